From an optimization exercise on the open Yosys and OpenROAD flow, aimed at small area; shortcuts taken in it are not production practice.
In this exercise RTL edits were held to simulation tests only and were not proved equivalent to the original.
The runs stand in the order in which they began. Some may have run side by side, so a run need not build on the results above it, and the first need not be the original design.
The series may have gaps, and a smaller design here may also do less where the tests do not look.
Power is estimated from default activity; no workload was simulated. No driver is modelled on the clock port, so clocking that relies on it looks cheaper here than on a real chip.

## flow/constraint.sdc

```tcl
create_clock -name core_clock -period 8.0 [get_ports {clk}]
set_input_delay 1.6000 -clock core_clock [delete_from_list [all_inputs] [get_ports {clk}]]
set_output_delay 1.6000 -clock core_clock [all_outputs]
set_load 0.01 [all_outputs]
```

## flow/run.sh

```bash
#!/bin/bash
# synth_recipe.tcl (not shown) runs the flow's synth.tcl, then flattens the netlist and writes it again
# the make line also repeats each setting of config.mk as NAME=value (left out here)
make -C /OpenROAD-flow-scripts/flow DESIGN_CONFIG=/design/flow/config.mk WORK_HOME=/design/flow/orfs CLKGATE_MAP_FILE= SYNTH_SCRIPT=/design/flow/synth_recipe.tcl finish
```

## flow/design.v

```verilog
module regfile_scoreboard #(
    parameter int XLEN   = 32,
    parameter int AW     = 5,
    parameter int NUM_RD = 2,
    parameter int BYPASS = 1
) (
    input  logic                   clk,
    input  logic                   rst,
    input  logic                   wr_en,
    input  logic [AW-1:0]          wr_addr,
    input  logic [XLEN-1:0]        wr_data,
    input  logic [NUM_RD*AW-1:0]   rd_addr,
    output logic [NUM_RD*XLEN-1:0] rd_data,
    output logic [NUM_RD-1:0]      rd_busy,
    input  logic                   iss_en,
    input  logic [AW-1:0]          iss_addr,
    output logic                   iss_ready,
    input  logic                   flush,
    output logic [(1<<AW)-1:0]     busy_vec,
    output logic [AW:0]            pend_cnt
);
    localparam int NREGS = 1 << AW;
    logic [XLEN-1:0]  r_regs [NREGS];
    logic [NREGS-1:0] r_busy;
    logic [AW:0]      r_pendCnt;
    logic [NREGS-1:0] w_busyNext;
    logic [AW:0]      w_popCount;
    logic             w_wrLive;
    logic             w_issHitWr;
    logic             w_issFire;
    assign w_wrLive   = wr_en && (wr_addr != '0);
    assign w_issHitWr = (BYPASS != 0) && w_wrLive && (wr_addr == iss_addr);
    assign iss_ready  = (iss_addr == '0) || !r_busy[iss_addr] || w_issHitWr;
    assign w_issFire  = iss_en && iss_ready && (iss_addr != '0) && !flush;
    always_comb begin
        w_busyNext = r_busy;
        if (w_wrLive) begin
            w_busyNext[wr_addr] = 1'b0;
        end
        if (flush) begin
            w_busyNext = '0;
        end else if (w_issFire) begin
            w_busyNext[iss_addr] = 1'b1;
        end
        w_busyNext[0] = 1'b0;
    end
    always_comb begin
        w_popCount = '0;
        for (int k = 0; k < NREGS; k++) begin
            w_popCount = w_popCount + {{AW{1'b0}}, w_busyNext[k]};
        end
    end
    always_ff @(posedge clk) begin
        if (rst) begin
            r_busy    <= '0;
            r_pendCnt <= '0;
            for (int k = 0; k < NREGS; k++) begin
                r_regs[k] <= '0;
            end
        end else begin
            r_busy    <= w_busyNext;
            r_pendCnt <= w_popCount;
            if (w_wrLive) begin
                r_regs[wr_addr] <= wr_data;
            end
        end
    end
    for (genvar g = 0; g < NUM_RD; g++) begin : g_rd
        logic [AW-1:0] w_addr;
        logic          w_fwd;
        assign w_addr = rd_addr[g*AW +: AW];
        assign w_fwd  = (BYPASS != 0) && w_wrLive && (wr_addr == w_addr);
        assign rd_data[g*XLEN +: XLEN] = (w_addr == '0) ? '0 :
                                         w_fwd ? wr_data : r_regs[w_addr];
        assign rd_busy[g] = r_busy[w_addr] && !w_fwd;
    end
    assign busy_vec = r_busy;
    assign pend_cnt = r_pendCnt;
endmodule
```

## flow/config.mk

```make
export PLATFORM = sky130hd
export DESIGN_NAME = regfile_scoreboard
export DESIGN_NICKNAME = regfile_scoreboard
export VERILOG_FILES = /design/flow/design.v
export SDC_FILE = /design/flow/constraint.sdc
export NUM_CORES = 8
export LEC_CHECK = 0
export CAP_MARGIN = 20
export CORE_MARGIN = 2
export CORE_UTILIZATION = 40
export SLEW_MARGIN = 20
```

==> impl_metrics.py, run 1 <==
metrics = {
    "yosys": {
        "postSynthAreaPerCell_um2": 15.5,
        "multiplexer_area_fraction_after_synthesis_pct": 25.0,
        "synth.most_common_cell": "sky130_fd_sc_hd__and2_1",
        "post_synth_num_cell_types": 55,
        "combinational_family_with_the_most_area_after_synthesis": "multiplexers",
        "cell_area_after_synthesis_um2": 58800,
        "yosys-top-cells-count": "sky130_fd_sc_hd__and2_1, sky130_fd_sc_hd__edfxtp_1, sky130_fd_sc_hd__mux4_2",
        "yosys.area_share.adder_pct": 1.15,
        "synth.ff_latch_count": 1061,
        "yosysTopAreaCellShare_pct": 52.3,
        "synth_area_leaders": "sky130_fd_sc_hd__edfxtp_1, sky130_fd_sc_hd__mux4_2, sky130_fd_sc_hd__and2_1",
        "post_synth_xor_area_fraction_pct": 0.313,
        "synthSimpleGateAreaFrac_pct": 13.1,
        "synth_compound_gate_area_share_pct": 3.50,
        "yosysWarningCount": 1,
        "synth-edff-count": 1024,
        "sequential_area_share_after_synthesis_pct": 53.6,
        "synthDominantAreaCellType": "sky130_fd_sc_hd__edfxtp_1",
        "syn-instance-count": 3803,
        "async_reset_ff_share_pct": 0,
        "most_common_flop_cell_mapped_by_yosys": "sky130_fd_sc_hd__edfxtp_1",
    },
    "die": {
        "fp-row-count": 140,
        "fp.coreArea_um2": 146000,
        "number_of_placed_i_o_pins": 162,
        "initial_utilization_pct": 40.3,
        "die-width_um": 387,
        "dieHeight_um": 387,
        "die-area_um2": 150000,
    },
    "critical_path": {
        "critical_path_required_ns": 8.59,
        "crit-reg2reg-launch": "r_busy[18]",
        "cp-start-kind": "input port",
        "regToRegEndpoint": "r_pendCnt[4]",
        "critical_path.max_stage_delay_ns": 0.53,
        "combined_buffer_and_inverter_count_along_the_critical_path": 7,
        "critical_path_arrival_ns": 8.26,
        "highest_fanout_seen_on_the_critical_path": 7,
        "crit_path_frequent_cell": "sky130_fd_sc_hd__fa_1",
        "crit_family": "adder cells",
        "worst_path_max_delay_cell": "sky130_fd_sc_hd__fa_1",
        "rrSetupSlack_ns": 1.45,
        "endpoint_kind": "flip-flop",
        "reg2reg_depth": 20,
        "criticalPathCategory": "input port to flip-flop",
    },
    "power_and_ir_drop": {
        "power_per_cell_area_nw_per_um2": 205,
        "vdd.ir_drop.worst_mv": 0.190,
        "power_leakage_nw": 22.7,
    },
    "layout": {
        "final_layout_size_suffix_gt1_share_pct": 28.4,
        "finalNetCount": 4013,
        "finalInstanceArea_um2": 67100,
        "final_core_area_utilization_pct": 46.0,
        "flow.area_growth_from_synthesis_pct": 14.1,
    },
    "detailed_routing": {
        "drcViolationCount": 0,
        "drt_pre_antenna_iters": 6,
        "final_routed_wire_length_divided_by_cell_count_um": 36.0,
        "detail_route.iter0.violations": 5685,
        "drt.antenna.violating_nets": 0,
        "postRouteWirelength_um": 214000,
        "detailroute.via_count": 37900,
        "routed_via_density": 6.38,
    },
    "outcome": {
        "status": "timing/DRC/antenna clean",
    },
    "clocking": {
        "postCtsHoldBufs": 0,
        "numCtsBuffers": 118,
        "clock_latency_on_the_worst_skew_pair_ns": 0.72,
        "cts_buffer_depth": 3,
        "cts_tree": "done",
        "cts_setup_buffers": 0,
        "clkSlewWorstSetupHoldPaths_ns": 0.06,
        "htreeDepth": 3,
        "clock_sinks": 1061,
        "root_buffer": "sky130_fd_sc_hd__clkbuf_16",
        "post_cts_resize_count": 0,
    },
    "grt": {
        "grt_most_used_layer": "met2",
        "globalRouteOverflowTotal": 0,
        "use_met3_pct": 7.26,
        "grt.met1_usage_pct": 38.6,
        "groute.layer.met2.usage_pct": 44.2,
        "grt_pass1_wl_um": 298000,
        "pin_count_of_the_biggest_net_entering_global_routing": 124,
        "number_of_antenna_violations_at_the_first_check_in_global_routing": 30,
        "globalRouteTotalUtil_pct": 28.4,
        "vias_in_the_first_global_route": 37500,
    },
    "timing": {
        "rsz0062_at_grt": "no",
        "slew-limit-headroom_pct": 23.8,
        "finalSetupViolations": 0,
        "timing.final.crit_share_pct": 95.9,
        "worst-slew-pin-transition_ns": 1.14,
        "fin_worst_hold_slack_ns": 0.666,
        "setup_total_negative_slack_ns": 0,
        "fmax_ghz": 0.130,
        "slew_viol_final": 0,
        "final_setup_skew_ns": 0.00673,
        "layout_min_cycle_time_ns": 7.67,
        "finalHoldViolCount": 0,
    },
    "placed_design": {
        "dp_hpwl_um": 124000,
        "placement.cell_area_um2": 63400,
        "placement.io_buffers": 160,
        "place_congestion": 0.907,
    },
    "min_path": {
        "hold_path_class": "flip-flop to flip-flop",
        "whs_endpoint": "r_busy[29]",
        "min-delay-start": "r_busy[29]",
        "holdPathStages": 3,
    },
    "flow_run": {
        "cap_violations": 0,
    },
}
[cells by family after synthesis]
family	Yosys count
buffers and inverters	447
multiplexers	672
XOR/XNOR	21
adder cells (fa/ha/maj)	40
AND/OR/NAND/NOR	1285
flip-flops	1061
AO/OA/AOI/OAI	276
other	1
[stage by stage]
| stage | power (mW) | setup slack (ns) | cells |
|---|---|---|---|
| finish | 13.7 | 0.328 | 5936 |
| global route | 14.1 | 0.0414 | 5928 |
| detailed placement | 8.51 | -0.482 | 5713 |
| CTS | 13.8 | 0.242 | 5927 |
| floorplan | 7.68 | 0.0168 | 3803 |
| global placement | 8.49 | -0.561 | 5713 |
[worst max-delay path by stage]
stage | startpoint | depth (start not counted) | endpoint
3_3_place_gp | wr_addr[0] | 25 | r_pendCnt[4]
3_5_place_dp | iss_addr[0] | 25 | r_pendCnt[4]
5_1_grt | wr_addr[1] | 26 | r_pendCnt[4]
2_1_floorplan | iss_addr[1] | 25 | r_pendCnt[4]
4_1_cts | iss_addr[0] | 25 | r_pendCnt[4]
6_report | iss_addr[0] | 25 | r_pendCnt[4]
[registers in the layout, summed over array words and instances (netlist names)]
name / flops
r_busy: 31
r_pendCnt: 6
r_regs: 1024
[power breakdown]
part / switching, mW / internal [mW] / total (mW)
Sequential: 0.140 / 6.38 / 6.52
Clock: 2.35 / 2.98 / 5.33
Combinational: 1.05 / 0.846 / 1.90
[layout make-up]
class / instances / area (um^2)
Fill cell: 12600 / 78700
Sequential cell: 1061 / 31500
Multi-Input combinational cell: 2295 / 25700
Timing Repair Buffer: 403 / 3670
Clock buffer: 147 / 3170
Tap cell: 1917 / 2400
Clock inverter: 67 / 533
Inverter: 37 / 139
Antenna cell: 9 / 22.5
[worst reg2reg max path, cell delays in order (launching register included)]
cell                       delay, ns
sky130_fd_sc_hd__dfxtp_1        0.44
sky130_fd_sc_hd__mux4_1         0.54
sky130_fd_sc_hd__mux2i_1        0.19
sky130_fd_sc_hd__a221oi_1       0.12
sky130_fd_sc_hd__and4_4         0.28
sky130_fd_sc_hd__o32a_1         0.40
sky130_fd_sc_hd__fa_1           0.53
sky130_fd_sc_hd__fa_1           0.53
sky130_fd_sc_hd__inv_1          0.05
sky130_fd_sc_hd__fa_1           0.48
sky130_fd_sc_hd__inv_1          0.05
sky130_fd_sc_hd__fa_1           0.47
sky130_fd_sc_hd__fa_1           0.49
sky130_fd_sc_hd__inv_1          0.05
sky130_fd_sc_hd__fa_1           0.45
sky130_fd_sc_hd__fa_2           0.37
sky130_fd_sc_hd__fa_1           0.44
sky130_fd_sc_hd__a21o_1         0.20
sky130_fd_sc_hd__a21oi_2        0.14
sky130_fd_sc_hd__xor2_1         0.14
sky130_fd_sc_hd__nor2_1         0.05
[per-layer routing]
layer | vias up | routed length (um)
li1 | 15000 | -
met1 | 19700 | 80600
met2 | 2638 | 98200
met3 | 496 | 25800
met4 | 14 | 9290
met5 | - | 85
[cells in the final DEF, fill, tap and decap left out, types with 23 or more instances in the layout]
| master | n |
|---|---|
| sky130_fd_sc_hd__a211o_1 | 23 |
| sky130_fd_sc_hd__a211oi_1 | 47 |
| sky130_fd_sc_hd__and2_1 | 1025 |
| sky130_fd_sc_hd__buf_4 | 221 |
| sky130_fd_sc_hd__clkbuf_1 | 23 |
| sky130_fd_sc_hd__clkbuf_16 | 122 |
| sky130_fd_sc_hd__clkdlybuf4s50_1 | 143 |
| sky130_fd_sc_hd__clkinv_1 | 31 |
| sky130_fd_sc_hd__dfxtp_1 | 37 |
| sky130_fd_sc_hd__edfxtp_1 | 1024 |
| sky130_fd_sc_hd__inv_1 | 36 |
| sky130_fd_sc_hd__mux2i_1 | 34 |
| sky130_fd_sc_hd__mux4_2 | 635 |
| sky130_fd_sc_hd__nand2_1 | 50 |
| sky130_fd_sc_hd__nor2_1 | 35 |
| sky130_fd_sc_hd__nor2_4 | 33 |
| sky130_fd_sc_hd__nor2b_1 | 52 |
| sky130_fd_sc_hd__o21ai_0 | 49 |
| sky130_fd_sc_hd__o32ai_1 | 36 |
| sky130_fd_sc_hd__or2_2 | 31 |
==> run 2: changes to the inputs <==
==> flow/design.v (replaced) <==
module rf_hold (
    input  logic q,
    input  logic keep,
    input  logic d,
    input  logic load,
    output logic n
);
    assign n = (q & keep) | (d & load);
endmodule
module rf_aoi3 (
    input  logic [2:0] d,
    input  logic [2:0] s,
    output logic       y_n
);
    assign y_n = !((d[0] & s[0]) | (d[1] & s[1]) | (d[2] & s[2]));
endmodule
module rf_merge11 (
    input  logic [10:0] p_n,
    output logic        y
);
    assign y = !(&p_n);
endmodule
module regfile_scoreboard #(
    parameter int XLEN   = 32,
    parameter int AW     = 5,
    parameter int NUM_RD = 2,
    parameter int BYPASS = 1
) (
    input  logic                   clk,
    input  logic                   rst,
    input  logic                   wr_en,
    input  logic [AW-1:0]          wr_addr,
    input  logic [XLEN-1:0]        wr_data,
    input  logic [NUM_RD*AW-1:0]   rd_addr,
    output logic [NUM_RD*XLEN-1:0] rd_data,
    output logic [NUM_RD-1:0]      rd_busy,
    input  logic                   iss_en,
    input  logic [AW-1:0]          iss_addr,
    output logic                   iss_ready,
    input  logic                   flush,
    output logic [(1<<AW)-1:0]     busy_vec,
    output logic [AW:0]            pend_cnt
);
    localparam int NREGS = 1 << AW;
    logic [XLEN-1:0]  r_regs [1:NREGS-1];
    logic [XLEN-1:0]  w_regsNext [1:NREGS-1];
    logic [NREGS-1:1] r_busy;
    logic [AW:0]      r_pendCnt;
    logic [NREGS-1:0] w_busyAll;
    logic [NREGS-1:1] w_wrSel;
    logic [NREGS-1:1] w_issSel;
    logic [NREGS-1:1] w_keep;
    logic [NREGS-1:1] w_load;
    logic             w_wrLive;
    logic             w_issHitWr;
    logic             w_issFire;
    logic             w_inc;
    logic             w_dec;
    assign w_busyAll = {r_busy, 1'b0};
    assign w_wrLive   = wr_en && (wr_addr != '0);
    assign w_issHitWr = w_wrLive && (wr_addr == iss_addr);
    assign iss_ready  = !w_busyAll[iss_addr] || w_issHitWr;
    assign w_issFire  = iss_en && iss_ready && (iss_addr != '0) && !flush;
    for (genvar k = 1; k < NREGS; k++) begin : g_row
        assign w_wrSel[k]  = wr_en && (wr_addr == AW'(k));
        assign w_issSel[k] = w_issFire && (iss_addr == AW'(k));
        assign w_keep[k]   = !rst && !w_wrSel[k];
        assign w_load[k]   = !rst && w_wrSel[k];
        for (genvar b = 0; b < XLEN; b++) begin : g_bit
            rf_hold u_hold (
                .q(r_regs[k][b]), .keep(w_keep[k]), .d(wr_data[b]), .load(w_load[k]),
                .n(w_regsNext[k][b])
            );
        end
    end
    always_ff @(posedge clk) begin
        for (int k = 1; k < NREGS; k++) begin
            r_regs[k] <= w_regsNext[k];
        end
    end
    always_ff @(posedge clk) begin
        for (int k = 1; k < NREGS; k++) begin
            r_busy[k] <= !rst && !flush && (w_issSel[k] || (r_busy[k] && !w_wrSel[k]));
        end
    end
    assign w_inc = w_issFire && !w_busyAll[iss_addr];
    assign w_dec = w_wrLive && w_busyAll[wr_addr] && !(w_issFire && (wr_addr == iss_addr));
    always_ff @(posedge clk) begin
        if (rst || flush) begin
            r_pendCnt <= '0;
        end else if (w_inc && !w_dec) begin
            r_pendCnt <= r_pendCnt + 1'b1;
        end else if (w_dec && !w_inc) begin
            r_pendCnt <= r_pendCnt - 1'b1;
        end
    end
    for (genvar g = 0; g < NUM_RD; g++) begin : g_rd
        logic [AW-1:0] w_addr;
        logic          w_fwd;
        logic [32:0]   w_sel;
        assign w_addr = rd_addr[g*AW +: AW];
        assign w_fwd  = w_wrLive && (wr_addr == w_addr);
        assign w_sel[0] = w_fwd;
        for (genvar k = 1; k < NREGS; k++) begin : g_sel
            assign w_sel[k] = !w_fwd && (w_addr == AW'(k));
        end
        assign w_sel[32] = 1'b0;
        for (genvar b = 0; b < XLEN; b++) begin : g_bit
            logic [32:0] w_in;
            logic [10:0] w_part;
            assign w_in[0] = wr_data[b];
            for (genvar k = 1; k < NREGS; k++) begin : g_in
                assign w_in[k] = r_regs[k][b];
            end
            assign w_in[32] = 1'b0;
            for (genvar j = 0; j < 11; j++) begin : g_aoi
                rf_aoi3 u_aoi (.d(w_in[3*j +: 3]), .s(w_sel[3*j +: 3]), .y_n(w_part[j]));
            end
            rf_merge11 u_merge (.p_n(w_part), .y(rd_data[g*XLEN + b]));
        end
        assign rd_busy[g] = w_busyAll[w_addr] && !w_fwd;
    end
    assign busy_vec = w_busyAll;
    assign pend_cnt = r_pendCnt;
endmodule
--- a/flow/config.mk
+++ b/flow/config.mk
@@ -7,5 +7,6 @@
 export LEC_CHECK = 0
 export CAP_MARGIN = 20
 export CORE_MARGIN = 2
-export CORE_UTILIZATION = 40
+export CORE_UTILIZATION = 55
 export SLEW_MARGIN = 20
+export SYNTH_HIERARCHICAL = 1
==> impl_metrics.py, run 2 <==
metrics = {
    "placed_design": {
        "placedCellCount": 4932,
        "dp_hpwl_um": 128000,
        "post_place_worst_slack_ns": 0.356,
        "placement.io_buffers": 160,
        "place_congestion": 1.00,
    },
    "yosys": {
        "cell_area_after_synthesis_um2": 41100,
        "post_synth_num_cell_types": 50,
        "synth-edff-count": 0,
        "postSynthAreaPerCell_um2": 11.8,
        "syn-instance-count": 3482,
        "synth_area_leaders": "sky130_fd_sc_hd__dfxtp_1, sky130_fd_sc_hd__a22o_1, sky130_fd_sc_hd__a222oi_1",
        "most_common_flop_cell_mapped_by_yosys": "sky130_fd_sc_hd__dfxtp_1",
        "async_reset_ff_share_pct": 0,
        "synth.ff_latch_count": 1029,
        "sequential_area_share_after_synthesis_pct": 50.1,
        "yosysTopAreaCellShare_pct": 50.1,
        "yosys-top-cells-count": "sky130_fd_sc_hd__dfxtp_1, sky130_fd_sc_hd__a22o_1, sky130_fd_sc_hd__a222oi_1",
        "synthDominantAreaCellType": "sky130_fd_sc_hd__dfxtp_1",
        "synth.most_common_cell": "sky130_fd_sc_hd__dfxtp_1",
        "yosysWarningCount": 10,
    },
    "grt": {
        "number_of_antenna_violations_at_the_first_check_in_global_routing": 20,
        "vias_in_the_first_global_route": 43700,
        "pin_count_of_the_biggest_net_entering_global_routing": 39,
        "grt_pass1_wl_um": 300000,
        "globalRouteTotalUtil_pct": 52.6,
        "globalRouteOverflowTotal": 0,
    },
    "power_and_ir_drop": {
        "power_leakage_nw": 18.6,
        "vdd.ir_drop.worst_mv": 0.170,
        "power_per_cell_area_nw_per_um2": 224,
    },
    "layout": {
        "leading_cell_type_in_the_layout_fill_and_taps_excluded": "sky130_fd_sc_hd__dfxtp_1",
        "non_filler_cells_in_the_finished_layout": 5149,
        "final_layout_size_suffix_gt1_share_pct": 14.7,
        "flow.area_growth_from_synthesis_pct": 24.2,
        "max_flop_register": "r_regs",
        "largest_register_ff_count": 992,
        "final_cell_mix": "sky130_fd_sc_hd__dfxtp_1, sky130_fd_sc_hd__a22o_1, sky130_fd_sc_hd__a222oi_1",
        "largest_registers": "r_regs x992, r_busy x31, r_pendCnt x6",
        "finalNetCount": 4141,
    },
    "detailed_routing": {
        "drt_pre_antenna_iters": 19,
        "detailroute.via_count": 45800,
        "postRouteWirelength_um": 212000,
        "routed_via_density": 8.90,
        "drcViolationCount": 0,
        "drt.antenna.violating_nets": 0,
        "final_routed_wire_length_divided_by_cell_count_um": 41.3,
        "detail_route.iter0.violations": 13100,
    },
    "die": {
        "fp-row-count": 100,
        "die-width_um": 277,
        "initial_utilization_pct": 55.4,
        "fp.coreArea_um2": 74200,
        "number_of_placed_i_o_pins": 162,
        "die-area_um2": 76900,
        "dieHeight_um": 277,
    },
    "critical_path": {
        "criticalPathCategory": "input port to primary output",
        "regToRegEndpoint": "r_pendCnt[5]",
        "highest_fanout_seen_on_the_critical_path": 15,
        "critical_path_arrival_ns": 6.40,
        "critical_path.max_stage_delay_ns": 0.95,
        "rrSetupSlack_ns": 4.54,
        "crit-reg2reg-launch": "r_busy[8]",
        "crit_path_frequent_cell": "sky130_fd_sc_hd__buf_4",
        "cp-start-kind": "input port",
        "reg2reg_depth": 12,
        "worst_path_max_delay_cell": "sky130_fd_sc_hd__nor2_2",
        "critical_path_required_ns": 6.40,
        "endpoint_kind": "primary output",
        "critical_path.cell_chain": "clkdlybuf4s50_1 -> or2_2 -> o41ai_2 -> buf_4 -> nor4_2 -> buf_4 -> nand3b_1 -> buf_4 -> nor2_2 -> buf_4 -> a222oi_1 -> nand3_1 -> or3_1 -> clkdlybuf4s50_1",
    },
    "timing": {
        "slew-limit-headroom_pct": 8.61,
        "slew_viol_final": 0,
        "finalSetupViolations": 1,
        "timing.final.crit_share_pct": 100,
        "finalHoldViolCount": 0,
        "worst-slew-pin-transition_ns": 1.37,
        "final_setup_skew_ns": 0.00780,
        "layout_min_cycle_time_ns": 8.00,
        "rsz0062_at_grt": "no",
        "fmax_ghz": 0.125,
        "layout_setup_ws_ns": -0.00311,
    },
    "clocking": {
        "numCtsBuffers": 105,
        "htreeDepth": 3,
        "clkSlewWorstSetupHoldPaths_ns": 0.06,
        "clock_latency_on_the_worst_skew_pair_ns": 0.69,
        "cts_buffer_depth": 3,
        "clock_sinks": 1029,
        "root_buffer": "sky130_fd_sc_hd__clkbuf_16",
        "cts_tree": "done",
    },
    "outcome": {
        "status": "finished with violations",
        "failed_checks": "negative setup slack",
    },
    "min_path": {
        "min-delay-start": "r_regs[21][4]",
        "holdPathStages": 1,
        "hold_path_class": "flip-flop to flip-flop",
        "whs_endpoint": "r_regs[21][4]",
    },
    "flow_run": {
        "cap_violations": 0,
    },
}
run 2: per-module statistics from Yosys (local to each module, per instance):
module	cell area [um^2]	flops+latches	cells
rf_aoi3	10.0	0	1
rf_hold	8.76	0	1
regfile_scoreboard	23800	1029	1530
rf_merge11	23.8	0	4
run 2: power breakdown:
part           internal [mW]  switching [mW]  leakage, nW
registers               5.16          0.0347         8.29
clock network           3.18            2.23         1.85
logic                  0.221           0.621         8.45
total                   8.56            2.88         18.6
run 2: worst max path at each step:
| stage | endpoint | slack (ns) | from |
|---|---|---|---|
| 2_1_floorplan | rd_data[32] | 0.09 | wr_addr[3] |
| 3_3_place_gp | rd_data[56] | 0.33 | wr_addr[2] |
| 3_5_place_dp | rd_data[24] | 0.36 | wr_addr[3] |
| 4_1_cts | rd_data[24] | 0.33 | wr_addr[3] |
| 5_1_grt | rd_data[49] | 0.06 | wr_addr[3] |
| 6_report | rd_data[24] | -0.003 | wr_addr[3] |
run 2: cell type report:
type                    instances  area, um^2
multi-input cells            2516       21600
clock inverters                52         865
clock buffers                 143        2940
inverters                       8        30.0
diodes                         15        37.5
well taps                     969        1210
fillers                      5545       23100
repair buffers                417        3760
flip-flops and latches       1029       20600
run 2: per-stage QoR:
stage	hold WS (ns)	setup TNS [ns]	util, %	area, um^2	total power [mW]
after detailed placement	0.495	0	63.4	47100	6.08
after CTS	0.511	0	68.5	50900	11.3
after floorplan	0.477	0	-	41600	5.58
final	0.514	-0.00311	68.8	51000	11.4
after global placement	0.487	0	63.2	46900	6.06
after global routing	0.523	0	68.8	51000	11.6
run 2: metal layers:
layer,up-vias,track usage (%),wire [um]
li1,17200,-,-
met1,21800,63.8,70200
met2,5193,72.7,83100
met3,1578,24.0,38300
met4,26,38.8,20300
met5,-,1.75,569
run 2: critical path, delay by kind of cell:
kind | cells | cell delay (ns)
compound gates | 2 | 0.33
simple gates | 6 | 2.40
buf+inv | 6 | 2.06
run 2: cells by family (layout without fill, tap and decap cells):
logic type	Yosys count	after routing	synth area share, %
compound gates	1782	1782	39.7
xor+xnor	19	19	0.405
fa+ha+maj	7	7	0.231
buf+inv	65	620	0.679
flops	1029	1029	50.1
mux	43	43	2.03
other cells	1	144	0.00913
simple gates	536	536	6.80
run 2: what timing repair did:
| action | CTS | global route |
|---|---|---|
| resized for setup | 0 | 1 |
| hold buffers | 0 | 0 |
| endpoints found under the setup margin | 0 | 1 |
| setup buffers | 0 | 0 |
==> run 3: changes to the inputs <==
--- a/flow/design.v
+++ b/flow/design.v
@@ -14,11 +14,56 @@
 );
     assign y_n = !((d[0] & s[0]) | (d[1] & s[1]) | (d[2] & s[2]));
 endmodule
+module rf_aoi2 (
+    input  logic [1:0] d,
+    input  logic [1:0] s,
+    output logic       y_n
+);
+    assign y_n = !((d[0] & s[0]) | (d[1] & s[1]));
+endmodule
+module rf_aoi1 (
+    input  logic d,
+    input  logic s,
+    output logic y_n
+);
+    assign y_n = !(d & s);
+endmodule
+module rf_merge12 (
+    input  logic [11:0] p_n,
+    output logic        y
+);
+    assign y = !(&p_n);
+endmodule
 module rf_merge11 (
     input  logic [10:0] p_n,
     output logic        y
 );
     assign y = !(&p_n);
+endmodule
+module rf_sel32 (
+    input  logic [31:0] d,
+    input  logic [31:0] s,
+    output logic        y
+);
+    logic [11:0] w_part;
+    for (genvar j = 0; j < 10; j++) begin : g_aoi
+        rf_aoi3 u_aoi (.d(d[3*j +: 3]), .s(s[3*j +: 3]), .y_n(w_part[j]));
+    end
+    rf_aoi1 u_aoi1a (.d(d[30]), .s(s[30]), .y_n(w_part[10]));
+    rf_aoi1 u_aoi1b (.d(d[31]), .s(s[31]), .y_n(w_part[11]));
+    rf_merge12 u_merge (.p_n(w_part), .y(y));
+endmodule
+module rf_sel31 (
+    input  logic [30:0] d,
+    input  logic [30:0] s,
+    output logic        y
+);
+    logic [10:0] w_part;
+    for (genvar j = 0; j < 10; j++) begin : g_aoi
+        rf_aoi3 u_aoi (.d(d[3*j +: 3]), .s(s[3*j +: 3]), .y_n(w_part[j]));
+    end
+    rf_aoi1 u_aoi1 (.d(d[30]), .s(s[30]), .y_n(w_part[10]));
+    rf_merge11 u_merge (.p_n(w_part), .y(y));
 endmodule
 module regfile_scoreboard #(
     parameter int XLEN   = 32,
@@ -84,7 +129,7 @@
         end
     end
     assign w_inc = w_issFire && !w_busyAll[iss_addr];
-    assign w_dec = w_wrLive && w_busyAll[wr_addr] && !(w_issFire && (wr_addr == iss_addr));
+    assign w_dec = w_wrLive && w_busyAll[wr_addr] && !(w_issFire && w_issHitWr);
     always_ff @(posedge clk) begin
         if (rst || flush) begin
             r_pendCnt <= '0;
@@ -95,30 +140,22 @@
         end
     end
     for (genvar g = 0; g < NUM_RD; g++) begin : g_rd
-        logic [AW-1:0] w_addr;
-        logic          w_fwd;
-        logic [32:0]   w_sel;
+        logic [AW-1:0]    w_addr;
+        logic             w_fwd;
+        logic [NREGS-1:1] w_sel;
         assign w_addr = rd_addr[g*AW +: AW];
         assign w_fwd  = w_wrLive && (wr_addr == w_addr);
-        assign w_sel[0] = w_fwd;
         for (genvar k = 1; k < NREGS; k++) begin : g_sel
-            assign w_sel[k] = !w_fwd && (w_addr == AW'(k));
+            assign w_sel[k] = (w_addr == AW'(k)) && !w_wrSel[k];
         end
-        assign w_sel[32] = 1'b0;
         for (genvar b = 0; b < XLEN; b++) begin : g_bit
-            logic [32:0] w_in;
-            logic [10:0] w_part;
-            assign w_in[0] = wr_data[b];
+            logic [NREGS-1:1] w_in;
             for (genvar k = 1; k < NREGS; k++) begin : g_in
                 assign w_in[k] = r_regs[k][b];
             end
-            assign w_in[32] = 1'b0;
-            for (genvar j = 0; j < 11; j++) begin : g_aoi
-                rf_aoi3 u_aoi (.d(w_in[3*j +: 3]), .s(w_sel[3*j +: 3]), .y_n(w_part[j]));
-            end
-            rf_merge11 u_merge (.p_n(w_part), .y(rd_data[g*XLEN + b]));
+            rf_sel32 u_sel (.d({wr_data[b], w_in}), .s({w_fwd, w_sel}), .y(rd_data[g*XLEN + b]));
         end
-        assign rd_busy[g] = w_busyAll[w_addr] && !w_fwd;
+        rf_sel31 u_busy (.d(r_busy), .s(w_sel), .y(rd_busy[g]));
     end
     assign busy_vec = w_busyAll;
     assign pend_cnt = r_pendCnt;
--- a/flow/config.mk
+++ b/flow/config.mk
@@ -7,6 +7,6 @@
 export LEC_CHECK = 0
 export CAP_MARGIN = 20
 export CORE_MARGIN = 2
-export CORE_UTILIZATION = 55
+export CORE_UTILIZATION = 50
 export SLEW_MARGIN = 20
 export SYNTH_HIERARCHICAL = 1
==> impl_metrics.py, run 3 <==
metrics = {
    "clocking": {
        "htreeDepth": 3,
        "cts_buffer_depth": 3,
        "postCtsHoldBufs": 0,
        "cts_setup_buffers": 0,
        "numCtsBuffers": 106,
        "cts_tree": "done",
        "root_buffer": "sky130_fd_sc_hd__clkbuf_16",
        "clock_sinks": 1029,
        "post_cts_resize_count": 0,
        "clkSlewWorstSetupHoldPaths_ns": 0.06,
        "clock_latency_on_the_worst_skew_pair_ns": 0.71,
    },
    "power_and_ir_drop": {
        "vdd.ir_drop.worst_mv": 0.168,
        "power_per_cell_area_nw_per_um2": 223,
        "finalPower_mw": 11.1,
        "power_leakage_nw": 17.9,
    },
    "yosys": {
        "synth.ff_latch_count": 1029,
        "synth-edff-count": 0,
        "syn-instance-count": 3578,
        "cell_area_after_synthesis_um2": 41100,
        "synth.most_common_cell": "sky130_fd_sc_hd__dfxtp_1",
        "yosysWarningCount": 10,
        "postSynthAreaPerCell_um2": 11.5,
        "yosys-top-cells-count": "sky130_fd_sc_hd__dfxtp_1, sky130_fd_sc_hd__a22o_1, sky130_fd_sc_hd__a222oi_1",
        "synthDominantAreaCellType": "sky130_fd_sc_hd__dfxtp_1",
        "synth_area_leaders": "sky130_fd_sc_hd__dfxtp_1, sky130_fd_sc_hd__a22o_1, sky130_fd_sc_hd__a222oi_1",
        "most_common_flop_cell_mapped_by_yosys": "sky130_fd_sc_hd__dfxtp_1",
        "sequential_area_share_after_synthesis_pct": 50.2,
        "yosysTopAreaCellShare_pct": 50.2,
        "post_synth_num_cell_types": 54,
        "async_reset_ff_share_pct": 0,
    },
    "grt": {
        "globalRouteOverflowTotal": 0,
        "pin_count_of_the_biggest_net_entering_global_routing": 43,
        "number_of_antenna_violations_at_the_first_check_in_global_routing": 10,
        "globalRouteTotalUtil_pct": 48.4,
        "grt_pass1_wl_um": 303000,
        "vias_in_the_first_global_route": 43200,
    },
    "timing": {
        "finalHoldViolCount": 0,
        "timing.final.crit_share_pct": 97.5,
        "setup_total_negative_slack_ns": 0,
        "slew_viol_final": 0,
        "rsz0062_at_grt": "no",
        "finalSetupViolations": 0,
        "worst-slew-pin-transition_ns": 1.23,
        "fmax_ghz": 0.128,
        "layout_min_cycle_time_ns": 7.80,
        "final_setup_skew_ns": 0.0151,
        "slew-limit-headroom_pct": 17.1,
    },
    "placed_design": {
        "placement.io_buffers": 160,
        "place_congestion": 1.02,
        "dp_hpwl_um": 125000,
        "placedCellCount": 4947,
    },
    "critical_path": {
        "crit_family": "buffers and inverters",
        "critical_path.max_stage_delay_ns": 0.79,
        "reg2reg_depth": 14,
        "endpoint_kind": "primary output",
        "cp-start-kind": "input port",
        "crit_path_frequent_cell": "sky130_fd_sc_hd__buf_4",
        "criticalPathCategory": "input port to primary output",
        "timing.critical_path.depth": 12,
        "combined_buffer_and_inverter_count_along_the_critical_path": 5,
        "worst_path_max_delay_cell": "sky130_fd_sc_hd__clkdlybuf4s50_1",
        "critical_path.cell_chain": "clkdlybuf4s50_1 -> nor2b_1 -> nand2_1 -> nor2_1 -> nor3_2 -> buf_4 -> buf_4 -> a222oi_1 -> nand4_1 -> buf_4 -> or3_1 -> clkdlybuf4s50_1",
        "critical_path_required_ns": 6.40,
        "crit-reg2reg-launch": "r_busy[25]",
        "launch_point_of_the_worst_path": "wr_addr[3]",
        "highest_fanout_seen_on_the_critical_path": 21,
        "critical_path_arrival_ns": 6.20,
    },
    "min_path": {
        "hold_path_class": "flip-flop to flip-flop",
        "holdPathStages": 1,
        "min-delay-start": "r_regs[11][26]",
    },
    "detailed_routing": {
        "detailroute.wirelength.met2_um": 88000,
        "drt.antenna.violating_nets": 0,
        "top_layer": "met5",
        "routed_via_density": 8.57,
        "wl_met3_um": 32200,
        "drt_pre_antenna_iters": 14,
        "postRouteWirelength_um": 214000,
        "detail_route.wirelength.met1_um": 73400,
        "drcViolationCount": 0,
        "detailroute.via_count": 44200,
        "detail_route.iter0.violations": 10400,
        "final_routed_wire_length_divided_by_cell_count_um": 41.4,
    },
    "die": {
        "fp-row-count": 105,
        "fp.coreArea_um2": 81700,
        "die-width_um": 291,
        "number_of_placed_i_o_pins": 162,
        "initial_utilization_pct": 50.2,
        "dieHeight_um": 291,
        "die-area_um2": 84400,
    },
    "layout": {
        "finalNetCount": 4060,
        "leading_cell_type_in_the_layout_fill_and_taps_excluded": "sky130_fd_sc_hd__dfxtp_1",
        "flow.area_growth_from_synthesis_pct": 21.8,
        "final_layout_size_suffix_gt1_share_pct": 13.3,
        "non_filler_cells_in_the_finished_layout": 5165,
        "largest_register_ff_count": 992,
        "final_cell_mix": "sky130_fd_sc_hd__dfxtp_1, sky130_fd_sc_hd__a22o_1, sky130_fd_sc_hd__a222oi_1",
        "largest_registers": "r_regs x992, r_busy x31, r_pendCnt x6",
        "max_flop_register": "r_regs",
    },
    "flow_run": {
        "cap_violations": 0,
    },
    "outcome": {
        "status": "timing/DRC/antenna clean",
    },
}
[run 3: changes by cell type in the layout (fill, tap and decap cells not counted), sizes merged, moves of 29 or more]
cell and change:
a21oi -29, a222oi -44, nand4 +73, conb -128
nor3 +44, nand3 -55, nand2 +122, buf -63
[run 3: cell families (layout without fill, tap and decap cells)]
| logic type | count (synthesis) | after routing | share of synthesized area [%] |
|---|---|---|---|
| xor gates and xnor gates | 19 | 19 | 0.405 |
| buffers and inverters | 50 | 558 | 0.558 |
| AOI/OAI and AO/OA | 1704 | 1704 | 38.2 |
| and+or+nand+nor | 742 | 742 | 9.39 |
| muxes | 26 | 26 | 1.01 |
| adders and majority gates | 7 | 7 | 0.232 |
| DFF | 1029 | 1029 | 50.2 |
| other | 1 | 10 | 0.00913 |
[run 3: final cells by class]
class,count,area [um^2]
clock inverter,47,548
inverter,5,18.8
tap,1070,1340
fill,6614,31700
clock buffer,151,3120
antenna,9,22.5
timing repair buffer,355,3300
multi-input combinational,2499,21100
sequential,1029,20600
[run 3: final timing paths]
check / slack (ns) / endpoint
hold / removal: 0.51 / r_regs[11][26]
setup reg to reg: 4.20 / r_pendCnt[5]
setup / recovery: 0.20 / rd_data[0]
hold reg to reg: 0.51 / r_regs[11][26]
[run 3: stage by stage]
stage          hold slack, ns  setup slack [ns]  cell area [um^2]  util [%]
2_1_floorplan           0.477             0.738             41100         -
3_3_place_gp            0.487             0.475             46000      56.3
3_5_place_dp            0.492             0.445             46100      56.4
4_1_cts                 0.511             0.440             49700      60.8
5_1_grt                 0.524            0.0208             50000      61.2
6_report                0.513             0.201             50000      61.2
[run 3: worst reg2reg max path, delay by kind of cell, from the launching register on]
family	cells	cell delay, ns
AO/OA/AOI/OAI	5	0.96
adder cells (fa/ha/maj)	2	0.63
buffers and inverters	1	0.22
flip-flops	1	0.66
multiplexers	2	0.62
AND/OR/NAND/NOR	4	0.67
[run 3: report_power, final]
group / switching [mW] / internal, mW / leakage, nW
Clock: 2.20 / 3.04 / 1.83
Sequential: 0.0330 / 5.16 / 8.29
Combinational: 0.543 / 0.164 / 7.82
[run 3: per-layer routing]
layer	GRT usage (%)	up-vias
met5	0.510	-
met2	69.7	4444
met4	38.9	6
met1	58.2	21500
met3	17.4	1158
li1	-	17200
[run 3: Yosys stat by module, one instance, submodules excluded, excerpt]
module | cells inside | flops+latches | copies in the design | area, um^2
rf_aoi3 | 1 | 0 | 660 | 10.0
rf_merge12 | 4 | 0 | 64 | 25.0
rf_aoi1 | 1 | 0 | 130 | 3.75
regfile_scoreboard | 1532 | 1029 | 1 | 23600
rf_hold | 1 | 0 | 992 | 8.76
rf_merge11 | 4 | 0 | 2 | 23.8
==> run 4: changes to the inputs <==
==> flow/flow/run.sh (new file) <==
#!/bin/bash
# Standard ORFS layout with smaller port buffers and no CTS dummy loads.
set -euo pipefail
export BUFFER_PORTS_ARGS="-buffer_cell sky130_fd_sc_hd__buf_2"
export CTS_ARGS="-sink_clustering_enable -repair_clock_nets -dont_use_dummy_load -buf_list {sky130_fd_sc_hd__clkbuf_4 sky130_fd_sc_hd__clkbuf_8}"
bash standard.sh > standard.log 2>&1
==> flow/standard.sh (new file) <==
#!/bin/bash
# synth_recipe.tcl (not shown) runs the flow's synth.tcl, then flattens the netlist and writes it again
# the make line also repeats each setting of config.mk as NAME=value (left out here)
make -C /OpenROAD-flow-scripts/flow DESIGN_CONFIG=/design/flow/config.mk WORK_HOME=/design/flow/orfs CLKGATE_MAP_FILE= SYNTH_SCRIPT=/design/flow/synth_recipe.tcl "${@:-finish}"
--- a/flow/config.mk
+++ b/flow/config.mk
@@ -8,5 +8,6 @@
 export CAP_MARGIN = 20
 export CORE_MARGIN = 2
 export CORE_UTILIZATION = 50
+export CTS_BUF_LIST = sky130_fd_sc_hd__clkbuf_4 sky130_fd_sc_hd__clkbuf_8
 export SLEW_MARGIN = 20
 export SYNTH_HIERARCHICAL = 1
removed: flow/run.sh
==> impl_metrics.py, run 4 <==
metrics = {
    "power_and_ir_drop": {
        "vdd.ir_drop.worst_mv": 0.165,
        "finalPower_mw": 9.71,
        "power_per_cell_area_nw_per_um2": 205,
        "power_leakage_nw": 17.2,
    },
    "layout": {
        "largest_registers": "r_regs x992, r_busy x31, r_pendCnt x6",
        "flow.area_growth_from_synthesis_pct": 15.2,
        "largest_register_ff_count": 992,
        "finalNetCount": 4074,
        "max_flop_register": "r_regs",
        "non_filler_cells_in_the_finished_layout": 5103,
        "final.fill_count": 6967,
        "final_cell_mix": "sky130_fd_sc_hd__dfxtp_1, sky130_fd_sc_hd__a22o_1, sky130_fd_sc_hd__a222oi_1",
        "final_layout_size_suffix_gt1_share_pct": 15.9,
        "leading_cell_type_in_the_layout_fill_and_taps_excluded": "sky130_fd_sc_hd__dfxtp_1",
    },
    "detailed_routing": {
        "drt.antenna.violating_nets": 0,
        "detailroute.via_count": 45700,
        "postRouteWirelength_um": 230000,
        "routed_via_density": 8.96,
        "final_routed_wire_length_divided_by_cell_count_um": 45.0,
        "detail_route.iter0.violations": 12100,
        "drt_pre_antenna_iters": 14,
        "drcViolationCount": 0,
    },
    "timing": {
        "final_setup_skew_ns": 0.0470,
        "finalSetupViolations": 0,
        "setup_total_negative_slack_ns": 0,
        "rsz0062_at_grt": "no",
        "layout_min_cycle_time_ns": 6.95,
        "slew-limit-headroom_pct": 15.4,
        "worst-slew-pin-transition_ns": 1.26,
        "finalHoldViolCount": 0,
        "slew_viol_final": 0,
        "timing.final.crit_share_pct": 86.9,
        "fmax_ghz": 0.144,
    },
    "yosys": {
        "yosysWarningCount": 10,
        "synth_area_leaders": "sky130_fd_sc_hd__dfxtp_1, sky130_fd_sc_hd__a22o_1, sky130_fd_sc_hd__a222oi_1",
        "yosys.area_share.adder_pct": 0.232,
        "synthDominantAreaCellType": "sky130_fd_sc_hd__dfxtp_1",
        "post_synth_num_cell_types": 54,
        "postSynthAreaPerCell_um2": 11.5,
        "combinational_family_with_the_most_area_after_synthesis": "compound AO/OA/AOI/OAI gates",
        "yosys-top-cells-count": "sky130_fd_sc_hd__dfxtp_1, sky130_fd_sc_hd__a22o_1, sky130_fd_sc_hd__a222oi_1",
        "synth.ff_latch_count": 1029,
        "multiplexer_area_fraction_after_synthesis_pct": 1.01,
        "synth-edff-count": 0,
        "syn-instance-count": 3578,
        "async_reset_ff_share_pct": 0,
        "sequential_area_share_after_synthesis_pct": 50.2,
        "synthSimpleGateAreaFrac_pct": 9.39,
        "synth_compound_gate_area_share_pct": 38.2,
        "most_common_flop_cell_mapped_by_yosys": "sky130_fd_sc_hd__dfxtp_1",
        "yosysTopAreaCellShare_pct": 50.2,
        "synth.most_common_cell": "sky130_fd_sc_hd__dfxtp_1",
        "cell_area_after_synthesis_um2": 41100,
        "post_synth_xor_area_fraction_pct": 0.405,
    },
    "placed_design": {
        "dp_hpwl_um": 125000,
        "place_congestion": 0.988,
        "placedCellCount": 4910,
        "placement.io_buffers": 160,
    },
    "grt": {
        "vias_in_the_first_global_route": 44000,
        "globalRouteOverflowTotal": 0,
        "pin_count_of_the_biggest_net_entering_global_routing": 50,
        "number_of_antenna_violations_at_the_first_check_in_global_routing": 20,
        "globalRouteTotalUtil_pct": 52.0,
        "grt_pass1_wl_um": 320000,
    },
    "die": {
        "initial_utilization_pct": 50.2,
        "fp-row-count": 105,
        "die-area_um2": 84400,
        "dieHeight_um": 291,
        "die-width_um": 291,
        "number_of_placed_i_o_pins": 162,
        "fp.coreArea_um2": 81700,
    },
    "clocking": {
        "cts_setup_buffers": 0,
        "postCtsHoldBufs": 0,
        "htreeDepth": 4,
        "clock_sinks": 1029,
        "post_cts_resize_count": 0,
        "numCtsBuffers": 168,
        "cts_buffer_depth": 3,
        "root_buffer": "sky130_fd_sc_hd__clkbuf_8",
        "clock_latency_on_the_worst_skew_pair_ns": 0.83,
        "cts_tree": "done",
        "clkSlewWorstSetupHoldPaths_ns": 0.05,
    },
    "critical_path": {
        "launch_point_of_the_worst_path": "wr_addr[0]",
        "rrSetupSlack_ns": 4.21,
        "crit_family": "simple AND/OR/NAND/NOR gates",
        "critical_path.max_stage_delay_ns": 1.03,
        "highest_fanout_seen_on_the_critical_path": 24,
        "worst_path_max_delay_cell": "sky130_fd_sc_hd__nor3_2",
        "crit_path_frequent_cell": "sky130_fd_sc_hd__buf_2",
        "crit-reg2reg-launch": "r_busy[9]",
        "endpoint_kind": "primary output",
        "criticalPathCategory": "input port to primary output",
        "critical_path.cell_chain": "buf_2 -> nor2b_1 -> nand3_1 -> nor2_1 -> nor3_2 -> buf_4 -> a222oi_1 -> nand4_1 -> or3_1 -> buf_2",
        "critical_path_required_ns": 6.40,
        "combined_buffer_and_inverter_count_along_the_critical_path": 3,
        "critical_path_arrival_ns": 5.35,
        "cp-start-kind": "input port",
    },
    "min_path": {
        "min-delay-start": "r_regs[29][26]",
        "hold_path_class": "flip-flop to flip-flop",
    },
    "outcome": {
        "status": "timing/DRC/antenna clean",
    },
    "flow_run": {
        "cap_violations": 0,
    },
}
run 4: cell counts after synthesis:
Identical to the previous run, type by type.
run 4: cell families after synthesis:
| kind of cell | Yosys count |
|---|---|
| AO/OA/AOI/OAI | 1704 |
| flip-flops | 1029 |
| AND/OR/NAND/NOR | 742 |
| buffers and inverters | 50 |
| multiplexers | 26 |
| XOR/XNOR | 19 |
| adder cells (fa/ha/maj) | 7 |
| other | 1 |
run 4: path summary, 6_finish.rpt:
kind / to / cells after the start
worst min-delay path: r_regs[29][26] / 1
worst max register to register: r_pendCnt[5] / 14
worst max-delay path: rd_data[8] / 10
worst min register to register: r_regs[29][26] / 1
run 4: layout make-up:
type                    instances  area (um^2)  share of cell area, %
repair buffers                307         1910                   4.04
multi-input cells            2499        21100                   44.5
well taps                    1070         1340                   2.83
clock buffers                 168         2310                   4.89
flip-flops and latches       1029        20600                   43.5
inverters                       5         18.8                 0.0397
diodes                         25         62.6                  0.132
run 4: metal layers:
| layer | part of all wire (%) | vias to the layer above | global-route usage (%) |
|---|---|---|---|
| met4 | 9.4 | 24 | 39.0 |
| met3 | 19 | 1525 | 28.2 |
| li1 | - | 17100 | - |
| met5 | 0.21 | - | 2.78 |
| met2 | 38 | 5250 | 69.4 |
| met1 | 34 | 21800 | 62.0 |
run 4: report_power, final:
part	switching (mW)	internal, mW	total (mW)
clock	1.97	1.84	3.81
combinational	0.575	0.120	0.695
sequential	0.0330	5.17	5.20
run 4: per-stage QoR:
step                      worst slack (ns)  area (um^2)  hold slack (ns)  utilization, %
after floorplan                      0.738        41100            0.477               -
after global placement                1.26        44900            0.487            54.9
after detailed placement              1.37        44900            0.493            55.0
after CTS                             1.37        47200            0.510            57.8
after global routing                  1.06        47300            0.523            57.8
final                                 1.05        47300            0.508            57.9
run 4: modules after synthesis, one instance, submodules excluded, excerpt:
module	cell area [um^2]	flops+latches	cells
regfile_scoreboard	23600	1029	1532
rf_aoi3	10.0	0	1
rf_merge12	25.0	0	4
rf_aoi1	3.75	0	1
rf_hold	8.76	0	1
rf_merge11	23.8	0	4
==> run 5: changes to the inputs <==
--- a/flow/design.v
+++ b/flow/design.v
@@ -1,11 +1,11 @@
 module rf_hold (
     input  logic q,
+    input  logic load,
+    input  logic d,
     input  logic keep,
-    input  logic d,
-    input  logic load,
     output logic n
 );
-    assign n = (q & keep) | (d & load);
+    assign n = !((q | load) & (d | keep));
 endmodule
 module rf_aoi3 (
     input  logic [2:0] d,
@@ -28,11 +28,24 @@
 );
     assign y_n = !(d & s);
 endmodule
-module rf_merge12 (
-    input  logic [11:0] p_n,
-    output logic        y
+module rf_nand4 (
+    input  logic [3:0] p_n,
+    output logic       y
 );
     assign y = !(&p_n);
+endmodule
+module rf_or3 (
+    input  logic [2:0] p,
+    output logic       y
+);
+    assign y = |p;
+endmodule
+module rf_unphase (
+    input  logic y_ph,
+    input  logic inv,
+    output logic y
+);
+    assign y = y_ph ^ inv;
 endmodule
 module rf_merge11 (
     input  logic [10:0] p_n,
@@ -43,15 +56,22 @@
 module rf_sel32 (
     input  logic [31:0] d,
     input  logic [31:0] s,
+    input  logic        inv,
     output logic        y
 );
+    logic [2:0] w_p;
+    logic       w_yPh;
     logic [11:0] w_part;
     for (genvar j = 0; j < 10; j++) begin : g_aoi
         rf_aoi3 u_aoi (.d(d[3*j +: 3]), .s(s[3*j +: 3]), .y_n(w_part[j]));
     end
     rf_aoi1 u_aoi1a (.d(d[30]), .s(s[30]), .y_n(w_part[10]));
     rf_aoi1 u_aoi1b (.d(d[31]), .s(s[31]), .y_n(w_part[11]));
-    rf_merge12 u_merge (.p_n(w_part), .y(y));
+    for (genvar j = 0; j < 3; j++) begin : g_m
+        rf_nand4 u_nand (.p_n(w_part[4*j +: 4]), .y(w_p[j]));
+    end
+    rf_or3     u_or   (.p(w_p), .y(w_yPh));
+    rf_unphase u_unph (.y_ph(w_yPh), .inv(inv), .y(y));
 endmodule
 module rf_sel31 (
     input  logic [30:0] d,
@@ -89,6 +109,8 @@
     localparam int NREGS = 1 << AW;
     logic [XLEN-1:0]  r_regs [1:NREGS-1];
     logic [XLEN-1:0]  w_regsNext [1:NREGS-1];
+    logic             r_phase;
+    logic [XLEN-1:0]  w_wrDataPh;
     logic [NREGS-1:1] r_busy;
     logic [AW:0]      r_pendCnt;
     logic [NREGS-1:0] w_busyAll;
@@ -109,16 +131,18 @@
     for (genvar k = 1; k < NREGS; k++) begin : g_row
         assign w_wrSel[k]  = wr_en && (wr_addr == AW'(k));
         assign w_issSel[k] = w_issFire && (iss_addr == AW'(k));
-        assign w_keep[k]   = !rst && !w_wrSel[k];
-        assign w_load[k]   = !rst && w_wrSel[k];
+        assign w_load[k]   = rst || w_wrSel[k];
+        assign w_keep[k]   = rst || !w_wrSel[k];
         for (genvar b = 0; b < XLEN; b++) begin : g_bit
             rf_hold u_hold (
-                .q(r_regs[k][b]), .keep(w_keep[k]), .d(wr_data[b]), .load(w_load[k]),
+                .q(r_regs[k][b]), .load(w_load[k]), .d(w_wrDataPh[b]), .keep(w_keep[k]),
                 .n(w_regsNext[k][b])
             );
         end
     end
+    assign w_wrDataPh = wr_data ^ {XLEN{r_phase}};
     always_ff @(posedge clk) begin
+        r_phase <= !rst && !r_phase;
         for (int k = 1; k < NREGS; k++) begin
             r_regs[k] <= w_regsNext[k];
         end
@@ -148,12 +172,15 @@
         for (genvar k = 1; k < NREGS; k++) begin : g_sel
             assign w_sel[k] = (w_addr == AW'(k)) && !w_wrSel[k];
         end
+        logic w_inv;
+        assign w_inv = r_phase && (w_addr != '0) && !w_fwd;
         for (genvar b = 0; b < XLEN; b++) begin : g_bit
             logic [NREGS-1:1] w_in;
             for (genvar k = 1; k < NREGS; k++) begin : g_in
                 assign w_in[k] = r_regs[k][b];
             end
-            rf_sel32 u_sel (.d({wr_data[b], w_in}), .s({w_fwd, w_sel}), .y(rd_data[g*XLEN + b]));
+            rf_sel32 u_sel (.d({wr_data[b], w_in}), .s({w_fwd, w_sel}), .inv(w_inv),
+                            .y(rd_data[g*XLEN + b]));
         end
         rf_sel31 u_busy (.d(r_busy), .s(w_sel), .y(rd_busy[g]));
     end
==> flow/flow/run.sh (replaced) <==
#!/bin/bash
# Standard ORFS layout (standard.sh, standard synthesis) with
#  - single-drive buffers on the ports instead of the default delay cells,
#  - a clock tree of larger sink clusters and no dummy loads.
set -euo pipefail
export BUFFER_PORTS_ARGS="-buffer_cell sky130_fd_sc_hd__buf_1"
export CTS_ARGS="-sink_clustering_enable -repair_clock_nets -dont_use_dummy_load -buf_list sky130_fd_sc_hd__clkbuf_16 -sink_clustering_size 30 -sink_clustering_max_diameter 100"
bash standard.sh > standard.log 2>&1
--- a/flow/config.mk
+++ b/flow/config.mk
@@ -8,6 +8,5 @@
 export CAP_MARGIN = 20
 export CORE_MARGIN = 2
 export CORE_UTILIZATION = 50
-export CTS_BUF_LIST = sky130_fd_sc_hd__clkbuf_4 sky130_fd_sc_hd__clkbuf_8
 export SLEW_MARGIN = 20
 export SYNTH_HIERARCHICAL = 1
==> impl_metrics.py, run 5 <==
metrics = {
    "timing": {
        "setup_total_negative_slack_ns": 0,
        "layout_setup_ws_ns": 0.807,
        "timing.final.crit_share_pct": 89.9,
        "finalSetupViolations": 0,
        "rsz0062_at_grt": "no",
        "slew_viol_final": 0,
        "slew-limit-headroom_pct": 15.8,
        "fin_worst_hold_slack_ns": 0.476,
        "worst-slew-pin-transition_ns": 1.26,
        "fmax_ghz": 0.139,
        "final_setup_skew_ns": 0.0434,
        "finalHoldViolCount": 0,
        "layout_min_cycle_time_ns": 7.19,
    },
    "outcome": {
        "status": "timing/DRC/antenna clean",
    },
    "critical_path": {
        "combined_buffer_and_inverter_count_along_the_critical_path": 3,
        "highest_fanout_seen_on_the_critical_path": 32,
        "worst_path_max_delay_cell": "sky130_fd_sc_hd__nand4_1",
        "critical_path.cell_chain": "buf_1 -> nand4_1 -> nor2_1 -> nor3_2 -> buf_4 -> a222oi_1 -> nand4_1 -> or3_1 -> xor2_1 -> buf_1",
        "endpoint_kind": "primary output",
        "crit_family": "simple AND/OR/NAND/NOR gates",
        "critical_path.max_stage_delay_ns": 0.70,
        "critical_path_arrival_ns": 5.59,
        "cp-start-kind": "input port",
        "criticalPathCategory": "input port to primary output",
        "critical_path_required_ns": 6.40,
    },
    "yosys": {
        "postSynthAreaPerCell_um2": 10.9,
        "syn-instance-count": 3647,
        "yosysWarningCount": 10,
        "synth.most_common_cell": "sky130_fd_sc_hd__dfxtp_1",
        "yosysTopAreaCellShare_pct": 52.1,
        "cell_area_after_synthesis_um2": 39600,
        "async_reset_ff_share_pct": 0,
        "sequential_area_share_after_synthesis_pct": 52.1,
        "most_common_flop_cell_mapped_by_yosys": "sky130_fd_sc_hd__dfxtp_1",
        "synth.ff_latch_count": 1030,
        "yosys-top-cells-count": "sky130_fd_sc_hd__dfxtp_1, sky130_fd_sc_hd__o22ai_1, sky130_fd_sc_hd__a222oi_1",
        "synth_area_leaders": "sky130_fd_sc_hd__dfxtp_1, sky130_fd_sc_hd__a222oi_1, sky130_fd_sc_hd__o22ai_1",
        "synthDominantAreaCellType": "sky130_fd_sc_hd__dfxtp_1",
        "post_synth_num_cell_types": 63,
        "synth-edff-count": 0,
    },
    "power_and_ir_drop": {
        "vdd.ir_drop.worst_mv": 0.181,
        "power_leakage_nw": 15.5,
        "power_per_cell_area_nw_per_um2": 224,
    },
    "layout": {
        "final_cell_mix": "sky130_fd_sc_hd__dfxtp_1, sky130_fd_sc_hd__o22ai_1, sky130_fd_sc_hd__a222oi_1",
        "final_layout_size_suffix_gt1_share_pct": 9.72,
        "flow.area_growth_from_synthesis_pct": 12.0,
        "non_filler_cells_in_the_finished_layout": 5040,
        "largest_registers": "r_regs x992, r_busy x31, r_pendCnt x6",
        "leading_cell_type_in_the_layout_fill_and_taps_excluded": "sky130_fd_sc_hd__dfxtp_1",
        "largest_register_ff_count": 992,
        "finalNetCount": 4049,
        "max_flop_register": "r_regs",
    },
    "grt": {
        "grt.met1_usage_pct": 60.3,
        "vias_in_the_first_global_route": 41500,
        "number_of_antenna_violations_at_the_first_check_in_global_routing": 12,
        "groute.layer.met2.usage_pct": 66.6,
        "globalRouteTotalUtil_pct": 47.6,
        "pin_count_of_the_biggest_net_entering_global_routing": 66,
        "use_met3_pct": 18.0,
        "grt_most_used_layer": "met2",
        "globalRouteOverflowTotal": 0,
        "grt_pass1_wl_um": 288000,
    },
    "clocking": {
        "clock_sinks": 1030,
        "postCtsHoldBufs": 0,
        "htreeDepth": 2,
        "clock_latency_on_the_worst_skew_pair_ns": 0.66,
        "cts_setup_buffers": 0,
        "numCtsBuffers": 41,
        "root_buffer": "sky130_fd_sc_hd__clkbuf_16",
        "clkSlewWorstSetupHoldPaths_ns": 0.11,
        "cts_tree": "done",
        "cts_buffer_depth": 3,
        "post_cts_resize_count": 0,
    },
    "die": {
        "die-width_um": 285,
        "dieHeight_um": 285,
        "die-area_um2": 81400,
        "fp-row-count": 103,
        "initial_utilization_pct": 50.3,
        "fp.coreArea_um2": 78600,
        "number_of_placed_i_o_pins": 162,
    },
    "flow_run": {
        "cap_violations": 0,
    },
    "placed_design": {
        "post_place_worst_slack_ns": 1.04,
        "place_congestion": 1.03,
        "placement.io_buffers": 160,
        "placedCellCount": 4992,
        "dp_hpwl_um": 123000,
    },
    "detailed_routing": {
        "final_routed_wire_length_divided_by_cell_count_um": 40.5,
        "detailroute.via_count": 43800,
        "routed_via_density": 8.68,
        "drt_pre_antenna_iters": 13,
        "postRouteWirelength_um": 204000,
        "drcViolationCount": 0,
        "drt.antenna.violating_nets": 0,
        "detail_route.iter0.violations": 10300,
    },
    "min_path": {
        "hold_path_class": "flip-flop to flip-flop",
    },
}
-- run 5: modules after synthesis (local to each module, per instance), excerpt --
| module | cell area, um^2 | cells | flip-flops and latches |
|---|---|---|---|
| rf_or3 | 6.26 | 1 | 0 |
| rf_aoi1 | 3.75 | 1 | 0 |
| regfile_scoreboard | 24100 | 1537 | 1030 |
| rf_nand4 | 6.26 | 1 | 0 |
| rf_unphase | 8.76 | 1 | 0 |
| rf_merge11 | 23.8 | 4 | 0 |
-- run 5: path summary, 6_finish.rpt --
check                 start              to  slack [ns]  depth (start not counted)
max              wr_addr[3]     rd_data[58]        0.81                         10
max reg2reg      r_busy[11]    r_pendCnt[4]        4.09                         13
min reg2reg  r_regs[31][14]  r_regs[31][14]        0.48                          1
min          r_regs[31][14]  r_regs[31][14]        0.48                          1
-- run 5: metal layers --
layer  vias up  wire length (um)  part of all wire [%]
li1      17100                 -                     -
met1     20900             70500                    35
met2      4784             81900                    40
met3       976             34800                    17
met4        10             16900                   8.3
met5         -                60                 0.029
-- run 5: final cells by class --
cell class,instances,area (um^2)
clock buffer,41,1030
timing repair buffer,343,1980
inverter,7,26.3
sequential,1030,20600
antenna,7,17.5
fill,6881,34300
tap,1050,1310
multi-input combinational,2562,19300
-- run 5: logic make-up (layout without fill, tap and decap cells) --
| logic type | count (synthesis) | in the layout | share of synthesized area (%) |
|---|---|---|---|
| XOR/XNOR | 113 | 113 | 2.50 |
| multiplexers | 21 | 21 | 1.01 |
| buffers and inverters | 55 | 391 | 0.651 |
| AO/OA/AOI/OAI | 1717 | 1717 | 34.0 |
| AND/OR/NAND/NOR | 703 | 703 | 9.48 |
| adder cells (fa/ha/maj) | 7 | 7 | 0.240 |
| flip-flops | 1030 | 1030 | 52.1 |
| other | 1 | 8 | 0.00948 |
-- run 5: report_power, final --
group | internal [mW] | switching, mW | leakage [nW]
Sequential | 5.54 | 0.334 | 8.63
Clock | 0.931 | 1.62 | 0.505
Combinational | 0.479 | 1.03 | 6.32
Total | 6.95 | 2.99 | 15.5
-- run 5: worst reg2reg max path, stage by stage (launching register included) --
cell and delay, ns:
sky130_fd_sc_hd__dfxtp_1 0.41, sky130_fd_sc_hd__mux2_2 0.30, sky130_fd_sc_hd__a221oi_2 0.39, sky130_fd_sc_hd__o311ai_4 0.27
sky130_fd_sc_hd__and3_1 0.27, sky130_fd_sc_hd__nor2_1 0.28, sky130_fd_sc_hd__ha_1 0.35, sky130_fd_sc_hd__inv_1 0.19
sky130_fd_sc_hd__ha_1 0.32, sky130_fd_sc_hd__nor2b_1 0.13, sky130_fd_sc_hd__o21a_1 0.18, sky130_fd_sc_hd__o21ai_0 0.14
sky130_fd_sc_hd__or3b_2 0.45, sky130_fd_sc_hd__a21oi_1 0.14
-- run 5: per-stage QoR --
step	power [mW]	area, um^2	utilization, %
after floorplan	6.71	39600	-
after global placement	7.32	43300	55.0
after detailed placement	7.39	43300	55.0
after CTS	9.82	44300	56.3
after global routing	10.2	44300	56.3
final	9.93	44300	56.4
==> run 6: changes to the inputs <==
--- a/flow/design.v
+++ b/flow/design.v
@@ -14,13 +14,6 @@
 );
     assign y_n = !((d[0] & s[0]) | (d[1] & s[1]) | (d[2] & s[2]));
 endmodule
-module rf_aoi2 (
-    input  logic [1:0] d,
-    input  logic [1:0] s,
-    output logic       y_n
-);
-    assign y_n = !((d[0] & s[0]) | (d[1] & s[1]));
-endmodule
 module rf_aoi1 (
     input  logic d,
     input  logic s,
@@ -59,9 +52,9 @@
     input  logic        inv,
     output logic        y
 );
-    logic [2:0] w_p;
-    logic       w_yPh;
     logic [11:0] w_part;
+    logic [2:0]  w_p;
+    logic        w_yPh;
     for (genvar j = 0; j < 10; j++) begin : g_aoi
         rf_aoi3 u_aoi (.d(d[3*j +: 3]), .s(s[3*j +: 3]), .y_n(w_part[j]));
     end
@@ -84,6 +77,39 @@
     end
     rf_aoi1 u_aoi1 (.d(d[30]), .s(s[30]), .y_n(w_part[10]));
     rf_merge11 u_merge (.p_n(w_part), .y(y));
+endmodule
+module rf_nand2 (
+    input  logic a,
+    input  logic b,
+    output logic y
+);
+    assign y = !(a && b);
+endmodule
+module rf_nand3 (
+    input  logic a,
+    input  logic b,
+    input  logic c,
+    output logic y
+);
+    assign y = !(a && b && c);
+endmodule
+module rf_rdsel (
+    input  logic lo,
+    input  logic hi,
+    input  logic wsel_n,
+    output logic sel
+);
+    assign sel = lo && hi && wsel_n;
+endmodule
+module rf_busynx (
+    input  logic busy,
+    input  logic wsel_n,
+    input  logic keep_all,
+    input  logic lo,
+    input  logic hi,
+    output logic n
+);
+    assign n = (lo && hi) || (busy && wsel_n && keep_all);
 endmodule
 module regfile_scoreboard #(
     parameter int XLEN   = 32,
@@ -109,18 +135,25 @@
     localparam int NREGS = 1 << AW;
     logic [XLEN-1:0]  r_regs [1:NREGS-1];
     logic [XLEN-1:0]  w_regsNext [1:NREGS-1];
+    logic [NREGS-1:1] r_busy;
+    logic [NREGS-1:1] w_busyNext;
+    logic [AW:0]      r_pendCnt;
     logic             r_phase;
     logic [XLEN-1:0]  w_wrDataPh;
-    logic [NREGS-1:1] r_busy;
-    logic [AW:0]      r_pendCnt;
     logic [NREGS-1:0] w_busyAll;
-    logic [NREGS-1:1] w_wrSel;
-    logic [NREGS-1:1] w_issSel;
+    logic [NREGS-1:1] w_wrSelN;
     logic [NREGS-1:1] w_keep;
     logic [NREGS-1:1] w_load;
+    logic [3:0]       w_wrLo;
+    logic [7:0]       w_wrHi;
+    logic [3:0]       w_issLo;
+    logic [7:0]       w_issHi;
     logic             w_wrLive;
     logic             w_issHitWr;
     logic             w_issFire;
+    logic             w_issSet;
+    logic             w_busyKeep;
+    logic             w_rstN;
     logic             w_inc;
     logic             w_dec;
     assign w_busyAll = {r_busy, 1'b0};
@@ -128,11 +161,25 @@
     assign w_issHitWr = w_wrLive && (wr_addr == iss_addr);
     assign iss_ready  = !w_busyAll[iss_addr] || w_issHitWr;
     assign w_issFire  = iss_en && iss_ready && (iss_addr != '0) && !flush;
+    assign w_issSet   = w_issFire && !rst;
+    assign w_busyKeep = !rst && !flush;
+    assign w_rstN     = !rst;
+    for (genvar i = 0; i < 4; i++) begin : g_lo
+        assign w_wrLo[i]  = (wr_addr[1:0] == 2'(i));
+        assign w_issLo[i] = (iss_addr[1:0] == 2'(i));
+    end
+    for (genvar i = 0; i < 8; i++) begin : g_hi
+        assign w_wrHi[i]  = wr_en && (wr_addr[4:2] == 3'(i));
+        assign w_issHi[i] = w_issSet && (iss_addr[4:2] == 3'(i));
+    end
     for (genvar k = 1; k < NREGS; k++) begin : g_row
-        assign w_wrSel[k]  = wr_en && (wr_addr == AW'(k));
-        assign w_issSel[k] = w_issFire && (iss_addr == AW'(k));
-        assign w_load[k]   = rst || w_wrSel[k];
-        assign w_keep[k]   = rst || !w_wrSel[k];
+        rf_nand2 u_wsel (.a(w_wrLo[k%4]), .b(w_wrHi[k/4]), .y(w_wrSelN[k]));
+        rf_nand2 u_load (.a(w_wrSelN[k]), .b(w_rstN), .y(w_load[k]));
+        rf_nand3 u_keep (.a(w_wrLo[k%4]), .b(w_wrHi[k/4]), .c(w_rstN), .y(w_keep[k]));
+        rf_busynx u_busy (
+            .busy(r_busy[k]), .wsel_n(w_wrSelN[k]), .keep_all(w_busyKeep),
+            .lo(w_issLo[k%4]), .hi(w_issHi[k/4]), .n(w_busyNext[k])
+        );
         for (genvar b = 0; b < XLEN; b++) begin : g_bit
             rf_hold u_hold (
                 .q(r_regs[k][b]), .load(w_load[k]), .d(w_wrDataPh[b]), .keep(w_keep[k]),
@@ -148,9 +195,7 @@
         end
     end
     always_ff @(posedge clk) begin
-        for (int k = 1; k < NREGS; k++) begin
-            r_busy[k] <= !rst && !flush && (w_issSel[k] || (r_busy[k] && !w_wrSel[k]));
-        end
+        r_busy <= w_busyNext;
     end
     assign w_inc = w_issFire && !w_busyAll[iss_addr];
     assign w_dec = w_wrLive && w_busyAll[wr_addr] && !(w_issFire && w_issHitWr);
@@ -166,13 +211,21 @@
     for (genvar g = 0; g < NUM_RD; g++) begin : g_rd
         logic [AW-1:0]    w_addr;
         logic             w_fwd;
+        logic [3:0]       w_lo;
+        logic [7:0]       w_hi;
         logic [NREGS-1:1] w_sel;
+        logic             w_inv;
         assign w_addr = rd_addr[g*AW +: AW];
         assign w_fwd  = w_wrLive && (wr_addr == w_addr);
+        for (genvar i = 0; i < 4; i++) begin : g_lo
+            assign w_lo[i] = (w_addr[1:0] == 2'(i));
+        end
+        for (genvar i = 0; i < 8; i++) begin : g_hi
+            assign w_hi[i] = (w_addr[4:2] == 3'(i));
+        end
         for (genvar k = 1; k < NREGS; k++) begin : g_sel
-            assign w_sel[k] = (w_addr == AW'(k)) && !w_wrSel[k];
-        end
-        logic w_inv;
+            rf_rdsel u_sel (.lo(w_lo[k%4]), .hi(w_hi[k/4]), .wsel_n(w_wrSelN[k]), .sel(w_sel[k]));
+        end
         assign w_inv = r_phase && (w_addr != '0) && !w_fwd;
         for (genvar b = 0; b < XLEN; b++) begin : g_bit
             logic [NREGS-1:1] w_in;
==> flow/flow/run.sh (replaced) <==
#!/bin/bash
# Standard ORFS layout (standard.sh, standard synthesis) with
#  - single-drive buffers on the ports instead of the default delay cells,
#  - a clock tree of larger sink clusters and no dummy loads.
set -euo pipefail
export BUFFER_PORTS_ARGS="-buffer_cell sky130_fd_sc_hd__buf_1"
export CTS_ARGS="-sink_clustering_enable -repair_clock_nets -dont_use_dummy_load -buf_list sky130_fd_sc_hd__clkbuf_16 -sink_clustering_size 25 -sink_clustering_max_diameter 80"
bash standard.sh > standard.log 2>&1
==> impl_metrics.py, run 6 <==
metrics = {
    "power_and_ir_drop": {
        "power_per_cell_area_nw_per_um2": 233,
        "p_int_mw": 7.13,
        "share_seq_of_total_power_pct": 57.4,
        "power_leakage_nw": 15.7,
        "power.switching_mw": 3.09,
        "clock_power_share_pct": 27.5,
        "vdd.ir_drop.worst_mv": 0.168,
        "p_sw_share_pct": 30.2,
        "share_comb_of_total_power_pct": 15.1,
    },
    "yosys": {
        "most_common_flop_cell_mapped_by_yosys": "sky130_fd_sc_hd__dfxtp_1",
        "async_reset_ff_share_pct": 0,
        "synthSimpleGateAreaFrac_pct": 8.91,
        "post_synth_xor_area_fraction_pct": 2.53,
        "yosysTopAreaCellShare_pct": 52.7,
        "post_synth_num_cell_types": 53,
        "sequential_area_share_after_synthesis_pct": 52.7,
        "cell_area_after_synthesis_um2": 39100,
        "yosysWarningCount": 10,
        "syn-instance-count": 3569,
        "yosys-top-cells-count": "sky130_fd_sc_hd__dfxtp_1, sky130_fd_sc_hd__o22ai_1, sky130_fd_sc_hd__a222oi_1",
        "synth_compound_gate_area_share_pct": 33.9,
        "synth.ff_latch_count": 1030,
        "synth.most_common_cell": "sky130_fd_sc_hd__dfxtp_1",
        "postSynthAreaPerCell_um2": 11.0,
        "multiplexer_area_fraction_after_synthesis_pct": 1.14,
        "synth_area_leaders": "sky130_fd_sc_hd__dfxtp_1, sky130_fd_sc_hd__a222oi_1, sky130_fd_sc_hd__o22ai_1",
        "synth-edff-count": 0,
        "synthDominantAreaCellType": "sky130_fd_sc_hd__dfxtp_1",
        "combinational_family_with_the_most_area_after_synthesis": "compound AO/OA/AOI/OAI gates",
        "yosys.area_share.adder_pct": 0.243,
    },
    "clocking": {
        "clock_sinks": 1030,
        "root_buffer": "sky130_fd_sc_hd__clkbuf_16",
        "cts_buffer_depth": 3,
        "postCtsHoldBufs": 0,
        "cts_setup_buffers": 0,
        "clock_latency_on_the_worst_skew_pair_ns": 0.67,
        "clkSlewWorstSetupHoldPaths_ns": 0.07,
        "post_cts_resize_count": 0,
        "htreeDepth": 2,
        "numCtsBuffers": 50,
        "cts_tree": "done",
    },
    "timing": {
        "finalHoldViolCount": 0,
        "slew-limit-headroom_pct": 12.5,
        "slew_viol_final": 0,
        "finalSetupViolations": 0,
        "rsz0062_at_grt": "no",
        "final_setup_skew_ns": 0.0549,
        "layout_min_cycle_time_ns": 7.53,
        "fmax_ghz": 0.133,
        "layout_setup_ws_ns": 0.470,
        "fin_worst_hold_slack_ns": 0.474,
        "timing.final.crit_share_pct": 94.1,
        "worst-slew-pin-transition_ns": 1.31,
    },
    "grt": {
        "grt_pass1_wl_um": 296000,
        "number_of_antenna_violations_at_the_first_check_in_global_routing": 14,
        "globalRouteOverflowTotal": 0,
        "pin_count_of_the_biggest_net_entering_global_routing": 63,
        "globalRouteTotalUtil_pct": 49.6,
        "vias_in_the_first_global_route": 42100,
    },
    "layout": {
        "final_layout_size_suffix_gt1_share_pct": 7.87,
        "final_cell_mix": "sky130_fd_sc_hd__dfxtp_1, sky130_fd_sc_hd__o22ai_1, sky130_fd_sc_hd__a222oi_1",
        "final_core_area_utilization_pct": 56.6,
        "non_filler_cells_in_the_finished_layout": 4966,
        "leading_cell_type_in_the_layout_fill_and_taps_excluded": "sky130_fd_sc_hd__dfxtp_1",
        "max_flop_register": "r_regs",
        "finalNetCount": 3980,
        "largest_registers": "r_regs x992, r_busy x31, r_pendCnt x6",
        "largest_register_ff_count": 992,
        "flow.area_growth_from_synthesis_pct": 12.2,
        "final.fill_count": 6697,
    },
    "die": {
        "initial_utilization_pct": 50.5,
        "die-width_um": 284,
        "fp-row-count": 102,
        "number_of_placed_i_o_pins": 162,
        "fp.coreArea_um2": 77500,
        "die-area_um2": 80500,
        "dieHeight_um": 284,
    },
    "detailed_routing": {
        "wl_met3_um": 38900,
        "detailroute.via_count": 44200,
        "detailroute.wirelength.met2_um": 82100,
        "top_layer": "met5",
        "drt_pre_antenna_iters": 14,
        "routed_via_density": 8.90,
        "final_routed_wire_length_divided_by_cell_count_um": 42.6,
        "detail_route.iter0.violations": 12000,
        "drt.antenna.violating_nets": 0,
        "detail_route.wirelength.met1_um": 71800,
        "postRouteWirelength_um": 211000,
        "drcViolationCount": 0,
    },
    "placed_design": {
        "place_congestion": 1.04,
        "placement.io_buffers": 160,
        "dp_hpwl_um": 120000,
        "post_place_worst_slack_ns": 0.780,
        "placedCellCount": 4902,
    },
    "flow_run": {
        "cap_violations": 0,
    },
    "critical_path": {
        "endpoint_kind": "primary output",
        "highest_fanout_seen_on_the_critical_path": 19,
        "critical_path_required_ns": 6.40,
        "cp-start-kind": "input port",
        "criticalPathCategory": "input port to primary output",
        "critical_path_arrival_ns": 5.93,
    },
    "min_path": {
        "hold_path_class": "flip-flop to flip-flop",
    },
    "outcome": {
        "status": "timing/DRC/antenna clean",
    },
}
==> run 6: cell types whose count changed in the layout (fill, tap and decap cells not counted), sizes merged, moves of 23 or more <==
cell / delta
and3: +61
nor3: -38
or3: -34
nand2: +33
nor2: -30
or2: -26
nand2b: -23
==> run 6: cell families after synthesis <==
family	after synthesis
AO/OA/AOI/OAI	1705
multiplexers	22
other	1
AND/OR/NAND/NOR	656
XOR/XNOR	113
flip-flops	1030
adder cells (fa/ha/maj)	7
buffers and inverters	35
==> run 6: area by class of cell <==
cell class / instances / area, um^2 / area share, %
Sequential cell: 1030 / 20600 / 47.0
Multi-Input combinational cell: 2504 / 18800 / 42.8
Timing Repair Buffer: 320 / 1860 / 4.24
Tap cell: 1040 / 1300 / 2.97
Clock buffer: 50 / 1250 / 2.85
Inverter: 10 / 37.5 / 0.0856
Antenna cell: 12 / 30.0 / 0.0684
==> run 6: modules after synthesis (local to each module, per instance), a selection <==
module	copies in the design	area (um^2)	cells	flops+latches
rf_rdsel	62	6.26	1	0
rf_nand2	62	3.75	1	0
rf_hold	992	6.26	1	0
rf_aoi1	130	3.75	1	0
rf_aoi3	660	10.0	1	0
regfile_scoreboard	1	22500	1273	1030
rf_merge11	2	23.8	4	0
rf_or3	64	6.26	1	0
rf_busynx	31	10.0	1	0
rf_nand4	192	6.26	1	0
rf_nand3	31	5.00	1	0
rf_unphase	64	8.76	1	0
==> run 6: per-layer routing <==
layer / up-vias / global-route usage [%]
li1: 16900 / -
met1: 21200 / 62.0
met2: 4861 / 67.0
met3: 1137 / 22.3
met4: 12 / 36.0
met5: - / 0.655
==> run 6: per-stage QoR <==
step	total power, mW	setup TNS (ns)	area [um^2]
after floorplan	6.69	-2.47	39100
after global placement	7.33	0	42500
after detailed placement	7.40	0	42500
after CTS	10.1	0	43800
after global routing	10.4	0	43900
final	10.2	0	43900
==> run 6: worst paths after layout <==
path / startpoint / endpoint / slack, ns / cells after the start
setup / recovery: wr_addr[2] / rd_data[60] / 0.47 / 11
hold / removal: r_regs[28][24] / r_regs[28][24] / 0.47 / 1
setup reg to reg: r_busy[23] / r_pendCnt[4] / 4.39 / 12
hold reg to reg: r_regs[28][24] / r_regs[28][24] / 0.47 / 1
==> run 6: power groups by stage <==
stage	sequential, mW	clock [mW]	combinational (mW)
finish	5.87	2.81	1.54
global route	5.91	2.97	1.55
CTS	5.85	2.79	1.44
detailed placement	5.96	0	1.44
global placement	5.93	0	1.40
floorplan	5.88	0	0.813
==> run 6: critical path, stage by stage <==
cell,delay (ns)
sky130_fd_sc_hd__buf_1,0.44
sky130_fd_sc_hd__nand2b_1,0.14
sky130_fd_sc_hd__nor2_1,0.72
sky130_fd_sc_hd__nand2_1,0.24
sky130_fd_sc_hd__and3_1,0.64
sky130_fd_sc_hd__buf_4,0.45
sky130_fd_sc_hd__a222oi_1,0.31
sky130_fd_sc_hd__nand4_1,0.38
sky130_fd_sc_hd__or3_1,0.59
sky130_fd_sc_hd__xor2_1,0.23
sky130_fd_sc_hd__buf_1,0.17
==> run 7: changes to the inputs <==
--- a/flow/config.mk
+++ b/flow/config.mk
@@ -7,6 +7,6 @@
 export LEC_CHECK = 0
 export CAP_MARGIN = 20
 export CORE_MARGIN = 2
-export CORE_UTILIZATION = 50
+export CORE_UTILIZATION = 55
 export SLEW_MARGIN = 20
 export SYNTH_HIERARCHICAL = 1
==> impl_metrics.py, run 7 <==
metrics = {
    "detailed_routing": {
        "postRouteWirelength_um": 204000,
        "top_layer": "met5",
        "detail_route.wirelength.met1_um": 66500,
        "routed_via_density": 9.10,
        "drt_pre_antenna_iters": 20,
        "drt.antenna.violating_nets": 0,
        "drcViolationCount": 0,
        "detailroute.wirelength.met2_um": 78900,
        "detailroute.via_count": 44400,
        "final_routed_wire_length_divided_by_cell_count_um": 41.7,
        "detail_route.iter0.violations": 12100,
        "wl_met3_um": 39100,
    },
    "clocking": {
        "clkSlewWorstSetupHoldPaths_ns": 0.09,
        "cts_tree": "done",
        "numCtsBuffers": 49,
        "cts_setup_buffers": 0,
        "root_buffer": "sky130_fd_sc_hd__clkbuf_16",
        "post_cts_resize_count": 0,
        "cts_buffer_depth": 3,
        "clock_latency_on_the_worst_skew_pair_ns": 0.68,
        "postCtsHoldBufs": 0,
        "clock_sinks": 1030,
        "htreeDepth": 2,
    },
    "yosys": {
        "postSynthAreaPerCell_um2": 11.0,
        "synth-edff-count": 0,
        "post_synth_num_cell_types": 53,
        "synth.ff_latch_count": 1030,
        "synth.most_common_cell": "sky130_fd_sc_hd__dfxtp_1",
        "synthDominantAreaCellType": "sky130_fd_sc_hd__dfxtp_1",
        "async_reset_ff_share_pct": 0,
        "most_common_flop_cell_mapped_by_yosys": "sky130_fd_sc_hd__dfxtp_1",
        "yosysWarningCount": 10,
        "cell_area_after_synthesis_um2": 39100,
        "syn-instance-count": 3569,
        "yosys-top-cells-count": "sky130_fd_sc_hd__dfxtp_1, sky130_fd_sc_hd__o22ai_1, sky130_fd_sc_hd__a222oi_1",
        "synth_area_leaders": "sky130_fd_sc_hd__dfxtp_1, sky130_fd_sc_hd__a222oi_1, sky130_fd_sc_hd__o22ai_1",
        "yosysTopAreaCellShare_pct": 52.7,
        "sequential_area_share_after_synthesis_pct": 52.7,
    },
    "layout": {
        "non_filler_cells_in_the_finished_layout": 4881,
        "final.fill_count": 5802,
        "largest_register_ff_count": 992,
        "final_cell_mix": "sky130_fd_sc_hd__dfxtp_1, sky130_fd_sc_hd__o22ai_1, sky130_fd_sc_hd__a222oi_1",
        "final_layout_size_suffix_gt1_share_pct": 7.95,
        "max_flop_register": "r_regs",
        "final-seq-area_um2": 20600,
        "multi_input_comb_area_um2": 18800,
        "leading_cell_type_in_the_layout_fill_and_taps_excluded": "sky130_fd_sc_hd__dfxtp_1",
        "finalNetCount": 3991,
        "flow.area_growth_from_synthesis_pct": 12.0,
        "largest_registers": "r_regs x992, r_busy x31, r_pendCnt x6",
    },
    "critical_path": {
        "criticalPathCategory": "input port to primary output",
        "cp-start-kind": "input port",
        "critical_path_arrival_ns": 6.05,
        "endpoint_kind": "primary output",
        "highest_fanout_seen_on_the_critical_path": 17,
        "critical_path_required_ns": 6.40,
    },
    "timing": {
        "fmax_ghz": 0.131,
        "timing.final.crit_share_pct": 95.7,
        "finalSetupViolations": 0,
        "rsz0062_at_grt": "no",
        "layout_setup_ws_ns": 0.348,
        "finalHoldViolCount": 0,
        "final_setup_skew_ns": 0.0951,
        "layout_min_cycle_time_ns": 7.65,
        "slew_viol_final": 0,
        "slew-limit-headroom_pct": 13.3,
        "worst-slew-pin-transition_ns": 1.30,
    },
    "grt": {
        "grt_pass1_wl_um": 288000,
        "vias_in_the_first_global_route": 41800,
        "globalRouteOverflowTotal": 0,
        "number_of_antenna_violations_at_the_first_check_in_global_routing": 14,
        "globalRouteTotalUtil_pct": 52.9,
        "pin_count_of_the_biggest_net_entering_global_routing": 38,
    },
    "die": {
        "number_of_placed_i_o_pins": 162,
        "die-area_um2": 73300,
        "dieHeight_um": 271,
        "fp.coreArea_um2": 70300,
        "fp-row-count": 97,
        "initial_utilization_pct": 55.7,
        "die-width_um": 271,
    },
    "placed_design": {
        "placement.io_buffers": 160,
        "dp_hpwl_um": 117000,
        "placedCellCount": 4815,
        "post_place_worst_slack_ns": 0.672,
        "place_congestion": 1.02,
    },
    "outcome": {
        "status": "timing/DRC/antenna clean",
    },
    "power_and_ir_drop": {
        "power_leakage_nw": 15.7,
        "vdd.ir_drop.worst_mv": 0.242,
        "power_per_cell_area_nw_per_um2": 232,
    },
    "min_path": {
        "hold_path_class": "flip-flop to flip-flop",
    },
    "flow_run": {
        "cap_violations": 0,
    },
}
-- run 7: cell count changes in the layout (fill, tap and decap cells not counted), sizes merged --
cell	previous run	this run
clkbuf	50	49
diode	12	16
buf	320	332
-- run 7: through the flow --
stage	power (mW)	instance area (um^2)	setup TNS, ns	hold slack, ns	util, %
after floorplan	6.69	39100	-2.47	0.443	-
after global placement	7.31	42400	0	0.451	60.4
after detailed placement	7.38	42500	0	0.460	60.5
after CTS	10.0	43700	0	0.474	62.2
after global routing	10.3	43800	0	0.487	62.3
final	10.2	43800	0	0.478	62.4
-- run 7: cells by family (layout without fill, tap and decap cells) --
logic type | count (synthesis) | count (layout) | synth area share [%]
adders and majority gates | 7 | 7 | 0.243
xor gates and xnor gates | 113 | 113 | 2.53
and+or+nand+nor | 656 | 656 | 8.91
muxes | 22 | 22 | 1.14
AOI/OAI and AO/OA | 1705 | 1705 | 33.9
buffers and inverters | 35 | 391 | 0.515
DFF | 1030 | 1030 | 52.7
other | 1 | 17 | 0.00959
-- run 7: power by group --
| part | switching, mW | internal, mW |
|---|---|---|
| Sequential | 0.331 | 5.54 |
| Combinational | 1.05 | 0.480 |
| Clock | 1.67 | 1.10 |
-- run 7: path summary, 6_finish.rpt --
kind                      from           end  slack [ns]  cells after the start
hold reg to reg   r_regs[7][3]  r_regs[7][3]        0.48                      1
setup reg to reg    r_busy[11]  r_pendCnt[4]        4.38                     12
setup / recovery    wr_addr[2]   rd_data[17]        0.35                     11
hold / removal    r_regs[7][3]  r_regs[7][3]        0.48                      1
-- run 7: cell type report --
type                    instances  area share [%]
multi-input cells            2504            42.8
inverters                      10          0.0857
diodes                         16          0.0914
well taps                     940            2.68
flip-flops and latches       1030            47.1
clock buffers                  49            2.80
repair buffers                332            4.44
-- run 7: per-module statistics from Yosys (local to each module, per instance), excerpt --
module              cells  flops+latches
regfile_scoreboard   1273           1030
rf_aoi1                 1              0
rf_aoi3                 1              0
rf_busynx               1              0
rf_hold                 1              0
rf_merge11              4              0
rf_nand2                1              0
rf_nand3                1              0
rf_nand4                1              0
rf_or3                  1              0
rf_rdsel                1              0
rf_unphase              1              0
-- run 7: routing by layer --
layer	vias up	track usage, %
met2	4987	72.4
met4	16	36.8
li1	17000	-
met1	21200	64.4
met5	-	1.51
met3	1308	26.1
-- run 7: worst max-delay path, cell delays in order --
cell and delay, ns:
sky130_fd_sc_hd__buf_1 0.45, sky130_fd_sc_hd__nand2_1 0.15, sky130_fd_sc_hd__nor2_1 0.59, sky130_fd_sc_hd__nand2_1 0.22, sky130_fd_sc_hd__and3_1 0.56, sky130_fd_sc_hd__buf_4 0.40, sky130_fd_sc_hd__a222oi_1 0.37, sky130_fd_sc_hd__nand4_1 0.69
sky130_fd_sc_hd__or3_1 0.65, sky130_fd_sc_hd__xor2_1 0.18, sky130_fd_sc_hd__buf_1 0.17
==> run 8: changes to the inputs <==
==> flow/flow/run.sh (replaced) <==
#!/bin/bash
# Standard ORFS layout (standard.sh, standard synthesis) with
#  - single-drive buffers on the ports instead of the default delay cells,
#  - a clock tree of larger sink clusters and no dummy loads,
#  - power recovery (downsizing gates off the critical paths) after global routing.
set -euo pipefail
export BUFFER_PORTS_ARGS="-buffer_cell sky130_fd_sc_hd__buf_1"
export CTS_ARGS="-sink_clustering_enable -repair_clock_nets -dont_use_dummy_load -buf_list sky130_fd_sc_hd__clkbuf_16 -sink_clustering_size 25 -sink_clustering_max_diameter 80"
export RECOVER_POWER=100
bash standard.sh > standard.log 2>&1
--- a/flow/config.mk
+++ b/flow/config.mk
@@ -7,6 +7,6 @@
 export LEC_CHECK = 0
 export CAP_MARGIN = 20
 export CORE_MARGIN = 2
-export CORE_UTILIZATION = 55
+export CORE_UTILIZATION = 50
 export SLEW_MARGIN = 20
 export SYNTH_HIERARCHICAL = 1
==> impl_metrics.py, run 8 <==
metrics = {
    "outcome": {
        "status": "finished with violations",
        "failed_checks": "max-capacitance violations, max-slew violations",
    },
    "clocking": {
        "clkSlewWorstSetupHoldPaths_ns": 0.09,
        "post_cts_resize_count": 0,
        "clock_latency_on_the_worst_skew_pair_ns": 0.67,
        "root_buffer": "sky130_fd_sc_hd__clkbuf_16",
        "cts_tree": "done",
        "numCtsBuffers": 50,
        "clock_sinks": 1030,
        "postCtsHoldBufs": 0,
        "cts_buffer_depth": 3,
        "htreeDepth": 2,
        "cts_setup_buffers": 0,
    },
    "yosys": {
        "most_common_flop_cell_mapped_by_yosys": "sky130_fd_sc_hd__dfxtp_1",
        "post_synth_num_cell_types": 53,
        "synth-edff-count": 0,
        "async_reset_ff_share_pct": 0,
        "yosysWarningCount": 10,
        "synth_area_leaders": "sky130_fd_sc_hd__dfxtp_1, sky130_fd_sc_hd__a222oi_1, sky130_fd_sc_hd__o22ai_1",
        "syn-instance-count": 3569,
        "yosysTopAreaCellShare_pct": 52.7,
        "sequential_area_share_after_synthesis_pct": 52.7,
        "synth.most_common_cell": "sky130_fd_sc_hd__dfxtp_1",
        "synthDominantAreaCellType": "sky130_fd_sc_hd__dfxtp_1",
        "yosys-top-cells-count": "sky130_fd_sc_hd__dfxtp_1, sky130_fd_sc_hd__o22ai_1, sky130_fd_sc_hd__a222oi_1",
        "cell_area_after_synthesis_um2": 39100,
        "synth.ff_latch_count": 1030,
        "postSynthAreaPerCell_um2": 11.0,
    },
    "detailed_routing": {
        "detail_route.iter0.violations": 11700,
        "routed_via_density": 8.90,
        "drt_pre_antenna_iters": 15,
        "drcViolationCount": 0,
        "postRouteWirelength_um": 211000,
        "drt.antenna.violating_nets": 0,
        "detailroute.via_count": 44100,
        "final_routed_wire_length_divided_by_cell_count_um": 42.6,
    },
    "min_path": {
        "min-delay-start": "r_regs[5][1]",
        "whs_endpoint": "r_regs[5][1]",
        "holdPathStages": 1,
        "hold_path_class": "flip-flop to flip-flop",
    },
    "timing": {
        "finalHoldViolCount": 0,
        "layout_min_cycle_time_ns": 7.75,
        "slew_viol_final": 1023,
        "final_setup_skew_ns": 0.0561,
        "fmax_ghz": 0.129,
        "rsz0062_at_grt": "no",
        "timing.final.crit_share_pct": 96.9,
        "layout_setup_ws_ns": 0.246,
        "finalSetupViolations": 0,
        "slew-limit-headroom_pct": -118,
        "worst-slew-pin-transition_ns": 3.27,
    },
    "grt": {
        "pin_count_of_the_biggest_net_entering_global_routing": 63,
        "vias_in_the_first_global_route": 42100,
        "globalRouteOverflowTotal": 0,
        "globalRouteTotalUtil_pct": 49.6,
        "grt_pass1_wl_um": 296000,
        "number_of_antenna_violations_at_the_first_check_in_global_routing": 14,
    },
    "power_and_ir_drop": {
        "power_leakage_nw": 15.5,
        "vdd.ir_drop.worst_mv": 0.168,
        "power_per_cell_area_nw_per_um2": 234,
    },
    "placed_design": {
        "post_place_worst_slack_ns": 0.780,
        "place_congestion": 1.04,
        "placement.io_buffers": 160,
        "dp_hpwl_um": 120000,
    },
    "layout": {
        "max_flop_register": "r_regs",
        "largest_register_ff_count": 992,
        "finalNetCount": 3980,
        "final_cell_mix": "sky130_fd_sc_hd__dfxtp_1, sky130_fd_sc_hd__o22ai_1, sky130_fd_sc_hd__a222oi_1",
        "final_core_area_utilization_pct": 56.4,
        "leading_cell_type_in_the_layout_fill_and_taps_excluded": "sky130_fd_sc_hd__dfxtp_1",
        "flow.area_growth_from_synthesis_pct": 11.6,
        "largest_registers": "r_regs x992, r_busy x31, r_pendCnt x6",
        "final_layout_size_suffix_gt1_share_pct": 6.90,
    },
    "critical_path": {
        "reg2reg_depth": 12,
        "cp-start-kind": "input port",
        "crit-reg2reg-launch": "r_busy[23]",
        "rrSetupSlack_ns": 4.39,
        "critical_path_arrival_ns": 6.15,
        "criticalPathCategory": "input port to primary output",
        "regToRegEndpoint": "r_pendCnt[4]",
        "highest_fanout_seen_on_the_critical_path": 33,
        "endpoint_kind": "primary output",
        "critical_path_required_ns": 6.40,
    },
    "die": {
        "initial_utilization_pct": 50.5,
        "dieHeight_um": 284,
        "fp.coreArea_um2": 77500,
        "die-area_um2": 80500,
        "number_of_placed_i_o_pins": 162,
        "die-width_um": 284,
        "fp-row-count": 102,
    },
    "flow_run": {
        "cap_violations": 32,
    },
}
run 8: cell type report:
| cell class | instances | area [um^2] |
|---|---|---|
| antenna | 5 | 12.5 |
| clock buffer | 50 | 1250 |
| fill | 6745 | 33800 |
| inverter | 10 | 37.5 |
| multi-input combinational | 2504 | 18700 |
| sequential | 1030 | 20600 |
| tap | 1040 | 1300 |
| timing repair buffer | 320 | 1740 |
run 8: routing by layer:
layer	GRT usage, %	share of wire [%]	vias up	routed length [um]
li1	-	-	16900	-
met1	62.0	34	21200	71600
met2	67.0	39	4834	82200
met3	22.3	18	1122	38800
met4	36.0	8.8	12	18500
met5	0.655	0.062	-	130
run 8: stage by stage:
step / total power, mW / TNS, ns / hold WS [ns] / instance area, um^2 / std cells
2_1_floorplan: 6.69 / -2.47 / 0.443 / 39100 / 3569
3_3_place_gp: 7.33 / 0 / 0.450 / 42500 / 4902
3_5_place_dp: 7.40 / 0 / 0.459 / 42500 / 4902
4_1_cts: 10.1 / 0 / 0.475 / 43800 / 4952
5_1_grt: 10.4 / 0 / 0.487 / 43700 / 4957
6_report: 10.2 / 0 / 0.475 / 43700 / 4959
run 8: report_power, final:
group	leakage, nW	internal [mW]	switching (mW)
Sequential	8.63	5.54	0.331
Combinational	6.29	0.477	1.06
Clock	0.616	1.12	1.70
Total	15.5	7.13	3.09
run 8: per-module statistics from Yosys (local to each module, per instance), a selection:
module	cells inside	flops+latches
rf_rdsel	1	0
rf_unphase	1	0
rf_aoi1	1	0
rf_aoi3	1	0
rf_busynx	1	0
rf_nand2	1	0
rf_hold	1	0
rf_nand3	1	0
rf_or3	1	0
rf_nand4	1	0
regfile_scoreboard	1273	1030
rf_merge11	4	0
run 8: cell families (layout without fill, tap and decap cells):
| logic type | count (synthesis) | after routing | synth area share (%) |
|---|---|---|---|
| adders and majority gates | 7 | 7 | 0.243 |
| and+or+nand+nor | 656 | 656 | 8.91 |
| DFF | 1030 | 1030 | 52.7 |
| other | 1 | 6 | 0.00959 |
| muxes | 22 | 22 | 1.14 |
| buffers and inverters | 35 | 380 | 0.515 |
| xor gates and xnor gates | 113 | 113 | 2.53 |
| AOI/OAI and AO/OA | 1705 | 1705 | 33.9 |
run 8: how the worst max path moves through the flow:
stage                    start     endpoint  slack, ns  depth (start not counted)
detailed placement  wr_addr[4]  rd_data[38]       0.78                         11
CTS                 wr_addr[4]  rd_data[38]       0.77                         11
finish              wr_addr[0]  rd_data[43]       0.25                         10
floorplan           wr_addr[0]   rd_data[0]      -0.04                          6
global placement    wr_addr[2]  rd_data[53]       0.84                         10
global route        wr_addr[0]  rd_data[43]       0.21                         10
run 8: critical path: stages:
cell	delay, ns
sky130_fd_sc_hd__clkbuf_1	0.17
sky130_fd_sc_hd__clkbuf_1	0.37
sky130_fd_sc_hd__or4_1	0.58
sky130_fd_sc_hd__o21ai_0	0.75
sky130_fd_sc_hd__nor4_4	0.12
sky130_fd_sc_hd__buf_4	0.41
sky130_fd_sc_hd__a211oi_4	0.26
sky130_fd_sc_hd__clkbuf_2	1.16
sky130_fd_sc_hd__xor2_1	0.38
sky130_fd_sc_hd__buf_1	0.24
==> run 9: changes to the inputs <==
==> flow/flow/run.sh (replaced) <==
#!/bin/bash
# Standard ORFS layout (standard.sh, standard synthesis) with
#  - single-drive buffers on the ports instead of the default delay cells,
#  - a clock tree of larger sink clusters and no dummy loads.
set -euo pipefail
export BUFFER_PORTS_ARGS="-buffer_cell sky130_fd_sc_hd__buf_1"
export CTS_ARGS="-sink_clustering_enable -repair_clock_nets -dont_use_dummy_load -buf_list sky130_fd_sc_hd__clkbuf_16 -sink_clustering_size 25 -sink_clustering_max_diameter 80"
bash standard.sh > standard.log 2>&1
--- a/flow/config.mk
+++ b/flow/config.mk
@@ -8,5 +8,6 @@
 export CAP_MARGIN = 20
 export CORE_MARGIN = 2
 export CORE_UTILIZATION = 50
+export PLACE_DENSITY = 0.7
 export SLEW_MARGIN = 20
 export SYNTH_HIERARCHICAL = 1
==> impl_metrics.py, run 9 <==
metrics = {
    "outcome": {
        "status": "timing/DRC/antenna clean",
    },
    "yosys": {
        "yosys-top-cells-count": "sky130_fd_sc_hd__dfxtp_1, sky130_fd_sc_hd__o22ai_1, sky130_fd_sc_hd__a222oi_1",
        "synth.ff_latch_count": 1030,
        "async_reset_ff_share_pct": 0,
        "synth_area_leaders": "sky130_fd_sc_hd__dfxtp_1, sky130_fd_sc_hd__a222oi_1, sky130_fd_sc_hd__o22ai_1",
        "cell_area_after_synthesis_um2": 39100,
        "post_synth_num_cell_types": 53,
        "synthDominantAreaCellType": "sky130_fd_sc_hd__dfxtp_1",
        "sequential_area_share_after_synthesis_pct": 52.7,
        "yosysTopAreaCellShare_pct": 52.7,
        "yosysWarningCount": 10,
        "syn-instance-count": 3569,
        "synth-edff-count": 0,
        "postSynthAreaPerCell_um2": 11.0,
        "synth.most_common_cell": "sky130_fd_sc_hd__dfxtp_1",
        "most_common_flop_cell_mapped_by_yosys": "sky130_fd_sc_hd__dfxtp_1",
    },
    "critical_path": {
        "regToRegEndpoint": "r_pendCnt[4]",
        "crit_path_frequent_cell": "sky130_fd_sc_hd__buf_1",
        "endpoint_kind": "primary output",
        "highest_fanout_seen_on_the_critical_path": 33,
        "reg2reg_depth": 12,
        "cp-start-kind": "input port",
        "critical_path_required_ns": 6.40,
        "worst_path_max_delay_cell": "sky130_fd_sc_hd__and3_2",
        "critical_path.cell_chain": "buf_1 -> nand2b_1 -> nor2_1 -> nand2_1 -> and3_2 -> a222oi_1 -> nand4_1 -> or3_1 -> xor2_1 -> buf_1",
        "criticalPathCategory": "input port to primary output",
        "crit-reg2reg-launch": "r_busy[12]",
        "rrSetupSlack_ns": 4.45,
        "critical_path_arrival_ns": 5.63,
        "critical_path.max_stage_delay_ns": 0.63,
    },
    "power_and_ir_drop": {
        "vdd.ir_drop.worst_mv": 0.264,
        "share_seq_of_total_power_pct": 58.1,
        "power.switching_mw": 2.97,
        "p_sw_share_pct": 29.5,
        "p_int_mw": 7.11,
        "clock_power_share_pct": 27.2,
        "power_leakage_nw": 15.5,
        "share_comb_of_total_power_pct": 14.7,
        "power_per_cell_area_nw_per_um2": 230,
    },
    "layout": {
        "largest_registers": "r_regs x992, r_busy x31, r_pendCnt x6",
        "leading_cell_type_in_the_layout_fill_and_taps_excluded": "sky130_fd_sc_hd__dfxtp_1",
        "flow.area_growth_from_synthesis_pct": 11.9,
        "final_layout_size_suffix_gt1_share_pct": 8.01,
        "final_core_area_utilization_pct": 56.5,
        "finalInstanceArea_um2": 43800,
        "final_cell_mix": "sky130_fd_sc_hd__dfxtp_1, sky130_fd_sc_hd__o22ai_1, sky130_fd_sc_hd__a222oi_1",
        "largest_register_ff_count": 992,
        "finalNetCount": 3951,
        "max_flop_register": "r_regs",
    },
    "flow_run": {
        "cap_violations": 0,
    },
    "clocking": {
        "post_cts_resize_count": 0,
        "root_buffer": "sky130_fd_sc_hd__clkbuf_16",
        "clock_sinks": 1030,
        "cts_buffer_depth": 3,
        "htreeDepth": 2,
        "clock_latency_on_the_worst_skew_pair_ns": 0.68,
        "postCtsHoldBufs": 0,
        "cts_tree": "done",
        "cts_setup_buffers": 0,
        "clkSlewWorstSetupHoldPaths_ns": 0.10,
        "numCtsBuffers": 49,
    },
    "min_path": {
        "whs_endpoint": "r_regs[31][8]",
        "min-delay-start": "r_regs[31][8]",
        "holdPathStages": 1,
        "hold_path_class": "flip-flop to flip-flop",
    },
    "detailed_routing": {
        "detailroute.via_count": 42500,
        "detail_route.iter0.violations": 10900,
        "final_routed_wire_length_divided_by_cell_count_um": 37.4,
        "postRouteWirelength_um": 184000,
        "drt_pre_antenna_iters": 17,
        "drcViolationCount": 0,
        "drt.antenna.violating_nets": 0,
        "routed_via_density": 8.62,
    },
    "timing": {
        "finalHoldViolCount": 0,
        "slew-limit-headroom_pct": 11.5,
        "final_setup_skew_ns": 0.0583,
        "setup_total_negative_slack_ns": 0,
        "fin_worst_hold_slack_ns": 0.474,
        "slew_viol_final": 0,
        "layout_setup_ws_ns": 0.765,
        "timing.final.crit_share_pct": 90.4,
        "layout_min_cycle_time_ns": 7.23,
        "finalSetupViolations": 0,
        "fmax_ghz": 0.138,
        "rsz0062_at_grt": "no",
        "worst-slew-pin-transition_ns": 1.33,
    },
    "placed_design": {
        "placement.io_buffers": 160,
        "placement.cell_area_um2": 42400,
        "dp_hpwl_um": 103000,
        "post_place_worst_slack_ns": 1.04,
        "place_congestion": 1.07,
    },
    "grt": {
        "globalRouteOverflowTotal": 0,
        "globalRouteTotalUtil_pct": 43.0,
        "vias_in_the_first_global_route": 39200,
        "pin_count_of_the_biggest_net_entering_global_routing": 49,
        "grt_pass1_wl_um": 262000,
        "number_of_antenna_violations_at_the_first_check_in_global_routing": 3,
    },
    "die": {
        "fp-row-count": 102,
        "fp.coreArea_um2": 77500,
        "die-width_um": 284,
        "initial_utilization_pct": 50.5,
        "number_of_placed_i_o_pins": 162,
        "die-area_um2": 80500,
        "dieHeight_um": 284,
    },
}
[run 9: cell counts after synthesis]
Identical to the previous run, type by type.
[run 9: critical path, delay by kind of cell]
kind | cells | cell delay [ns]
AOI/OAI and AO/OA | 1 | 0.48
xor gates and xnor gates | 1 | 0.18
buffers and inverters | 2 | 0.60
and+or+nand+nor | 6 | 2.74
[run 9: final cells by class]
cell class | instances | area, um^2
repair buffers | 292 | 1760
flip-flops and latches | 1030 | 20600
well taps | 1040 | 1300
fillers | 6848 | 33700
clock buffers | 49 | 1230
inverters | 10 | 37.5
multi-input cells | 2504 | 18800
diodes | 1 | 2.50
[run 9: metrics by stage]
| stage | cells | total power [mW] |
|---|---|---|
| 2_1_floorplan | 3569 | 6.69 |
| 6_report | 4926 | 10.1 |
| 4_1_cts | 4919 | 9.95 |
| 5_1_grt | 4925 | 10.3 |
| 3_5_place_dp | 4870 | 7.34 |
| 3_3_place_gp | 4865 | 7.30 |
[run 9: kinds of logic after synthesis]
logic type      count (synthesis)  synth area share (%)
buf+inv                        35                 0.515
flops                        1030                  52.7
mux                            22                  1.14
fa+ha+maj                       7                 0.243
compound gates               1705                  33.9
simple gates                  656                  8.91
other cells                     1               0.00959
xor+xnor                      113                  2.53
[run 9: how the worst max path moves through the flow]
stage / end / slack (ns) / startpoint / cells past startpoint
2_1_floorplan: rd_data[0] / -0.04 / wr_addr[0] / 6
3_3_place_gp: rd_data[5] / 1.09 / wr_addr[3] / 10
3_5_place_dp: rd_data[5] / 1.04 / wr_addr[3] / 10
4_1_cts: rd_data[5] / 1.03 / wr_addr[3] / 10
5_1_grt: rd_data[59] / 0.63 / wr_addr[3] / 10
6_report: rd_data[27] / 0.77 / wr_addr[3] / 10
[run 9: modules after synthesis (local to each module, per instance), a selection]
module              cells inside  times used
rf_nand4                       1         192
rf_unphase                     1          64
rf_merge11                     4           2
rf_or3                         1          64
rf_aoi3                        1         660
rf_nand2                       1          62
rf_hold                        1         992
regfile_scoreboard          1273           1
rf_busynx                      1          31
rf_aoi1                        1         130
rf_nand3                       1          31
[run 9: layer usage]
| metal | routed length (um) | track usage, % | up-vias |
|---|---|---|---|
| li1 | - | - | 16900 |
| met2 | 70100 | 56.8 | 4575 |
| met4 | 14500 | 27.1 | 4 |
| met3 | 34900 | 18.6 | 933 |
| met5 | 53 | 0.655 | - |
| met1 | 64600 | 56.8 | 20000 |
[run 9: power by group through the flow]
| stage | sequential (mW) | clock [mW] | combinational, mW |
|---|---|---|---|
| floorplan | 5.88 | 0 | 0.813 |
| global placement | 5.94 | 0 | 1.36 |
| detailed placement | 5.95 | 0 | 1.38 |
| CTS | 5.84 | 2.72 | 1.39 |
| global route | 5.90 | 2.90 | 1.50 |
| finish | 5.85 | 2.74 | 1.48 |
==> run 10: changes to the inputs <==
--- a/flow/config.mk
+++ b/flow/config.mk
@@ -8,6 +8,6 @@
 export CAP_MARGIN = 20
 export CORE_MARGIN = 2
 export CORE_UTILIZATION = 50
-export PLACE_DENSITY = 0.7
+export PLACE_DENSITY = 0.8
 export SLEW_MARGIN = 20
 export SYNTH_HIERARCHICAL = 1
==> impl_metrics.py, run 10 <==
metrics = {
    "clocking": {
        "clock_latency_on_the_worst_skew_pair_ns": 0.66,
        "post_cts_resize_count": 0,
        "cts_setup_buffers": 0,
        "numCtsBuffers": 48,
        "root_buffer": "sky130_fd_sc_hd__clkbuf_16",
        "postCtsHoldBufs": 0,
        "cts_tree": "done",
        "clock_sinks": 1030,
        "clkSlewWorstSetupHoldPaths_ns": 0.10,
        "htreeDepth": 2,
        "cts_buffer_depth": 3,
    },
    "grt": {
        "groute.layer.met2.usage_pct": 54.2,
        "globalRouteOverflowTotal": 0,
        "grt.met1_usage_pct": 54.2,
        "vias_in_the_first_global_route": 40000,
        "globalRouteTotalUtil_pct": 41.7,
        "grt_pass1_wl_um": 258000,
        "number_of_antenna_violations_at_the_first_check_in_global_routing": 5,
        "grt_most_used_layer": "met1",
        "pin_count_of_the_biggest_net_entering_global_routing": 63,
        "use_met3_pct": 20.0,
    },
    "flow_run": {
        "cap_violations": 0,
    },
    "power_and_ir_drop": {
        "p_int_mw": 7.09,
        "power_per_cell_area_nw_per_um2": 229,
        "share_seq_of_total_power_pct": 58.3,
        "power_leakage_nw": 15.8,
        "vdd.ir_drop.worst_mv": 0.235,
        "p_sw_share_pct": 29.5,
        "clock_power_share_pct": 26.9,
        "power.switching_mw": 2.96,
        "share_comb_of_total_power_pct": 14.8,
    },
    "timing": {
        "fin_worst_hold_slack_ns": 0.475,
        "final_setup_skew_ns": 0.0483,
        "slew_viol_final": 0,
        "timing.final.crit_share_pct": 91.8,
        "finalSetupViolations": 0,
        "worst-slew-pin-transition_ns": 1.33,
        "layout_min_cycle_time_ns": 7.34,
        "rsz0062_at_grt": "no",
        "fmax_ghz": 0.136,
        "finalHoldViolCount": 0,
        "slew-limit-headroom_pct": 11.6,
        "layout_setup_ws_ns": 0.657,
    },
    "critical_path": {
        "crit-reg2reg-launch": "r_busy[12]",
        "reg2reg_depth": 12,
        "critical_path_arrival_ns": 5.74,
        "criticalPathCategory": "input port to primary output",
        "rrSetupSlack_ns": 4.41,
        "cp-start-kind": "input port",
        "regToRegEndpoint": "r_pendCnt[4]",
        "critical_path_required_ns": 6.40,
        "endpoint_kind": "primary output",
        "highest_fanout_seen_on_the_critical_path": 19,
    },
    "detailed_routing": {
        "drt_pre_antenna_iters": 17,
        "drt.antenna.violating_nets": 0,
        "final_routed_wire_length_divided_by_cell_count_um": 36.0,
        "postRouteWirelength_um": 179000,
        "drcViolationCount": 0,
        "detailroute.via_count": 43400,
        "routed_via_density": 8.73,
        "detail_route.iter0.violations": 12600,
    },
    "layout": {
        "leading_cell_type_in_the_layout_fill_and_taps_excluded": "sky130_fd_sc_hd__dfxtp_1",
        "largest_registers": "r_regs x992, r_busy x31, r_pendCnt x6",
        "final_core_area_utilization_pct": 56.7,
        "final_cell_mix": "sky130_fd_sc_hd__dfxtp_1, sky130_fd_sc_hd__o22ai_1, sky130_fd_sc_hd__a222oi_1",
        "final-seq-area_um2": 20600,
        "flow.area_growth_from_synthesis_pct": 12.3,
        "finalNetCount": 3993,
        "max_flop_register": "r_regs",
        "largest_register_ff_count": 992,
        "multi_input_comb_area_um2": 18800,
        "final_layout_size_suffix_gt1_share_pct": 7.97,
        "final.fill_count": 6661,
    },
    "die": {
        "initial_utilization_pct": 50.5,
        "fp.coreArea_um2": 77500,
        "fp-row-count": 102,
        "number_of_placed_i_o_pins": 162,
        "die-width_um": 284,
        "die-area_um2": 80500,
        "dieHeight_um": 284,
    },
    "min_path": {
        "holdPathStages": 1,
        "whs_endpoint": "r_regs[31][12]",
        "min-delay-start": "r_regs[31][12]",
        "hold_path_class": "flip-flop to flip-flop",
    },
    "placed_design": {
        "dp_hpwl_um": 106000,
        "post_place_worst_slack_ns": 1.02,
        "place_congestion": 1.07,
        "placement.io_buffers": 160,
    },
    "yosys": {
        "cell_area_after_synthesis_um2": 39100,
        "sequential_area_share_after_synthesis_pct": 52.7,
        "postSynthAreaPerCell_um2": 11.0,
        "synth.ff_latch_count": 1030,
        "syn-instance-count": 3569,
        "async_reset_ff_share_pct": 0,
        "synthDominantAreaCellType": "sky130_fd_sc_hd__dfxtp_1",
        "yosysTopAreaCellShare_pct": 52.7,
        "yosysWarningCount": 10,
        "most_common_flop_cell_mapped_by_yosys": "sky130_fd_sc_hd__dfxtp_1",
        "synth-edff-count": 0,
        "yosys-top-cells-count": "sky130_fd_sc_hd__dfxtp_1, sky130_fd_sc_hd__o22ai_1, sky130_fd_sc_hd__a222oi_1",
        "post_synth_num_cell_types": 53,
        "synth_area_leaders": "sky130_fd_sc_hd__dfxtp_1, sky130_fd_sc_hd__a222oi_1, sky130_fd_sc_hd__o22ai_1",
        "synth.most_common_cell": "sky130_fd_sc_hd__dfxtp_1",
    },
    "outcome": {
        "status": "timing/DRC/antenna clean",
    },
}
run 10: worst max-delay path by stage:
stage	cells after the start	slack, ns	endpoint	start
floorplan	6	-0.04	rd_data[0]	wr_addr[0]
global placement	10	1.03	rd_data[42]	wr_addr[1]
detailed placement	10	1.02	rd_data[41]	wr_addr[1]
CTS	10	1.0	rd_data[41]	wr_addr[1]
global route	12	0.69	rd_data[51]	wr_addr[3]
finish	11	0.66	rd_data[51]	wr_addr[1]
run 10: per-module statistics from Yosys, one instance, submodules excluded, a selection:
module	copies in the design	flip-flops and latches	area, um^2	cells inside
rf_rdsel	62	0	6.26	1
rf_or3	64	0	6.26	1
regfile_scoreboard	1	1030	22500	1273
rf_hold	992	0	6.26	1
rf_nand2	62	0	3.75	1
rf_nand3	31	0	5.00	1
rf_aoi1	130	0	3.75	1
rf_busynx	31	0	10.0	1
rf_unphase	64	0	8.76	1
rf_nand4	192	0	6.26	1
rf_merge11	2	0	23.8	4
rf_aoi3	660	0	10.0	1
run 10: area by class of cell:
type | instances | area share, %
flip-flops and latches | 1030 | 46.9
multi-input cells | 2504 | 42.7
repair buffers | 335 | 4.54
well taps | 1040 | 2.96
clock buffers | 48 | 2.73
inverters | 10 | 0.0854
diodes | 3 | 0.0171
run 10: cells by family after synthesis:
family	after synthesis	share of synthesized area, %
AND/OR/NAND/NOR	656	8.91
AO/OA/AOI/OAI	1705	33.9
other	1	0.00959
multiplexers	22	1.14
flip-flops	1030	52.7
adder cells (fa/ha/maj)	7	0.243
XOR/XNOR	113	2.53
buffers and inverters	35	0.515
run 10: layer usage:
metal,vias up,part of all wire [%],routed length [um]
li1,17000,-,-
met1,20200,33,59300
met2,5077,37,66900
met3,1090,21,37500
met4,6,8.5,15200
met5,-,0.058,103
run 10: worst max-delay path: stages:
cell and delay (ns):
sky130_fd_sc_hd__buf_1 0.27, sky130_fd_sc_hd__nor2b_1 0.38, sky130_fd_sc_hd__buf_4 0.38, sky130_fd_sc_hd__nand2_1 0.21
sky130_fd_sc_hd__and3_1 0.60, sky130_fd_sc_hd__buf_4 0.41, sky130_fd_sc_hd__a222oi_1 0.59, sky130_fd_sc_hd__nand4_1 0.41
sky130_fd_sc_hd__or3_1 0.51, sky130_fd_sc_hd__xor2_1 0.19, sky130_fd_sc_hd__buf_1 0.17
run 10: per-stage QoR:
step                power, mW  TNS [ns]  instances  area, um^2
floorplan                6.69     -2.47       3569       39100
global placement         7.28         0       4913       42600
detailed placement       7.33         0       4915       42600
CTS                      9.88         0       4963       43800
global route             10.3         0       4967       43900
finish                   10.1         0       4970       43900
run 10: power groups by stage:
stage	Clock [mW]	Combinational [mW]	Sequential (mW)
2_1_floorplan	0	0.813	5.88
3_3_place_gp	0	1.34	5.94
3_5_place_dp	0	1.37	5.96
4_1_cts	2.66	1.38	5.85
5_1_grt	2.84	1.50	5.91
6_report	2.70	1.48	5.87
==> run 11: changes to the inputs <==
--- a/flow/config.mk
+++ b/flow/config.mk
@@ -8,6 +8,6 @@
 export CAP_MARGIN = 20
 export CORE_MARGIN = 2
 export CORE_UTILIZATION = 50
-export PLACE_DENSITY = 0.8
+export PLACE_DENSITY = 0.75
 export SLEW_MARGIN = 20
 export SYNTH_HIERARCHICAL = 1
==> impl_metrics.py, run 11 <==
metrics = {
    "layout": {
        "max_flop_register": "r_regs",
        "finalInstanceArea_um2": 43800,
        "final_cell_mix": "sky130_fd_sc_hd__dfxtp_1, sky130_fd_sc_hd__o22ai_1, sky130_fd_sc_hd__a222oi_1",
        "largest_register_ff_count": 992,
        "final_layout_size_suffix_gt1_share_pct": 7.84,
        "final_core_area_utilization_pct": 56.6,
        "finalNetCount": 3967,
        "largest_registers": "r_regs x992, r_busy x31, r_pendCnt x6",
        "flow.area_growth_from_synthesis_pct": 12.0,
        "leading_cell_type_in_the_layout_fill_and_taps_excluded": "sky130_fd_sc_hd__dfxtp_1",
    },
    "power_and_ir_drop": {
        "power_leakage_nw": 15.6,
        "vdd.ir_drop.worst_mv": 0.149,
        "power_per_cell_area_nw_per_um2": 230,
    },
    "placed_design": {
        "place_congestion": 1.03,
        "dp_hpwl_um": 105000,
        "placement.cell_area_um2": 42500,
        "placement.io_buffers": 160,
    },
    "yosys": {
        "most_common_flop_cell_mapped_by_yosys": "sky130_fd_sc_hd__dfxtp_1",
        "yosysWarningCount": 10,
        "synthDominantAreaCellType": "sky130_fd_sc_hd__dfxtp_1",
        "synth.ff_latch_count": 1030,
        "postSynthAreaPerCell_um2": 11.0,
        "synth_area_leaders": "sky130_fd_sc_hd__dfxtp_1, sky130_fd_sc_hd__a222oi_1, sky130_fd_sc_hd__o22ai_1",
        "async_reset_ff_share_pct": 0,
        "yosys-top-cells-count": "sky130_fd_sc_hd__dfxtp_1, sky130_fd_sc_hd__o22ai_1, sky130_fd_sc_hd__a222oi_1",
        "yosysTopAreaCellShare_pct": 52.7,
        "synth.most_common_cell": "sky130_fd_sc_hd__dfxtp_1",
        "syn-instance-count": 3569,
        "synth-edff-count": 0,
        "sequential_area_share_after_synthesis_pct": 52.7,
        "post_synth_num_cell_types": 53,
        "cell_area_after_synthesis_um2": 39100,
    },
    "critical_path": {
        "endpoint_kind": "primary output",
        "critical_path.cell_chain": "buf_1 -> nand2b_1 -> nor3_1 -> nand2_1 -> and3_1 -> buf_4 -> a222oi_1 -> nand4_1 -> or3_1 -> xor2_1 -> buf_1",
        "crit_path_frequent_cell": "sky130_fd_sc_hd__buf_1",
        "crit_family": "simple AND/OR/NAND/NOR gates",
        "cp-start-kind": "input port",
        "crit-reg2reg-launch": "r_busy[22]",
        "critical_path_required_ns": 6.40,
        "criticalPathCategory": "input port to primary output",
        "combined_buffer_and_inverter_count_along_the_critical_path": 3,
        "endpoint": "rd_data[13]",
        "timing.critical_path.depth": 11,
        "worst_path_max_delay_cell": "sky130_fd_sc_hd__nor3_1",
        "highest_fanout_seen_on_the_critical_path": 18,
        "reg2reg_depth": 12,
        "critical_path.max_stage_delay_ns": 0.79,
        "regToRegEndpoint": "r_pendCnt[4]",
        "launch_point_of_the_worst_path": "wr_addr[4]",
        "critical_path_arrival_ns": 6.04,
        "rrSetupSlack_ns": 4.43,
    },
    "timing": {
        "fmax_ghz": 0.131,
        "slew_viol_final": 0,
        "finalHoldViolCount": 0,
        "slew-limit-headroom_pct": 16.4,
        "finalSetupViolations": 0,
        "rsz0062_at_grt": "no",
        "final_setup_skew_ns": 0.0345,
        "timing.final.crit_share_pct": 95.4,
        "layout_min_cycle_time_ns": 7.64,
        "worst-slew-pin-transition_ns": 1.25,
    },
    "outcome": {
        "status": "timing/DRC/antenna clean",
    },
    "detailed_routing": {
        "routed_via_density": 8.71,
        "detailroute.via_count": 43100,
        "detail_route.iter0.violations": 11300,
        "postRouteWirelength_um": 181000,
        "drt.antenna.violating_nets": 0,
        "drt_pre_antenna_iters": 15,
        "drcViolationCount": 0,
        "final_routed_wire_length_divided_by_cell_count_um": 36.5,
    },
    "grt": {
        "globalRouteTotalUtil_pct": 42.2,
        "number_of_antenna_violations_at_the_first_check_in_global_routing": 12,
        "pin_count_of_the_biggest_net_entering_global_routing": 63,
        "globalRouteOverflowTotal": 0,
        "grt_pass1_wl_um": 260000,
        "vias_in_the_first_global_route": 39400,
    },
    "clocking": {
        "clock_sinks": 1030,
        "postCtsHoldBufs": 0,
        "htreeDepth": 2,
        "numCtsBuffers": 49,
        "cts_buffer_depth": 3,
        "post_cts_resize_count": 0,
        "root_buffer": "sky130_fd_sc_hd__clkbuf_16",
        "clock_latency_on_the_worst_skew_pair_ns": 0.67,
        "cts_tree": "done",
        "clkSlewWorstSetupHoldPaths_ns": 0.09,
        "cts_setup_buffers": 0,
    },
    "min_path": {
        "hold_path_class": "flip-flop to flip-flop",
        "min-delay-start": "r_regs[31][0]",
    },
    "die": {
        "initial_utilization_pct": 50.5,
        "fp.coreArea_um2": 77500,
        "dieHeight_um": 284,
        "die-area_um2": 80500,
        "die-width_um": 284,
        "number_of_placed_i_o_pins": 162,
        "fp-row-count": 102,
    },
    "flow_run": {
        "cap_violations": 0,
    },
}
==> run 11: cell counts after synthesis <==
Identical to the previous run, type by type.
==> run 11: cells by family (layout without fill, tap and decap cells) <==
group | after synthesis | in the layout | synth area share, %
AO/OA/AOI/OAI | 1705 | 1705 | 33.9
XOR/XNOR | 113 | 113 | 2.53
adder cells (fa/ha/maj) | 7 | 7 | 0.243
buffers and inverters | 35 | 367 | 0.515
flip-flops | 1030 | 1030 | 52.7
multiplexers | 22 | 22 | 1.14
other | 1 | 6 | 0.00959
AND/OR/NAND/NOR | 656 | 656 | 8.91
==> run 11: metrics by stage <==
stage | instances | hold slack [ns] | power (mW) | setup WS [ns] | setup TNS, ns
floorplan | 3569 | 0.443 | 6.69 | -0.0386 | -2.47
global placement | 4888 | 0.451 | 7.29 | 0.889 | 0
detailed placement | 4889 | 0.459 | 7.34 | 0.880 | 0
CTS | 4938 | 0.472 | 9.93 | 0.836 | 0
global route | 4941 | 0.484 | 10.3 | 0.235 | 0
finish | 4946 | 0.473 | 10.1 | 0.364 | 0
==> run 11: worst min path at each step <==
stage / to / slack, ns / cells past startpoint
floorplan: r_regs[10][0] / 0.44 / 1
global placement: r_regs[7][19] / 0.45 / 1
detailed placement: r_regs[25][13] / 0.46 / 1
CTS: r_regs[31][27] / 0.47 / 1
global route: r_regs[29][31] / 0.48 / 1
finish: r_regs[31][0] / 0.47 / 1
==> run 11: area by class of cell <==
cell class	instances	area (um^2)
antenna	5	12.5
clock buffer	49	1230
fill	6791	33600
inverter	10	37.5
multi-input combinational	2504	18800
sequential	1030	20600
tap	1040	1300
timing repair buffer	308	1800
==> run 11: report_power, final <==
group          internal, mW  total, mW  switching [mW]
combinational         0.479       1.49            1.01
sequential             5.54       5.86           0.320
clock                  1.09       2.74            1.65
total                  7.11       10.1            2.98
==> run 11: Yosys stat by module (local to each module, per instance), a selection <==
module      cells inside  cell area, um^2  times used  flip-flops and latches
rf_busynx              1             10.0          31                       0
rf_aoi1                1             3.75         130                       0
rf_nand3               1             5.00          31                       0
rf_nand4               1             6.26         192                       0
rf_rdsel               1             6.26          62                       0
rf_or3                 1             6.26          64                       0
rf_aoi3                1             10.0         660                       0
rf_nand2               1             3.75          62                       0
rf_unphase             1             8.76          64                       0
rf_merge11             4             23.8           2                       0
==> run 11: routing by layer <==
layer / GRT usage (%) / wire (um)
met1: 55.3 / 62200
met2: 56.7 / 69700
met3: 17.9 / 34600
met4: 26.6 / 13900
met5: 0.0595 / 92
==> run 11: worst reg2reg max path: cells and delay by family (launching register included) <==
kind                     cells  cell delay (ns)
AO/OA/AOI/OAI                4             0.61
adder cells (fa/ha/maj)      2             0.58
buffers and inverters        1             0.17
multiplexers                 3             1.16
flip-flops                   1             0.42
AND/OR/NAND/NOR              2             0.59
==> run 12: changes to the inputs <==
==> flow/flow/run.sh (replaced) <==
#!/bin/bash
# Standard ORFS layout (standard.sh, standard synthesis) with
#  - single-drive buffers on the ports instead of the default delay cells,
#  - a clock tree of larger sink clusters and no dummy loads.
set -euo pipefail
export BUFFER_PORTS_ARGS="-buffer_cell sky130_fd_sc_hd__buf_1"
export CTS_ARGS="-sink_clustering_enable -repair_clock_nets -dont_use_dummy_load -buf_list sky130_fd_sc_hd__clkbuf_8 -sink_clustering_size 16 -sink_clustering_max_diameter 60"
bash standard.sh > standard.log 2>&1
--- a/flow/config.mk
+++ b/flow/config.mk
@@ -8,6 +8,6 @@
 export CAP_MARGIN = 20
 export CORE_MARGIN = 2
 export CORE_UTILIZATION = 50
-export PLACE_DENSITY = 0.75
+export PLACE_DENSITY = 0.7
 export SLEW_MARGIN = 20
 export SYNTH_HIERARCHICAL = 1
==> impl_metrics.py, run 12 <==
metrics = {
    "detailed_routing": {
        "drt.antenna.violating_nets": 0,
        "postRouteWirelength_um": 185000,
        "routed_via_density": 8.63,
        "drt_pre_antenna_iters": 17,
        "drcViolationCount": 0,
        "final_routed_wire_length_divided_by_cell_count_um": 37.4,
        "detailroute.via_count": 42800,
        "detail_route.iter0.violations": 11100,
    },
    "critical_path": {
        "cp-start-kind": "input port",
        "critical_path.cell_chain": "buf_1 -> nand2b_1 -> nor2_1 -> nand2_1 -> and3_2 -> a222oi_1 -> nand4_1 -> or3_1 -> xor2_1 -> buf_1",
        "highest_fanout_seen_on_the_critical_path": 33,
        "combined_buffer_and_inverter_count_along_the_critical_path": 2,
        "criticalPathCategory": "input port to primary output",
        "regToRegEndpoint": "r_pendCnt[4]",
        "critical_path.max_stage_delay_ns": 0.64,
        "endpoint_kind": "primary output",
        "critical_path_required_ns": 6.40,
        "crit_family": "simple AND/OR/NAND/NOR gates",
        "reg2reg_depth": 12,
        "worst_path_max_delay_cell": "sky130_fd_sc_hd__and3_2",
        "crit_path_frequent_cell": "sky130_fd_sc_hd__buf_1",
        "rrSetupSlack_ns": 4.42,
        "critical_path_arrival_ns": 5.67,
        "crit-reg2reg-launch": "r_busy[12]",
    },
    "clocking": {
        "htreeDepth": 3,
        "clock_latency_on_the_worst_skew_pair_ns": 0.71,
        "root_buffer": "sky130_fd_sc_hd__clkbuf_8",
        "clkSlewWorstSetupHoldPaths_ns": 0.09,
        "cts_buffer_depth": 3,
        "cts_setup_buffers": 0,
        "clock_sinks": 1030,
        "post_cts_resize_count": 0,
        "cts_tree": "done",
        "numCtsBuffers": 77,
        "postCtsHoldBufs": 0,
    },
    "grt": {
        "globalRouteOverflowTotal": 0,
        "grt.met1_usage_pct": 56.7,
        "globalRouteTotalUtil_pct": 43.2,
        "vias_in_the_first_global_route": 39200,
        "grt_pass1_wl_um": 263000,
        "number_of_antenna_violations_at_the_first_check_in_global_routing": 6,
        "use_met3_pct": 19.5,
        "pin_count_of_the_biggest_net_entering_global_routing": 49,
        "groute.layer.met2.usage_pct": 56.7,
        "grt_most_used_layer": "met2",
    },
    "timing": {
        "finalSetupViolations": 0,
        "layout_min_cycle_time_ns": 7.27,
        "fin_worst_hold_slack_ns": 0.472,
        "rsz0062_at_grt": "no",
        "slew-limit-headroom_pct": 14.5,
        "setup_total_negative_slack_ns": 0,
        "worst-slew-pin-transition_ns": 1.28,
        "final_setup_skew_ns": 0.0428,
        "timing.final.crit_share_pct": 90.8,
        "fmax_ghz": 0.138,
        "slew_viol_final": 0,
        "finalHoldViolCount": 0,
    },
    "layout": {
        "final.fill_count": 6865,
        "non_filler_cells_in_the_finished_layout": 4955,
        "largest_register_ff_count": 992,
        "final_cell_mix": "sky130_fd_sc_hd__dfxtp_1, sky130_fd_sc_hd__o22ai_1, sky130_fd_sc_hd__a222oi_1",
        "final_layout_size_suffix_gt1_share_pct": 8.64,
        "final_core_area_utilization_pct": 56.3,
        "leading_cell_type_in_the_layout_fill_and_taps_excluded": "sky130_fd_sc_hd__dfxtp_1",
        "finalNetCount": 3978,
        "largest_registers": "r_regs x992, r_busy x31, r_pendCnt x6",
        "flow.area_growth_from_synthesis_pct": 11.4,
        "max_flop_register": "r_regs",
    },
    "die": {
        "number_of_placed_i_o_pins": 162,
        "die-area_um2": 80500,
        "die-width_um": 284,
        "initial_utilization_pct": 50.5,
        "fp-row-count": 102,
        "fp.coreArea_um2": 77500,
        "dieHeight_um": 284,
    },
    "placed_design": {
        "place_congestion": 1.07,
        "dp_hpwl_um": 103000,
        "placement.io_buffers": 160,
        "placedCellCount": 4870,
    },
    "yosys": {
        "yosys-top-cells-count": "sky130_fd_sc_hd__dfxtp_1, sky130_fd_sc_hd__o22ai_1, sky130_fd_sc_hd__a222oi_1",
        "cell_area_after_synthesis_um2": 39100,
        "most_common_flop_cell_mapped_by_yosys": "sky130_fd_sc_hd__dfxtp_1",
        "post_synth_num_cell_types": 53,
        "postSynthAreaPerCell_um2": 11.0,
        "sequential_area_share_after_synthesis_pct": 52.7,
        "yosysWarningCount": 10,
        "synth.most_common_cell": "sky130_fd_sc_hd__dfxtp_1",
        "yosysTopAreaCellShare_pct": 52.7,
        "synthDominantAreaCellType": "sky130_fd_sc_hd__dfxtp_1",
        "synth_area_leaders": "sky130_fd_sc_hd__dfxtp_1, sky130_fd_sc_hd__a222oi_1, sky130_fd_sc_hd__o22ai_1",
        "async_reset_ff_share_pct": 0,
        "synth.ff_latch_count": 1030,
        "synth-edff-count": 0,
        "syn-instance-count": 3569,
    },
    "min_path": {
        "hold_path_class": "flip-flop to flip-flop",
        "whs_endpoint": "r_regs[20][10]",
        "holdPathStages": 1,
        "min-delay-start": "r_regs[20][10]",
    },
    "power_and_ir_drop": {
        "vdd.ir_drop.worst_mv": 0.190,
        "finalPower_mw": 9.87,
        "power_per_cell_area_nw_per_um2": 227,
        "power_leakage_nw": 15.5,
    },
    "outcome": {
        "status": "timing/DRC/antenna clean",
    },
    "flow_run": {
        "cap_violations": 0,
    },
}
run 12: final cells by class:
type | instances | area, um^2 | area share [%]
clock buffer | 77 | 1060 | 2.43
sequential | 1030 | 20600 | 47.3
timing repair buffer | 291 | 1730 | 3.97
inverter | 10 | 37.5 | 0.0861
multi-input combinational | 2504 | 18800 | 43.2
tap | 1040 | 1300 | 2.99
antenna | 3 | 7.51 | 0.0172
run 12: power breakdown:
part / switching [mW] / leakage, nW / internal (mW) / total [mW]
Clock: 1.67 / 0.554 / 0.866 / 2.54
Combinational: 1.00 / 6.30 / 0.477 / 1.48
Sequential: 0.317 / 8.63 / 5.54 / 5.85
Total: 3.00 / 15.5 / 6.88 / 9.87
run 12: through the flow:
step,cell area [um^2],worst slack [ns]
2_1_floorplan,39100,-0.0386
3_3_place_gp,42300,1.09
3_5_place_dp,42400,1.04
4_1_cts,43400,1.03
5_1_grt,43600,0.648
6_report,43600,0.732
run 12: how the worst max path moves through the flow:
stage                          start           to  cells past startpoint
after global placement    wr_addr[3]   rd_data[5]                     10
after detailed placement  wr_addr[3]   rd_data[5]                     10
final                     wr_addr[3]  rd_data[38]                     10
after floorplan           wr_addr[0]   rd_data[0]                      6
after CTS                 wr_addr[3]   rd_data[5]                     10
after global routing      wr_addr[3]  rd_data[59]                     10
run 12: Yosys stat by module, one instance, submodules excluded, excerpt:
module	flip-flops and latches	cell area, um^2
rf_nand2	0	3.75
rf_hold	0	6.26
rf_nand3	0	5.00
rf_or3	0	6.26
rf_aoi3	0	10.0
rf_merge11	0	23.8
regfile_scoreboard	1030	22500
rf_unphase	0	8.76
rf_busynx	0	10.0
rf_rdsel	0	6.26
rf_aoi1	0	3.75
rf_nand4	0	6.26
run 12: per-layer routing:
| layer | vias to the layer above | wire [um] |
|---|---|---|
| met4 | 4 | 15300 |
| li1 | 16900 | - |
| met5 | - | 34 |
| met2 | 4689 | 69800 |
| met3 | 1030 | 35500 |
| met1 | 20100 | 64300 |
run 12: worst register-to-register path: cells and delay by family (launching register included):
kind	cells	cell delay, ns
fa+ha+maj	2	0.58
buf+inv	1	0.18
flops	1	0.45
compound gates	4	0.58
mux	3	1.17
simple gates	2	0.59
run 12: cell families after synthesis:
| group | count (synthesis) | share of synthesized area (%) |
|---|---|---|
| adder cells (fa/ha/maj) | 7 | 0.243 |
| AND/OR/NAND/NOR | 656 | 8.91 |
| AO/OA/AOI/OAI | 1705 | 33.9 |
| buffers and inverters | 35 | 0.515 |
| multiplexers | 22 | 1.14 |
| flip-flops | 1030 | 52.7 |
| other | 1 | 0.00959 |
| XOR/XNOR | 113 | 2.53 |
==> run 13: changes to the inputs <==
==> flow/flow/run.sh (replaced) <==
#!/bin/bash
# Standard ORFS layout (standard.sh, standard synthesis) with
#  - single-drive buffers on the ports instead of the default delay cells,
#  - a clock tree of larger sink clusters and no dummy loads.
set -euo pipefail
export BUFFER_PORTS_ARGS="-buffer_cell sky130_fd_sc_hd__buf_1"
export CTS_ARGS="-sink_clustering_enable -repair_clock_nets -dont_use_dummy_load -buf_list sky130_fd_sc_hd__clkbuf_16 -sink_clustering_size 25 -sink_clustering_max_diameter 80"
bash standard.sh > standard.log 2>&1
--- a/flow/config.mk
+++ b/flow/config.mk
@@ -7,7 +7,7 @@
 export LEC_CHECK = 0
 export CAP_MARGIN = 20
 export CORE_MARGIN = 2
-export CORE_UTILIZATION = 50
+export CORE_UTILIZATION = 45
 export PLACE_DENSITY = 0.7
 export SLEW_MARGIN = 20
 export SYNTH_HIERARCHICAL = 1
==> impl_metrics.py, run 13 <==
metrics = {
    "detailed_routing": {
        "detailroute.wirelength.met2_um": 70700,
        "drcViolationCount": 0,
        "routed_via_density": 8.53,
        "top_layer": "met5",
        "drt.antenna.violating_nets": 0,
        "drt_pre_antenna_iters": 14,
        "detailroute.via_count": 43000,
        "detail_route.wirelength.met1_um": 65300,
        "detail_route.iter0.violations": 11100,
        "postRouteWirelength_um": 186000,
        "wl_met3_um": 34800,
        "final_routed_wire_length_divided_by_cell_count_um": 37.0,
    },
    "layout": {
        "finalInstanceArea_um2": 43800,
        "flow.area_growth_from_synthesis_pct": 12.1,
        "largest_registers": "r_regs x992, r_busy x31, r_pendCnt x6",
        "max_flop_register": "r_regs",
        "leading_cell_type_in_the_layout_fill_and_taps_excluded": "sky130_fd_sc_hd__dfxtp_1",
        "non_filler_cells_in_the_finished_layout": 5045,
        "finalNetCount": 3954,
        "final_layout_size_suffix_gt1_share_pct": 7.74,
        "final_core_area_utilization_pct": 50.7,
        "final.fill_count": 7879,
        "final_cell_mix": "sky130_fd_sc_hd__dfxtp_1, sky130_fd_sc_hd__o22ai_1, sky130_fd_sc_hd__a222oi_1",
        "largest_register_ff_count": 992,
    },
    "clocking": {
        "root_buffer": "sky130_fd_sc_hd__clkbuf_16",
        "clkSlewWorstSetupHoldPaths_ns": 0.10,
        "cts_tree": "done",
        "numCtsBuffers": 48,
        "cts_setup_buffers": 0,
        "postCtsHoldBufs": 0,
        "clock_latency_on_the_worst_skew_pair_ns": 0.65,
        "htreeDepth": 2,
        "cts_buffer_depth": 3,
        "clock_sinks": 1030,
        "post_cts_resize_count": 0,
    },
    "yosys": {
        "synthSimpleGateAreaFrac_pct": 8.91,
        "post_synth_num_cell_types": 53,
        "yosys.area_share.adder_pct": 0.243,
        "multiplexer_area_fraction_after_synthesis_pct": 1.14,
        "post_synth_xor_area_fraction_pct": 2.53,
        "async_reset_ff_share_pct": 0,
        "synth.most_common_cell": "sky130_fd_sc_hd__dfxtp_1",
        "yosysTopAreaCellShare_pct": 52.7,
        "cell_area_after_synthesis_um2": 39100,
        "combinational_family_with_the_most_area_after_synthesis": "compound AO/OA/AOI/OAI gates",
        "synth-edff-count": 0,
        "synth_area_leaders": "sky130_fd_sc_hd__dfxtp_1, sky130_fd_sc_hd__a222oi_1, sky130_fd_sc_hd__o22ai_1",
        "synthDominantAreaCellType": "sky130_fd_sc_hd__dfxtp_1",
        "yosysWarningCount": 10,
        "syn-instance-count": 3569,
        "postSynthAreaPerCell_um2": 11.0,
        "synth.ff_latch_count": 1030,
        "sequential_area_share_after_synthesis_pct": 52.7,
        "yosys-top-cells-count": "sky130_fd_sc_hd__dfxtp_1, sky130_fd_sc_hd__o22ai_1, sky130_fd_sc_hd__a222oi_1",
        "synth_compound_gate_area_share_pct": 33.9,
        "most_common_flop_cell_mapped_by_yosys": "sky130_fd_sc_hd__dfxtp_1",
    },
    "critical_path": {
        "launch_point_of_the_worst_path": "wr_addr[4]",
        "critical_path_arrival_ns": 5.94,
        "crit-reg2reg-launch": "r_busy[12]",
        "critical_path.max_stage_delay_ns": 0.94,
        "reg2reg_depth": 12,
        "endpoint_kind": "primary output",
        "endpoint": "rd_data[15]",
        "critical_path.cell_chain": "buf_1 -> nand2b_1 -> nor3_1 -> nand2_1 -> and3_2 -> a222oi_1 -> nand4_1 -> or3_1 -> xor2_1 -> buf_1",
        "critical_path_required_ns": 6.40,
        "worst_path_max_delay_cell": "sky130_fd_sc_hd__nor3_1",
        "crit_path_frequent_cell": "sky130_fd_sc_hd__buf_1",
        "regToRegEndpoint": "r_pendCnt[4]",
        "rrSetupSlack_ns": 4.39,
        "criticalPathCategory": "input port to primary output",
        "cp-start-kind": "input port",
        "highest_fanout_seen_on_the_critical_path": 33,
    },
    "timing": {
        "rsz0062_at_grt": "no",
        "final_setup_skew_ns": 0.0495,
        "layout_min_cycle_time_ns": 7.54,
        "slew_viol_final": 0,
        "setup_total_negative_slack_ns": 0,
        "fin_worst_hold_slack_ns": 0.473,
        "finalSetupViolations": 0,
        "finalHoldViolCount": 0,
        "slew-limit-headroom_pct": 13.7,
        "worst-slew-pin-transition_ns": 1.29,
        "timing.final.crit_share_pct": 94.2,
        "layout_setup_ws_ns": 0.463,
        "fmax_ghz": 0.133,
    },
    "power_and_ir_drop": {
        "share_comb_of_total_power_pct": 14.8,
        "share_seq_of_total_power_pct": 58.2,
        "power_per_cell_area_nw_per_um2": 230,
        "clock_power_share_pct": 27.0,
        "p_int_mw": 7.09,
        "p_sw_share_pct": 29.6,
        "vdd.ir_drop.worst_mv": 0.171,
        "finalPower_mw": 10.1,
        "power.switching_mw": 2.98,
        "power_leakage_nw": 15.5,
    },
    "outcome": {
        "status": "timing/DRC/antenna clean",
    },
    "placed_design": {
        "place_congestion": 1.09,
        "post_place_worst_slack_ns": 1.00,
        "dp_hpwl_um": 108000,
        "placement.io_buffers": 160,
        "placement.cell_area_um2": 42500,
        "placedCellCount": 4993,
    },
    "grt": {
        "pin_count_of_the_biggest_net_entering_global_routing": 63,
        "grt_pass1_wl_um": 266000,
        "globalRouteOverflowTotal": 0,
        "globalRouteTotalUtil_pct": 39.4,
        "number_of_antenna_violations_at_the_first_check_in_global_routing": 5,
        "vias_in_the_first_global_route": 39600,
    },
    "die": {
        "dieHeight_um": 299,
        "fp.coreArea_um2": 86500,
        "die-area_um2": 89300,
        "number_of_placed_i_o_pins": 162,
        "fp-row-count": 108,
        "die-width_um": 299,
        "initial_utilization_pct": 45.2,
    },
    "flow_run": {
        "cap_violations": 0,
    },
    "min_path": {
        "min-delay-start": "r_regs[31][17]",
        "hold_path_class": "flip-flop to flip-flop",
    },
}
==> run 13: changes by cell type in the layout (fill, tap and decap cells not counted), sizes merged <==
| cell | change |
|---|---|
| buf | +5 |
| diode | -1 |
| clkbuf | -29 |
==> run 13: layer usage <==
| layer | track usage [%] | up-vias |
|---|---|---|
| met4 | 25.2 | 4 |
| met5 | 0 | - |
| met2 | 53.2 | 4668 |
| met1 | 50.9 | 20400 |
| met3 | 17.2 | 1090 |
| li1 | - | 16900 |
==> run 13: power by group through the flow <==
stage	sequential [mW]	combinational, mW	clock, mW
6_report	5.86	1.49	2.72
5_1_grt	5.91	1.52	2.87
4_1_cts	5.84	1.40	2.70
3_5_place_dp	5.96	1.39	0
3_3_place_gp	5.94	1.37	0
2_1_floorplan	5.88	0.813	0
==> run 13: cells by family (layout without fill, tap and decap cells) <==
group                      count (synthesis)  count (layout)
AOI/OAI and AO/OA                       1705            1705
xor gates and xnor gates                 113             113
adders and majority gates                  7               7
buffers and inverters                     35             354
DFF                                     1030            1030
muxes                                     22              22
other                                      1               3
and+or+nand+nor                          656             656
==> run 13: layout make-up <==
cell class / instances / area [um^2] / share of cell area (%)
Multi-Input combinational cell: 2504 / 18800 / 43.0
Clock buffer: 48 / 1200 / 2.74
Inverter: 10 / 37.5 / 0.0856
Timing Repair Buffer: 296 / 1690 / 3.84
Sequential cell: 1030 / 20600 / 47.0
Tap cell: 1155 / 1450 / 3.30
Antenna cell: 2 / 5.00 / 0.0114
==> run 13: worst min path at each step <==
stage          slack, ns              to  cells after the start
6_report            0.47  r_regs[31][17]                      1
3_5_place_dp        0.46  r_regs[10][26]                      1
4_1_cts             0.48  r_regs[31][17]                      1
3_3_place_gp        0.45  r_regs[25][12]                      1
2_1_floorplan       0.44   r_regs[10][0]                      1
5_1_grt             0.49    r_regs[3][5]                      1
==> run 13: worst max-delay path, delay by kind of cell <==
kind,cells,cell delay (ns)
and+or+nand+nor,6,2.93
xor gates and xnor gates,1,0.51
AOI/OAI and AO/OA,1,0.44
buffers and inverters,2,0.40
==> run 13: modules after synthesis, one instance, submodules excluded, a selection <==
module	area, um^2	flip-flops and latches	cells inside
rf_merge11	23.8	0	4
rf_nand3	5.00	0	1
regfile_scoreboard	22500	1030	1273
rf_busynx	10.0	0	1
rf_or3	6.26	0	1
rf_aoi1	3.75	0	1
rf_unphase	8.76	0	1
rf_aoi3	10.0	0	1
rf_hold	6.26	0	1
rf_nand4	6.26	0	1
rf_nand2	3.75	0	1
rf_rdsel	6.26	0	1
==> run 14: changes to the inputs <==
==> flow/flow/run.sh (replaced) <==
#!/bin/bash
# Standard ORFS layout (standard.sh, standard synthesis) with
#  - single-drive buffers on the ports instead of the default delay cells,
#  - a clock tree of larger sink clusters and no dummy loads.
set -euo pipefail
export BUFFER_PORTS_ARGS="-buffer_cell sky130_fd_sc_hd__buf_1"
export CTS_ARGS="-sink_clustering_enable -repair_clock_nets -dont_use_dummy_load -buf_list sky130_fd_sc_hd__clkbuf_8 -sink_clustering_size 16 -sink_clustering_max_diameter 60"
bash standard.sh > standard.log 2>&1
==> impl_metrics.py, run 14 <==
metrics = {
    "placed_design": {
        "placement.cell_area_um2": 42500,
        "placement.io_buffers": 160,
        "place_congestion": 1.09,
        "dp_hpwl_um": 108000,
    },
    "yosys": {
        "post_synth_num_cell_types": 53,
        "yosys-top-cells-count": "sky130_fd_sc_hd__dfxtp_1, sky130_fd_sc_hd__o22ai_1, sky130_fd_sc_hd__a222oi_1",
        "syn-instance-count": 3569,
        "synth_area_leaders": "sky130_fd_sc_hd__dfxtp_1, sky130_fd_sc_hd__a222oi_1, sky130_fd_sc_hd__o22ai_1",
        "yosysWarningCount": 10,
        "most_common_flop_cell_mapped_by_yosys": "sky130_fd_sc_hd__dfxtp_1",
        "yosysTopAreaCellShare_pct": 52.7,
        "synthDominantAreaCellType": "sky130_fd_sc_hd__dfxtp_1",
        "sequential_area_share_after_synthesis_pct": 52.7,
        "postSynthAreaPerCell_um2": 11.0,
        "async_reset_ff_share_pct": 0,
        "synth.most_common_cell": "sky130_fd_sc_hd__dfxtp_1",
        "cell_area_after_synthesis_um2": 39100,
        "synth-edff-count": 0,
        "synth.ff_latch_count": 1030,
    },
    "critical_path": {
        "regToRegEndpoint": "r_pendCnt[4]",
        "crit-reg2reg-launch": "r_busy[12]",
        "highest_fanout_seen_on_the_critical_path": 33,
        "rrSetupSlack_ns": 4.38,
        "endpoint_kind": "primary output",
        "reg2reg_depth": 12,
        "critical_path_arrival_ns": 5.85,
        "criticalPathCategory": "input port to primary output",
        "critical_path_required_ns": 6.40,
        "cp-start-kind": "input port",
    },
    "detailed_routing": {
        "drt_pre_antenna_iters": 17,
        "detailroute.via_count": 43200,
        "routed_via_density": 8.51,
        "drt.antenna.violating_nets": 0,
        "drcViolationCount": 0,
        "postRouteWirelength_um": 187000,
        "final_routed_wire_length_divided_by_cell_count_um": 36.9,
        "detail_route.iter0.violations": 11300,
    },
    "timing": {
        "finalHoldViolCount": 0,
        "timing.final.crit_share_pct": 93.1,
        "final_setup_skew_ns": 0.0840,
        "layout_min_cycle_time_ns": 7.45,
        "fin_worst_hold_slack_ns": 0.473,
        "slew_viol_final": 0,
        "fmax_ghz": 0.134,
        "rsz0062_at_grt": "no",
        "worst-slew-pin-transition_ns": 1.31,
        "slew-limit-headroom_pct": 12.9,
        "finalSetupViolations": 0,
        "setup_total_negative_slack_ns": 0,
    },
    "die": {
        "fp-row-count": 108,
        "fp.coreArea_um2": 86500,
        "die-width_um": 299,
        "die-area_um2": 89300,
        "dieHeight_um": 299,
        "number_of_placed_i_o_pins": 162,
        "initial_utilization_pct": 45.2,
    },
    "flow_run": {
        "cap_violations": 0,
    },
    "layout": {
        "final_layout_size_suffix_gt1_share_pct": 8.45,
        "largest_registers": "r_regs x992, r_busy x31, r_pendCnt x6",
        "final_cell_mix": "sky130_fd_sc_hd__dfxtp_1, sky130_fd_sc_hd__o22ai_1, sky130_fd_sc_hd__a222oi_1",
        "flow.area_growth_from_synthesis_pct": 11.8,
        "finalInstanceArea_um2": 43700,
        "max_flop_register": "r_regs",
        "largest_register_ff_count": 992,
        "leading_cell_type_in_the_layout_fill_and_taps_excluded": "sky130_fd_sc_hd__dfxtp_1",
        "finalNetCount": 3983,
    },
    "grt": {
        "number_of_antenna_violations_at_the_first_check_in_global_routing": 5,
        "globalRouteOverflowTotal": 0,
        "globalRouteTotalUtil_pct": 39.6,
        "grt_pass1_wl_um": 266000,
        "vias_in_the_first_global_route": 39700,
        "pin_count_of_the_biggest_net_entering_global_routing": 63,
    },
    "clocking": {
        "root_buffer": "sky130_fd_sc_hd__clkbuf_8",
        "htreeDepth": 3,
        "cts_setup_buffers": 0,
        "clock_sinks": 1030,
        "numCtsBuffers": 76,
        "clkSlewWorstSetupHoldPaths_ns": 0.10,
        "postCtsHoldBufs": 0,
        "post_cts_resize_count": 0,
        "clock_latency_on_the_worst_skew_pair_ns": 0.74,
        "cts_buffer_depth": 3,
        "cts_tree": "done",
    },
    "outcome": {
        "status": "timing/DRC/antenna clean",
    },
    "power_and_ir_drop": {
        "power_per_cell_area_nw_per_um2": 226,
        "power_leakage_nw": 15.5,
        "finalPower_mw": 9.88,
        "vdd.ir_drop.worst_mv": 0.144,
    },
    "min_path": {
        "holdPathStages": 1,
        "hold_path_class": "flip-flop to flip-flop",
        "min-delay-start": "r_regs[31][17]",
        "whs_endpoint": "r_regs[31][17]",
    },
}
-- run 14: cell count changes in the layout (fill, tap and decap cells not counted), sizes merged --
cell | before | now
clkbuf | 48 | 76
buf | 296 | 297
diode | 2 | 5
-- run 14: worst max-delay path by stage --
stage	startpoint	end	slack, ns	depth (start not counted)
after CTS	wr_addr[4]	rd_data[2]	0.98	11
after floorplan	wr_addr[0]	rd_data[0]	-0.04	6
after detailed placement	wr_addr[4]	rd_data[2]	1.00	11
final	wr_addr[2]	rd_data[44]	0.55	10
after global placement	wr_addr[4]	rd_data[2]	1.0	11
after global routing	wr_addr[2]	rd_data[44]	0.56	10
-- run 14: worst max-delay path, cell delays in order --
cell,delay (ns)
sky130_fd_sc_hd__buf_1,0.44
sky130_fd_sc_hd__nand2b_1,0.17
sky130_fd_sc_hd__nor2_1,0.74
sky130_fd_sc_hd__nand2_1,0.24
sky130_fd_sc_hd__and3_2,0.74
sky130_fd_sc_hd__a222oi_1,0.61
sky130_fd_sc_hd__nand4_1,0.29
sky130_fd_sc_hd__or3_1,0.59
sky130_fd_sc_hd__xor2_1,0.23
sky130_fd_sc_hd__buf_1,0.17
-- run 14: logic make-up after synthesis --
| kind of cell | count (synthesis) | synth area share (%) |
|---|---|---|
| AO/OA/AOI/OAI | 1705 | 33.9 |
| XOR/XNOR | 113 | 2.53 |
| adder cells (fa/ha/maj) | 7 | 0.243 |
| buffers and inverters | 35 | 0.515 |
| flip-flops | 1030 | 52.7 |
| multiplexers | 22 | 1.14 |
| other | 1 | 0.00959 |
| AND/OR/NAND/NOR | 656 | 8.91 |
-- run 14: final cells by class --
cell class / instances / area [um^2]
inverters: 10 / 37.5
repair buffers: 297 / 1710
well taps: 1155 / 1450
diodes: 5 / 12.5
clock buffers: 76 / 1050
fillers: 7928 / 42800
flip-flops and latches: 1030 / 20600
multi-input cells: 2504 / 18800
-- run 14: through the flow --
stage               cells  util, %  setup WS [ns]
global placement     4991     49.1          0.995
CTS                  5069     50.4          0.984
detailed placement   4993     49.2           1.00
floorplan            3569        -        -0.0386
finish               5077     50.6          0.550
global route         5073     50.5          0.563
-- run 14: where the power goes --
part	internal, mW	total (mW)	switching [mW]
Clock	0.855	2.53	1.67
Sequential	5.54	5.86	0.324
Combinational	0.478	1.49	1.01
Total	6.87	9.88	3.01
-- run 14: routing by layer --
layer,vias to the layer above,GRT usage (%),routed length [um]
li1,16900,-,-
met1,20400,51.1,65100
met2,4718,53.4,71700
met3,1094,17.4,35100
met4,6,25.4,15400
met5,-,0,64
-- run 14: modules after synthesis (local to each module, per instance), excerpt --
module,cells,flip-flops and latches,cell area (um^2),copies in the design
rf_merge11,4,0,23.8,2
rf_unphase,1,0,8.76,64
rf_busynx,1,0,10.0,31
rf_aoi3,1,0,10.0,660
regfile_scoreboard,1273,1030,22500,1
rf_hold,1,0,6.26,992
rf_nand4,1,0,6.26,192
rf_nand2,1,0,3.75,62
rf_nand3,1,0,5.00,31
==> run 15: changes to the inputs <==
--- a/flow/config.mk
+++ b/flow/config.mk
@@ -7,7 +7,7 @@
 export LEC_CHECK = 0
 export CAP_MARGIN = 20
 export CORE_MARGIN = 2
-export CORE_UTILIZATION = 45
+export CORE_UTILIZATION = 40
 export PLACE_DENSITY = 0.7
 export SLEW_MARGIN = 20
 export SYNTH_HIERARCHICAL = 1
==> impl_metrics.py, run 15 <==
metrics = {
    "clocking": {
        "clock_sinks": 1030,
        "cts_tree": "done",
        "cts_setup_buffers": 0,
        "postCtsHoldBufs": 0,
        "cts_buffer_depth": 3,
        "htreeDepth": 3,
        "root_buffer": "sky130_fd_sc_hd__clkbuf_8",
        "post_cts_resize_count": 0,
        "clock_latency_on_the_worst_skew_pair_ns": 0.76,
        "clkSlewWorstSetupHoldPaths_ns": 0.10,
        "numCtsBuffers": 75,
    },
    "yosys": {
        "postSynthAreaPerCell_um2": 11.0,
        "synthDominantAreaCellType": "sky130_fd_sc_hd__dfxtp_1",
        "most_common_flop_cell_mapped_by_yosys": "sky130_fd_sc_hd__dfxtp_1",
        "yosysWarningCount": 10,
        "syn-instance-count": 3569,
        "async_reset_ff_share_pct": 0,
        "synth-edff-count": 0,
        "synth.ff_latch_count": 1030,
        "synth_area_leaders": "sky130_fd_sc_hd__dfxtp_1, sky130_fd_sc_hd__a222oi_1, sky130_fd_sc_hd__o22ai_1",
        "yosysTopAreaCellShare_pct": 52.7,
        "yosys-top-cells-count": "sky130_fd_sc_hd__dfxtp_1, sky130_fd_sc_hd__o22ai_1, sky130_fd_sc_hd__a222oi_1",
        "post_synth_num_cell_types": 53,
        "cell_area_after_synthesis_um2": 39100,
        "synth.most_common_cell": "sky130_fd_sc_hd__dfxtp_1",
        "sequential_area_share_after_synthesis_pct": 52.7,
    },
    "timing": {
        "slew-limit-headroom_pct": 12.7,
        "finalSetupViolations": 0,
        "worst-slew-pin-transition_ns": 1.31,
        "setup_total_negative_slack_ns": 0,
        "final_setup_skew_ns": 0.0552,
        "layout_min_cycle_time_ns": 7.51,
        "rsz0062_at_grt": "no",
        "slew_viol_final": 0,
        "timing.final.crit_share_pct": 93.9,
        "fmax_ghz": 0.133,
        "finalHoldViolCount": 0,
    },
    "outcome": {
        "status": "timing/DRC/antenna clean",
    },
    "die": {
        "die-width_um": 317,
        "dieHeight_um": 317,
        "initial_utilization_pct": 40.4,
        "die-area_um2": 100000,
        "number_of_placed_i_o_pins": 162,
        "fp-row-count": 114,
        "fp.coreArea_um2": 96900,
    },
    "flow_run": {
        "cap_violations": 0,
    },
    "grt": {
        "globalRouteTotalUtil_pct": 36.2,
        "pin_count_of_the_biggest_net_entering_global_routing": 63,
        "grt_pass1_wl_um": 271000,
        "number_of_antenna_violations_at_the_first_check_in_global_routing": 6,
        "globalRouteOverflowTotal": 0,
        "vias_in_the_first_global_route": 39800,
    },
    "power_and_ir_drop": {
        "vdd.ir_drop.worst_mv": 0.145,
        "p_int_mw": 6.86,
        "p_sw_share_pct": 30.6,
        "power_per_cell_area_nw_per_um2": 224,
        "share_comb_of_total_power_pct": 15.3,
        "share_seq_of_total_power_pct": 59.2,
        "clock_power_share_pct": 25.5,
        "power_leakage_nw": 15.6,
        "power.switching_mw": 3.02,
    },
    "critical_path": {
        "critical_path.cell_chain": "buf_1 -> nand2_1 -> nor2_1 -> nand2_1 -> and3_2 -> buf_4 -> a222oi_1 -> nand4_1 -> or3_1 -> xor2_1 -> buf_1",
        "critical_path.max_stage_delay_ns": 0.83,
        "rrSetupSlack_ns": 4.34,
        "reg2reg_depth": 12,
        "highest_fanout_seen_on_the_critical_path": 23,
        "criticalPathCategory": "input port to primary output",
        "regToRegEndpoint": "r_pendCnt[4]",
        "crit-reg2reg-launch": "r_busy[23]",
        "worst_path_max_delay_cell": "sky130_fd_sc_hd__nor2_1",
        "critical_path_required_ns": 6.40,
        "endpoint_kind": "primary output",
        "cp-start-kind": "input port",
        "critical_path_arrival_ns": 5.91,
    },
    "layout": {
        "final_core_area_utilization_pct": 45.5,
        "flow.area_growth_from_synthesis_pct": 12.6,
        "finalNetCount": 3999,
        "final_layout_size_suffix_gt1_share_pct": 9.15,
        "leading_cell_type_in_the_layout_fill_and_taps_excluded": "sky130_fd_sc_hd__dfxtp_1",
        "largest_register_ff_count": 992,
        "final_cell_mix": "sky130_fd_sc_hd__dfxtp_1, sky130_fd_sc_hd__o22ai_1, sky130_fd_sc_hd__a222oi_1",
        "final.fill_count": 9119,
        "max_flop_register": "r_regs",
        "largest_registers": "r_regs x992, r_busy x31, r_pendCnt x6",
    },
    "placed_design": {
        "placement.io_buffers": 160,
        "place_congestion": 1.04,
        "dp_hpwl_um": 111000,
    },
    "detailed_routing": {
        "postRouteWirelength_um": 191000,
        "detailroute.via_count": 43300,
        "drt.antenna.violating_nets": 0,
        "routed_via_density": 8.30,
        "detail_route.iter0.violations": 12000,
        "drcViolationCount": 0,
        "drt_pre_antenna_iters": 17,
        "final_routed_wire_length_divided_by_cell_count_um": 36.6,
    },
    "min_path": {
        "hold_path_class": "flip-flop to flip-flop",
        "min-delay-start": "r_regs[26][24]",
        "whs_endpoint": "r_regs[26][24]",
        "holdPathStages": 1,
    },
}
run 15: area by class of cell:
type                       count  area [um^2]  area share [%]
clock buffer                  75         1030            2.34
antenna                        3         7.51          0.0170
inverter                      10         37.5          0.0852
tap                         1276         1600            3.63
timing repair buffer         314         1890            4.29
sequential                  1030        20600            46.8
multi-input combinational   2504        18800            42.8
run 15: per-layer routing:
layer	up-vias	wire length (um)	GRT usage, %
met5	-	281	2.13
met4	17	14900	21.9
met2	4794	71500	47.7
met3	1003	37500	17.7
met1	20500	66700	47.0
li1	17000	-	-
run 15: Yosys stat by module, one instance, submodules excluded, excerpt:
module	cells inside	flops+latches
rf_nand4	1	0
rf_or3	1	0
rf_aoi1	1	0
rf_rdsel	1	0
rf_aoi3	1	0
rf_hold	1	0
rf_unphase	1	0
rf_busynx	1	0
rf_nand2	1	0
rf_merge11	4	0
rf_nand3	1	0
regfile_scoreboard	1273	1030
run 15: worst max-delay path by stage:
stage | start | end | cells past startpoint
floorplan | wr_addr[0] | rd_data[0] | 6
global placement | wr_addr[1] | rd_data[20] | 12
detailed placement | wr_addr[4] | rd_data[30] | 11
CTS | wr_addr[4] | rd_data[30] | 11
global route | wr_addr[4] | rd_data[52] | 11
finish | wr_addr[4] | rd_data[30] | 11
run 15: kinds of logic (layout without fill, tap and decap cells):
logic type	count (synthesis)	in the layout	share of synthesized area [%]
other cells	1	4	0.00959
mux	22	22	1.14
fa+ha+maj	7	7	0.243
compound gates	1705	1705	33.9
flops	1030	1030	52.7
xor+xnor	113	113	2.53
buf+inv	35	399	0.515
simple gates	656	656	8.91
run 15: through the flow:
step	instances	instance area, um^2	worst slack, ns	power (mW)	hold WS [ns]
after floorplan	3569	39100	-0.0386	6.69	0.443
after global placement	5125	42700	1.05	7.32	0.451
after detailed placement	5130	42800	1.04	7.36	0.459
final	5212	44000	0.490	9.88	0.477
after global routing	5210	44000	0.534	10.1	0.488
after CTS	5205	43900	1.01	9.74	0.473
run 15: power groups by stage:
stage	combinational, mW	sequential [mW]	clock, mW
floorplan	0.813	5.88	0
global placement	1.38	5.94	0
detailed placement	1.41	5.96	0
CTS	1.41	5.84	2.49
global route	1.53	5.90	2.67
finish	1.51	5.85	2.52
run 15: worst max-delay path, delay by kind of cell:
kind / cells / cell delay (ns)
AOI/OAI and AO/OA: 1 / 0.42
and+or+nand+nor: 6 / 2.83
buffers and inverters: 3 / 0.85
xor gates and xnor gates: 1 / 0.18

## what the ideal ports hide
In the flow no input, the clock included, has a driving cell. The finished layouts below were timed again as built, in two steps. Step 1 sets driving cells, clkbuf_16 on the clock port and buf_2 on the other inputs (assumed; they add their load-dependent delay and slew). Step 2 times the ports against the registers' clock, not the clock port: input delays grow and output delays shrink by t, the midpoint of the rising clock arrivals with the driver on. Slacks: no drivers / after step 1 / after step 2; pairs: no drivers / after step 1.
run	t, ns	setup slack, ns	worst data-port slew with drivers (ns)	cell pins on the clock port's net
run 1	0.807	0.328 / 0.362 / -0.445	0.19	1
run 2	0.773	-0.003 / -0.028 / -0.028	0.09	1
run 3	0.780	0.201 / 0.179 / 0.179	0.05	1
run 4	0.887	1.049 / 1.023 / 1.023	0.27	1
run 5	0.703	0.807 / 0.770 / 0.770	0.15	1
run 6	0.707	0.470 / 0.440 / 0.440	0.07	1
run 7	0.708	0.348 / 0.324 / 0.324	0.24	1
run 8	0.708	0.246 / 0.211 / 0.211	0.07	1
run 9	0.703	0.765 / 0.742 / 0.742	0.05	1
run 10	0.709	0.657 / 0.631 / 0.631	0.18	1
run 11	0.711	0.364 / 0.344 / 0.344	0.17	1
run 12	0.774	0.732 / 0.709 / 0.709	0.05	1
run 13	0.702	0.463 / 0.443 / 0.443	0.08	1
run 14	0.759	0.550 / 0.525 / 0.525	0.07	1
run 15	0.809	0.490 / 0.459 / 0.459	0.14	1
With both steps, setup timing fails in run 1, where it was met with ideal ports. For run 1, which loses most, drivers alone change the setup slack by +0.034 ns; drivers and shift together by -0.773 ns.
